Source: an optimization exercise on an open RTL-to-GDS flow (aim: small area, a short achievable clock period and few clock cycles per item). Production flows keep margins and buffers that such runs may drop. Where RTL was checked, it was by simulation tests only, not by an equivalence proof against the original. Order is by start time. A run may have started before the one above it ended, and the first run may already hold edits. The series may have gaps, and a smaller design here may also do less where the tests do not look. For runs 2 to 4, only the layout was checked, not whether the RTL still works. Power and IR drop assume default switching activity.

$ cat flow/run.sh
#!/bin/bash
# synth_recipe.tcl (not shown) runs the flow's synth.tcl, then flattens the netlist and writes it again
# the make line also repeats each setting of config.mk as NAME=value (left out here)
make -C /OpenROAD-flow-scripts/flow DESIGN_CONFIG=/design/flow/config.mk WORK_HOME=/design/flow/orfs CLKGATE_MAP_FILE= SYNTH_SCRIPT=/design/flow/synth_recipe.tcl finish
$ cat flow/config.mk
export PLATFORM = sky130hd
export DESIGN_NAME = risc_integer_execute_unit_core
export DESIGN_NICKNAME = risc_integer_execute_unit_core
export VERILOG_FILES = /design/flow/design.v
export SDC_FILE = /design/flow/constraint.sdc
export NUM_CORES = 4
export LEC_CHECK = 0
export CAP_MARGIN = 20
export CORE_MARGIN = 2
export CORE_UTILIZATION = 30
export SLEW_MARGIN = 20
$ cat flow/constraint.sdc
create_clock -name core_clock -period 6.0 [get_ports {clk_i}]
set_input_delay 1.2000 -clock core_clock [delete_from_list [all_inputs] [get_ports {clk_i}]]
set_output_delay 1.2000 -clock core_clock [all_outputs]
set_load 0.01 [all_outputs]
$ cat flow/design.v
`default_nettype none
package rieu_pkg;
  localparam int unsigned XLEN = 32;
  localparam logic [5:0] OP_SPECIAL = 6'h00;
  localparam logic [5:0] OP_REGIMM  = 6'h01;
  localparam logic [5:0] OP_J       = 6'h02;
  localparam logic [5:0] OP_JAL     = 6'h03;
  localparam logic [5:0] OP_BEQ     = 6'h04;
  localparam logic [5:0] OP_BNE     = 6'h05;
  localparam logic [5:0] OP_BLEZ    = 6'h06;
  localparam logic [5:0] OP_BGTZ    = 6'h07;
  localparam logic [5:0] OP_ADDI    = 6'h08;
  localparam logic [5:0] OP_ADDIU   = 6'h09;
  localparam logic [5:0] OP_SLTI    = 6'h0A;
  localparam logic [5:0] OP_ANDI    = 6'h0C;
  localparam logic [5:0] OP_ORI     = 6'h0D;
  localparam logic [5:0] OP_XORI    = 6'h0E;
  localparam logic [5:0] OP_LUI     = 6'h0F;
  localparam logic [5:0] OP_LB      = 6'h20;
  localparam logic [5:0] OP_LH      = 6'h21;
  localparam logic [5:0] OP_LW      = 6'h23;
  localparam logic [5:0] OP_SB      = 6'h28;
  localparam logic [5:0] OP_SH      = 6'h29;
  localparam logic [5:0] OP_SW      = 6'h2B;
  localparam logic [5:0] FN_SLL     = 6'h00;
  localparam logic [5:0] FN_SRL     = 6'h02;
  localparam logic [5:0] FN_SRA     = 6'h03;
  localparam logic [5:0] FN_JR      = 6'h08;
  localparam logic [5:0] FN_JALR    = 6'h09;
  localparam logic [5:0] FN_SYSCALL = 6'h0C;
  localparam logic [5:0] FN_MFHI    = 6'h10;
  localparam logic [5:0] FN_MTHI    = 6'h11;
  localparam logic [5:0] FN_MFLO    = 6'h12;
  localparam logic [5:0] FN_MTLO    = 6'h13;
  localparam logic [5:0] FN_MULT    = 6'h18;
  localparam logic [5:0] FN_MULTU   = 6'h19;
  localparam logic [5:0] FN_DIV     = 6'h1A;
  localparam logic [5:0] FN_DIVU    = 6'h1B;
  localparam logic [5:0] FN_ADD     = 6'h20;
  localparam logic [5:0] FN_ADDU    = 6'h21;
  localparam logic [5:0] FN_SUB     = 6'h22;
  localparam logic [5:0] FN_SUBU    = 6'h23;
  localparam logic [5:0] FN_AND     = 6'h24;
  localparam logic [5:0] FN_OR      = 6'h25;
  localparam logic [5:0] FN_XOR     = 6'h26;
  localparam logic [5:0] FN_NOR     = 6'h27;
  localparam logic [5:0] FN_SLT     = 6'h2A;
  localparam logic [31:0] EXIT_CODE = 32'h0000_000A;
  typedef enum logic [1:0] {
    LONG_NONE = 2'd0,
    LONG_MUL  = 2'd1,
    LONG_DIV  = 2'd2
  } long_e;
  typedef struct packed {
    logic  load;
    long_e long_op;
    logic  start;
    logic  step;
    logic  finish;
  } ctl_t;
  typedef struct packed {
    logic  last;
    long_e long_op;
  } sts_t;
endpackage
`default_nettype wire
`default_nettype none
import rieu_pkg::*;
module rieu_ctrl (
  input  wire logic          clk_i,
  input  wire logic          rst_ni,
  input  wire logic          in_valid_i,
  output logic               in_ready_o,
  output logic               out_valid_o,
  input  wire logic          out_ready_i,
  input  wire rieu_pkg::sts_t sts_i,
  output rieu_pkg::ctl_t     ctl_o
);
  localparam logic [1:0] S_IDLE = 2'd0;
  localparam logic [1:0] S_PREP = 2'd1;
  localparam logic [1:0] S_RUN  = 2'd2;
  localparam logic [1:0] S_OUT  = 2'd3;
  logic [1:0] state_q, state_d;
  logic       accept;
  assign in_ready_o  = (state_q == S_IDLE) || (state_q == S_OUT && out_ready_i);
  assign out_valid_o = (state_q == S_OUT);
  assign accept      = in_valid_i && in_ready_o;
  always_comb begin
    state_d       = state_q;
    ctl_o         = '0;
    ctl_o.long_op = sts_i.long_op;
    ctl_o.load    = accept;
    case (state_q)
      S_IDLE, S_OUT: begin
        if (accept) begin
          state_d = S_PREP;
        end else if (state_q == S_OUT && out_ready_i) begin
          state_d = S_IDLE;
        end
      end
      S_PREP: begin
        if (sts_i.long_op == LONG_NONE) begin
          ctl_o.finish = 1'b1;
          state_d      = S_OUT;
        end else begin
          ctl_o.start = 1'b1;
          state_d     = S_RUN;
        end
      end
      S_RUN: begin
        if (sts_i.last) begin
          ctl_o.finish = 1'b1;
          state_d      = S_OUT;
        end else begin
          ctl_o.step = 1'b1;
        end
      end
      default: state_d = S_IDLE;
    endcase
  end
  always_ff @(posedge clk_i or negedge rst_ni) begin
    if (!rst_ni) begin
      state_q <= S_IDLE;
    end else begin
      state_q <= state_d;
    end
  end
endmodule
`default_nettype wire
`default_nettype none
import rieu_pkg::*;
module rieu_dpath #(
  parameter int unsigned Xlen = rieu_pkg::XLEN
) (
  input  wire logic             clk_i,
  input  wire logic             rst_ni,
  input  wire rieu_pkg::ctl_t   ctl_i,
  output rieu_pkg::sts_t        sts_o,
  input  wire logic [5:0]       mode_i,
  input  wire logic [5:0]       function_code_i,
  input  wire logic [Xlen-1:0]  operand_a_i,
  input  wire logic [Xlen-1:0]  operand_b_i,
  input  wire logic [15:0]      immediate_i,
  input  wire logic [4:0]       shift_amount_i,
  input  wire logic [Xlen-1:0]  syscall_code_i,
  output logic [Xlen-1:0]       result_o,
  output logic                  result_valid_o,
  output logic [Xlen-1:0]       hi_value_o,
  output logic [Xlen-1:0]       lo_value_o,
  output logic                  halt_o,
  output logic                  unsupported_o
);
  localparam int unsigned CntW = $clog2(Xlen) + 1;
  logic [5:0]      op_q, fn_q;
  logic [Xlen-1:0] a_q, b_q, code_q;
  logic [15:0]     imm_q;
  logic [4:0]      sa_q;
  logic [Xlen-1:0] hi_q, hi_d, lo_q, lo_d;
  logic [Xlen-1:0] res_q, res_d;
  logic            vld_q, vld_d, halt_q, halt_d, uns_q, uns_d;
  logic [Xlen-1:0] acc_q, acc_d, mq_q, mq_d, dv_q, dv_d;
  logic [CntW-1:0] cnt_q, cnt_d;
  logic            neg_q_q, neg_r_q, neg_q_d, neg_r_d;
  logic [Xlen-1:0] sext_imm, zext_imm, add_imm, prod_b;
  logic [Xlen:0]   madd, rem_try;
  logic [Xlen-1:0] rem_sh;
  logic [2*Xlen-1:0] prod_full, prod_neg;
  logic            na, nb, div0;
  rieu_pkg::long_e kind;
  logic            sgn;
  assign sext_imm = {{(Xlen-16){imm_q[15]}}, imm_q};
  assign zext_imm = {{(Xlen-16){1'b0}}, imm_q};
  assign add_imm  = a_q + sext_imm;
  assign na       = a_q[Xlen-1];
  assign nb       = b_q[Xlen-1];
  assign div0     = (b_q == '0);
  always_comb begin
    kind = LONG_NONE;
    if (op_q == OP_SPECIAL) begin
      if (fn_q == FN_MULT || fn_q == FN_MULTU) begin
        kind = LONG_MUL;
      end else if ((fn_q == FN_DIV || fn_q == FN_DIVU) && !div0) begin
        kind = LONG_DIV;
      end
    end
  end
  assign sts_o.long_op = kind;
  assign sts_o.last    = (cnt_q == CntW'(Xlen));
  assign sgn = (fn_q == FN_MULT) || (fn_q == FN_DIV);
  assign prod_b  = mq_q[0] ? dv_q : '0;
  assign madd    = {1'b0, acc_q} + {1'b0, prod_b};
  assign rem_sh  = {acc_q[Xlen-2:0], mq_q[Xlen-1]};
  assign rem_try = {acc_q[Xlen-1], rem_sh} - {1'b0, dv_q};
  assign prod_full = {acc_q, mq_q};
  assign prod_neg  = '0 - prod_full;
  always_comb begin
    acc_d   = acc_q;
    mq_d    = mq_q;
    dv_d    = dv_q;
    cnt_d   = cnt_q;
    neg_q_d = neg_q_q;
    neg_r_d = neg_r_q;
    if (ctl_i.start) begin
      acc_d   = '0;
      cnt_d   = '0;
      mq_d    = (sgn && na) ? ('0 - a_q) : a_q;
      dv_d    = (sgn && nb) ? ('0 - b_q) : b_q;
      neg_q_d = sgn && (na != nb);
      neg_r_d = sgn && na;
    end else if (ctl_i.step) begin
      cnt_d = cnt_q + CntW'(1);
      if (ctl_i.long_op == LONG_MUL) begin
        acc_d = madd[Xlen:1];
        mq_d  = {madd[0], mq_q[Xlen-1:1]};
      end else begin
        if (!rem_try[Xlen]) begin
          acc_d = rem_try[Xlen-1:0];
          mq_d  = {mq_q[Xlen-2:0], 1'b1};
        end else begin
          acc_d = rem_sh;
          mq_d  = {mq_q[Xlen-2:0], 1'b0};
        end
      end
    end
  end
  always_comb begin
    res_d  = '0;
    vld_d  = 1'b0;
    halt_d = 1'b0;
    uns_d  = 1'b0;
    hi_d   = hi_q;
    lo_d   = lo_q;
    if (op_q == OP_SPECIAL) begin
      case (fn_q)
        FN_SLL: begin res_d = b_q << sa_q; vld_d = 1'b1; end
        FN_SRL: begin res_d = b_q >> sa_q; vld_d = 1'b1; end
        FN_SRA: begin res_d = $unsigned($signed(b_q) >>> sa_q); vld_d = 1'b1; end
        FN_JR, FN_JALR: ;
        FN_SYSCALL: halt_d = (code_q == Xlen'(EXIT_CODE));
        FN_MFHI: begin res_d = hi_q; vld_d = 1'b1; end
        FN_MTHI: hi_d = a_q;
        FN_MFLO: begin res_d = lo_q; vld_d = 1'b1; end
        FN_MTLO: lo_d = a_q;
        FN_MULT, FN_MULTU: begin
          if (neg_q_q) begin
            hi_d = prod_neg[2*Xlen-1:Xlen];
            lo_d = prod_neg[Xlen-1:0];
          end else begin
            hi_d = acc_q;
            lo_d = mq_q;
          end
        end
        FN_DIV, FN_DIVU: begin
          if (!div0) begin
            lo_d = neg_q_q ? ('0 - mq_q) : mq_q;
            hi_d = neg_r_q ? ('0 - acc_q) : acc_q;
          end
        end
        FN_ADD, FN_ADDU: begin res_d = a_q + b_q; vld_d = 1'b1; end
        FN_SUB, FN_SUBU: begin res_d = a_q - b_q; vld_d = 1'b1; end
        FN_AND: begin res_d = a_q & b_q; vld_d = 1'b1; end
        FN_OR:  begin res_d = a_q | b_q; vld_d = 1'b1; end
        FN_XOR: begin res_d = a_q ^ b_q; vld_d = 1'b1; end
        FN_NOR: begin res_d = ~(a_q | b_q); vld_d = 1'b1; end
        FN_SLT: begin
          res_d = Xlen'($signed(a_q) < $signed(b_q));
          vld_d = 1'b1;
        end
        default: uns_d = 1'b1;
      endcase
    end else begin
      case (op_q)
        OP_REGIMM, OP_J, OP_JAL, OP_BEQ, OP_BNE, OP_BLEZ, OP_BGTZ: ;
        OP_ADDI, OP_ADDIU, OP_LB, OP_LH, OP_LW, OP_SB, OP_SH, OP_SW: begin
          res_d = add_imm; vld_d = 1'b1;
        end
        OP_SLTI: begin
          res_d = Xlen'($signed(a_q) < $signed(sext_imm));
          vld_d = 1'b1;
        end
        OP_ANDI: begin res_d = a_q & zext_imm; vld_d = 1'b1; end
        OP_ORI:  begin res_d = a_q | zext_imm; vld_d = 1'b1; end
        OP_XORI: begin res_d = a_q ^ zext_imm; vld_d = 1'b1; end
        OP_LUI:  begin res_d = {imm_q, {(Xlen-16){1'b0}}}; vld_d = 1'b1; end
        default: uns_d = 1'b1;
      endcase
    end
  end
  always_ff @(posedge clk_i) begin
    if (ctl_i.load) begin
      op_q   <= mode_i;
      fn_q   <= function_code_i;
      a_q    <= operand_a_i;
      b_q    <= operand_b_i;
      imm_q  <= immediate_i;
      sa_q   <= shift_amount_i;
      code_q <= syscall_code_i;
    end
    acc_q   <= acc_d;
    mq_q    <= mq_d;
    dv_q    <= dv_d;
    cnt_q   <= cnt_d;
    neg_q_q <= neg_q_d;
    neg_r_q <= neg_r_d;
    if (ctl_i.finish) begin
      res_q <= res_d;
    end
  end
  always_ff @(posedge clk_i or negedge rst_ni) begin
    if (!rst_ni) begin
      hi_q   <= '0;
      lo_q   <= '0;
      vld_q  <= 1'b0;
      halt_q <= 1'b0;
      uns_q  <= 1'b0;
    end else if (ctl_i.finish) begin
      hi_q   <= hi_d;
      lo_q   <= lo_d;
      vld_q  <= vld_d;
      halt_q <= halt_d;
      uns_q  <= uns_d;
    end
  end
  assign result_o       = res_q;
  assign result_valid_o = vld_q;
  assign hi_value_o     = hi_q;
  assign lo_value_o     = lo_q;
  assign halt_o         = halt_q;
  assign unsupported_o  = uns_q;
endmodule
`default_nettype wire
`default_nettype none
import rieu_pkg::*;
module risc_integer_execute_unit_core #(
  parameter int unsigned Xlen = rieu_pkg::XLEN
) (
  input  wire logic            clk_i,
  input  wire logic            rst_ni,
  input  wire logic            in_valid_i,
  output logic                 in_ready_o,
  input  wire logic [5:0]      mode_i,
  input  wire logic [5:0]      function_code_i,
  input  wire logic [Xlen-1:0] operand_a_i,
  input  wire logic [Xlen-1:0] operand_b_i,
  input  wire logic [15:0]     immediate_i,
  input  wire logic [4:0]      shift_amount_i,
  input  wire logic [Xlen-1:0] syscall_code_i,
  output logic                 out_valid_o,
  input  wire logic            out_ready_i,
  output logic [Xlen-1:0]      result_o,
  output logic                 result_valid_o,
  output logic [Xlen-1:0]      hi_value_o,
  output logic [Xlen-1:0]      lo_value_o,
  output logic                 halt_o,
  output logic                 unsupported_o
);
  rieu_pkg::ctl_t ctl;
  rieu_pkg::sts_t sts;
  rieu_ctrl u_ctrl (
    .clk_i       (clk_i),
    .rst_ni      (rst_ni),
    .in_valid_i  (in_valid_i),
    .in_ready_o  (in_ready_o),
    .out_valid_o (out_valid_o),
    .out_ready_i (out_ready_i),
    .sts_i       (sts),
    .ctl_o       (ctl)
  );
  rieu_dpath #(.Xlen(Xlen)) u_dpath (
    .clk_i           (clk_i),
    .rst_ni          (rst_ni),
    .ctl_i           (ctl),
    .sts_o           (sts),
    .mode_i          (mode_i),
    .function_code_i (function_code_i),
    .operand_a_i     (operand_a_i),
    .operand_b_i     (operand_b_i),
    .immediate_i     (immediate_i),
    .shift_amount_i  (shift_amount_i),
    .syscall_code_i  (syscall_code_i),
    .result_o        (result_o),
    .result_valid_o  (result_valid_o),
    .hi_value_o      (hi_value_o),
    .lo_value_o      (lo_value_o),
    .halt_o          (halt_o),
    .unsupported_o   (unsupported_o)
  );
endmodule
`default_nettype wire
==> impl_metrics.env, run 1 <==
export IMPL_startpoint_type="flop"
export IMPL_relSlewSlack_pct=18.24
export IMPL_drtPass1Iterations=8
export IMPL_ys_seq_elements=334
export IMPL_start_util_pct=30.17
export IMPL_yosysMostFrequentCell="nand2_1"
export IMPL_die_area_um2=110200
export IMPL_synthTopCellsByArea="edfxtp_1, ha_1, dfrtp_1"
export IMPL_io_pins=234
export IMPL_fmax_ghz=0.2055
export IMPL_vias_per_cell=5.910
export IMPL_fin_util_pct=35.02
export IMPL_cts_buffers_inserted=42
export IMPL_nFillCells=11117
export IMPL_endpoint_kind="flop"
export IMPL_io_buffers=233
export IMPL_wl_per_cell_um=27.19
export IMPL_die_h_um=331.9
export IMPL_synth_main_ff_cell="edfxtp_1"
export IMPL_clk_path_buf_depth=3
export IMPL_worstPathMaxFanout=10
export IMPL_r2r_worst_path_cells=12
export IMPL_worstMarginPinSlew_ns=1.214
export IMPL_cts_resized=0
export IMPL_synth_yosys_seq_area_share_pct=28.84
export IMPL_drt_met1_wl_um=60340
export IMPL_wirelength_um=147000
export IMPL_crit_arrival_ns=5.18
export IMPL_num_rows=120
export IMPL_p_leak_nw=14.73
export IMPL_criticalPathCategory="reg -> reg"
export IMPL_cts_sinks=334
export IMPL_cp_required_ns=6.31
export IMPL_postCtsSetupRepairBufs=0
export IMPL_ir_drop_mv=0.2302
export IMPL_hold_viol=0
export IMPL_drtAntennaViolNets=0
export IMPL_finalMaxSlewViolations=0
export IMPL_hold_ws_ns=0.4114
export IMPL_synth_edf_count=227
export IMPL_grt_overflow_total=0
export IMPL_drtIter0Drc=4596
export IMPL_wl_met2_um=60880
export IMPL_holdBufCountCts=0
export IMPL_fin_setup_tns_ns=0
export IMPL_met3WireLength_um=15870
export IMPL_rrSetupSlack_ns=1.13
export IMPL_clk_latency_ns=0.62
export IMPL_critPathLaunch="u_dpath.a_q[1]"
export IMPL_num_nets_final=4374
export IMPL_dp_hpwl_um=114800
export IMPL_highest_layer="met5"
export IMPL_grt_pass1_vias=29964
export IMPL_regArea_um2=9304
export IMPL_grt_antenna_before_repair=11
export IMPL_maxCapViolations=0
export IMPL_grt_pass1_wl_um=210600
export IMPL_p_per_area_nw_per_um2=412.2
export IMPL_worstReg2RegStart="u_dpath.a_q[1]"
export IMPL_grtUsageTotal_pct=25.72
export IMPL_syn_nets=4263
export IMPL_rsz0062_at_grt="false"
export IMPL_yosysTopAreaCell="edfxtp_1"
export IMPL_grt_max_degree=94
export IMPL_clockRootBuffer="clkbuf_16"
export IMPL_async_reset_ff_share_pct=20.66
export IMPL_dr_total_vias=31952
export IMPL_cts_htree_levels=2
export IMPL_finalCritPeriodShare_pct=81.11
export IMPL_yosysTopAreaCellShare_pct=21.13
export IMPL_critPathCapture="u_dpath.res_q[29]"
export IMPL_syn_inst=3858
export IMPL_synth_warnings=2
export IMPL_critPathSlowestCell="o41ai_1"
export IMPL_gp_congestion=1.060
export IMPL_coreArea_um2=106900
export IMPL_slowest_delay_ns=0.82
export IMPL_cts_tree="built"
export IMPL_r2r_end="u_dpath.res_q[29]"
export IMPL_fp_dieW_um=331.9
export IMPL_min_path_type="in -> async"
export IMPL_crit_chain="inv_1, ha_1, a21oi_1, o21ai_1, a21o_1, a31oi_1, o41ai_1, a2111oi_0, or3_1, mux2i_1, a211oi_1, o22ai_1"
export IMPL_setup_violations=0
export IMPL_post_route_min_period_ns=4.867
export IMPL_status="timing/DRC/antenna clean"
export IMPL_synth_area_um2=32260
export IMPL_drc=0
export IMPL_multiInputGateArea_um2=21260
export IMPL_skew_ns=0.04790
export IMPL_synth_common_cells="nand2_1, nor2_1, a21oi_1, o21ai_0, ha_1"
export IMPL_syn_area_per_cell_um2=8.361
export IMPL_synth_cell_types=96
export IMPL_area_growth_pct=16.07
export IMPL_path_clk_slew_ns=0.06
export IMPL_layout_drive_gt1_share_pct=7.421
==> placed cells by master, fill, tap and decap left out, types with 33 or more instances in the layout <==
cell type / instances
nand2_1: 400
nor2_1: 368
a21oi_1: 310
o21ai_0: 293
ha_1: 267
clkdlybuf4s50_1: 232
edfxtp_1: 227
inv_1: 207
xnor2_1: 195
mux2i_1: 102
nor3_1: 71
a31oi_1: 71
buf_4: 71
dfrtp_1: 69
nand3_1: 68
a21o_1: 54
xor2_1: 54
o31ai_1: 48
a211oi_1: 45
o21ai_1: 44
mux2_2: 44
mux4_2: 42
clkbuf_16: 42
nor4_1: 39
dfxtp_1: 38
a222oi_1: 33
==> logic make-up (layout without fill, tap and decap cells) <==
logic type / Yosys count / in the layout / synth area share, %
multiplexers: 214 / 214 / 8.821
buffers and inverters: 453 / 597 / 5.446
AO/OA/AOI/OAI: 1160 / 1160 / 22.63
other: 0 / 1 / 0
flip-flops: 334 / 334 / 28.84
AND/OR/NAND/NOR: 1175 / 1175 / 16.81
XOR/XNOR: 250 / 250 / 6.788
adder cells (fa/ha/maj): 272 / 272 / 10.67
==> through the flow <==
| step | power (mW) | setup WS (ns) | cells | instance area, um2 |
|---|---|---|---|---|
| 6_report | 15.43 | 1.133 | 5406 | 37440 |
| 3_5_place_dp | 12.53 | 1.356 | 5326 | 36030 |
| 4_1_cts | 15.19 | 1.332 | 5403 | 37400 |
| 5_1_grt | 16.33 | 1.042 | 5405 | 37440 |
| 3_3_place_gp | 12.53 | 1.297 | 5325 | 36010 |
| 2_1_floorplan | 9.711 | 1.070 | 3858 | 32260 |
==> worst min path at each step <==
stage / to / slack [ns] / cells after the start
finish: u_dpath.uns_q / 0.41 / 1
global route: u_dpath.uns_q / 0.40 / 1
CTS: u_dpath.halt_q / 0.39 / 1
detailed placement: u_dpath.cnt_q[1] / 0.50 / 2
global placement: u_dpath.cnt_q[1] / 0.49 / 2
floorplan: u_dpath.cnt_q[1] / 0.47 / 2
==> sequential cells by signal (all words and copies together) (netlist names), 5 cells and up <==
name            cells
u_dpath.a_q        32
u_dpath.acc_q      32
u_dpath.b_q        32
u_dpath.cnt_q       6
u_dpath.code_q     32
u_dpath.dv_q       32
u_dpath.fn_q        6
u_dpath.hi_q       32
u_dpath.imm_q      16
u_dpath.lo_q       32
u_dpath.mq_q       32
u_dpath.op_q        6
u_dpath.res_q      32
u_dpath.sa_q        5
==> layer usage <==
| metal | GRT usage [%] | vias up |
|---|---|---|
| met2 | 37.98 | 1945 |
| met5 | 0 | - |
| met4 | 14.57 | 10 |
| li1 | - | 14329 |
| met3 | 5.523 | 328 |
| met1 | 34.70 | 15340 |
==> worst max-delay path, delay by kind of cell (launching register included) <==
kind                     cells  cell delay, ns
AO/OA/AOI/OAI                8            2.36
adder cells (fa/ha/maj)      1            0.43
buffers and inverters        1            0.38
flip-flops                   1            0.79
multiplexers                 1            0.14
AND/OR/NAND/NOR              1            0.47
==> layout make-up <==
class | count | area share [%]
Inverter | 212 | 2.125
Multi-Input combinational cell | 3071 | 56.79
Clock buffer | 48 | 2.894
Antenna cell | 1 | 0.006684
Clock inverter | 29 | 0.7720
Sequential cell | 334 | 24.85
Tap cell | 1403 | 4.689
Timing Repair Buffer | 308 | 7.874
==> power breakdown <==
part | internal, mW | leakage (nW) | switching [mW]
logic | 3.37 | 10.7 | 5.35
clock network | 1.45 | 0.645 | 1.15
registers | 3.14 | 3.38 | 0.976
Testbench counts, summed over its fixed seeds: cycles 88,801, items 16,000.
==> run 2, diff against run 1 <==
==> flow/design.v (replaced) <==
`default_nettype none
package rieu_pkg;
  localparam int unsigned XLEN = 32;
  localparam logic [5:0] OP_SPECIAL = 6'h00;
  localparam logic [5:0] OP_REGIMM  = 6'h01;
  localparam logic [5:0] OP_J       = 6'h02;
  localparam logic [5:0] OP_JAL     = 6'h03;
  localparam logic [5:0] OP_BEQ     = 6'h04;
  localparam logic [5:0] OP_BNE     = 6'h05;
  localparam logic [5:0] OP_BLEZ    = 6'h06;
  localparam logic [5:0] OP_BGTZ    = 6'h07;
  localparam logic [5:0] OP_ADDI    = 6'h08;
  localparam logic [5:0] OP_ADDIU   = 6'h09;
  localparam logic [5:0] OP_SLTI    = 6'h0A;
  localparam logic [5:0] OP_ANDI    = 6'h0C;
  localparam logic [5:0] OP_ORI     = 6'h0D;
  localparam logic [5:0] OP_XORI    = 6'h0E;
  localparam logic [5:0] OP_LUI     = 6'h0F;
  localparam logic [5:0] OP_LB      = 6'h20;
  localparam logic [5:0] OP_LH      = 6'h21;
  localparam logic [5:0] OP_LW      = 6'h23;
  localparam logic [5:0] OP_SB      = 6'h28;
  localparam logic [5:0] OP_SH      = 6'h29;
  localparam logic [5:0] OP_SW      = 6'h2B;
  localparam logic [5:0] FN_SLL     = 6'h00;
  localparam logic [5:0] FN_SRL     = 6'h02;
  localparam logic [5:0] FN_SRA     = 6'h03;
  localparam logic [5:0] FN_JR      = 6'h08;
  localparam logic [5:0] FN_JALR    = 6'h09;
  localparam logic [5:0] FN_SYSCALL = 6'h0C;
  localparam logic [5:0] FN_MFHI    = 6'h10;
  localparam logic [5:0] FN_MTHI    = 6'h11;
  localparam logic [5:0] FN_MFLO    = 6'h12;
  localparam logic [5:0] FN_MTLO    = 6'h13;
  localparam logic [5:0] FN_MULT    = 6'h18;
  localparam logic [5:0] FN_MULTU   = 6'h19;
  localparam logic [5:0] FN_DIV     = 6'h1A;
  localparam logic [5:0] FN_DIVU    = 6'h1B;
  localparam logic [5:0] FN_ADD     = 6'h20;
  localparam logic [5:0] FN_ADDU    = 6'h21;
  localparam logic [5:0] FN_SUB     = 6'h22;
  localparam logic [5:0] FN_SUBU    = 6'h23;
  localparam logic [5:0] FN_AND     = 6'h24;
  localparam logic [5:0] FN_OR      = 6'h25;
  localparam logic [5:0] FN_XOR     = 6'h26;
  localparam logic [5:0] FN_NOR     = 6'h27;
  localparam logic [5:0] FN_SLT     = 6'h2A;
  localparam logic [31:0] EXIT_CODE = 32'h0000_000A;
  typedef enum logic [1:0] {
    LONG_NONE = 2'd0,
    LONG_MUL  = 2'd1,
    LONG_DIV  = 2'd2
  } long_e;
  typedef struct packed {
    logic  load;
    long_e long_op;
    logic  start;
    logic  step;
    logic  finish;
  } ctl_t;
  typedef struct packed {
    logic  last;
    long_e long_op;
  } sts_t;
endpackage
`default_nettype wire
`default_nettype none
import rieu_pkg::*;
module risc_integer_execute_unit_core #(
  parameter int unsigned Xlen = rieu_pkg::XLEN
) (
  input  wire logic            clk_i,
  input  wire logic            rst_ni,
  input  wire logic            in_valid_i,
  output logic                 in_ready_o,
  input  wire logic [5:0]      mode_i,
  input  wire logic [5:0]      function_code_i,
  input  wire logic [Xlen-1:0] operand_a_i,
  input  wire logic [Xlen-1:0] operand_b_i,
  input  wire logic [15:0]     immediate_i,
  input  wire logic [4:0]      shift_amount_i,
  input  wire logic [Xlen-1:0] syscall_code_i,
  output logic                 out_valid_o,
  input  wire logic            out_ready_i,
  output logic [Xlen-1:0]      result_o,
  output logic                 result_valid_o,
  output logic [Xlen-1:0]      hi_value_o,
  output logic [Xlen-1:0]      lo_value_o,
  output logic                 halt_o,
  output logic                 unsupported_o
);
  localparam logic [2:0] P_MUL  = 3'd0;
  localparam logic [2:0] P_FIX  = 3'd1;   
  localparam logic [2:0] P_NEGA = 3'd2;   
  localparam logic [2:0] P_DIV  = 3'd3;
  localparam logic [2:0] P_NEGQ = 3'd4;   
  localparam logic [2:0] P_NEGR = 3'd5;   
  logic [31:0] hi_q, lo_q, res_q;
  logic        hix_q;                     
  logic        vld_q, halt_q, uns_q, ov_q, busy_q;
  logic [2:0]  ph_q;
  logic [5:0]  cnt_q;                     
  logic        bp_q;                      
  logic        lead_q;                    
  logic        sgn_q, negq_q, negr_q;
  wire [31:0] a = operand_a_i;
  wire [31:0] b = operand_b_i;
  wire [5:0]  fn = function_code_i;
  wire        spec = (mode_i == OP_SPECIAL);
  logic is_add, is_sub, is_slt, is_and, is_or, is_xor, is_nor, is_sll, is_srl, is_sra;
  logic is_mfhi, is_mflo, is_mthi, is_mtlo, is_mul, is_div, is_sys, is_nop;
  logic is_addi, is_slti, is_andi, is_ori, is_xori, is_lui, known;
  always_comb begin
    is_add = 0; is_sub = 0; is_slt = 0; is_and = 0; is_or = 0; is_xor = 0; is_nor = 0;
    is_sll = 0; is_srl = 0; is_sra = 0; is_mfhi = 0; is_mflo = 0; is_mthi = 0; is_mtlo = 0;
    is_mul = 0; is_div = 0; is_sys = 0; is_nop = 0;
    is_addi = 0; is_slti = 0; is_andi = 0; is_ori = 0; is_xori = 0; is_lui = 0;
    if (spec) begin
      case (fn)
        FN_SLL: is_sll = 1;
        FN_SRL: is_srl = 1;
        FN_SRA: is_sra = 1;
        FN_JR, FN_JALR: is_nop = 1;
        FN_SYSCALL: is_sys = 1;
        FN_MFHI: is_mfhi = 1;
        FN_MTHI: is_mthi = 1;
        FN_MFLO: is_mflo = 1;
        FN_MTLO: is_mtlo = 1;
        FN_MULT, FN_MULTU: is_mul = 1;
        FN_DIV, FN_DIVU: is_div = 1;
        FN_ADD, FN_ADDU: is_add = 1;
        FN_SUB, FN_SUBU: is_sub = 1;
        FN_AND: is_and = 1;
        FN_OR:  is_or = 1;
        FN_XOR: is_xor = 1;
        FN_NOR: is_nor = 1;
        FN_SLT: is_slt = 1;
        default: ;
      endcase
    end else begin
      case (mode_i)
        OP_REGIMM, OP_J, OP_JAL, OP_BEQ, OP_BNE, OP_BLEZ, OP_BGTZ: is_nop = 1;
        OP_ADDI, OP_ADDIU, OP_LB, OP_LH, OP_LW, OP_SB, OP_SH, OP_SW: is_addi = 1;
        OP_SLTI: is_slti = 1;
        OP_ANDI: is_andi = 1;
        OP_ORI:  is_ori = 1;
        OP_XORI: is_xori = 1;
        OP_LUI:  is_lui = 1;
        default: ;
      endcase
    end
    known = is_add | is_sub | is_slt | is_and | is_or | is_xor | is_nor | is_sll | is_srl |
            is_sra | is_mfhi | is_mflo | is_mthi | is_mtlo | is_mul | is_div | is_sys |
            is_nop | is_addi | is_slti | is_andi | is_ori | is_xori | is_lui;
  end
  wire [31:0] sext = {{16{immediate_i[15]}}, immediate_i};
  wire [31:0] zext = {16'h0, immediate_i};
  wire        sub  = spec ? fn[1] : (~mode_i[5] & mode_i[1]);   
  wire [31:0] ya   = spec ? b : sext;
  wire [31:0] sum  = a + (ya ^ {32{sub}}) + {31'h0, sub};
  wire        lt   = (a[31] ^ ya[31]) ? a[31] : sum[31];
  wire [31:0] yl   = spec ? b : zext;
  logic [31:0] sh_in, sh_out, sh_rev, b_rev;
  always_comb begin
    for (int i = 0; i < 32; i++) b_rev[i] = b[31-i];
    sh_in  = is_sll ? b_rev : b;
    sh_out = $unsigned($signed({is_sra & b[31], sh_in}) >>> shift_amount_i);
    for (int i = 0; i < 32; i++) sh_rev[i] = sh_out[31-i];
  end
  logic [31:0] alu;
  logic        vld_d, div0;
  assign div0 = (b == 32'h0);
  always_comb begin
    alu = '0;
    if (is_add | is_sub | is_addi) alu = sum;
    if (is_slt | is_slti)          alu = {31'h0, lt};
    if (is_and | is_andi)          alu = a & yl;
    if (is_or | is_ori)            alu = a | yl;
    if (is_xor | is_xori)          alu = a ^ yl;
    if (is_nor)                    alu = ~(a | yl);
    if (is_lui)                    alu = {immediate_i, 16'h0};
    if (is_sll)                    alu = sh_rev;
    if (is_srl | is_sra)           alu = sh_out;
    if (is_mfhi)                   alu = hi_q;
    if (is_mflo)                   alu = lo_q;
    if (is_mul | is_div)           alu = b;             
    vld_d = is_add | is_sub | is_slt | is_and | is_or | is_xor | is_nor | is_sll | is_srl |
            is_sra | is_mfhi | is_mflo | is_addi | is_slti | is_andi | is_ori | is_xori |
            is_lui;
  end
  wire start_mul = is_mul;
  wire start_div = is_div & !div0;
  wire msgn      = ~fn[0];                           
  assign in_ready_o = !busy_q && (!ov_q || out_ready_i);
  wire accept = in_valid_i && in_ready_o;
  wire        bneg = sgn_q & res_q[31];
  wire [34:0] bx   = {{3{bneg}}, res_q};
  wire        bd_neg = lo_q[1] & ~(lo_q[0] & bp_q);
  wire        bd_one = lo_q[0] ^ bp_q;
  wire        bd_two = (lo_q[1] & ~lo_q[0] & ~bp_q) | (~lo_q[1] & lo_q[0] & bp_q);
  logic [34:0] ex, ey;
  logic        einv;
  always_comb begin
    ex = '0; ey = '0; einv = 1'b0;
    case (ph_q)
      P_MUL: begin
        ex   = {{2{hix_q}}, hix_q, hi_q};
        ey   = bd_two ? {bx[33:0], 1'b0} : (bd_one ? bx : '0);
        einv = bd_neg;
      end
      P_FIX: begin
        ex = {{2{hix_q}}, hix_q, hi_q};
        ey = bx;
      end
      P_DIV: begin
        ex   = {2'b00, hi_q, lo_q[31]};
        ey   = bx;
        einv = ~bneg;
      end
      P_NEGA, P_NEGQ: begin ey = {3'b0, lo_q}; einv = 1'b1; end
      P_NEGR:         begin ey = {3'b0, hi_q}; einv = 1'b1; end
      default: ;
    endcase
  end
  wire [34:0] es = ex + (ey ^ {35{einv}}) + {34'h0, einv};
  wire mskip = (lo_q[7:0] == {8{bp_q}}) && (cnt_q >= 6'd4);
  wire dskip = lead_q && (lo_q[31:24] == 8'h0);
  logic [31:0] hi_d, lo_d, res_d;
  logic        hix_d, bp_d, lead_d, fin;
  logic [2:0]  ph_d;
  logic [5:0]  cnt_d;
  always_comb begin
    hi_d = hi_q; lo_d = lo_q; hix_d = hix_q; bp_d = bp_q; lead_d = lead_q;
    ph_d = ph_q; cnt_d = cnt_q; fin = 1'b0;
    case (ph_q)
      P_MUL: begin
        if (mskip) begin
          {hix_d, hi_d, lo_d} = {{8{hix_q}}, hix_q, hi_q, lo_q[31:8]};
          cnt_d = cnt_q - 6'd4;
        end else begin
          {hix_d, hi_d} = es[34:2];
          lo_d = {es[1:0], lo_q[31:2]};
          bp_d = lo_q[1];
          cnt_d = cnt_q - 6'd1;
        end
        if (cnt_d == 6'd0) begin
          if (!sgn_q && bp_d) ph_d = P_FIX;
          else fin = 1'b1;
        end
      end
      P_FIX: begin
        hi_d = es[31:0];
        fin = 1'b1;
      end
      P_NEGA: begin
        lo_d = es[31:0];
        ph_d = P_DIV;
      end
      P_DIV: begin
        if (dskip) begin
          lo_d = {lo_q[23:0], 8'h0};
          cnt_d = cnt_q - 6'd8;
        end else begin
          lead_d = 1'b0;
          if (!es[34]) hi_d = es[31:0];
          else         hi_d = ex[31:0];
          lo_d = {lo_q[30:0], ~es[34]};
          cnt_d = cnt_q - 6'd1;
        end
        if (cnt_d == 6'd0) begin
          if (negq_q) ph_d = P_NEGQ;
          else if (negr_q) ph_d = P_NEGR;
          else fin = 1'b1;
        end
      end
      P_NEGQ: begin
        lo_d = es[31:0];
        if (negr_q) ph_d = P_NEGR;
        else fin = 1'b1;
      end
      P_NEGR: begin
        hi_d = es[31:0];
        fin = 1'b1;
      end
      default: fin = 1'b1;
    endcase
  end
  always_ff @(posedge clk_i or negedge rst_ni) begin
    if (!rst_ni) begin
      hi_q   <= '0;
      lo_q   <= '0;
      ov_q   <= 1'b0;
      busy_q <= 1'b0;
    end else begin
      if (accept) begin
        ov_q   <= !(start_mul | start_div);
        busy_q <= start_mul | start_div;
        if (start_mul | start_div) begin
          hi_q <= '0;
          lo_q <= a;
        end
        if (is_mthi) hi_q <= a;
        if (is_mtlo) lo_q <= a;
      end else if (busy_q) begin
        hi_q <= hi_d;
        lo_q <= lo_d;
        if (fin) begin
          busy_q <= 1'b0;
          ov_q   <= 1'b1;
        end
      end else if (out_ready_i) begin
        ov_q <= 1'b0;
      end
    end
  end
  always_ff @(posedge clk_i) begin
    if (accept) begin
      res_q  <= alu;
      vld_q  <= vld_d;
      halt_q <= is_sys && (syscall_code_i == EXIT_CODE);
      uns_q  <= !known;
      hix_q  <= 1'b0;
      bp_q   <= 1'b0;
      lead_q <= 1'b1;
      sgn_q  <= msgn;
      negq_q <= msgn & (a[31] ^ b[31]);
      negr_q <= msgn & a[31];
      ph_d_load();
    end else if (busy_q) begin
      hix_q <= hix_d;
      bp_q  <= bp_d;
      lead_q <= lead_d;
      ph_q  <= ph_d;
      cnt_q <= cnt_d;
      if (fin) res_q <= '0;
    end
  end
  task automatic ph_d_load();
    if (is_mul) begin
      ph_q  <= P_MUL;
      cnt_q <= 6'd16;
    end else begin
      ph_q  <= (msgn & a[31]) ? P_NEGA : P_DIV;
      cnt_q <= 6'd32;
    end
  endtask
  assign out_valid_o    = ov_q;
  assign result_o       = res_q;
  assign result_valid_o = vld_q;
  assign hi_value_o     = hi_q;
  assign lo_value_o     = lo_q;
  assign halt_o         = halt_q;
  assign unsupported_o  = uns_q;
endmodule
`default_nettype wire
==> run 2 against run 1 <==
  * Still clean
  * Synthesized area fell by 38%
  * Maximum frequency shrank 16%
  * Sequential power is about 60% lower
  * Global-route usage is 7.8 points higher
  * Total power shrank 52%
  * Cell count down 30%
  * First-iteration DRC count down 5.2%
  * Synthesized cell count is 31% lower
  * Critical path depth is 7 higher
  * Die area decreased by 38%
  * Worst hold slack better by 0.052 ns
  * Clock-buffer cell count fell by 22
==> impl_metrics.env, run 2 <==
export IMPL_status="timing/DRC/antenna clean"
export IMPL_worstMarginPinSlew_ns=1.207
export IMPL_layout_drive_gt1_share_pct=10.94
export IMPL_synth_common_cells="nand2_1, a21oi_1, nor2_1, clkbuf_1, ha_1"
export IMPL_startpoint_type="flop"
export IMPL_die_area_um2=68600
export IMPL_endpoint_kind="flop"
export IMPL_dr_total_vias=25132
export IMPL_cts_sinks=116
export IMPL_synth_yosys_seq_area_share_pct=15.65
export IMPL_die_h_um=261.9
export IMPL_syn_nets=2946
export IMPL_cts_buffers_inserted=17
export IMPL_cts_resized=0
export IMPL_num_nets_final=3189
export IMPL_cts_tree="built"
export IMPL_dp_hpwl_um=91870
export IMPL_criticalPathCategory="reg -> reg"
export IMPL_crit_arrival_ns=6.11
export IMPL_finalCritPeriodShare_pct=96.85
export IMPL_grt_max_degree=67
export IMPL_synth_cell_types=91
export IMPL_postCtsSetupRepairBufs=0
export IMPL_grt_antenna_before_repair=4
export IMPL_relSlewSlack_pct=19.27
export IMPL_fp_dieW_um=261.9
export IMPL_syn_area_per_cell_um2=7.474
export IMPL_wirelength_um=118300
export IMPL_clk_latency_ns=0.44
export IMPL_synthTopCellsByArea="ha_1, dfrtp_1, edfxtp_1"
export IMPL_vias_per_cell=6.622
export IMPL_holdBufCountCts=0
export IMPL_synth_main_ff_cell="dfrtp_1"
export IMPL_ir_drop_mv=0.1831
export IMPL_clockRootBuffer="clkbuf_16"
export IMPL_ys_seq_elements=116
export IMPL_worstPathMaxFanout=24
export IMPL_top_regs="hi_q: 32 flops, lo_q: 32 flops, res_q: 32 flops"
export IMPL_cp_required_ns=6.30
export IMPL_grt_pass1_wl_um=167400
export IMPL_start_util_pct=30.30
export IMPL_preCtsSetupSlack_ns=0.05009
export IMPL_drtIter0Drc=4358
export IMPL_gp_congestion=1.085
export IMPL_syn_inst=2670
export IMPL_synth_edf_count=47
export IMPL_coreArea_um2=65860
export IMPL_yosysTopAreaCell="ha_1"
export IMPL_maxCapViolations=0
export IMPL_dpl_cell_count=3758
export IMPL_min_from="lead_q"
export IMPL_nFillCells=6945
export IMPL_fin_setup_tns_ns=0
export IMPL_clk_path_buf_depth=2
export IMPL_wl_per_cell_um=31.17
export IMPL_p_leak_nw=10.47
export IMPL_worstReg2RegStart="lo_q[1]"
export IMPL_synth_warnings=1
export IMPL_yosysMostFrequentCell="nand2_1"
export IMPL_cts_htree_levels=4
export IMPL_skew_ns=0.01219
export IMPL_hold_viol=0
export IMPL_p_per_area_nw_per_um2=298.5
export IMPL_rsz0062_at_grt="false"
export IMPL_synth_area_um2=19960
export IMPL_finalPower_mw=7.412
export IMPL_yosysTopAreaCellShare_pct=8.840
export IMPL_stdcell_count=3795
export IMPL_area_growth_pct=24.41
export IMPL_grtUsageTotal_pct=33.48
export IMPL_layout_commonest_cell="nand2_1"
export IMPL_grt_overflow_total=0
export IMPL_drtAntennaViolNets=0
export IMPL_post_route_min_period_ns=5.811
export IMPL_fmax_ghz=0.1721
export IMPL_fin_ws_ns=0.1888
export IMPL_num_rows=94
export IMPL_path_clk_slew_ns=0.06
export IMPL_final_cell_mix="nand2_1, a21oi_1, nor2_1, clkdlybuf4s50_1, buf_4"
export IMPL_critPathLaunch="lo_q[1]"
export IMPL_io_buffers=233
export IMPL_finalMaxSlewViolations=0
export IMPL_io_pins=234
export IMPL_setup_violations=0
export IMPL_drtPass1Iterations=9
export IMPL_drc=0
export IMPL_async_reset_ff_share_pct=56.90
export IMPL_min_path_type="reg -> reg"
export IMPL_grt_pass1_vias=22943
[run 2: worst paths after layout]
| kind | cells after the start | slack (ns) | end |
|---|---|---|---|
| max reg2reg | 19 | 0.19 | hi_q[4] |
| max in group asynchronous | 1 | 4.34 | lo_q[20] |
| min in group asynchronous | 1 | 0.89 | lo_q[0] |
| max | 19 | 0.19 | hi_q[4] |
| min reg2reg | 2 | 0.46 | lead_q |
| min | 2 | 0.46 | lead_q |
[run 2: per-stage QoR]
step / hold slack, ns / utilization (%) / area, um2
6_report: 0.4638 / 37.70 / 24830
5_1_grt: 0.4850 / 37.68 / 24820
3_5_place_dp: 0.4520 / 36.78 / 24230
4_1_cts: 0.4604 / 37.68 / 24820
2_1_floorplan: 0.4317 / - / 19960
3_3_place_gp: 0.4433 / 36.78 / 24230
[run 2: area by class of cell]
type / instances / area, um2 / area share (%)
antenna: 5 / 12.51 / 0.05040
clock buffer: 26 / 553.0 / 2.227
clock inverter: 6 / 36.28 / 0.1461
inverter: 105 / 394.1 / 1.587
multi-input combinational: 2234 / 15690 / 63.18
sequential: 116 / 3123 / 12.58
tap: 864 / 1081 / 4.354
timing repair buffer: 439 / 3941 / 15.87
[run 2: report_power, final]
part	leakage [nW]	total [mW]	internal [mW]	switching, mW
clock	0.292	1.05	0.633	0.416
combinational	8.88	4.73	1.82	2.91
sequential	1.30	1.63	1.01	0.620
[run 2: worst max-delay path, cell delays in order, from the launching register on]
cell	delay [ns]
dfrtp_1	0.51
or3b_1	0.41
and2_1	0.28
buf_4	0.27
and3_1	0.21
a21oi_1	0.11
o22ai_1	0.10
xor2_1	0.38
nor2_1	0.09
ha_1	0.33
a21o_1	0.19
a21o_1	0.17
a221o_1	0.41
o21ai_1	0.30
a31oi_1	0.19
a31oi_1	0.32
o21ba_2	0.36
mux2_2	0.37
a221oi_1	0.46
o21ai_0	0.16
[run 2: routing by layer]
layer	global-route usage, %	share of wire, %
met1	42.96	38
met2	49.14	41
met3	10.06	13
met4	20.54	7.5
met5	0	0
[run 2: logic make-up after synthesis]
kind of cell | share of synthesized area (%)
XOR/XNOR | 5.611
flip-flops | 15.65
adder cells (fa/ha/maj) | 9.041
AO/OA/AOI/OAI | 33.12
AND/OR/NAND/NOR | 18.46
buffers and inverters | 6.401
multiplexers | 11.72
==> run 3, diff against run 2 <==
--- a/flow/design.v
+++ b/flow/design.v
@@ -89,20 +89,14 @@
   output logic                 halt_o,
   output logic                 unsupported_o
 );
-  localparam logic [2:0] P_MUL  = 3'd0;
-  localparam logic [2:0] P_FIX  = 3'd1;   
-  localparam logic [2:0] P_NEGA = 3'd2;   
-  localparam logic [2:0] P_DIV  = 3'd3;
-  localparam logic [2:0] P_NEGQ = 3'd4;   
-  localparam logic [2:0] P_NEGR = 3'd5;   
   logic [31:0] hi_q, lo_q, res_q;
   logic        hix_q;                     
   logic        vld_q, halt_q, uns_q, ov_q, busy_q;
-  logic [2:0]  ph_q;
+  logic        p_mul_q, p_fix_q, p_pre_q, p_div_q, p_post_q;
   logic [5:0]  cnt_q;                     
   logic        bp_q;                      
   logic        lead_q;                    
-  logic        sgn_q, negq_q, negr_q;
+  logic        msgn_q, na_q, nb_q;
   wire [31:0] a = operand_a_i;
   wire [31:0] b = operand_b_i;
   wire [5:0]  fn = function_code_i;
@@ -153,13 +147,13 @@
             is_sra | is_mfhi | is_mflo | is_mthi | is_mtlo | is_mul | is_div | is_sys |
             is_nop | is_addi | is_slti | is_andi | is_ori | is_xori | is_lui;
   end
-  wire [31:0] sext = {{16{immediate_i[15]}}, immediate_i};
-  wire [31:0] zext = {16'h0, immediate_i};
-  wire        sub  = spec ? fn[1] : (~mode_i[5] & mode_i[1]);   
-  wire [31:0] ya   = spec ? b : sext;
-  wire [31:0] sum  = a + (ya ^ {32{sub}}) + {31'h0, sub};
+  wire        sub  = busy_q | (spec ? fn[1] : (~mode_i[5] & mode_i[1]));
+  wire [31:0] xa   = a & {32{~busy_q}};
+  wire [31:0] ya   = busy_q ? (p_pre_q ? res_q : hi_q)
+                            : (spec ? b : {{16{immediate_i[15]}}, immediate_i});
+  wire [32:0] sum  = {1'b0, xa} + {1'b0, ya ^ {32{sub}}} + {32'h0, sub};
   wire        lt   = (a[31] ^ ya[31]) ? a[31] : sum[31];
-  wire [31:0] yl   = spec ? b : zext;
+  wire [31:0] yl   = spec ? b : {16'h0, immediate_i};
   logic [31:0] sh_in, sh_out, sh_rev, b_rev;
   always_comb begin
     for (int i = 0; i < 32; i++) b_rev[i] = b[31-i];
@@ -167,123 +161,121 @@
     sh_out = $unsigned($signed({is_sra & b[31], sh_in}) >>> shift_amount_i);
     for (int i = 0; i < 32; i++) sh_rev[i] = sh_out[31-i];
   end
-  logic [31:0] alu;
-  logic        vld_d, div0;
-  assign div0 = (b == 32'h0);
-  always_comb begin
-    alu = '0;
-    if (is_add | is_sub | is_addi) alu = sum;
-    if (is_slt | is_slti)          alu = {31'h0, lt};
-    if (is_and | is_andi)          alu = a & yl;
-    if (is_or | is_ori)            alu = a | yl;
-    if (is_xor | is_xori)          alu = a ^ yl;
-    if (is_nor)                    alu = ~(a | yl);
-    if (is_lui)                    alu = {immediate_i, 16'h0};
-    if (is_sll)                    alu = sh_rev;
-    if (is_srl | is_sra)           alu = sh_out;
-    if (is_mfhi)                   alu = hi_q;
-    if (is_mflo)                   alu = lo_q;
-    if (is_mul | is_div)           alu = b;             
-    vld_d = is_add | is_sub | is_slt | is_and | is_or | is_xor | is_nor | is_sll | is_srl |
-            is_sra | is_mfhi | is_mflo | is_addi | is_slti | is_andi | is_ori | is_xori |
-            is_lui;
-  end
+  wire s_sum = is_add | is_sub | is_addi;
+  wire s_lt  = is_slt | is_slti;
+  wire s_and = is_and | is_andi;
+  wire s_or  = is_or | is_ori;
+  wire s_xor = is_xor | is_xori;
+  wire s_srx = is_srl | is_sra;
+  wire s_b   = is_mul | is_div;              
+  wire [31:0] alu =
+      ({32{s_sum}}   & sum[31:0]) |
+      ({32{s_lt}}    & {31'h0, lt}) |
+      ({32{s_and}}   & (a & yl)) |
+      ({32{s_or}}    & (a | yl)) |
+      ({32{s_xor}}   & (a ^ yl)) |
+      ({32{is_nor}}  & ~(a | yl)) |
+      ({32{is_lui}}  & {immediate_i, 16'h0}) |
+      ({32{is_sll}}  & sh_rev) |
+      ({32{s_srx}}   & sh_out) |
+      ({32{is_mfhi}} & hi_q) |
+      ({32{is_mflo}} & lo_q) |
+      ({32{s_b}}     & b);
+  wire vld_d = s_sum | s_lt | s_and | s_or | s_xor | is_nor | is_lui | is_sll | s_srx |
+               is_mfhi | is_mflo;
+  wire div0      = (b == 32'h0);
   wire start_mul = is_mul;
   wire start_div = is_div & !div0;
-  wire msgn      = ~fn[0];                           
+  wire sgn       = ~fn[0];                           
   assign in_ready_o = !busy_q && (!ov_q || out_ready_i);
   wire accept = in_valid_i && in_ready_o;
-  wire        bneg = sgn_q & res_q[31];
-  wire [34:0] bx   = {{3{bneg}}, res_q};
-  wire        bd_neg = lo_q[1] & ~(lo_q[0] & bp_q);
-  wire        bd_one = lo_q[0] ^ bp_q;
-  wire        bd_two = (lo_q[1] & ~lo_q[0] & ~bp_q) | (~lo_q[1] & lo_q[0] & bp_q);
-  logic [34:0] ex, ey;
-  logic        einv;
-  always_comb begin
-    ex = '0; ey = '0; einv = 1'b0;
-    case (ph_q)
-      P_MUL: begin
-        ex   = {{2{hix_q}}, hix_q, hi_q};
-        ey   = bd_two ? {bx[33:0], 1'b0} : (bd_one ? bx : '0);
-        einv = bd_neg;
-      end
-      P_FIX: begin
-        ex = {{2{hix_q}}, hix_q, hi_q};
-        ey = bx;
-      end
-      P_DIV: begin
-        ex   = {2'b00, hi_q, lo_q[31]};
-        ey   = bx;
-        einv = ~bneg;
-      end
-      P_NEGA, P_NEGQ: begin ey = {3'b0, lo_q}; einv = 1'b1; end
-      P_NEGR:         begin ey = {3'b0, hi_q}; einv = 1'b1; end
-      default: ;
-    endcase
-  end
-  wire [34:0] es = ex + (ey ^ {35{einv}}) + {34'h0, einv};
-  wire mskip = (lo_q[7:0] == {8{bp_q}}) && (cnt_q >= 6'd4);
-  wire dskip = lead_q && (lo_q[31:24] == 8'h0);
+  wire        bneg = msgn_q & res_q[31];
+  wire [36:0] bx   = {{5{bneg}}, res_q};
+  wire [36:0] bx2  = {bx[35:0], 1'b0};
+  wire d0_neg = lo_q[1] & ~(lo_q[0] & bp_q);
+  wire d0_one = lo_q[0] ^ bp_q;
+  wire d0_two = (lo_q[1] & ~lo_q[0] & ~bp_q) | (~lo_q[1] & lo_q[0] & bp_q);
+  wire d1_neg = lo_q[3] & ~(lo_q[2] & lo_q[1]);
+  wire d1_one = lo_q[2] ^ lo_q[1];
+  wire d1_two = (lo_q[3] & ~lo_q[2] & ~lo_q[1]) | (~lo_q[3] & lo_q[2] & lo_q[1]);
+  wire [36:0] acc = {{4{hix_q}}, hix_q, hi_q};
+  wire [36:0] e_x = ({37{p_mul_q | p_fix_q}} & acc) |
+                    ({37{p_div_q}} & {4'h0, hi_q, lo_q[31]});
+  wire        n0  = (p_mul_q & d0_neg) | p_div_q | p_pre_q | p_post_q;
+  wire [36:0] m0  = ({37{p_mul_q & d0_one}} & bx) |
+                    ({37{p_mul_q & d0_two}} & bx2) |
+                    ({37{p_fix_q | p_div_q}} & {5'h0, res_q}) |
+                    ({37{p_pre_q | p_post_q}} & {5'h0, lo_q});
+  wire [36:0] e_y = m0 ^ {37{n0}};
+  wire        n1  = p_mul_q & d1_neg;
+  wire [36:0] m1  = ({37{p_mul_q & d1_one}} & bx) |
+                    ({37{p_mul_q & d1_two}} & bx2);
+  wire [36:0] e_z = {(m1[34:0] ^ {35{n1}}), n1, n0};
+  wire [36:0] cs_s = e_x ^ e_y ^ e_z;
+  wire [36:0] cs_c = (e_x & e_y) | (e_x & e_z) | (e_y & e_z);
+  wire [36:0] es   = cs_s + {cs_c[35:0], n1} + {36'h0, n1};
+  wire mskip = (lo_q[11:0] == {12{bp_q}}) && (cnt_q >= 6'd12);
+  wire dlt   = (hi_q < {8'h0, res_q[31:8]});
+  wire dskip = (cnt_q >= 6'd8) && ((lead_q && lo_q[31:24] == 8'h0) || dlt);
+  wire dq    = ~es[36];                      
   logic [31:0] hi_d, lo_d, res_d;
   logic        hix_d, bp_d, lead_d, fin;
-  logic [2:0]  ph_d;
+  logic        p_mul_d, p_fix_d, p_div_d, p_post_d;
   logic [5:0]  cnt_d;
   always_comb begin
-    hi_d = hi_q; lo_d = lo_q; hix_d = hix_q; bp_d = bp_q; lead_d = lead_q;
-    ph_d = ph_q; cnt_d = cnt_q; fin = 1'b0;
-    case (ph_q)
-      P_MUL: begin
-        if (mskip) begin
-          {hix_d, hi_d, lo_d} = {{8{hix_q}}, hix_q, hi_q, lo_q[31:8]};
-          cnt_d = cnt_q - 6'd4;
-        end else begin
-          {hix_d, hi_d} = es[34:2];
-          lo_d = {es[1:0], lo_q[31:2]};
-          bp_d = lo_q[1];
-          cnt_d = cnt_q - 6'd1;
-        end
-        if (cnt_d == 6'd0) begin
-          if (!sgn_q && bp_d) ph_d = P_FIX;
-          else fin = 1'b1;
-        end
+    hi_d = hi_q; lo_d = lo_q; res_d = res_q; hix_d = hix_q; bp_d = bp_q; lead_d = lead_q;
+    cnt_d = cnt_q; fin = 1'b0;
+    p_mul_d = 1'b0; p_fix_d = 1'b0; p_div_d = 1'b0; p_post_d = 1'b0;
+    if (p_mul_q) begin
+      if (mskip) begin
+        {hix_d, hi_d, lo_d} = {{12{hix_q}}, hix_q, hi_q, lo_q[31:12]};
+        cnt_d = cnt_q - 6'd12;
+        bp_d  = lo_q[11];
+      end else begin
+        {hix_d, hi_d} = es[36:4];
+        lo_d = {es[3:0], lo_q[31:4]};
+        bp_d = lo_q[3];
+        cnt_d = cnt_q - 6'd4;
       end
-      P_FIX: begin
-        hi_d = es[31:0];
-        fin = 1'b1;
-      end
-      P_NEGA: begin
-        lo_d = es[31:0];
-        ph_d = P_DIV;
+      if (cnt_d == 6'd0) begin
+        if (!msgn_q && bp_d) p_fix_d = 1'b1;
+        else fin = 1'b1;
+      end else begin
+        p_mul_d = 1'b1;
       end
-      P_DIV: begin
-        if (dskip) begin
-          lo_d = {lo_q[23:0], 8'h0};
-          cnt_d = cnt_q - 6'd8;
-        end else begin
-          lead_d = 1'b0;
-          if (!es[34]) hi_d = es[31:0];
-          else         hi_d = ex[31:0];
-          lo_d = {lo_q[30:0], ~es[34]};
-          cnt_d = cnt_q - 6'd1;
-        end
-        if (cnt_d == 6'd0) begin
-          if (negq_q) ph_d = P_NEGQ;
-          else if (negr_q) ph_d = P_NEGR;
-          else fin = 1'b1;
-        end
+    end
+    if (p_fix_q) begin
+      hi_d = es[31:0];
+      fin = 1'b1;
+    end
+    if (p_pre_q) begin
+      if (na_q) lo_d = es[31:0];
+      if (nb_q) res_d = sum[31:0];
+      p_div_d = 1'b1;
+    end
+    if (p_div_q) begin
+      if (dskip) begin
+        {hi_d, lo_d} = {hi_q[23:0], lo_q, 8'h0};
+        lead_d = lead_q && (lo_q[31:24] == 8'h0);    
+        cnt_d = cnt_q - 6'd8;
+      end else begin
+        lead_d = 1'b0;
+        hi_d = dq ? es[31:0] : {hi_q[30:0], lo_q[31]};
+        lo_d = {lo_q[30:0], dq};
+        cnt_d = cnt_q - 6'd1;
       end
-      P_NEGQ: begin
-        lo_d = es[31:0];
-        if (negr_q) ph_d = P_NEGR;
+      if (cnt_d == 6'd0) begin
+        if (na_q | nb_q) p_post_d = 1'b1;
         else fin = 1'b1;
+      end else begin
+        p_div_d = 1'b1;
       end
-      P_NEGR: begin
-        hi_d = es[31:0];
-        fin = 1'b1;
-      end
-      default: fin = 1'b1;
-    endcase
+    end
+    if (p_post_q) begin
+      if (na_q ^ nb_q) lo_d = es[31:0];
+      if (na_q) hi_d = sum[31:0];
+      fin = 1'b1;
+    end
   end
   always_ff @(posedge clk_i or negedge rst_ni) begin
     if (!rst_ni) begin
@@ -315,37 +307,37 @@
   end
   always_ff @(posedge clk_i) begin
     if (accept) begin
-      res_q  <= alu;
-      vld_q  <= vld_d;
-      halt_q <= is_sys && (syscall_code_i == EXIT_CODE);
-      uns_q  <= !known;
-      hix_q  <= 1'b0;
-      bp_q   <= 1'b0;
-      lead_q <= 1'b1;
-      sgn_q  <= msgn;
-      negq_q <= msgn & (a[31] ^ b[31]);
-      negr_q <= msgn & a[31];
-      ph_d_load();
+      res_q    <= alu;
+      vld_q    <= vld_d;
+      halt_q   <= is_sys && (syscall_code_i == EXIT_CODE);
+      uns_q    <= !known;
+      hix_q    <= 1'b0;
+      bp_q     <= 1'b0;
+      lead_q   <= 1'b1;
+      msgn_q   <= is_mul & sgn;
+      na_q     <= is_div & sgn & a[31];
+      nb_q     <= is_div & sgn & b[31];
+      p_mul_q  <= start_mul;
+      p_pre_q  <= start_div & sgn & (a[31] | b[31]);
+      p_div_q  <= start_div & ~(sgn & (a[31] | b[31]));
+      p_fix_q  <= 1'b0;
+      p_post_q <= 1'b0;
+      cnt_q    <= 6'd32;
     end else if (busy_q) begin
-      hix_q <= hix_d;
-      bp_q  <= bp_d;
-      lead_q <= lead_d;
-      ph_q  <= ph_d;
-      cnt_q <= cnt_d;
-      if (fin) res_q <= '0;
+      res_q    <= res_d;
+      hix_q    <= hix_d;
+      bp_q     <= bp_d;
+      lead_q   <= lead_d;
+      cnt_q    <= cnt_d;
+      p_mul_q  <= p_mul_d;
+      p_fix_q  <= p_fix_d;
+      p_pre_q  <= 1'b0;
+      p_div_q  <= p_div_d;
+      p_post_q <= p_post_d;
     end
   end
-  task automatic ph_d_load();
-    if (is_mul) begin
-      ph_q  <= P_MUL;
-      cnt_q <= 6'd16;
-    end else begin
-      ph_q  <= (msgn & a[31]) ? P_NEGA : P_DIV;
-      cnt_q <= 6'd32;
-    end
-  endtask
   assign out_valid_o    = ov_q;
-  assign result_o       = res_q;
+  assign result_o       = res_q & {32{vld_q}};
   assign result_valid_o = vld_q;
   assign hi_value_o     = hi_q;
   assign lo_value_o     = lo_q;
--- a/flow/config.mk
+++ b/flow/config.mk
@@ -7,5 +7,8 @@
 export LEC_CHECK = 0
 export CAP_MARGIN = 20
 export CORE_MARGIN = 2
-export CORE_UTILIZATION = 30
+export CORE_UTILIZATION = 35
+export GPL_TIMING_DRIVEN = 0
+export PLACE_DENSITY = 0.45
+export SETUP_SLACK_MARGIN = 1.2
 export SLEW_MARGIN = 20
==> run 3 against run 2 <==
  * Global-route usage increased by 18 points
  * Clock-buffer cell count decreased by 6
  * Highest routed layer is now met5
  * Via count increased by 26%
  * Combinational power increased to 3.9 times the previous value
  * Still clean
==> impl_metrics.env, run 3 <==
export IMPL_highest_layer="met5"
export IMPL_min_from="lead_q"
export IMPL_start_util_pct=35.43
export IMPL_num_rows=93
export IMPL_status="timing/DRC/antenna clean"
export IMPL_die_h_um=259.4
export IMPL_drc=0
export IMPL_min_path_type="reg -> reg"
export IMPL_io_buffers=228
export IMPL_cp_required_ns=6.38
export IMPL_top_regs="hi_q: 32 flops, lo_q: 32 flops, res_q: 32 flops"
export IMPL_synth_comb_area_leader="compound AO/OA/AOI/OAI gates"
export IMPL_synth_compound_area_share_pct=32.64
export IMPL_synth_xor_area_share_pct=6.827
export IMPL_cts_tree="built"
export IMPL_synth_warnings=1
export IMPL_synth_edf_count=41
export IMPL_synth_simple_area_share_pct=17.17
export IMPL_drt_met1_wl_um=61130
export IMPL_yosysTopAreaCell="ha_1"
export IMPL_synth_fa_ha_area_share_pct=12.09
export IMPL_worstReg2RegStart="p_mul_q"
export IMPL_syn_inst=3120
export IMPL_rrSetupSlack_ns=0.37
export IMPL_coreArea_um2=64460
export IMPL_ys_seq_elements=118
export IMPL_nFillCells=6259
export IMPL_p_sw_mw=11.89
export IMPL_gp_congestion=1.069
export IMPL_crit_family="compound AO/OA/AOI/OAI gates"
export IMPL_critPathLaunch="p_mul_q"
export IMPL_grt_pass1_wl_um=239600
export IMPL_path_clk_slew_ns=0.07
export IMPL_skew_ns=0.02206
export IMPL_yosysTopAreaCellShare_pct=8.931
export IMPL_combPwrFrac_pct=88.1
export IMPL_clk_path_buf_depth=2
export IMPL_startpoint_type="flop"
export IMPL_p_leak_nw=13.07
export IMPL_syn_nets=3452
export IMPL_clockRootBuffer="clkbuf_16"
export IMPL_wirelength_um=178000
export IMPL_wl_per_cell_um=39.96
export IMPL_syn_area_per_cell_um2=7.320
export IMPL_clk_latency_ns=0.53
export IMPL_io_pins=234
export IMPL_dpl_cell_count=4205
export IMPL_wl_met2_um=74450
export IMPL_cts_buffers_inserted=17
export IMPL_hold_viol=0
export IMPL_layout_drive_gt1_share_pct=21.88
export IMPL_cts_htree_levels=4
export IMPL_synthTopCellsByArea="ha_1, mux2i_1, dfrtp_1"
export IMPL_p_clk_share_pct=5.2
export IMPL_slowest_delay_ns=0.96
export IMPL_p_per_area_nw_per_um2=652.1
export IMPL_path_buf_inv=5
export IMPL_dp_hpwl_um=133300
export IMPL_met3WireLength_um=23420
export IMPL_async_reset_ff_share_pct=55.93
export IMPL_finalMaxSlewViolations=0
export IMPL_grt_overflow_total=0
export IMPL_fin_util_pct=50.11
export IMPL_area_growth_pct=41.45
export IMPL_fp_dieW_um=259.4
export IMPL_drtIter0Drc=5587
export IMPL_stdcell_count=4453
export IMPL_holdBufCountCts=0
export IMPL_drtPass1Iterations=11
export IMPL_drtAntennaViolNets=0
export IMPL_layout_commonest_cell="nand2_1"
export IMPL_cts_sinks=118
export IMPL_fin_setup_tns_ns=0
export IMPL_num_nets_final=3902
export IMPL_endpoint_kind="flop"
export IMPL_grtUsageTotal_pct=51.17
export IMPL_final_cell_mix="nand2_1, clkdlybuf4s50_1, nor2_1, a21oi_1, inv_1"
export IMPL_post_route_min_period_ns=5.628
export IMPL_setup_violations=0
export IMPL_synth_area_um2=22840
export IMPL_die_area_um2=67310
export IMPL_synth_common_cells="nand2_1, a21oi_1, clkbuf_1, nor2_1, inv_1"
export IMPL_finalCritPeriodShare_pct=93.80
export IMPL_intPower_mw=9.174
export IMPL_grt_pass1_vias=29878
export IMPL_grt_max_degree=45
export IMPL_dr_total_vias=31677
export IMPL_rsz0062_at_grt="true"
export IMPL_worstPathMaxFanout=10
export IMPL_criticalPathCategory="reg -> reg"
export IMPL_yosysMostFrequentCell="nand2_1"
export IMPL_fmax_ghz=0.1777
export IMPL_crit_chain="buf_8, clkbuf_4, a21boi_4, buf_4, o211ai_1, xnor2_1, fa_1, inv_1, ha_1, nand2_1, nor3_1, nor3_2, o21ai_4, xnor2_4, buf_12, and2_4, a222oi_1, a211oi_2, a21o_1"
export IMPL_swShare_pct=56.45
export IMPL_ir_drop_mv=0.7187
export IMPL_synth_main_ff_cell="dfrtp_1"
export IMPL_worstMarginPinSlew_ns=1.371
export IMPL_crit_arrival_ns=6.01
export IMPL_grt_antenna_before_repair=16
export IMPL_share_seq_of_total_power_pct=6.7
export IMPL_synth_cell_types=95
export IMPL_relSlewSlack_pct=8.589
export IMPL_maxCapViolations=0
export IMPL_synth_yosys_seq_area_share_pct=13.59
export IMPL_critPathSlowestCell="o211ai_1"
export IMPL_vias_per_cell=7.114
export IMPL_synth_mux_area_fraction_pct=9.528
run 3: per-stage QoR:
step                worst slack (ns)  hold WS (ns)  power [mW]  area, um2
detailed placement            -1.616        0.4733       12.38      26550
global route                  0.3573        0.5130       21.22      32270
global placement              -1.590        0.4718       12.25      26450
finish                        0.3723        0.4948       21.07      32300
floorplan                      1.174        0.4555       7.485      23100
CTS                           0.5993        0.4864       17.41      30230
run 3: routing by layer:
metal	vias to the layer above	GRT usage, %
li1	12516	-
met1	15270	57.88
met2	2903	76.02
met3	984	19.84
met4	4	42.43
met5	-	0
run 3: cells by family after synthesis:
kind of cell | after synthesis
AOI/OAI and AO/OA | 1079
and+or+nand+nor | 858
buffers and inverters | 484
muxes | 207
adders and majority gates | 199
xor gates and xnor gates | 175
DFF | 118
run 3: layout make-up:
class | count | area (um2) | area share, %
Multi-Input combinational cell | 2518 | 20640 | 63.89
Clock buffer | 20 | 457.9 | 1.418
Sequential cell | 118 | 3107 | 9.617
Timing Repair Buffer | 431 | 4277 | 13.24
Clock inverter | 12 | 93.84 | 0.2905
Tap cell | 855 | 1070 | 3.312
Antenna cell | 15 | 37.54 | 0.1162
Inverter | 197 | 739.5 | 2.289
Buffer | 287 | 1883 | 5.829
run 3: tightest hold or removal path, stage by stage, from the launching register on:
cell and delay, ns:
dfxtp_1 0.32, nand2_1 0.05, o211ai_1 0.07
run 3: worst paths after layout:
check | to | cells past startpoint
min reg2reg | lead_q | 2
max in group asynchronous | lo_q[0] | 2
max | lo_q[0] | 19
min in group asynchronous | hi_q[6] | 1
max reg2reg | lo_q[0] | 19
min | lead_q | 2
run 3: power by group through the flow:
stage / Sequential, mW / Clock, mW / Combinational (mW)
global placement: 1.38 / 0 / 10.9
floorplan: 1.20 / 0 / 6.28
detailed placement: 1.37 / 0 / 11.0
finish: 1.41 / 1.09 / 18.6
CTS: 1.36 / 1.07 / 15.0
global route: 1.39 / 1.09 / 18.7
run 3: repair_timing:
action,4_1_cts,5_1_grt
pin swaps,155,178
setup buffers,109,86
gates resized for setup,508,300
setup endpoints to repair,117,125
gates cloned,5,1
==> run 4, diff against run 3 <==
==> flow/flow/run.sh (new file) <==
#!/bin/bash
# The standard layout, with a 1x buffer (instead of the default delay buffer) on every port.
set -euo pipefail
export BUFFER_PORTS_ARGS="-buffer_cell sky130_fd_sc_hd__buf_1"
bash standard.sh > standard_make.log 2>&1
==> flow/standard.sh (new file) <==
#!/bin/bash
# synth_recipe.tcl (not shown) runs the flow's synth.tcl, then flattens the netlist and writes it again
# the make line also repeats each setting of config.mk as NAME=value (left out here)
make -C /OpenROAD-flow-scripts/flow DESIGN_CONFIG=/design/flow/config.mk WORK_HOME=/design/flow/orfs CLKGATE_MAP_FILE= SYNTH_SCRIPT=/design/flow/synth_recipe.tcl "${@:-finish}"
removed: flow/run.sh
==> run 4 against run 3 <==
  * Now fails the layout checks on max-capacitance violations
  * Cell count about the same
  * Wire length down 2.1%
  * Critical endpoint is now hi_q[15]
  * Via count down 1.1%
  * Maximum frequency up 2.6%
  * Register-to-register slack better by 0.14 ns
  * First-iteration DRC count down 8.6%
  * Sequential power about the same
  * Critical path depth unchanged
  * Non-clock buffer count unchanged
==> impl_metrics.env, run 4 <==
export IMPL_cts_tree="built"
export IMPL_setup_violations=0
export IMPL_clk_path_buf_depth=2
export IMPL_grt_max_degree=30
export IMPL_dpl_cell_area_um2=25090
export IMPL_fmax_ghz=0.1824
export IMPL_vias_per_cell=7.033
export IMPL_fin_setup_tns_ns=0
export IMPL_drtIter0Drc=5108
export IMPL_yosysMostFrequentCell="nand2_1"
export IMPL_yosysTopAreaCellShare_pct=8.931
export IMPL_cts_sinks=118
export IMPL_wl_per_cell_um=39.11
export IMPL_yosysTopAreaCell="ha_1"
export IMPL_finalCritPeriodShare_pct=91.40
export IMPL_rsz0062_at_grt="true"
export IMPL_cts_htree_levels=4
export IMPL_worstMarginPinSlew_ns=1.493
export IMPL_async_reset_ff_share_pct=55.93
export IMPL_ys_seq_elements=118
export IMPL_synth_cell_types=95
export IMPL_fin_area_um2=30790
export IMPL_synth_edf_count=41
export IMPL_holdBufCountCts=0
export IMPL_synth_yosys_seq_area_share_pct=13.59
export IMPL_synth_common_cells="nand2_1, a21oi_1, clkbuf_1, nor2_1, inv_1"
export IMPL_maxCapViolations=1
export IMPL_layout_drive_gt1_share_pct=21.24
export IMPL_violations="max-capacitance violations"
export IMPL_finalPower_mw=21.11
export IMPL_top_regs="hi_q: 32 flops, lo_q: 32 flops, res_q: 32 flops"
export IMPL_area_growth_pct=34.83
export IMPL_num_nets_final=3902
export IMPL_coreArea_um2=64460
export IMPL_layout_commonest_cell="nand2_1"
export IMPL_io_pins=234
export IMPL_start_util_pct=35.43
export IMPL_dp_hpwl_um=132300
export IMPL_grt_overflow_total=0
export IMPL_final_cell_mix="nand2_1, buf_1, nor2_1, a21oi_1, inv_1"
export IMPL_fp_dieW_um=259.4
export IMPL_grt_pass1_vias=29345
export IMPL_endpoint_kind="flop"
export IMPL_hold_ws_ns=0.4943
export IMPL_syn_nets=3452
export IMPL_critPathSlowestCell="fa_1"
export IMPL_dr_total_vias=31326
export IMPL_worstPathMaxFanout=8
export IMPL_synth_area_um2=22840
export IMPL_num_rows=93
export IMPL_relSlewSlack_pct=0.4470
export IMPL_ir_drop_mv=0.6646
export IMPL_startpoint_type="flop"
export IMPL_syn_area_per_cell_um2=7.320
export IMPL_synthTopCellsByArea="ha_1, mux2i_1, dfrtp_1"
export IMPL_path_clk_slew_ns=0.07
export IMPL_syn_inst=3120
export IMPL_die_h_um=259.4
export IMPL_rrSetupSlack_ns=0.52
export IMPL_min_path_type="reg -> reg"
export IMPL_grt_antenna_before_repair=23
export IMPL_wirelength_um=174200
export IMPL_crit_chain="buf_6, a211o_4, clkbuf_16, a222oi_1, xnor2_1, fa_1, inv_1, ha_1, clkbuf_8, nand2_4, or3_1, o211ai_1, a21oi_4, o21ai_4, xnor2_4, mux2_4, a221oi_4, a211oi_2, a221o_1"
export IMPL_status="complete, but fails checks"
export IMPL_crit_arrival_ns=5.86
export IMPL_nFillCells=6508
export IMPL_path_buf_inv=4
export IMPL_skew_ns=0.01232
export IMPL_hold_viol=0
export IMPL_clk_latency_ns=0.50
export IMPL_finalMaxSlewViolations=0
export IMPL_crit_family="compound AO/OA/AOI/OAI gates"
export IMPL_cp_required_ns=6.38
export IMPL_synth_warnings=1
export IMPL_cts_buffers_inserted=17
export IMPL_p_leak_nw=12.51
export IMPL_p_per_area_nw_per_um2=685.6
export IMPL_gp_congestion=1.104
export IMPL_post_route_min_period_ns=5.484
export IMPL_die_area_um2=67310
export IMPL_slowest_delay_ns=0.59
export IMPL_clockRootBuffer="clkbuf_16"
export IMPL_drtAntennaViolNets=0
export IMPL_criticalPathCategory="reg -> reg"
export IMPL_synth_main_ff_cell="dfrtp_1"
export IMPL_grtUsageTotal_pct=49.74
export IMPL_drc=0
export IMPL_drtPass1Iterations=13
export IMPL_grt_pass1_wl_um=233400
export IMPL_io_buffers=228
run 4: layout make-up:
type                    count  area, um2  share of cell area (%)
diodes                     16      40.04                  0.1300
plain buffers             287       1878                   6.099
clock buffers              17      425.4                   1.382
clock inverters            15      131.4                  0.4267
inverters                 197      742.0                   2.410
multi-input cells        2518      20530                   66.68
flip-flops and latches    118       3107                   10.09
well taps                 855       1070                   3.474
repair buffers            431       2865                   9.305
run 4: layer usage:
metal | vias up | share of wire [%] | GRT usage (%) | wire [um]
met5 | - | 0.040 | 0 | 69
met4 | 12 | 11 | 43.95 | 18540
met3 | 905 | 12 | 16.05 | 21040
met2 | 2633 | 42 | 73.89 | 72790
met1 | 15286 | 35 | 57.24 | 61760
li1 | 12490 | - | - | -
run 4: worst min-delay path: stages, from the launching register on:
cell and delay [ns]:
dfxtp_1 0.32, nand2_1 0.05, o211ai_1 0.08
run 4: repair_timing:
item                       CTS  global route
setup buffers               98            89
pin swaps                  128           186
gates cloned                 9             3
hold endpoints to repair     0             0
gates resized for setup    428           358
setup endpoints to repair   99            95
run 4: cell families after synthesis:
logic type | Yosys count | synth area share, %
compound gates | 1079 | 32.64
simple gates | 858 | 17.17
buf+inv | 484 | 8.163
mux | 207 | 9.528
fa+ha+maj | 199 | 12.09
xor+xnor | 175 | 6.827
flops | 118 | 13.59
run 4: path summary, 6_finish.rpt:
path,start,endpoint,cells after the start
max reg2reg,p_mul_q,hi_q[15],19
max in group asynchronous,rst_ni,lo_q[1],3
min,lead_q,lead_q,2
min reg2reg,lead_q,lead_q,2
min in group asynchronous,rst_ni,hi_q[4],1
max,p_mul_q,hi_q[15],19
run 4: power breakdown:
part           internal, mW  switching (mW)  total (mW)
clock                 0.568           0.490        1.06
sequential             1.00           0.391        1.40
combinational          7.67            11.0        18.7
run 4: per-stage QoR:
step                      cells  util (%)  setup slack (ns)
after floorplan            3120         -             1.174
after global placement     4203     38.82            -1.530
after detailed placement   4206     38.92            -1.626
after CTS                  4345     44.21            0.7085
after global routing       4440     47.71            0.4812
final                      4454     47.77            0.5161
==> run 5, diff against run 4 <==
--- a/flow/design.v
+++ b/flow/design.v
@@ -92,7 +92,7 @@
   logic [31:0] hi_q, lo_q, res_q;
   logic        hix_q;                     
   logic        vld_q, halt_q, uns_q, ov_q, busy_q;
-  logic        p_mul_q, p_fix_q, p_pre_q, p_div_q, p_post_q;
+  logic        p_mul_q, p_fix_q, p_pre_q, p_div_q, p_nq_q, p_nr_q;
   logic [5:0]  cnt_q;                     
   logic        bp_q;                      
   logic        lead_q;                    
@@ -149,7 +149,7 @@
   end
   wire        sub  = busy_q | (spec ? fn[1] : (~mode_i[5] & mode_i[1]));
   wire [31:0] xa   = a & {32{~busy_q}};
-  wire [31:0] ya   = busy_q ? (p_pre_q ? res_q : hi_q)
+  wire [31:0] ya   = busy_q ? res_q
                             : (spec ? b : {{16{immediate_i[15]}}, immediate_i});
   wire [32:0] sum  = {1'b0, xa} + {1'b0, ya ^ {32{sub}}} + {32'h0, sub};
   wire        lt   = (a[31] ^ ya[31]) ? a[31] : sum[31];
@@ -201,11 +201,12 @@
   wire [36:0] acc = {{4{hix_q}}, hix_q, hi_q};
   wire [36:0] e_x = ({37{p_mul_q | p_fix_q}} & acc) |
                     ({37{p_div_q}} & {4'h0, hi_q, lo_q[31]});
-  wire        n0  = (p_mul_q & d0_neg) | p_div_q | p_pre_q | p_post_q;
+  wire        n0  = (p_mul_q & d0_neg) | p_div_q | p_pre_q | p_nq_q | p_nr_q;
   wire [36:0] m0  = ({37{p_mul_q & d0_one}} & bx) |
                     ({37{p_mul_q & d0_two}} & bx2) |
                     ({37{p_fix_q | p_div_q}} & {5'h0, res_q}) |
-                    ({37{p_pre_q | p_post_q}} & {5'h0, lo_q});
+                    ({37{p_pre_q | p_nq_q}} & {5'h0, lo_q}) |
+                    ({37{p_nr_q}} & {5'h0, hi_q});
   wire [36:0] e_y = m0 ^ {37{n0}};
   wire        n1  = p_mul_q & d1_neg;
   wire [36:0] m1  = ({37{p_mul_q & d1_one}} & bx) |
@@ -220,12 +221,12 @@
   wire dq    = ~es[36];                      
   logic [31:0] hi_d, lo_d, res_d;
   logic        hix_d, bp_d, lead_d, fin;
-  logic        p_mul_d, p_fix_d, p_div_d, p_post_d;
+  logic        p_mul_d, p_fix_d, p_div_d, p_nq_d, p_nr_d;
   logic [5:0]  cnt_d;
   always_comb begin
     hi_d = hi_q; lo_d = lo_q; res_d = res_q; hix_d = hix_q; bp_d = bp_q; lead_d = lead_q;
     cnt_d = cnt_q; fin = 1'b0;
-    p_mul_d = 1'b0; p_fix_d = 1'b0; p_div_d = 1'b0; p_post_d = 1'b0;
+    p_mul_d = 1'b0; p_fix_d = 1'b0; p_div_d = 1'b0; p_nq_d = 1'b0; p_nr_d = 1'b0;
     if (p_mul_q) begin
       if (mskip) begin
         {hix_d, hi_d, lo_d} = {{12{hix_q}}, hix_q, hi_q, lo_q[31:12]};
@@ -265,15 +266,20 @@
         cnt_d = cnt_q - 6'd1;
       end
       if (cnt_d == 6'd0) begin
-        if (na_q | nb_q) p_post_d = 1'b1;
+        if (na_q ^ nb_q) p_nq_d = 1'b1;
+        else if (na_q) p_nr_d = 1'b1;
         else fin = 1'b1;
       end else begin
         p_div_d = 1'b1;
       end
     end
-    if (p_post_q) begin
-      if (na_q ^ nb_q) lo_d = es[31:0];
-      if (na_q) hi_d = sum[31:0];
+    if (p_nq_q) begin                        
+      lo_d = es[31:0];
+      if (na_q) p_nr_d = 1'b1;
+      else fin = 1'b1;
+    end
+    if (p_nr_q) begin                        
+      hi_d = es[31:0];
       fin = 1'b1;
     end
   end
@@ -321,7 +327,8 @@
       p_pre_q  <= start_div & sgn & (a[31] | b[31]);
       p_div_q  <= start_div & ~(sgn & (a[31] | b[31]));
       p_fix_q  <= 1'b0;
-      p_post_q <= 1'b0;
+      p_nq_q   <= 1'b0;
+      p_nr_q   <= 1'b0;
       cnt_q    <= 6'd32;
     end else if (busy_q) begin
       res_q    <= res_d;
@@ -333,7 +340,8 @@
       p_fix_q  <= p_fix_d;
       p_pre_q  <= 1'b0;
       p_div_q  <= p_div_d;
-      p_post_q <= p_post_d;
+      p_nq_q   <= p_nq_d;
+      p_nr_q   <= p_nr_d;
     end
   end
   assign out_valid_o    = ov_q;
--- a/flow/config.mk
+++ b/flow/config.mk
@@ -5,10 +5,12 @@
 export SDC_FILE = /design/flow/constraint.sdc
 export NUM_CORES = 4
 export LEC_CHECK = 0
-export CAP_MARGIN = 20
+export CAP_MARGIN = 30
+export CELL_PAD_IN_SITES_DETAIL_PLACEMENT = 1
+export CELL_PAD_IN_SITES_GLOBAL_PLACEMENT = 1
 export CORE_MARGIN = 2
 export CORE_UTILIZATION = 35
 export GPL_TIMING_DRIVEN = 0
-export PLACE_DENSITY = 0.45
-export SETUP_SLACK_MARGIN = 1.2
+export PLACE_DENSITY = 0.5
+export SETUP_SLACK_MARGIN = 0.3
 export SLEW_MARGIN = 20
==> run 5 against run 4 <==
  * Now clean on timing, DRC and antenna
  * Largest cell class unchanged
  * Critical path type unchanged
  * Setup slack got worse by 0.24 ns
  * Sequential cell count rose by 1
  * Critical path depth rose by 5
==> impl_metrics.env, run 5 <==
export IMPL_post_route_min_period_ns=5.721
export IMPL_synth_area_um2=22450
export IMPL_synth_warnings=1
export IMPL_io_pins=234
export IMPL_dr_total_vias=30035
export IMPL_setup_violations=0
export IMPL_fp_dieW_um=257.3
export IMPL_rsz0062_at_grt="true"
export IMPL_r2r_worst_path_cells=24
export IMPL_synthTopCellsByArea="ha_1, dfrtp_1, nand2_1"
export IMPL_drtPass1Iterations=9
export IMPL_maxCapViolations=0
export IMPL_preCtsSetupSlack_ns=-1.969
export IMPL_final_cell_mix="nand2_1, a21oi_1, buf_1, nor2_1, inv_1"
export IMPL_grt_overflow_total=0
export IMPL_r2r_end="hi_q[21]"
export IMPL_die_h_um=257.3
export IMPL_wl_per_cell_um=39.76
export IMPL_coreArea_um2=63200
export IMPL_hold_path_endpoint="lead_q"
export IMPL_num_rows=92
export IMPL_fin_setup_tns_ns=0
export IMPL_min_from="lead_q"
export IMPL_synth_yosys_seq_area_share_pct=13.91
export IMPL_startpoint_type="flop"
export IMPL_clk_path_buf_depth=2
export IMPL_clockRootBuffer="clkbuf_16"
export IMPL_syn_nets=3425
export IMPL_worstPathMaxFanout=10
export IMPL_rrSetupSlack_ns=0.28
export IMPL_async_reset_ff_share_pct=55.46
export IMPL_cts_tree="built"
export IMPL_holdPathStages=2
export IMPL_die_area_um2=66190
export IMPL_criticalPathCategory="reg -> reg"
export IMPL_worstMarginPinSlew_ns=1.151
export IMPL_skew_ns=0.02679
export IMPL_synth_cell_types=106
export IMPL_num_nets_final=3743
export IMPL_hold_viol=0
export IMPL_layout_drive_gt1_share_pct=11.07
export IMPL_p_leak_nw=11.09
export IMPL_crit_arrival_ns=6.12
export IMPL_yosysTopAreaCell="ha_1"
export IMPL_finalMaxSlewViolations=0
export IMPL_status="timing/DRC/antenna clean"
export IMPL_drc=0
export IMPL_ys_seq_elements=119
export IMPL_grt_pass1_wl_um=232200
export IMPL_dp_hpwl_um=133000
export IMPL_clk_latency_ns=0.53
export IMPL_fin_ws_ns=0.2789
export IMPL_grt_pass1_vias=29488
export IMPL_syn_inst=3093
export IMPL_yosysTopAreaCellShare_pct=9.084
export IMPL_relSlewSlack_pct=23.30
export IMPL_finalCritPeriodShare_pct=95.35
export IMPL_grt_max_degree=30
export IMPL_area_growth_pct=18.77
export IMPL_drtAntennaViolNets=0
export IMPL_vias_per_cell=7.024
export IMPL_synth_main_ff_cell="dfrtp_1"
export IMPL_grt_antenna_before_repair=5
export IMPL_dpl_cell_count=4188
export IMPL_cts_buffers_inserted=17
export IMPL_wirelength_um=170000
export IMPL_fin_util_pct=42.20
export IMPL_endpoint_kind="flop"
export IMPL_io_buffers=229
export IMPL_min_path_type="reg -> reg"
export IMPL_fmax_ghz=0.1748
export IMPL_top_regs="hi_q: 32 flops, lo_q: 32 flops, res_q: 32 flops"
export IMPL_cp_required_ns=6.39
export IMPL_cts_htree_levels=4
export IMPL_yosysMostFrequentCell="nand2_1"
export IMPL_gp_congestion=1.082
export IMPL_start_util_pct=35.53
export IMPL_cts_sinks=119
export IMPL_synth_common_cells="nand2_1, a21oi_1, nor2_1, o21ai_0, inv_1"
export IMPL_stdcell_count=4276
export IMPL_layout_commonest_cell="nand2_1"
export IMPL_p_per_area_nw_per_um2=596.4
export IMPL_syn_area_per_cell_um2=7.259
export IMPL_grtUsageTotal_pct=49.78
export IMPL_synth_edf_count=41
export IMPL_worstReg2RegStart="lo_q[0]"
export IMPL_drtIter0Drc=4401
export IMPL_path_clk_slew_ns=0.08
export IMPL_ir_drop_mv=0.4780
==> run 5: cell count changes after synthesis, sizes merged, moves of 38 or more <==
| cell | delta |
|---|---|
| a211oi | -39 |
| a21oi | +38 |
| mux2i | -58 |
| nor2 | +46 |
| nand2 | +53 |
| a222oi | -41 |
==> run 5: per-stage QoR <==
stage / area, um2 / total power, mW / hold slack, ns
final: 26670 / 15.90 / 0.4923
after floorplan: 22450 / 7.159 / 0.4321
after CTS: 25980 / 14.17 / 0.4900
after detailed placement: 24600 / 12.05 / 0.4714
after global routing: 26650 / 16.09 / 0.5267
after global placement: 24370 / 11.73 / 0.4424
==> run 5: routing by layer <==
layer | global-route usage [%] | vias to the layer above | routed length [um]
met4 | 42.96 | 0 | 18260
met2 | 75.70 | 2384 | 72470
met3 | 12.00 | 737 | 18230
met1 | 58.76 | 14925 | 61050
li1 | - | 11989 | -
met5 | 0 | - | 0
==> run 5: cell type report <==
type	count	area, um2
Inverter	203	762.0
Timing Repair Buffer	299	1515
Clock inverter	13	145.1
Fill cell	7968	36530
Antenna cell	6	15.01
Sequential cell	119	3124
Clock buffer	19	475.5
Multi-Input combinational cell	2514	18370
Buffer	257	1204
Tap cell	846	1059
==> run 5: how the worst max path moves through the flow <==
| stage | endpoint | startpoint |
|---|---|---|
| floorplan | res_q[28] | mode_i[3] |
| global placement | hi_q[21] | p_div_q |
| detailed placement | res_q[29] | mode_i[1] |
| CTS | hi_q[21] | p_pre_q |
| global route | res_q[31] | mode_i[0] |
| finish | hi_q[21] | lo_q[0] |
==> run 5: cell families after synthesis <==
| family | share of synthesized area [%] |
|---|---|
| AOI/OAI and AO/OA | 31.65 |
| muxes | 8.515 |
| adders and majority gates | 12.29 |
| buffers and inverters | 7.952 |
| xor gates and xnor gates | 6.554 |
| DFF | 13.91 |
| and+or+nand+nor | 19.12 |
==> run 5: worst max-delay path, stage by stage (launching register included) <==
cell       delay [ns]
dfrtp_2          0.49
buf_4            0.18
nor2_1           0.12
nand2_1          0.07
o21ai_0          0.10
and2_1           0.16
clkbuf_2         0.20
clkbuf_4         0.25
nand2_1          0.08
nand2_1          0.12
xnor2_1          0.11
fa_1             0.56
inv_1            0.06
ha_2             0.37
o21a_1           0.15
o311ai_2         0.14
a21o_2           0.30
o311ai_4         0.41
a2111oi_4        0.13
buf_4            0.19
xnor2_2          0.50
nand2_1          0.12
a31oi_1          0.20
o21ai_0          0.20
a31oi_4          0.36
==> run 5: repair_timing <==
action                     CTS  global route
setup endpoints to repair   77            49
hold buffers                 0             0
setup buffers               24            20
gates resized for setup    149           128
pin swaps                   21            43
==> run 5: where the power goes <==
| part | internal, mW | total (mW) | switching (mW) | leakage (nW) |
|---|---|---|---|---|
| clock | 0.637 | 1.21 | 0.576 | 0.307 |
| combinational | 4.09 | 13.1 | 9.03 | 9.52 |
| sequential | 1.04 | 1.57 | 0.529 | 1.27 |
| total | 5.77 | 15.9 | 10.1 | 11.1 |
Testbench counts for the RTL of run 5, summed over its fixed seeds: cycles 29,781, items 16,000.
==> run 6, diff against run 5 <==
--- a/flow/config.mk
+++ b/flow/config.mk
@@ -10,7 +10,7 @@
 export CELL_PAD_IN_SITES_GLOBAL_PLACEMENT = 1
 export CORE_MARGIN = 2
 export CORE_UTILIZATION = 35
-export GPL_TIMING_DRIVEN = 0
+export GPL_TIMING_DRIVEN = 1
 export PLACE_DENSITY = 0.5
 export SETUP_SLACK_MARGIN = 0.3
 export SLEW_MARGIN = 20
==> run 6 against run 5 <==
  * Still clean on timing, DRC and antenna
  * Sequential power down 7%
  * Wire length down 12%
  * Utilization down 0.72 points
  * Register-to-register slack better by 0.09 ns
  * Clock skew down 0.0033 ns
  * Clock-buffer cell count up 1
  * Setup slack better by 0.088 ns
  * Critical endpoint is now hi_q[22]
  * Largest power group unchanged
==> impl_metrics.env, run 6 <==
export IMPL_holdBufCountCts=0
export IMPL_io_buffers=233
export IMPL_fin_area_um2=26210
export IMPL_layout_drive_gt1_share_pct=12.47
export IMPL_min_path_type="reg -> reg"
export IMPL_finalMaxSlewViolations=0
export IMPL_endpoint_kind="flop"
export IMPL_synth_edf_count=41
export IMPL_synth_warnings=1
export IMPL_drtAntennaViolNets=0
export IMPL_synth_xor_area_share_pct=6.554
export IMPL_drtIter0Drc=4111
export IMPL_syn_nets=3425
export IMPL_vias_per_cell=6.779
export IMPL_rsz0062_at_grt="true"
export IMPL_status="timing/DRC/antenna clean"
export IMPL_crit_chain="ha_4, a211o_1, buf_6, a222oi_1, nand2_1, xnor2_1, fa_1, inv_1, ha_2, nand2_2, a211oi_4, and3_1, a31oi_4, a211o_4, a21oi_4, o21ai_2, o311ai_2, a211oi_1, a221o_1"
export IMPL_final_cell_mix="nand2_1, a21oi_1, nor2_1, buf_4, buf_1"
export IMPL_synth_compound_area_share_pct=31.65
export IMPL_wl_per_cell_um=35.76
export IMPL_gp_congestion=1.078
export IMPL_criticalPathCategory="reg -> reg"
export IMPL_synth_main_ff_cell="dfrtp_1"
export IMPL_synth_common_cells="nand2_1, a21oi_1, nor2_1, o21ai_0, inv_1"
export IMPL_ir_drop_mv=0.5135
export IMPL_p_clk_share_pct=7.4
export IMPL_syn_area_per_cell_um2=7.259
export IMPL_fin_util_pct=41.48
export IMPL_post_route_min_period_ns=5.633
export IMPL_slowest_delay_ns=0.60
export IMPL_maxCapViolations=0
export IMPL_fmax_ghz=0.1775
export IMPL_clk_path_buf_depth=2
export IMPL_cts_tree="built"
export IMPL_io_pins=234
export IMPL_p_sw_mw=8.882
export IMPL_yosysTopAreaCellShare_pct=9.084
export IMPL_fin_setup_tns_ns=0
export IMPL_hold_viol=0
export IMPL_swShare_pct=61.41
export IMPL_synth_area_um2=22450
export IMPL_grt_pass1_vias=28236
export IMPL_intPower_mw=5.582
export IMPL_die_h_um=257.3
export IMPL_layout_commonest_cell="nand2_1"
export IMPL_crit_family="compound AO/OA/AOI/OAI gates"
export IMPL_cts_sinks=119
export IMPL_grt_overflow_total=0
export IMPL_clockRootBuffer="clkbuf_16"
export IMPL_async_reset_ff_share_pct=55.46
export IMPL_synth_yosys_seq_area_share_pct=13.91
export IMPL_startpoint_type="flop"
export IMPL_synth_mux_area_fraction_pct=8.515
export IMPL_drtPass1Iterations=6
export IMPL_path_buf_inv=2
export IMPL_ys_seq_elements=119
export IMPL_num_nets_final=3664
export IMPL_critPathSlowestCell="a222oi_1"
export IMPL_dpl_cell_area_um2=25300
export IMPL_worstMarginPinSlew_ns=1.075
export IMPL_dp_hpwl_um=115300
export IMPL_dr_total_vias=28419
export IMPL_grt_max_degree=99
export IMPL_grtUsageTotal_pct=44.19
export IMPL_cp_required_ns=6.37
export IMPL_clk_latency_ns=0.51
export IMPL_setup_violations=0
export IMPL_coreArea_um2=63200
export IMPL_path_clk_slew_ns=0.07
export IMPL_yosysTopAreaCell="ha_1"
export IMPL_grt_antenna_before_repair=4
export IMPL_die_area_um2=66190
export IMPL_combPwrFrac_pct=82.5
export IMPL_synth_fa_ha_area_share_pct=12.29
export IMPL_finalCritPeriodShare_pct=93.89
export IMPL_cts_buffers_inserted=17
export IMPL_yosysMostFrequentCell="nand2_1"
export IMPL_grt_pass1_wl_um=211200
export IMPL_cts_htree_levels=4
export IMPL_fp_dieW_um=257.3
export IMPL_skew_ns=0.02352
export IMPL_wirelength_um=149900
export IMPL_synth_comb_area_leader="compound AO/OA/AOI/OAI gates"
export IMPL_drc=0
export IMPL_synth_cell_types=106
export IMPL_num_rows=92
export IMPL_p_per_area_nw_per_um2=551.8
export IMPL_crit_arrival_ns=6.00
export IMPL_top_regs="hi_q: 32 flops, lo_q: 32 flops, res_q: 32 flops"
export IMPL_start_util_pct=35.53
export IMPL_relSlewSlack_pct=28.37
export IMPL_worstPathMaxFanout=25
export IMPL_synth_simple_area_share_pct=19.12
export IMPL_area_growth_pct=16.75
export IMPL_syn_inst=3093
export IMPL_synthTopCellsByArea="ha_1, dfrtp_1, nand2_1"
export IMPL_share_seq_of_total_power_pct=10.1
export IMPL_p_leak_nw=11.24
run 6: cell counts after synthesis:
No cell type changed its count.
run 6: final cells by class:
| cell class | instances | area [um2] |
|---|---|---|
| antenna | 1 | 2.502 |
| multi-input combinational | 2515 | 17830 |
| fill | 7906 | 36980 |
| clock buffer | 20 | 479.2 |
| timing repair buffer | 476 | 2859 |
| tap | 846 | 1059 |
| inverter | 203 | 762.0 |
| sequential | 119 | 3128 |
| clock inverter | 12 | 91.34 |
run 6: worst paths after layout:
path	cells after the start	from	end	slack, ns
max	19	lo_q[0]	hi_q[22]	0.37
min	2	lead_q	lead_q	0.48
max reg2reg	19	lo_q[0]	hi_q[22]	0.37
min reg2reg	2	lead_q	lead_q	0.48
max in group asynchronous	2	rst_ni	hi_q[22]	4.14
min in group asynchronous	1	rst_ni	lo_q[15]	0.62
run 6: stage by stage:
| step | hold WS [ns] | worst slack [ns] | std cells | power (mW) |
|---|---|---|---|---|
| after global routing | 0.5024 | 0.2605 | 4191 | 14.93 |
| after CTS | 0.4788 | 0.3246 | 4186 | 13.59 |
| after global placement | 0.4483 | -0.06342 | 4145 | 12.13 |
| after floorplan | 0.4321 | 0.7571 | 3093 | 7.159 |
| after detailed placement | 0.4610 | -0.08755 | 4147 | 12.27 |
| final | 0.4824 | 0.3667 | 4192 | 14.46 |
run 6: worst register-to-register path: stages (launching register included):
cell and delay [ns]:
dfrtp_1 0.42, ha_4 0.28, a211o_1 0.30, buf_6 0.19, a222oi_1 0.63, nand2_1 0.15, xnor2_1 0.18, fa_1 0.51
inv_1 0.04, ha_2 0.39, nand2_2 0.12, a211oi_4 0.25, and3_1 0.26, a31oi_4 0.13, a211o_4 0.42, a21oi_4 0.26
o21ai_2 0.17, o311ai_2 0.38, a211oi_1 0.12, a221o_1 0.30
run 6: what timing repair did:
item,CTS,global route
pin swaps,7,14
gates resized for setup,16,31
setup buffers,6,3
setup endpoints to repair,32,47
cloned,1,0
run 6: power groups by stage:
stage | sequential (mW) | clock, mW | combinational [mW]
floorplan | 1.32 | 0 | 5.84
global placement | 1.43 | 0 | 10.7
detailed placement | 1.43 | 0 | 10.8
CTS | 1.41 | 1.07 | 11.1
global route | 1.45 | 1.10 | 12.4
finish | 1.46 | 1.07 | 11.9
run 6: kinds of logic (layout without fill, tap and decap cells):
family | Yosys count | in the layout
compound gates | 1051 | 1052
xor+xnor | 168 | 168
fa+ha+maj | 199 | 199
buf+inv | 460 | 711
flops | 119 | 119
mux | 156 | 156
other cells | 0 | 1
simple gates | 940 | 940
run 6: per-layer routing:
metal  vias up  GRT usage [%]  wire length (um)
li1      11809              -                 -
met1     14192          54.47             57780
met2      1910          68.07             64190
met3       504          11.01             15410
met4         4          29.47             12520
met5         -              0                22
==> run 7, diff against run 6 <==
--- a/flow/design.v
+++ b/flow/design.v
@@ -168,19 +168,24 @@
   wire s_xor = is_xor | is_xori;
   wire s_srx = is_srl | is_sra;
   wire s_b   = is_mul | is_div;              
+  wire t11 = s_and | s_or | s_b;
+  wire t10 = s_or | s_xor;
+  wire t01 = s_or | s_xor | s_b;
+  wire t00 = is_nor;
+  logic [31:0] lg;
+  always_comb
+    for (int i = 0; i < 32; i++)
+      lg[i] = a[i] ? (yl[i] ? t11 : t10) : (yl[i] ? t01 : t00);
   wire [31:0] alu =
       ({32{s_sum}}   & sum[31:0]) |
       ({32{s_lt}}    & {31'h0, lt}) |
-      ({32{s_and}}   & (a & yl)) |
-      ({32{s_or}}    & (a | yl)) |
-      ({32{s_xor}}   & (a ^ yl)) |
-      ({32{is_nor}}  & ~(a | yl)) |
+      lg |
       ({32{is_lui}}  & {immediate_i, 16'h0}) |
       ({32{is_sll}}  & sh_rev) |
       ({32{s_srx}}   & sh_out) |
       ({32{is_mfhi}} & hi_q) |
       ({32{is_mflo}} & lo_q) |
-      ({32{s_b}}     & b);
+      32'h0;
   wire vld_d = s_sum | s_lt | s_and | s_or | s_xor | is_nor | is_lui | is_sll | s_srx |
                is_mfhi | is_mflo;
   wire div0      = (b == 32'h0);
--- a/flow/config.mk
+++ b/flow/config.mk
@@ -10,6 +10,8 @@
 export CELL_PAD_IN_SITES_GLOBAL_PLACEMENT = 1
 export CORE_MARGIN = 2
 export CORE_UTILIZATION = 35
+export CTS_BUF_LIST = sky130_fd_sc_hd__clkbuf_4 sky130_fd_sc_hd__clkbuf_8
+export CTS_CLUSTER_SIZE = 20
 export GPL_TIMING_DRIVEN = 1
 export PLACE_DENSITY = 0.5
 export SETUP_SLACK_MARGIN = 0.3
==> run 7 against run 6 <==
  * Still clean on timing, DRC and antenna
  * Global-route usage shrank 1.1 points
  * Non-clock buffer count decreased by 10
  * Setup slack improved by 0.026 ns
  * Wire length is 5.7% lower
  * Sequential cell count unchanged
  * Largest power group unchanged
  * Highest routed layer unchanged
==> impl_metrics.env, run 7 <==
export IMPL_synthTopCellsByArea="dfrtp_1, mux4_2, nand2_1"
export IMPL_finalCritPeriodShare_pct=93.46
export IMPL_drc=0
export IMPL_rsz0062_at_grt="true"
export IMPL_endpoint_kind="flop"
export IMPL_synth_warnings=1
export IMPL_clockRootBuffer="clkbuf_8"
export IMPL_fin_area_um2=25060
export IMPL_holdPathStages=2
export IMPL_grt_pass1_vias=26938
export IMPL_intPower_mw=6.476
export IMPL_dp_hpwl_um=107700
export IMPL_num_nets_final=3372
export IMPL_r2r_worst_path_cells=18
export IMPL_nFillCells=7724
export IMPL_cts_buffers_inserted=17
export IMPL_die_area_um2=64390
export IMPL_grt_max_degree=67
export IMPL_path_clk_slew_ns=0.09
export IMPL_grtUsageTotal_pct=43.12
export IMPL_worstMarginPinSlew_ns=1.099
export IMPL_start_util_pct=35.38
export IMPL_grt_overflow_total=0
export IMPL_yosysMostFrequentCell="nand2_1"
export IMPL_io_pins=234
export IMPL_grt_pass1_wl_um=198000
export IMPL_p_clk_share_pct=4.6
export IMPL_synth_cell_types=104
export IMPL_combPwrFrac_pct=86.5
export IMPL_synth_common_cells="nand2_1, a21oi_1, clkbuf_1, nor2_1, o21ai_0"
export IMPL_wirelength_um=141300
export IMPL_cp_required_ns=6.48
export IMPL_drtPass1Iterations=8
export IMPL_ir_drop_mv=0.3855
export IMPL_share_seq_of_total_power_pct=8.9
export IMPL_io_buffers=233
export IMPL_die_h_um=253.8
export IMPL_synth_edf_count=41
export IMPL_p_sw_mw=10.38
export IMPL_min_path_type="reg -> reg"
export IMPL_final_cell_mix="nand2_1, a21oi_1, buf_1, buf_4, nor2_1"
export IMPL_post_route_min_period_ns=5.608
export IMPL_drtAntennaViolNets=0
export IMPL_num_rows=91
export IMPL_swShare_pct=61.59
export IMPL_clk_latency_ns=0.58
export IMPL_layout_commonest_cell="nand2_1"
export IMPL_layout_drive_gt1_share_pct=14.15
export IMPL_wl_per_cell_um=35.70
export IMPL_maxCapViolations=0
export IMPL_clk_path_buf_depth=2
export IMPL_gp_congestion=1.024
export IMPL_crit_arrival_ns=6.09
export IMPL_startpoint_type="flop"
export IMPL_vias_per_cell=6.841
export IMPL_syn_nets=3169
export IMPL_fp_dieW_um=253.8
export IMPL_synth_area_um2=21830
export IMPL_cts_tree="built"
export IMPL_status="timing/DRC/antenna clean"
export IMPL_p_leak_nw=10.20
export IMPL_synth_yosys_seq_area_share_pct=14.31
export IMPL_area_growth_pct=14.78
export IMPL_cts_sinks=119
export IMPL_p_per_area_nw_per_um2=672.8
export IMPL_yosysTopAreaCell="dfrtp_1"
export IMPL_setup_violations=0
export IMPL_hold_viol=0
export IMPL_cts_htree_levels=4
export IMPL_skew_ns=0.01807
export IMPL_finalMaxSlewViolations=0
export IMPL_ys_seq_elements=119
export IMPL_fin_setup_tns_ns=0
export IMPL_syn_area_per_cell_um2=7.525
export IMPL_relSlewSlack_pct=26.12
export IMPL_worstPathMaxFanout=19
export IMPL_top_regs="hi_q: 32 flops, lo_q: 32 flops, res_q: 32 flops"
export IMPL_dpl_cell_area_um2=24400
export IMPL_fin_util_pct=40.60
export IMPL_yosysTopAreaCellShare_pct=7.565
export IMPL_coreArea_um2=61710
export IMPL_grt_antenna_before_repair=8
export IMPL_criticalPathCategory="reg -> reg"
export IMPL_async_reset_ff_share_pct=55.46
export IMPL_fmax_ghz=0.1783
export IMPL_syn_inst=2901
export IMPL_drtIter0Drc=3136
export IMPL_synth_main_ff_cell="dfrtp_1"
export IMPL_holdBufCountCts=0
export IMPL_dr_total_vias=27083
## run 7: cell count changes after synthesis, sizes merged, moves of 12 or more
cell	before	now
inv	202	126
mux4	26	65
nor2b	21	51
nor2	251	192
nand2	387	374
clkbuf	198	218
mux2i	120	103
a221oi	65	32
a211oi	30	50
o21ai	217	172
a21o	48	36
ha	163	99
a21oi	285	257
o22ai	19	33
## run 7: area by class of cell
cell class | instances | area [um2] | area share, %
Multi-Input combinational cell | 2374 | 17350 | 69.24
Sequential cell | 119 | 3126 | 12.47
Timing Repair Buffer | 466 | 2686 | 10.72
Tap cell | 837 | 1047 | 4.179
Inverter | 126 | 473.0 | 1.887
Clock buffer | 17 | 234.0 | 0.9337
Clock inverter | 15 | 130.1 | 0.5193
Antenna cell | 5 | 12.51 | 0.04993
## run 7: cell families (layout without fill, tap and decap cells)
kind of cell / after synthesis / after routing / share of synthesized area [%]
and+or+nand+nor: 913 / 913 / 19.74
buffers and inverters: 409 / 624 / 7.479
other: 0 / 5 / 0
adders and majority gates: 135 / 135 / 8.975
AOI/OAI and AO/OA: 968 / 969 / 30.30
muxes: 181 / 181 / 12.13
DFF: 119 / 119 / 14.31
xor gates and xnor gates: 176 / 176 / 7.061
## run 7: power by group through the flow
stage,Sequential [mW],Clock [mW],Combinational [mW]
global route,1.49,0.812,15.2
CTS,1.45,0.786,13.6
finish,1.50,0.784,14.6
floorplan,1.33,0,7.43
detailed placement,1.47,0,13.4
global placement,1.47,0,13.3
## run 7: path summary, 6_finish.rpt
kind	end	startpoint	slack (ns)
worst max-delay path	hi_q[15]	lo_q[0]	0.39
worst min-delay path	lead_q	lead_q	0.51
worst max register to register	hi_q[15]	lo_q[0]	0.39
worst min register to register	lead_q	lead_q	0.51
max in group asynchronous	hi_q[29]	rst_ni	4.72
min in group asynchronous	lo_q[8]	rst_ni	0.66
## run 7: repair_timing
action                                  4_1_cts  5_1_grt
setup buffers                                 0        7
cloned                                        0        1
pin swaps                                     1        4
resized for setup                             8       32
endpoints found under the setup margin       30       39
## run 7: through the flow
stage	std cells	worst slack, ns	total power [mW]	hold slack (ns)
floorplan	2901	0.3726	8.759	0.4410
global placement	3911	0.04318	14.72	0.4551
detailed placement	3912	0.02181	14.88	0.4803
CTS	3944	0.2700	15.80	0.5037
global route	3955	0.2896	17.49	0.5087
finish	3959	0.3924	16.86	0.5065
## run 7: worst max-delay path, cell delays in order (launching register included)
cell	delay (ns)
dfrtp_1	0.39
ha_1	0.34
a211o_4	0.48
a222oi_1	0.56
nand2_1	0.16
xnor2_1	0.18
fa_1	0.52
inv_1	0.04
ha_2	0.40
and3_1	0.27
nand2_1	0.15
nor3_1	0.21
o211ai_2	0.21
a211oi_4	0.32
o21ba_4	0.26
buf_4	0.21
nor2_1	0.31
o221ai_1	0.21
a41oi_1	0.26
## run 7: metal layers
layer / vias to the layer above / GRT usage (%) / share of wire (%)
met5: - / 0.1544 / 0.018
met1: 13612 / 53.63 / 39
met2: 1751 / 66.61 / 44
li1: 11198 / - / -
met4: 4 / 28.44 / 7.7
met3: 518 / 10.09 / 9.8
Testbench counts for the RTL of run 7, summed over its fixed seeds: cycles 29,781, items 16,000.
==> run 8, diff against run 7 <==
--- a/flow/config.mk
+++ b/flow/config.mk
@@ -10,8 +10,6 @@
 export CELL_PAD_IN_SITES_GLOBAL_PLACEMENT = 1
 export CORE_MARGIN = 2
 export CORE_UTILIZATION = 35
-export CTS_BUF_LIST = sky130_fd_sc_hd__clkbuf_4 sky130_fd_sc_hd__clkbuf_8
-export CTS_CLUSTER_SIZE = 20
 export GPL_TIMING_DRIVEN = 1
 export PLACE_DENSITY = 0.5
 export SETUP_SLACK_MARGIN = 0.3
==> run 8 against run 7 <==
  * Still clean on timing, DRC and antenna
  * Die area did not move
  * Utilization grew 0.40 points
  * Synthesized area unchanged
  * Global-route usage fell by 0.065 points
==> impl_metrics.env, run 8 <==
export IMPL_status="timing/DRC/antenna clean"
export IMPL_relSlewSlack_pct=25.01
export IMPL_io_pins=234
export IMPL_multiInputGateArea_um2=17370
export IMPL_p_per_area_nw_per_um2=677.0
export IMPL_dpl_cell_count=3912
export IMPL_fin_area_um2=25310
export IMPL_grt_antenna_before_repair=4
export IMPL_endpoint_kind="flop"
export IMPL_dp_hpwl_um=107700
export IMPL_wirelength_um=141300
export IMPL_worstMarginPinSlew_ns=1.094
export IMPL_nFillCells=7702
export IMPL_synthTopCellsByArea="dfrtp_1, mux4_2, nand2_1"
export IMPL_drtAntennaViolNets=0
export IMPL_clk_latency_ns=0.50
export IMPL_synth_main_ff_cell="dfrtp_1"
export IMPL_preCtsSetupSlack_ns=0.02181
export IMPL_rsz0062_at_grt="true"
export IMPL_fp_dieW_um=253.8
export IMPL_ys_seq_elements=119
export IMPL_finalPower_mw=17.13
export IMPL_synth_yosys_seq_area_share_pct=14.31
export IMPL_syn_area_per_cell_um2=7.525
export IMPL_num_nets_final=3379
export IMPL_grt_max_degree=67
export IMPL_top_regs="hi_q: 32 flops, lo_q: 32 flops, res_q: 32 flops"
export IMPL_syn_nets=3169
export IMPL_layout_drive_gt1_share_pct=14.34
export IMPL_drc=0
export IMPL_layout_commonest_cell="nand2_1"
export IMPL_num_rows=91
export IMPL_cts_htree_levels=4
export IMPL_grt_pass1_wl_um=197900
export IMPL_wl_per_cell_um=35.61
export IMPL_dr_total_vias=27150
export IMPL_final_cell_mix="nand2_1, a21oi_1, buf_4, buf_1, nor2_1"
export IMPL_die_h_um=253.8
export IMPL_grt_overflow_total=0
export IMPL_io_buffers=233
export IMPL_hold_viol=0
export IMPL_worstReg2RegStart="lo_q[0]"
export IMPL_synth_common_cells="nand2_1, a21oi_1, clkbuf_1, nor2_1, o21ai_0"
export IMPL_synth_warnings=1
export IMPL_worstPathMaxFanout=17
export IMPL_start_util_pct=35.38
export IMPL_setup_violations=0
export IMPL_critPathLaunch="lo_q[0]"
export IMPL_grtUsageTotal_pct=43.05
export IMPL_drtIter0Drc=3040
export IMPL_synth_area_um2=21830
export IMPL_fin_setup_tns_ns=0
export IMPL_post_route_min_period_ns=5.605
export IMPL_stdcell_count=3967
export IMPL_drtPass1Iterations=15
export IMPL_cts_buffers_inserted=17
export IMPL_finalMaxSlewViolations=0
export IMPL_finalCritPeriodShare_pct=93.42
export IMPL_hold_ws_ns=0.5015
export IMPL_maxCapViolations=0
export IMPL_fmax_ghz=0.1784
export IMPL_startpoint_type="flop"
export IMPL_synth_cell_types=104
export IMPL_ir_drop_mv=0.3827
export IMPL_holdBufCountCts=0
export IMPL_min_path_type="reg -> reg"
export IMPL_r2r_end="hi_q[18]"
export IMPL_synth_edf_count=41
export IMPL_clockRootBuffer="clkbuf_16"
export IMPL_path_clk_slew_ns=0.07
export IMPL_fin_util_pct=41.01
export IMPL_dpl_cell_area_um2=24400
export IMPL_critPathCapture="hi_q[18]"
export IMPL_yosysTopAreaCell="dfrtp_1"
export IMPL_r2r_worst_path_cells=17
export IMPL_clk_path_buf_depth=2
export IMPL_grt_pass1_vias=26904
export IMPL_cts_sinks=119
export IMPL_skew_ns=0.01037
export IMPL_async_reset_ff_share_pct=55.46
export IMPL_cp_required_ns=6.37
export IMPL_fin_ws_ns=0.3950
export IMPL_cts_tree="built"
export IMPL_die_area_um2=64390
export IMPL_gp_congestion=1.024
export IMPL_area_growth_pct=15.92
export IMPL_rrSetupSlack_ns=0.40
export IMPL_yosysTopAreaCellShare_pct=7.565
export IMPL_criticalPathCategory="reg -> reg"
export IMPL_p_leak_nw=10.31
export IMPL_vias_per_cell=6.844
export IMPL_regArea_um2=3126
export IMPL_yosysMostFrequentCell="nand2_1"
export IMPL_coreArea_um2=61710
export IMPL_crit_arrival_ns=5.97
export IMPL_syn_inst=2901
run 8: cell count changes in the layout (fill, tap and decap cells not counted), moves of 2 or more:
cell       before  now
buf_4         227  234
o21ai_1        37   39
clkbuf_8       17    0
clkbuf_16       0   17
run 8: cells by family after synthesis:
| family | share of synthesized area [%] |
|---|---|
| mux | 12.13 |
| xor+xnor | 7.061 |
| flops | 14.31 |
| buf+inv | 7.479 |
| simple gates | 19.74 |
| compound gates | 30.30 |
| fa+ha+maj | 8.975 |
run 8: power by group:
part | internal [mW] | leakage [nW] | switching [mW]
clock | 0.567 | 0.261 | 0.488
combinational | 5.10 | 8.76 | 9.48
sequential | 1.07 | 1.30 | 0.426
total | 6.74 | 10.3 | 10.4
run 8: worst min-delay path by stage:
stage	startpoint	endpoint	slack [ns]	depth (start not counted)
after global routing	lead_q	lead_q	0.50	2
after global placement	lead_q	lead_q	0.46	2
final	lead_q	lead_q	0.50	2
after detailed placement	lead_q	lead_q	0.48	2
after CTS	lead_q	lead_q	0.50	2
after floorplan	lead_q	lead_q	0.44	2
run 8: timing repair:
action,in CTS,in global routing
cloned,0,2
pin swaps,1,4
setup buffers,0,13
endpoints found under the setup margin,29,40
gates resized for setup,8,34
run 8: final cells by class:
cell class | instances | share of cell area (%)
Multi-Input combinational cell | 2375 | 68.64
Clock inverter | 15 | 0.5142
Timing Repair Buffer | 472 | 10.74
Sequential cell | 119 | 12.35
Clock buffer | 17 | 1.681
Antenna cell | 6 | 0.05933
Tap cell | 837 | 4.138
Inverter | 126 | 1.869
run 8: critical path, cell delays in order (launching register included):
cell	delay, ns
dfrtp_1	0.38
ha_1	0.34
a211o_4	0.46
buf_4	0.18
a222oi_1	0.47
nand2_1	0.13
xnor2_1	0.18
fa_1	0.52
inv_1	0.04
ha_1	0.25
or2_2	0.33
o311ai_1	0.62
o21ai_1	0.30
xor2_2	0.62
nand2_1	0.12
nand2_1	0.09
a221oi_1	0.07
a21oi_1	0.34
run 8: metal layers:
layer  wire (um)  up-vias  track usage [%]
met2       61220     1734            66.17
li1            -    11231                -
met1       54490    13638            53.07
met5          40        -                0
met4       11400        6            28.79
met3       14120      541            11.07
==> run 9, diff against run 8 <==
--- a/flow/config.mk
+++ b/flow/config.mk
@@ -10,7 +10,9 @@
 export CELL_PAD_IN_SITES_GLOBAL_PLACEMENT = 1
 export CORE_MARGIN = 2
 export CORE_UTILIZATION = 35
+export CTS_BUF_LIST = sky130_fd_sc_hd__clkbuf_4 sky130_fd_sc_hd__clkbuf_8
+export CTS_CLUSTER_SIZE = 20
 export GPL_TIMING_DRIVEN = 1
 export PLACE_DENSITY = 0.5
-export SETUP_SLACK_MARGIN = 0.3
+export SETUP_SLACK_MARGIN = 0.6
 export SLEW_MARGIN = 20
==> run 9 against run 8 <==
  * Still clean on timing, DRC and antenna
  * Synthesized area stayed put
  * Non-clock buffer count increased by 19
  * Setup slack better by 0.24 ns
  * Wire length down 0.51%
  * Sequential power fell by 5%
  * Cell count rose by 0.58%
  * Design area grew 2.0%
==> impl_metrics.env, run 9 <==
export IMPL_synth_edf_count=41
export IMPL_async_reset_ff_share_pct=55.46
export IMPL_syn_area_per_cell_um2=7.525
export IMPL_grt_pass1_vias=26768
export IMPL_clockRootBuffer="clkbuf_8"
export IMPL_maxCapViolations=0
export IMPL_dp_hpwl_um=106500
export IMPL_ys_seq_elements=119
export IMPL_grtUsageTotal_pct=42.73
export IMPL_r2r_end="lo_q[0]"
export IMPL_dr_total_vias=26975
export IMPL_layout_commonest_cell="nand2_1"
export IMPL_gp_congestion=1.040
export IMPL_final_cell_mix="nand2_1, a21oi_1, buf_4, buf_1, nor2_1"
export IMPL_criticalPathCategory="reg -> reg"
export IMPL_synthTopCellsByArea="dfrtp_1, mux4_2, nand2_1"
export IMPL_cts_htree_levels=4
export IMPL_path_clk_slew_ns=0.10
export IMPL_cts_tree="built"
export IMPL_status="timing/DRC/antenna clean"
export IMPL_fp_dieW_um=253.8
export IMPL_finalMaxSlewViolations=0
export IMPL_fin_setup_tns_ns=0
export IMPL_fin_ws_ns=0.6363
export IMPL_fin_area_um2=25820
export IMPL_rrSetupSlack_ns=0.64
export IMPL_grt_antenna_before_repair=7
export IMPL_syn_nets=3169
export IMPL_grt_overflow_total=0
export IMPL_hold_ws_ns=0.4182
export IMPL_synth_cell_types=104
export IMPL_cts_buffers_inserted=17
export IMPL_skew_ns=0.02391
export IMPL_num_rows=91
export IMPL_relSlewSlack_pct=19.77
export IMPL_start_util_pct=35.38
export IMPL_r2r_worst_path_cells=19
export IMPL_hold_viol=0
export IMPL_syn_inst=2901
export IMPL_layout_drive_gt1_share_pct=16.70
export IMPL_yosysTopAreaCellShare_pct=7.565
export IMPL_preCtsSetupSlack_ns=0.02643
export IMPL_area_growth_pct=18.27
export IMPL_io_pins=234
export IMPL_worstReg2RegStart="p_mul_q"
export IMPL_p_leak_nw=10.44
export IMPL_yosysMostFrequentCell="nand2_1"
export IMPL_drc=0
export IMPL_synth_yosys_seq_area_share_pct=14.31
export IMPL_synth_area_um2=21830
export IMPL_drtIter0Drc=3447
export IMPL_yosysTopAreaCell="dfrtp_1"
export IMPL_dpl_cell_area_um2=24440
export IMPL_die_h_um=253.8
export IMPL_ir_drop_mv=0.3612
export IMPL_post_route_min_period_ns=5.364
export IMPL_wirelength_um=140500
export IMPL_synth_main_ff_cell="dfrtp_1"
export IMPL_finalCritPeriodShare_pct=89.40
export IMPL_setup_violations=0
export IMPL_wl_per_cell_um=35.22
export IMPL_num_nets_final=3399
export IMPL_worstMarginPinSlew_ns=1.193
export IMPL_clk_path_buf_depth=2
export IMPL_worstPathMaxFanout=5
export IMPL_io_buffers=233
export IMPL_endpoint_kind="flop"
export IMPL_fmax_ghz=0.1864
export IMPL_die_area_um2=64390
export IMPL_cp_required_ns=6.50
export IMPL_grt_max_degree=86
export IMPL_finalPower_mw=17.49
export IMPL_crit_arrival_ns=5.87
export IMPL_startpoint_type="flop"
export IMPL_vias_per_cell=6.761
export IMPL_rsz0062_at_grt="true"
export IMPL_synth_common_cells="nand2_1, a21oi_1, clkbuf_1, nor2_1, o21ai_0"
export IMPL_clk_latency_ns=0.58
export IMPL_drtAntennaViolNets=0
export IMPL_p_per_area_nw_per_um2=677.3
export IMPL_grt_pass1_wl_um=196700
export IMPL_synth_warnings=1
export IMPL_min_path_type="in -> async"
export IMPL_drtPass1Iterations=10
export IMPL_coreArea_um2=61710
export IMPL_cts_sinks=119
export IMPL_nFillCells=7592
export IMPL_top_regs="hi_q: 32 flops, lo_q: 32 flops, res_q: 32 flops"
## run 9: cell counts after synthesis
No cell type changed its count.
## run 9: worst max path at each step
| stage | depth (start not counted) | slack [ns] | to | from |
|---|---|---|---|---|
| 6_report | 19 | 0.64 | lo_q[0] | p_mul_q |
| 2_1_floorplan | 19 | 0.60 | res_q[24] | mode_i[0] |
| 3_3_place_gp | 20 | 0.1 | res_q[31] | mode_i[2] |
| 4_1_cts | 19 | 0.51 | hi_q[21] | p_pre_q |
| 3_5_place_dp | 20 | 0.03 | res_q[31] | mode_i[2] |
| 5_1_grt | 21 | 0.54 | hi_q[6] | p_mul_q |
## run 9: critical path, stage by stage (launching register included)
cell and delay (ns):
edfxtp_1 0.49, buf_4 0.22, a211o_4 0.40, buf_12 0.16, a222oi_1 0.47, nand2_1 0.16
xnor2_1 0.17, fa_1 0.51, inv_1 0.06, ha_4 0.26, a21oi_2 0.21, o21ai_2 0.12
a211oi_4 0.27, nand3_2 0.16, xor2_4 0.23, o21ba_4 0.29, nand2_2 0.09, o211ai_1 0.61
o21ai_1 0.20, o21ai_1 0.17
## run 9: metal layers
layer / track usage, % / wire [um] / vias up
met1: 52.71 / 54460 / 13529
li1: - / - / 11259
met4: 27.55 / 11280 / 8
met5: 0 / 55 / -
met3: 10.91 / 13290 / 539
met2: 66.16 / 61460 / 1640
## run 9: layout make-up
cell class	instances	area [um2]	area share (%)
multi-input combinational	2376	17730	68.65
inverter	126	473.0	1.832
antenna	9	22.52	0.08723
clock inverter	14	167.7	0.6494
clock buffer	18	241.5	0.9353
timing repair buffer	491	3015	11.68
tap	837	1047	4.056
sequential	119	3127	12.11
## run 9: kinds of logic (layout without fill, tap and decap cells)
logic type | Yosys count | after routing | synth area share, %
flip-flops | 119 | 119 | 14.31
AND/OR/NAND/NOR | 913 | 913 | 19.74
buffers and inverters | 409 | 649 | 7.479
XOR/XNOR | 176 | 176 | 7.061
AO/OA/AOI/OAI | 968 | 971 | 30.30
multiplexers | 181 | 181 | 12.13
other | 0 | 9 | 0
adder cells (fa/ha/maj) | 135 | 135 | 8.975
## run 9: timing repair
| item | CTS | global route |
|---|---|---|
| hold buffers | 0 | 0 |
| cloned | 1 | 4 |
| endpoints found under the setup margin | 39 | 55 |
| setup buffers | 7 | 20 |
| pin swaps | 5 | 37 |
| gates resized for setup | 26 | 98 |
## run 9: power breakdown
part           internal (mW)  leakage [nW]  switching [mW]
clock network          0.385         0.202           0.474
registers               1.07          1.30           0.361
logic                   5.46          8.94            9.74
total                   6.91          10.4            10.6
## run 9: stage by stage
step	utilization, %	instances
after floorplan	-	2901
after global placement	39.58	3914
after detailed placement	39.60	3915
after CTS	40.60	3955
after global routing	41.80	3981
final	41.84	3990
==> run 10, diff against run 9 <==
==> flow/config.mk (replaced) <==
export PLATFORM = sky130hd
export DESIGN_NAME = risc_integer_execute_unit_core
export DESIGN_NICKNAME = risc_integer_execute_unit_core
export VERILOG_FILES = /design/flow/design.v
export SDC_FILE = /design/flow/constraint.sdc
export NUM_CORES = 4
export LEC_CHECK = 0
export CAP_MARGIN = 20
export CELL_PAD_IN_SITES_DETAIL_PLACEMENT = 1
export CELL_PAD_IN_SITES_GLOBAL_PLACEMENT = 1
export CORE_MARGIN = 2
export CORE_UTILIZATION = 45
export CTS_BUF_LIST = sky130_fd_sc_hd__clkbuf_4 sky130_fd_sc_hd__clkbuf_8
export CTS_CLUSTER_SIZE = 20
export GPL_TIMING_DRIVEN = 1
export PLACE_DENSITY = 0.6
export SETUP_SLACK_MARGIN = 0.3
export SLEW_MARGIN = 20
==> run 10 against run 9 <==
  * Sequential share of layout area rose by 0.70 points
  * Largest power group unchanged
  * Clock skew barely moved
  * Clock-buffer cell count did not move
  * Synthesized cell count did not move
  * Highest routed layer unchanged
  * Total power fell by 9.3%
  * Still clean on timing, DRC and antenna
  * Maximum frequency fell by 3.2%
  * Synthesized area did not move
  * Largest cell class unchanged
==> impl_metrics.env, run 10 <==
export IMPL_hold_viol=0
export IMPL_grt_antenna_before_repair=12
export IMPL_relSlewSlack_pct=22.51
export IMPL_wl_per_cell_um=34.80
export IMPL_synth_area_um2=21830
export IMPL_clockRootBuffer="clkbuf_8"
export IMPL_synth_main_ff_cell="dfrtp_1"
export IMPL_cts_sinks=119
export IMPL_cp_required_ns=6.37
export IMPL_fin_setup_tns_ns=0
export IMPL_grt_max_degree=80
export IMPL_vias_per_cell=7.411
export IMPL_grt_overflow_total=0
export IMPL_worstPathMaxFanout=18
export IMPL_finalCritPeriodShare_pct=92.37
export IMPL_ir_drop_mv=0.4225
export IMPL_die_area_um2=50290
export IMPL_area_growth_pct=11.79
export IMPL_num_nets_final=3321
export IMPL_rrSetupSlack_ns=0.46
export IMPL_synthTopCellsByArea="dfrtp_1, mux4_2, nand2_1"
export IMPL_gp_congestion=1.077
export IMPL_grt_pass1_wl_um=184900
export IMPL_stdcell_count=3692
export IMPL_p_per_area_nw_per_um2=650.1
export IMPL_r2r_worst_path_cells=18
export IMPL_p_leak_nw=9.998
export IMPL_holdBufCountCts=0
export IMPL_synth_cell_types=104
export IMPL_drc=0
export IMPL_clk_latency_ns=0.54
export IMPL_async_reset_ff_share_pct=55.46
export IMPL_nFillCells=6073
export IMPL_worstMarginPinSlew_ns=1.158
export IMPL_min_from="lead_q"
export IMPL_worstReg2RegStart="lo_q[0]"
export IMPL_holdPathStages=2
export IMPL_synth_edf_count=41
export IMPL_finalPower_mw=15.86
export IMPL_wirelength_um=128500
export IMPL_rsz0062_at_grt="false"
export IMPL_drtIter0Drc=3950
export IMPL_layout_drive_gt1_share_pct=12.56
export IMPL_preCtsSetupSlack_ns=0.1275
export IMPL_io_pins=234
export IMPL_final_cell_mix="nand2_1, a21oi_1, buf_1, nor2_1, buf_4"
export IMPL_syn_nets=3169
export IMPL_setup_violations=0
export IMPL_grt_pass1_vias=27045
export IMPL_synth_common_cells="nand2_1, a21oi_1, clkbuf_1, nor2_1, o21ai_0"
export IMPL_die_h_um=224.3
export IMPL_syn_area_per_cell_um2=7.525
export IMPL_dpl_cell_count=3648
export IMPL_hold_path_endpoint="lead_q"
export IMPL_maxCapViolations=0
export IMPL_yosysMostFrequentCell="nand2_1"
export IMPL_synth_yosys_seq_area_share_pct=14.31
export IMPL_post_route_min_period_ns=5.542
export IMPL_drtAntennaViolNets=0
export IMPL_fin_util_pct=51.01
export IMPL_fp_dieW_um=224.3
export IMPL_yosysTopAreaCellShare_pct=7.565
export IMPL_fmax_ghz=0.1804
export IMPL_fin_ws_ns=0.4579
export IMPL_ys_seq_elements=119
export IMPL_dr_total_vias=27361
export IMPL_status="timing/DRC/antenna clean"
export IMPL_r2r_end="hi_q[29]"
export IMPL_synth_warnings=1
export IMPL_endpoint_kind="flop"
export IMPL_num_rows=80
export IMPL_clk_path_buf_depth=2
export IMPL_dp_hpwl_um=96240
export IMPL_syn_inst=2901
export IMPL_startpoint_type="flop"
export IMPL_io_buffers=233
export IMPL_top_regs="hi_q: 32 flops, lo_q: 32 flops, res_q: 32 flops"
export IMPL_layout_commonest_cell="nand2_1"
export IMPL_criticalPathCategory="reg -> reg"
export IMPL_min_path_type="reg -> reg"
export IMPL_coreArea_um2=47850
export IMPL_skew_ns=0.02391
export IMPL_cts_htree_levels=4
export IMPL_crit_arrival_ns=5.91
export IMPL_start_util_pct=45.63
export IMPL_yosysTopAreaCell="dfrtp_1"
export IMPL_drtPass1Iterations=12
export IMPL_cts_tree="built"
export IMPL_finalMaxSlewViolations=0
export IMPL_path_clk_slew_ns=0.09
export IMPL_grtUsageTotal_pct=50.30
export IMPL_cts_buffers_inserted=17
## run 10: cell counts after synthesis
Identical to the previous run, type by type.
## run 10: what timing repair did
item                       4_1_cts  5_1_grt
cloned                           0        0
resized for setup                4       19
setup endpoints to repair       11       42
setup buffers                    0        1
pin swaps                        0        2
## run 10: worst max path at each step
stage / cells after the start / to / from / slack [ns]
final: 18 / hi_q[29] / lo_q[0] / 0.46
after global routing: 20 / hi_q[5] / lo_q[0] / 0.31
after CTS: 20 / hi_q[20] / bp_q / 0.30
after detailed placement: 19 / res_q[31] / mode_i[2] / 0.13
after global placement: 19 / res_q[24] / mode_i[2] / 0.20
after floorplan: 20 / res_q[24] / mode_i[0] / 0.37
## run 10: critical path, stage by stage (launching register included)
cell       delay [ns]
dfrtp_1          0.40
ha_1             0.37
a211o_4          0.47
a222oi_1         0.40
nand2_1          0.13
xnor2_1          0.17
fa_1             0.52
inv_1            0.05
ha_1             0.35
and2_1           0.25
nand4_1          0.16
buf_4            0.17
o311a_1          0.39
a211oi_1         0.30
o21ba_4          0.28
a21oi_4          0.36
o2111ai_1        0.21
a211oi_1         0.28
a211oi_1         0.09
## run 10: cell type report
| class | instances | area [um2] | share of cell area (%) |
|---|---|---|---|
| sequential | 119 | 3127 | 12.81 |
| antenna | 11 | 27.53 | 0.1128 |
| timing repair buffer | 416 | 2337 | 9.577 |
| clock inverter | 14 | 172.7 | 0.7075 |
| inverter | 126 | 473.0 | 1.938 |
| tap | 615 | 769.5 | 3.153 |
| clock buffer | 18 | 241.5 | 0.9895 |
| multi-input combinational | 2373 | 17260 | 70.71 |
## run 10: logic make-up (layout without fill, tap and decap cells)
family	Yosys count	count (layout)	share of synthesized area (%)
and+or+nand+nor	913	913	19.74
muxes	181	181	12.13
buffers and inverters	409	574	7.479
xor gates and xnor gates	176	176	7.061
DFF	119	119	14.31
AOI/OAI and AO/OA	968	968	30.30
adders and majority gates	135	135	8.975
other	0	11	0
## run 10: power breakdown
group / internal, mW / leakage [nW] / total, mW / switching, mW
registers: 1.07 / 1.30 / 1.52 / 0.450
logic: 4.60 / 8.49 / 13.5 / 8.89
clock network: 0.418 / 0.208 / 0.856 / 0.438
total: 6.09 / 10.0 / 15.9 / 9.78
## run 10: per-layer routing
layer | GRT usage [%] | part of all wire [%] | up-vias
met5 | 0 | 0.062 | -
met4 | 41.68 | 10 | 6
met3 | 18.17 | 13 | 739
met2 | 73.54 | 41 | 2220
met1 | 59.00 | 35 | 13282
li1 | - | - | 11114
## run 10: per-stage QoR
step	hold slack (ns)	area, um2
after floorplan	0.4410	21830
after global placement	0.4605	23830
after detailed placement	0.4803	23830
after CTS	0.4996	24260
after global routing	0.5182	24380
final	0.5024	24400
==> run 11, diff against run 10 <==
==> flow/flow/run.sh (replaced) <==
#!/bin/bash
# The standard layout, with a 1x buffer (instead of the default delay buffer)
# on every port, and timing-driven global placement that does not keep the
# resizer's trial buffers.
set -euo pipefail
export BUFFER_PORTS_ARGS="-buffer_cell sky130_fd_sc_hd__buf_1"
export GPL_KEEP_OVERFLOW=0
bash standard.sh > standard_make.log 2>&1
==> flow/config.mk (replaced) <==
export PLATFORM = sky130hd
export DESIGN_NAME = risc_integer_execute_unit_core
export DESIGN_NICKNAME = risc_integer_execute_unit_core
export VERILOG_FILES = /design/flow/design.v
export SDC_FILE = /design/flow/constraint.sdc
export NUM_CORES = 4
export LEC_CHECK = 0
export CAP_MARGIN = 30
export CELL_PAD_IN_SITES_DETAIL_PLACEMENT = 1
export CELL_PAD_IN_SITES_GLOBAL_PLACEMENT = 1
export CORE_MARGIN = 2
export CORE_UTILIZATION = 35
export CTS_BUF_LIST = sky130_fd_sc_hd__clkbuf_4 sky130_fd_sc_hd__clkbuf_8
export CTS_CLUSTER_SIZE = 20
export GPL_TIMING_DRIVEN = 1
export PLACE_DENSITY = 0.5
export SETUP_SLACK_MARGIN = 0.6
export SLEW_MARGIN = 20
==> run 11 against run 10 <==
  * Global-route usage fell by 7.2 points
  * Largest power group unchanged
  * Largest cell class unchanged
  * Critical path depth rose by 6
  * Worst hold slack improved by 0.015 ns
  * Still clean
==> impl_metrics.env, run 11 <==
export IMPL_crit_arrival_ns=5.76
export IMPL_preCtsSetupSlack_ns=-0.8956
export IMPL_fin_util_pct=42.11
export IMPL_dpl_cell_count=3758
export IMPL_yosysTopAreaCell="dfrtp_1"
export IMPL_final_cell_mix="nand2_1, a21oi_1, buf_1, nor2_1, o21ai_0"
export IMPL_die_area_um2=64390
export IMPL_setup_violations=0
export IMPL_synth_main_ff_cell="dfrtp_1"
export IMPL_synth_xor_area_share_pct=7.061
export IMPL_fp_dieW_um=253.8
export IMPL_io_pins=234
export IMPL_yosysTopAreaCellShare_pct=7.565
export IMPL_synth_yosys_seq_area_share_pct=14.31
export IMPL_maxCapViolations=0
export IMPL_endpoint_kind="flop"
export IMPL_min_path_type="reg -> reg"
export IMPL_clockRootBuffer="clkbuf_8"
export IMPL_syn_inst=2901
export IMPL_synth_simple_area_share_pct=19.74
export IMPL_async_reset_ff_share_pct=55.46
export IMPL_cts_buffers_inserted=17
export IMPL_synth_mux_area_fraction_pct=12.13
export IMPL_startpoint_type="flop"
export IMPL_wl_per_cell_um=36.76
export IMPL_drtAntennaViolNets=0
export IMPL_ir_drop_mv=0.4466
export IMPL_cts_sinks=119
export IMPL_stdcell_count=3868
export IMPL_vias_per_cell=6.938
export IMPL_drtPass1Iterations=8
export IMPL_cts_tree="built"
export IMPL_grtUsageTotal_pct=43.15
export IMPL_ys_seq_elements=119
export IMPL_drc=0
export IMPL_die_h_um=253.8
export IMPL_synth_edf_count=41
export IMPL_post_route_min_period_ns=5.331
export IMPL_hold_ws_ns=0.5179
export IMPL_drtIter0Drc=3731
export IMPL_grt_max_degree=61
export IMPL_dp_hpwl_um=104500
export IMPL_path_clk_slew_ns=0.09
export IMPL_p_leak_nw=10.21
export IMPL_finalMaxSlewViolations=0
export IMPL_synth_comb_area_leader="compound AO/OA/AOI/OAI gates"
export IMPL_layout_commonest_cell="nand2_1"
export IMPL_grt_overflow_total=0
export IMPL_fin_ws_ns=0.6692
export IMPL_met3WireLength_um=13920
export IMPL_coreArea_um2=61710
export IMPL_grt_pass1_wl_um=198500
export IMPL_synth_area_um2=21830
export IMPL_cp_required_ns=6.43
export IMPL_synth_cell_types=104
export IMPL_syn_nets=3169
export IMPL_nFillCells=7489
export IMPL_drt_met1_wl_um=54410
export IMPL_worstMarginPinSlew_ns=1.108
export IMPL_area_growth_pct=19.05
export IMPL_top_regs="hi_q: 32 flops, lo_q: 32 flops, res_q: 32 flops"
export IMPL_skew_ns=0.02844
export IMPL_dr_total_vias=26836
export IMPL_io_buffers=233
export IMPL_wirelength_um=142200
export IMPL_synth_common_cells="nand2_1, a21oi_1, clkbuf_1, nor2_1, o21ai_0"
export IMPL_cts_htree_levels=4
export IMPL_highest_layer="met5"
export IMPL_start_util_pct=35.38
export IMPL_synthTopCellsByArea="dfrtp_1, mux4_2, nand2_1"
export IMPL_synth_warnings=1
export IMPL_status="timing/DRC/antenna clean"
export IMPL_relSlewSlack_pct=25.86
export IMPL_syn_area_per_cell_um2=7.525
export IMPL_yosysMostFrequentCell="nand2_1"
export IMPL_synth_compound_area_share_pct=30.30
export IMPL_num_rows=91
export IMPL_synth_fa_ha_area_share_pct=8.975
export IMPL_grt_antenna_before_repair=10
export IMPL_wl_met2_um=61490
export IMPL_criticalPathCategory="reg -> reg"
export IMPL_rsz0062_at_grt="true"
export IMPL_finalCritPeriodShare_pct=88.85
export IMPL_fmax_ghz=0.1876
export IMPL_clk_latency_ns=0.56
export IMPL_num_nets_final=3280
export IMPL_worstPathMaxFanout=16
export IMPL_grt_pass1_vias=26531
export IMPL_gp_congestion=0.9542
export IMPL_hold_viol=0
export IMPL_layout_drive_gt1_share_pct=15.27
export IMPL_clk_path_buf_depth=2
export IMPL_p_per_area_nw_per_um2=664.1
## run 11: changes by cell type in the layout (fill, tap and decap cells not counted), sizes merged
cell	change
clkbuf	-3
nor2	+1
diode	-5
o21ba	+1
a211o	+2
buf	-44
clkinv	+2
or2	+1
clkinvlp	+2
inv	-5
and2	+2
## run 11: power breakdown
part,switching (mW),internal [mW],total (mW)
clock,0.437,0.416,0.852
sequential,1.37,1.05,2.42
combinational,8.85,5.14,14.0
total,10.7,6.60,17.3
## run 11: final cells by class
cell class / count / area [um2] / area share, %
inverters: 126 / 475.5 / 1.829
clock inverters: 13 / 156.4 / 0.6018
flip-flops and latches: 119 / 3141 / 12.08
clock buffers: 19 / 249.0 / 0.9581
diodes: 6 / 15.01 / 0.05777
well taps: 837 / 1047 / 4.030
repair buffers: 368 / 2698 / 10.38
multi-input cells: 2380 / 18210 / 70.06
## run 11: routing by layer
metal,GRT usage (%),up-vias
met5,0,-
met4,30.39,10
met3,10.92,545
met2,66.18,1747
met1,52.83,13481
li1,-,11053
## run 11: what timing repair did
item                                    CTS  global route
setup buffers                            39            23
endpoints found under the setup margin   78            57
pin swaps                                20            35
hold buffers                              0             0
gates resized for setup                  97            83
gates cloned                              5             4
## run 11: path summary, 6_finish.rpt
check | slack (ns) | start | end | cells past startpoint
max in group asynchronous | 4.50 | rst_ni | hi_q[17] | 4
setup / recovery | 0.67 | lo_q[0] | hi_q[20] | 24
hold / removal | 0.52 | lead_q | lead_q | 2
hold reg to reg | 0.52 | lead_q | lead_q | 2
setup reg to reg | 0.67 | lo_q[0] | hi_q[20] | 24
min in group asynchronous | 0.59 | rst_ni | lo_q[16] | 1
## run 11: worst max-delay path, cell delays in order, from the launching register on
cell,delay (ns)
dfrtp_2,0.47
buf_4,0.18
nor2_1,0.10
nand2_1,0.10
o21ai_4,0.17
and2_2,0.57
nand2_1,0.11
nand2_1,0.11
xnor2_1,0.09
fa_1,0.52
inv_1,0.07
ha_4,0.33
and2_4,0.15
nand4_1,0.12
buf_4,0.17
nor3_4,0.24
o211ai_4,0.18
a211oi_4,0.31
buf_6,0.13
o21ba_4,0.21
buf_4,0.16
nor3_1,0.13
o21a_1,0.20
a2111oi_4,0.06
a221o_1,0.30
## run 11: logic make-up (layout without fill, tap and decap cells)
| kind of cell | Yosys count | count (layout) |
|---|---|---|
| multiplexers | 181 | 181 |
| XOR/XNOR | 176 | 176 |
| other | 0 | 6 |
| flip-flops | 119 | 119 |
| adder cells (fa/ha/maj) | 135 | 135 |
| AND/OR/NAND/NOR | 913 | 917 |
| AO/OA/AOI/OAI | 968 | 971 |
| buffers and inverters | 409 | 526 |
## run 11: through the flow
stage	power [mW]	setup TNS [ns]	area, um2
floorplan	8.760	0	21840
global placement	13.10	-907.94	22590
detailed placement	13.40	-31.43	24020
CTS	15.68	0	25290
global route	17.95	0	25980
finish	17.26	0	25990
==> run 12, diff against run 11 <==
==> flow/flow/run.sh (replaced) <==
#!/bin/bash
# The standard layout, with a 1x buffer (instead of the default delay buffer) on every port.
set -euo pipefail
export BUFFER_PORTS_ARGS="-buffer_cell sky130_fd_sc_hd__buf_1"
bash standard.sh > standard_make.log 2>&1
--- a/flow/config.mk
+++ b/flow/config.mk
@@ -14,5 +14,5 @@
 export CTS_CLUSTER_SIZE = 20
 export GPL_TIMING_DRIVEN = 1
 export PLACE_DENSITY = 0.5
-export SETUP_SLACK_MARGIN = 0.6
+export SETUP_SLACK_MARGIN = 0.9
 export SLEW_MARGIN = 20
==> run 12 against run 11 <==
  * Sequential cell count is the same
  * Synthesized area is the same
  * Utilization grew 1.4 points
  * Die area is the same
  * Worst hold slack lost 0.0017 ns
  * Critical path type unchanged
==> impl_metrics.env, run 12 <==
export IMPL_skew_ns=0.02208
export IMPL_combPwrFrac_pct=87.9
export IMPL_die_h_um=253.8
export IMPL_synth_cell_types=104
export IMPL_cts_buffers_inserted=17
export IMPL_critPathLaunch="lo_q[0]"
export IMPL_preCtsSetupSlack_ns=0.0004245
export IMPL_clk_latency_ns=0.58
export IMPL_worstMarginPinSlew_ns=1.123
export IMPL_dpl_cell_count=3894
export IMPL_crit_arrival_ns=5.77
export IMPL_grt_pass1_vias=26814
export IMPL_drtPass1Iterations=10
export IMPL_dr_total_vias=27228
export IMPL_criticalPathCategory="reg -> reg"
export IMPL_grt_max_degree=81
export IMPL_regArea_um2=3127
export IMPL_synth_edf_count=41
export IMPL_cts_htree_levels=4
export IMPL_grt_overflow_total=0
export IMPL_rrSetupSlack_ns=0.68
export IMPL_setup_violations=0
export IMPL_fmax_ghz=0.1879
export IMPL_final_cell_mix="nand2_1, buf_4, buf_1, a21oi_1, nor2_1"
export IMPL_post_route_min_period_ns=5.323
export IMPL_min_from="lead_q"
export IMPL_drtAntennaViolNets=0
export IMPL_gp_congestion=1.048
export IMPL_top_regs="hi_q: 32 flops, lo_q: 32 flops, res_q: 32 flops"
export IMPL_fin_setup_tns_ns=0
export IMPL_p_per_area_nw_per_um2=732.0
export IMPL_dp_hpwl_um=106700
export IMPL_hold_viol=0
export IMPL_num_rows=91
export IMPL_status="timing/DRC/antenna clean"
export IMPL_worstReg2RegStart="lo_q[0]"
export IMPL_io_buffers=233
export IMPL_crit_family="compound AO/OA/AOI/OAI gates"
export IMPL_ir_drop_mv=0.4883
export IMPL_grtUsageTotal_pct=43.30
export IMPL_slowest_delay_ns=0.52
export IMPL_finalMaxSlewViolations=0
export IMPL_syn_area_per_cell_um2=7.525
export IMPL_p_leak_nw=10.75
export IMPL_relSlewSlack_pct=24.83
export IMPL_grt_pass1_wl_um=199000
export IMPL_synth_main_ff_cell="dfrtp_1"
export IMPL_share_seq_of_total_power_pct=7.7
export IMPL_min_path_type="reg -> reg"
export IMPL_syn_nets=3169
export IMPL_maxCapViolations=0
export IMPL_cp_required_ns=6.45
export IMPL_num_nets_final=3425
export IMPL_holdBufCountCts=0
export IMPL_grt_antenna_before_repair=11
export IMPL_finalCritPeriodShare_pct=88.71
export IMPL_vias_per_cell=6.787
export IMPL_layout_commonest_cell="nand2_1"
export IMPL_syn_inst=2901
export IMPL_p_clk_share_pct=4.4
export IMPL_drc=0
export IMPL_swShare_pct=58.53
export IMPL_wirelength_um=142400
export IMPL_fp_dieW_um=253.8
export IMPL_endpoint_kind="flop"
export IMPL_wl_per_cell_um=35.50
export IMPL_p_sw_mw=11.49
export IMPL_synth_common_cells="nand2_1, a21oi_1, clkbuf_1, nor2_1, o21ai_0"
export IMPL_cts_tree="built"
export IMPL_worstPathMaxFanout=7
export IMPL_yosysTopAreaCell="dfrtp_1"
export IMPL_clk_path_buf_depth=2
export IMPL_crit_chain="ha_4, a211o_4, buf_6, a222oi_1, nand2_1, xnor2_2, fa_1, inv_2, ha_4, and2_4, nand4_1, buf_4, o311a_4, a211oi_4, o21ba_4, buf_12, nand3b_1, a21oi_1, a211oi_1, buf_4, o21ai_2"
export IMPL_async_reset_ff_share_pct=55.46
export IMPL_clockRootBuffer="clkbuf_8"
export IMPL_path_clk_slew_ns=0.09
export IMPL_multiInputGateArea_um2=18430
export IMPL_startpoint_type="flop"
export IMPL_critPathSlowestCell="fa_1"
export IMPL_synth_area_um2=21830
export IMPL_intPower_mw=8.144
export IMPL_stdcell_count=4012
export IMPL_synthTopCellsByArea="dfrtp_1, mux4_2, nand2_1"
export IMPL_start_util_pct=35.38
export IMPL_yosysTopAreaCellShare_pct=7.565
export IMPL_cts_sinks=119
export IMPL_drtIter0Drc=3514
export IMPL_die_area_um2=64390
export IMPL_nFillCells=7562
export IMPL_fin_ws_ns=0.6775
export IMPL_ys_seq_elements=119
export IMPL_layout_drive_gt1_share_pct=20.63
export IMPL_io_pins=234
export IMPL_rsz0062_at_grt="true"
export IMPL_synth_warnings=1
export IMPL_coreArea_um2=61710
export IMPL_area_growth_pct=22.89
export IMPL_yosysMostFrequentCell="nand2_1"
export IMPL_path_buf_inv=5
export IMPL_synth_yosys_seq_area_share_pct=14.31
==> run 12: cell counts after synthesis <==
Identical to the previous run, type by type.
==> run 12: worst min-delay path: cells and delay by family, from the launching register on <==
kind             cells  cell delay [ns]
DFF                  1             0.33
and+or+nand+nor      2             0.14
==> run 12: metrics by stage <==
| step | area (um2) | power, mW | hold slack (ns) | util (%) |
|---|---|---|---|---|
| after detailed placement | 24360 | 14.69 | 0.4941 | 39.48 |
| after global placement | 24330 | 14.53 | 0.4658 | 39.42 |
| after CTS | 25450 | 16.62 | 0.5113 | 41.24 |
| after floorplan | 21970 | 8.788 | 0.4410 | - |
| final | 26830 | 19.64 | 0.5161 | 43.47 |
| after global routing | 26820 | 20.34 | 0.5304 | 43.46 |
==> run 12: path summary, 6_finish.rpt <==
check / end / depth (start not counted)
min in group asynchronous: lo_q[7] / 2
max in group asynchronous: hi_q[24] / 3
setup / recovery: hi_q[26] / 21
setup reg to reg: hi_q[26] / 21
hold / removal: lead_q / 2
hold reg to reg: lead_q / 2
==> run 12: power by group through the flow <==
stage | Combinational (mW) | Sequential [mW] | Clock, mW
after detailed placement | 13.2 | 1.49 | 0
after global routing | 17.9 | 1.50 | 0.896
after CTS | 14.3 | 1.47 | 0.866
after floorplan | 7.45 | 1.33 | 0
after global placement | 13.0 | 1.49 | 0
final | 17.3 | 1.51 | 0.866
==> run 12: logic make-up after synthesis <==
group	Yosys count	synth area share, %
AND/OR/NAND/NOR	913	19.74
XOR/XNOR	176	7.061
adder cells (fa/ha/maj)	135	8.975
buffers and inverters	409	7.479
multiplexers	181	12.13
flip-flops	119	14.31
AO/OA/AOI/OAI	968	30.30
==> run 12: final cells by class <==
cell class | count | share of cell area, %
sequential | 119 | 11.66
multi-input combinational | 2373 | 68.70
antenna | 5 | 0.04664
clock buffer | 18 | 0.9001
inverter | 126 | 1.768
clock inverter | 14 | 0.6063
tap | 837 | 3.904
timing repair buffer | 520 | 12.42
==> run 12: what timing repair did <==
action                                  in CTS  in global routing
setup buffers                               29                 50
endpoints found under the setup margin      56                 58
resized for setup                           80                178
pin swaps                                   32                119
==> run 12: metal layers <==
layer  up-vias  track usage [%]  share of wire (%)
met5         -                0                  0
met4         0            31.66                8.8
met3       548            10.91                 10
met2      1802            65.63                 43
met1     13585            53.22                 38
li1      11293                -                  -
==> run 13, diff against run 12 <==
==> flow/flow/run.sh (replaced) <==
#!/bin/bash
# The standard layout, with a 1x buffer (instead of the default delay buffer)
# on every port, and timing-driven global placement that does not keep the
# resizer's trial buffers.
set -euo pipefail
export BUFFER_PORTS_ARGS="-buffer_cell sky130_fd_sc_hd__buf_1"
export GPL_KEEP_OVERFLOW=0
bash standard.sh > standard_make.log 2>&1
==> run 13 against run 12 <==
  * Total power is 0.13% higher
  * Critical endpoint is now hi_q[1]
  * Wire length up 1.2%
  * Sequential share of layout area down 0.072 points
  * Design area is 1.2% higher
  * First-iteration DRC count down 2.9%
  * Largest power group unchanged
  * Clock power fell by 2.9%
  * Non-clock buffer count fell by 105
  * Still clean on timing, DRC and antenna
  * Die area did not move
  * Worst hold slack got worse by 0.017 ns
==> impl_metrics.env, run 13 <==
export IMPL_fp_dieW_um=253.8
export IMPL_synth_area_um2=21830
export IMPL_wl_met2_um=62920
export IMPL_die_h_um=253.8
export IMPL_grt_max_degree=78
export IMPL_grt_pass1_wl_um=198000
export IMPL_crit_arrival_ns=5.69
export IMPL_cts_sinks=119
export IMPL_grt_pass1_vias=26617
export IMPL_critPathLaunch="p_div_q"
export IMPL_status="timing/DRC/antenna clean"
export IMPL_post_route_min_period_ns=5.217
export IMPL_stdcell_count=3917
export IMPL_async_reset_ff_share_pct=55.46
export IMPL_met3WireLength_um=13950
export IMPL_fin_area_um2=27150
export IMPL_num_rows=91
export IMPL_critPathCapture="hi_q[1]"
export IMPL_synth_compound_area_share_pct=30.30
export IMPL_finalCritPeriodShare_pct=86.94
export IMPL_wl_per_cell_um=36.81
export IMPL_ys_seq_elements=119
export IMPL_synth_comb_area_leader="compound AO/OA/AOI/OAI gates"
export IMPL_drtAntennaViolNets=0
export IMPL_dpl_cell_area_um2=23890
export IMPL_regArea_um2=3144
export IMPL_synth_simple_area_share_pct=19.74
export IMPL_final_cell_mix="nand2_1, a21oi_1, buf_1, nor2_1"
export IMPL_hold_viol=0
export IMPL_endpoint_kind="flop"
export IMPL_fin_setup_tns_ns=0
export IMPL_drtIter0Drc=3411
export IMPL_syn_nets=3169
export IMPL_slowest_delay_ns=0.50
export IMPL_cts_buffers_inserted=17
export IMPL_nFillCells=7425
export IMPL_finalPower_mw=19.66
export IMPL_crit_family="compound AO/OA/AOI/OAI gates"
export IMPL_critPathSlowestCell="fa_1"
export IMPL_cts_tree="built"
export IMPL_drtPass1Iterations=8
export IMPL_cp_required_ns=6.47
export IMPL_worstPathMaxFanout=10
export IMPL_synth_common_cells="nand2_1, a21oi_1, clkbuf_1, nor2_1, o21ai_0"
export IMPL_coreArea_um2=61710
export IMPL_fmax_ghz=0.1917
export IMPL_p_leak_nw=10.63
export IMPL_synth_mux_area_fraction_pct=12.13
export IMPL_dr_total_vias=27179
export IMPL_worstMarginPinSlew_ns=1.144
export IMPL_min_path_type="reg -> reg"
export IMPL_die_area_um2=64390
export IMPL_crit_cells=22
export IMPL_drc=0
export IMPL_synth_main_ff_cell="dfrtp_1"
export IMPL_synth_edf_count=41
export IMPL_layout_commonest_cell="nand2_1"
export IMPL_dpl_cell_count=3751
export IMPL_maxCapViolations=0
export IMPL_grt_antenna_before_repair=7
export IMPL_yosysTopAreaCell="dfrtp_1"
export IMPL_clk_path_buf_depth=2
export IMPL_cts_htree_levels=4
export IMPL_r2r_worst_path_cells=22
export IMPL_dp_hpwl_um=103400
export IMPL_syn_area_per_cell_um2=7.525
export IMPL_rrSetupSlack_ns=0.78
export IMPL_drt_met1_wl_um=54740
export IMPL_worstReg2RegStart="p_div_q"
export IMPL_syn_inst=2901
export IMPL_grt_overflow_total=0
export IMPL_io_buffers=233
export IMPL_path_buf_inv=6
export IMPL_top_regs="hi_q: 32 flops, lo_q: 32 flops, res_q: 32 flops"
export IMPL_synth_xor_area_share_pct=7.061
export IMPL_startpoint_type="flop"
export IMPL_highest_layer="met5"
export IMPL_crit_chain="clkbuf_16, buf_12, a211o_4, clkbuf_16, a222oi_1, nand2_1, xnor2_1, fa_1, inv_1, ha_4, and2_4, nand4_1, buf_6, nor3_4, o211ai_4, buf_12, a211oi_4, o21ba_4, mux2i_1, a221oi_2, a211oi_1, a221o_1"
export IMPL_rsz0062_at_grt="true"
export IMPL_synth_fa_ha_area_share_pct=8.975
export IMPL_synth_cell_types=104
export IMPL_start_util_pct=35.38
export IMPL_r2r_end="hi_q[1]"
export IMPL_finalMaxSlewViolations=0
export IMPL_clockRootBuffer="clkbuf_8"
export IMPL_ir_drop_mv=0.4898
export IMPL_synth_warnings=1
export IMPL_yosysTopAreaCellShare_pct=7.565
export IMPL_wirelength_um=144200
export IMPL_p_per_area_nw_per_um2=724.3
export IMPL_layout_drive_gt1_share_pct=19.36
export IMPL_io_pins=234
export IMPL_skew_ns=0.03137
export IMPL_grtUsageTotal_pct=42.97
export IMPL_synth_yosys_seq_area_share_pct=14.31
export IMPL_num_nets_final=3328
export IMPL_multiInputGateArea_um2=18880
export IMPL_setup_violations=0
export IMPL_relSlewSlack_pct=23.05
export IMPL_clk_latency_ns=0.59
export IMPL_area_growth_pct=24.35
export IMPL_synthTopCellsByArea="dfrtp_1, mux4_2, nand2_1"
export IMPL_vias_per_cell=6.939
export IMPL_gp_congestion=1.026
export IMPL_yosysMostFrequentCell="nand2_1"
export IMPL_path_clk_slew_ns=0.10
export IMPL_criticalPathCategory="reg -> reg"
## run 13: cell counts after synthesis
Identical to the previous run, type by type.
## run 13: kinds of logic after synthesis
| family | Yosys count |
|---|---|
| AND/OR/NAND/NOR | 913 |
| AO/OA/AOI/OAI | 968 |
| multiplexers | 181 |
| XOR/XNOR | 176 |
| adder cells (fa/ha/maj) | 135 |
| buffers and inverters | 409 |
| flip-flops | 119 |
## run 13: metrics by stage
stage	hold slack (ns)	utilization, %	setup WS, ns
after floorplan	0.4410	-	0.8361
after CTS	0.4885	41.36	0.9013
final	0.4994	43.99	0.7834
after detailed placement	0.4679	38.71	-0.9962
after global placement	0.4612	36.72	-8.450
after global routing	0.5181	43.96	0.6282
## run 13: what timing repair did
action / in CTS / in global routing
setup buffers: 52 / 55
resized for setup: 125 / 184
gates cloned: 9 / 6
hold buffers: 0 / 0
pin swaps: 32 / 106
endpoints found under the setup margin: 90 / 64
## run 13: final cells by class
cell class                 count  area share [%]
multi-input combinational   2381           69.53
timing repair buffer         415           11.75
sequential                   119           11.58
tap                          837           3.858
inverter                     126           1.761
clock buffer                  18          0.8896
clock inverter                14          0.5577
antenna                        7         0.06453
## run 13: power by group
part	switching [mW]	internal (mW)	leakage, nW
clock network	0.466	0.374	0.175
registers	1.35	1.05	1.29
logic	9.90	6.52	9.17
total	11.7	7.94	10.6
## run 13: routing by layer
metal,track usage [%],vias to the layer above
met1,52.58,13687
met5,0,-
met4,31.45,2
li1,-,11123
met3,9.341,550
met2,66.55,1817
## run 13: tightest hold or removal path: cells and delay by family (launching register included)
kind | cells | cell delay (ns)
AND/OR/NAND/NOR | 2 | 0.13
flip-flops | 1 | 0.33
## run 13: worst min-delay path by stage
stage / startpoint / to / slack (ns) / depth (start not counted)
2_1_floorplan: lead_q / lead_q / 0.44 / 2
3_3_place_gp: lead_q / lead_q / 0.46 / 2
3_5_place_dp: lead_q / lead_q / 0.47 / 2
4_1_cts: lead_q / lead_q / 0.49 / 2
5_1_grt: lead_q / lead_q / 0.52 / 2
6_report: lead_q / lead_q / 0.50 / 2
==> run 14, diff against run 13 <==
--- a/flow/config.mk
+++ b/flow/config.mk
@@ -5,7 +5,7 @@
 export SDC_FILE = /design/flow/constraint.sdc
 export NUM_CORES = 4
 export LEC_CHECK = 0
-export CAP_MARGIN = 30
+export CAP_MARGIN = 20
 export CELL_PAD_IN_SITES_DETAIL_PLACEMENT = 1
 export CELL_PAD_IN_SITES_GLOBAL_PLACEMENT = 1
 export CORE_MARGIN = 2
@@ -14,5 +14,5 @@
 export CTS_CLUSTER_SIZE = 20
 export GPL_TIMING_DRIVEN = 1
 export PLACE_DENSITY = 0.5
-export SETUP_SLACK_MARGIN = 0.9
+export SETUP_SLACK_MARGIN = 0.6
 export SLEW_MARGIN = 20
==> run 14 against run 13 <==
  * Still clean
  * Combinational power fell by 15%
  * Non-clock buffer count fell by 62
  * Worst hold slack got worse by 0.0097 ns
  * Via count fell by 1.9%
  * Cell count fell by 1.7%
  * Total power fell by 12%
  * Wire length fell by 1.6%
  * Critical path type unchanged
==> impl_metrics.env, run 14 <==
export IMPL_status="timing/DRC/antenna clean"
export IMPL_synth_common_cells="nand2_1, a21oi_1, clkbuf_1, nor2_1, o21ai_0"
export IMPL_syn_inst=2901
export IMPL_maxCapViolations=0
export IMPL_synth_comb_area_leader="compound AO/OA/AOI/OAI gates"
export IMPL_synth_area_um2=21830
export IMPL_post_route_min_period_ns=5.379
export IMPL_wl_per_cell_um=36.83
export IMPL_setup_violations=0
export IMPL_p_leak_nw=10.10
export IMPL_dp_hpwl_um=104300
export IMPL_clk_latency_ns=0.56
export IMPL_crit_chain="buf_12, buf_16, and3b_2, or4_4, buf_12, clkbuf_16, xnor2_2, fa_1, inv_1, ha_4, and2_4, nand4_1, buf_4, nor3_4, o211ai_4, buf_12, a21oi_1, nor2_1, xnor2_4, a21oi_1, a2111oi_4, a221o_1"
export IMPL_synth_fa_ha_area_share_pct=8.975
export IMPL_top_regs="hi_q: 32 flops, lo_q: 32 flops, res_q: 32 flops"
export IMPL_preCtsSetupSlack_ns=-0.9094
export IMPL_cts_htree_levels=4
export IMPL_fin_area_um2=25880
export IMPL_clockRootBuffer="clkbuf_8"
export IMPL_ir_drop_mv=0.4043
export IMPL_hold_viol=0
export IMPL_async_reset_ff_share_pct=55.46
export IMPL_dpl_cell_count=3752
export IMPL_layout_commonest_cell="nand2_1"
export IMPL_synth_mux_area_fraction_pct=12.13
export IMPL_fmax_ghz=0.1859
export IMPL_syn_nets=3169
export IMPL_num_rows=91
export IMPL_crit_arrival_ns=5.86
export IMPL_cts_tree="built"
export IMPL_min_path_type="reg -> reg"
export IMPL_start_util_pct=35.38
export IMPL_coreArea_um2=61710
export IMPL_num_nets_final=3265
export IMPL_io_buffers=233
export IMPL_skew_ns=0.02532
export IMPL_final_cell_mix="nand2_1, a21oi_1, buf_1, nor2_1, o21ai_0"
export IMPL_syn_area_per_cell_um2=7.525
export IMPL_grt_pass1_wl_um=197900
export IMPL_worstReg2RegStart="p_mul_q"
export IMPL_dr_total_vias=26670
export IMPL_cp_required_ns=6.48
export IMPL_yosysTopAreaCell="dfrtp_1"
export IMPL_rsz0062_at_grt="true"
export IMPL_path_buf_inv=7
export IMPL_cp_common_cell="buf_12"
export IMPL_grt_antenna_before_repair=7
export IMPL_holdBufCountCts=0
export IMPL_critPathSlowestCell="fa_1"
export IMPL_io_pins=234
export IMPL_gp_congestion=0.9542
export IMPL_drtIter0Drc=3119
export IMPL_wirelength_um=141900
export IMPL_slowest_delay_ns=0.52
export IMPL_drtAntennaViolNets=0
export IMPL_grt_max_degree=61
export IMPL_cts_buffers_inserted=17
export IMPL_cts_sinks=119
export IMPL_area_growth_pct=18.54
export IMPL_yosysTopAreaCellShare_pct=7.565
export IMPL_finalCritPeriodShare_pct=89.65
export IMPL_clk_path_buf_depth=2
export IMPL_synth_warnings=1
export IMPL_synth_edf_count=41
export IMPL_die_area_um2=64390
export IMPL_worstMarginPinSlew_ns=1.222
export IMPL_rrSetupSlack_ns=0.62
export IMPL_synth_compound_area_share_pct=30.30
export IMPL_die_h_um=253.8
export IMPL_fin_setup_tns_ns=0
export IMPL_startpoint_type="flop"
export IMPL_drtPass1Iterations=8
export IMPL_endpoint_kind="flop"
export IMPL_grtUsageTotal_pct=43.09
export IMPL_fin_ws_ns=0.6210
export IMPL_stdcell_count=3852
export IMPL_crit_family="simple AND/OR/NAND/NOR gates"
export IMPL_synth_xor_area_share_pct=7.061
export IMPL_critPathLaunch="p_mul_q"
export IMPL_synth_simple_area_share_pct=19.74
export IMPL_synth_main_ff_cell="dfrtp_1"
export IMPL_grt_overflow_total=0
export IMPL_finalMaxSlewViolations=0
export IMPL_path_clk_slew_ns=0.09
export IMPL_nFillCells=7505
export IMPL_synthTopCellsByArea="dfrtp_1, mux4_2, nand2_1"
export IMPL_yosysMostFrequentCell="nand2_1"
export IMPL_p_per_area_nw_per_um2=666.4
export IMPL_relSlewSlack_pct=18.21
export IMPL_vias_per_cell=6.924
export IMPL_synth_cell_types=104
export IMPL_drc=0
export IMPL_worstPathMaxFanout=27
export IMPL_synth_yosys_seq_area_share_pct=14.31
export IMPL_grt_pass1_vias=26323
export IMPL_dpl_cell_area_um2=23930
export IMPL_criticalPathCategory="reg -> reg"
export IMPL_fp_dieW_um=253.8
export IMPL_layout_drive_gt1_share_pct=14.68
export IMPL_min_from="lead_q"
export IMPL_ys_seq_elements=119
export IMPL_hold_ws_ns=0.4896
==> run 14: final timing paths <==
check / cells past startpoint / to
worst max-delay path: 22 / hi_q[20]
worst min-delay path: 2 / lead_q
worst max register to register: 22 / hi_q[20]
worst min register to register: 2 / lead_q
max in group asynchronous: 4 / hi_q[17]
min in group asynchronous: 1 / busy_q
==> run 14: cell type report <==
cell class	instances	area, um2	share of cell area, %
multi-input combinational	2380	18280	70.62
sequential	119	3142	12.14
timing repair buffer	353	2550	9.854
tap	837	1047	4.047
inverter	126	475.5	1.837
clock buffer	18	241.5	0.9331
clock inverter	14	135.1	0.5222
antenna	5	12.51	0.04835
==> run 14: logic make-up after synthesis <==
family / count (synthesis)
buf+inv: 409
mux: 181
xor+xnor: 176
flops: 119
compound gates: 968
simple gates: 913
fa+ha+maj: 135
==> run 14: through the flow <==
stage / utilization (%) / total power [mW]
2_1_floorplan: - / 8.760
4_1_cts: 40.34 / 15.20
3_3_place_gp: 36.61 / 13.10
5_1_grt: 41.92 / 17.93
3_5_place_dp: 38.78 / 13.38
6_report: 41.93 / 17.25
==> run 14: power by group <==
group / total [mW] / switching, mW / internal [mW] / leakage, nW
Clock: 0.803 / 0.437 / 0.367 / 0.183
Combinational: 14.0 / 8.82 / 5.20 / 8.62
Sequential: 2.42 / 1.37 / 1.05 / 1.29
Total: 17.2 / 10.6 / 6.61 / 10.1
==> run 14: repair_timing <==
item / CTS / global route
setup buffers: 23 / 32
endpoints found under the setup margin: 79 / 60
pin swaps: 14 / 27
gates resized for setup: 70 / 110
gates cloned: 5 / 3
==> run 14: worst reg2reg max path: stages, from the launching register on <==
cell	delay, ns
edfxtp_1	0.45
buf_12	0.16
buf_16	0.17
and3b_2	0.28
or4_4	0.50
buf_12	0.18
clkbuf_16	0.19
xnor2_2	0.16
fa_1	0.52
inv_1	0.07
ha_4	0.31
and2_4	0.18
nand4_1	0.10
buf_4	0.17
nor3_4	0.18
o211ai_4	0.11
buf_12	0.17
a21oi_1	0.23
nor2_1	0.14
xnor2_4	0.38
a21oi_1	0.18
a2111oi_4	0.32
a221o_1	0.16
==> run 14: routing by layer <==
layer / GRT usage [%] / wire [um] / up-vias / share of wire, %
met5: 0 / 35 / - / 0.025
met4: 29.85 / 11450 / 6 / 8.1
met3: 9.720 / 12930 / 477 / 9.1
met2: 66.05 / 61890 / 1631 / 44
met1: 53.69 / 55570 / 13541 / 39
li1: - / - / 11015 / -
==> run 15, diff against run 14 <==
--- a/flow/config.mk
+++ b/flow/config.mk
@@ -5,14 +5,14 @@
 export SDC_FILE = /design/flow/constraint.sdc
 export NUM_CORES = 4
 export LEC_CHECK = 0
-export CAP_MARGIN = 20
+export CAP_MARGIN = 30
 export CELL_PAD_IN_SITES_DETAIL_PLACEMENT = 1
 export CELL_PAD_IN_SITES_GLOBAL_PLACEMENT = 1
 export CORE_MARGIN = 2
-export CORE_UTILIZATION = 35
+export CORE_UTILIZATION = 40
 export CTS_BUF_LIST = sky130_fd_sc_hd__clkbuf_4 sky130_fd_sc_hd__clkbuf_8
 export CTS_CLUSTER_SIZE = 20
 export GPL_TIMING_DRIVEN = 1
-export PLACE_DENSITY = 0.5
+export PLACE_DENSITY = 0.55
 export SETUP_SLACK_MARGIN = 0.6
 export SLEW_MARGIN = 20
==> run 15 against run 14 <==
  * Largest cell class unchanged
  * Still clean
  * Die area down 12%
  * Critical path type unchanged
  * Combinational power hardly changed
  * Worst hold slack better by 0.014 ns
==> impl_metrics.env, run 15 <==
export IMPL_die_area_um2=56460
export IMPL_slowest_delay_ns=0.59
export IMPL_drtIter0Drc=3570
export IMPL_io_pins=234
export IMPL_synth_mux_area_fraction_pct=12.13
export IMPL_cts_tree="built"
export IMPL_gp_congestion=0.9942
export IMPL_p_per_area_nw_per_um2=683.1
export IMPL_crit_arrival_ns=5.94
export IMPL_synth_yosys_seq_area_share_pct=14.31
export IMPL_grt_antenna_before_repair=11
export IMPL_combPwrFrac_pct=81.2
export IMPL_regArea_um2=3142
export IMPL_synth_fa_ha_area_share_pct=8.975
export IMPL_relSlewSlack_pct=25.19
export IMPL_fin_util_pct=47.69
export IMPL_ir_drop_mv=0.8880
export IMPL_grt_max_degree=62
export IMPL_die_h_um=237.6
export IMPL_cts_sinks=119
export IMPL_area_growth_pct=17.80
export IMPL_worstReg2RegStart="p_mul_q"
export IMPL_yosysTopAreaCellShare_pct=7.565
export IMPL_synth_compound_area_share_pct=30.30
export IMPL_syn_area_per_cell_um2=7.525
export IMPL_yosysTopAreaCell="dfrtp_1"
export IMPL_drtAntennaViolNets=0
export IMPL_grtUsageTotal_pct=47.17
export IMPL_async_reset_ff_share_pct=55.46
export IMPL_post_route_min_period_ns=5.467
export IMPL_fin_ws_ns=0.5331
export IMPL_endpoint_kind="flop"
export IMPL_wirelength_um=138700
export IMPL_nFillCells=6603
export IMPL_setup_violations=0
export IMPL_syn_nets=3169
export IMPL_intPower_mw=6.771
export IMPL_io_buffers=233
export IMPL_hold_viol=0
export IMPL_dpl_cell_area_um2=23540
export IMPL_startpoint_type="flop"
export IMPL_synth_cell_types=104
export IMPL_synth_simple_area_share_pct=19.74
export IMPL_multiInputGateArea_um2=18070
export IMPL_holdBufCountCts=0
export IMPL_grt_overflow_total=0
export IMPL_layout_drive_gt1_share_pct=15.35
export IMPL_synth_warnings=1
export IMPL_cts_buffers_inserted=17
export IMPL_dr_total_vias=27370
export IMPL_synth_edf_count=41
export IMPL_p_sw_mw=10.80
export IMPL_yosysMostFrequentCell="nand2_1"
export IMPL_synth_main_ff_cell="dfrtp_1"
export IMPL_critPathLaunch="p_mul_q"
export IMPL_worstMarginPinSlew_ns=1.122
export IMPL_finalMaxSlewViolations=0
export IMPL_path_clk_slew_ns=0.09
export IMPL_share_seq_of_total_power_pct=13.7
export IMPL_maxCapViolations=0
export IMPL_clk_path_buf_depth=2
export IMPL_start_util_pct=40.49
export IMPL_criticalPathCategory="reg -> reg"
export IMPL_grt_pass1_wl_um=193000
export IMPL_syn_inst=2901
export IMPL_grt_pass1_vias=26575
export IMPL_critPathSlowestCell="or4_4"
export IMPL_skew_ns=0.03558
export IMPL_synth_common_cells="nand2_1, a21oi_1, clkbuf_1, nor2_1, o21ai_0"
export IMPL_min_from="lead_q"
export IMPL_layout_commonest_cell="nand2_1"
export IMPL_cts_htree_levels=4
export IMPL_dp_hpwl_um=97660
export IMPL_preCtsSetupSlack_ns=-1.214
export IMPL_coreArea_um2=53920
export IMPL_vias_per_cell=7.287
export IMPL_drc=0
export IMPL_rsz0062_at_grt="true"
export IMPL_finalCritPeriodShare_pct=91.11
export IMPL_wl_per_cell_um=36.94
export IMPL_num_rows=85
export IMPL_worstPathMaxFanout=12
export IMPL_drtPass1Iterations=10
export IMPL_crit_chain="buf_12, and3b_2, or4_4, buf_12, xnor2_1, fa_1, inv_1, ha_1, a21o_1, a21o_1, a21oi_1, nand3_1, a211oi_2, o21bai_1, a21oi_1, xnor2_1, clkbuf_4, nor2_1, o31ai_1"
export IMPL_clk_latency_ns=0.59
export IMPL_clockRootBuffer="clkbuf_8"
export IMPL_swShare_pct=61.46
export IMPL_synth_xor_area_share_pct=7.061
export IMPL_num_nets_final=3304
export IMPL_status="timing/DRC/antenna clean"
export IMPL_synthTopCellsByArea="dfrtp_1, mux4_2, nand2_1"
export IMPL_synth_area_um2=21830
export IMPL_final_cell_mix="nand2_1, a21oi_1, buf_1, nor2_1, o21ai_0"
export IMPL_fin_area_um2=25720
export IMPL_p_leak_nw=10.21
export IMPL_synth_comb_area_leader="compound AO/OA/AOI/OAI gates"
export IMPL_min_path_type="reg -> reg"
export IMPL_p_clk_share_pct=5.1
export IMPL_fp_dieW_um=237.6
export IMPL_fin_setup_tns_ns=0
export IMPL_cp_required_ns=6.48
export IMPL_ys_seq_elements=119
export IMPL_fmax_ghz=0.1829
export IMPL_top_regs="hi_q: 32 flops, lo_q: 32 flops, res_q: 32 flops"
==> run 15: final timing paths <==
kind | to | slack [ns] | cells past startpoint
min | lead_q | 0.50 | 2
max in group asynchronous | lo_q[27] | 4.62 | 3
min reg2reg | lead_q | 0.50 | 2
min in group asynchronous | lo_q[6] | 0.56 | 1
max reg2reg | hi_q[31] | 0.53 | 19
max | hi_q[31] | 0.53 | 19
==> run 15: what timing repair did <==
item,in CTS,in global routing
pin swaps,16,37
resized for setup,75,81
setup buffers,36,57
cloned,5,3
endpoints found under the setup margin,85,57
hold endpoints to repair,0,0
==> run 15: worst max-delay path, delay by kind of cell, from the launching register on <==
kind / cells / cell delay (ns)
AND/OR/NAND/NOR: 4 / 1.14
buffers and inverters: 4 / 0.68
flip-flops: 1 / 0.53
XOR/XNOR: 2 / 0.34
AO/OA/AOI/OAI: 7 / 1.72
adder cells (fa/ha/maj): 2 / 0.92
==> run 15: per-stage QoR <==
step / total power [mW] / instances / hold slack (ns)
after global placement: 12.92 / 3547 / 0.4631
after detailed placement: 13.23 / 3606 / 0.4789
after floorplan: 8.760 / 2901 / 0.4410
after CTS: 15.26 / 3679 / 0.4974
after global routing: 17.97 / 3749 / 0.5132
final: 17.57 / 3756 / 0.5037
==> run 15: power groups by stage <==
| stage | sequential [mW] | combinational [mW] | clock [mW] |
|---|---|---|---|
| after floorplan | 1.33 | 7.43 | 0 |
| final | 2.41 | 14.3 | 0.901 |
| after global routing | 2.27 | 14.8 | 0.917 |
| after detailed placement | 2.28 | 11.0 | 0 |
| after global placement | 2.31 | 10.6 | 0 |
| after CTS | 2.25 | 12.1 | 0.896 |
==> run 15: area by class of cell <==
type / count / share of cell area (%)
Antenna cell: 11 / 0.1070
Clock buffer: 19 / 1.017
Clock inverter: 13 / 0.6568
Inverter: 126 / 1.849
Multi-Input combinational cell: 2380 / 70.27
Sequential cell: 119 / 12.22
Tap cell: 696 / 3.386
Timing Repair Buffer: 392 / 10.49
==> run 15: logic make-up (layout without fill, tap and decap cells) <==
kind of cell / after synthesis / in the layout
AO/OA/AOI/OAI: 968 / 971
multiplexers: 181 / 181
buffers and inverters: 409 / 550
AND/OR/NAND/NOR: 913 / 917
flip-flops: 119 / 119
adder cells (fa/ha/maj): 135 / 135
other: 0 / 11
XOR/XNOR: 176 / 176
==> run 15: per-layer routing <==
metal,wire length (um),GRT usage [%]
met5,13,0.1732
met2,57890,69.14
met4,14060,38.82
met1,49990,57.44
met3,16790,13.39

static timing again, ports no longer ideal:
In the flow no input, the clock included, has a driving cell. The finished layouts below were timed again as built, in two steps.
Step 1: set_driving_cell puts a clkbuf_16 on clk_i and a buf_2 on each other input, an assumption about the parent block.
Step 2 moves the port delays by t, midway between the first and last clock arrival at a register: inputs arrive t later, outputs are due t later. That takes back most of the time a late clock gives input paths.
a / b / c = ideal / step 1 / step 2; a / b = the first two.
| run | t, ns | setup slack, ns | worst register clock-pin slew, ns | worst slew at a driven data input, ns | pins driven straight from the clock port |
|---|---|---|---|---|---|
| run 1 | 0.668 | 1.133 / 1.133 / 1.133 | 0.07 / 0.07 | 0.07 | 1 |
| run 2 | 0.499 | 0.189 / 0.189 / -0.101 | 0.06 / 0.06 | 0.06 | 1 |
| run 3 | 0.592 | 0.372 / 0.372 / 0.261 | 0.08 / 0.08 | 0.06 | 1 |
| run 4 | 0.576 | 0.516 / 0.516 / 0.352 | 0.07 / 0.07 | 0.05 | 1 |
| run 5 | 0.589 | 0.279 / 0.279 / -0.179 | 0.09 / 0.09 | 0.05 | 1 |
| run 6 | 0.562 | 0.367 / 0.367 / 0.087 | 0.08 / 0.08 | 0.05 | 1 |
| run 7 | 0.635 | 0.392 / 0.392 / 0.023 | 0.10 / 0.10 | 0.05 | 1 |
| run 8 | 0.557 | 0.395 / 0.395 / 0.009 | 0.07 / 0.07 | 0.06 | 1 |
| run 9 | 0.621 | 0.636 / 0.636 / 0.225 | 0.10 / 0.10 | 0.06 | 1 |
| run 10 | 0.604 | 0.458 / 0.458 / -0.019 | 0.10 / 0.10 | 0.05 | 1 |
| run 11 | 0.599 | 0.669 / 0.669 / 0.134 | 0.10 / 0.10 | 0.07 | 1 |
| run 12 | 0.632 | 0.677 / 0.677 / 0.348 | 0.10 / 0.10 | 0.04 | 1 |
| run 13 | 0.635 | 0.783 / 0.783 / 0.400 | 0.11 / 0.11 | 0.07 | 1 |
| run 14 | 0.606 | 0.621 / 0.621 / 0.179 | 0.10 / 0.10 | 0.07 | 1 |
| run 15 | 0.632 | 0.533 / 0.533 / 0.187 | 0.11 / 0.11 | 0.08 | 1 |
With both steps, setup timing fails in run 2, run 5 and run 10, where it was met with ideal ports. For run 11, which loses most, drivers alone change the setup slack by 0.000 ns; drivers and shift together by -0.535 ns.
